Background: an optimization exercise with open tools, aiming at small area, a short achievable clock period and few clock cycles per item. Do not read the settings as production practice.
Where RTL was checked, it was by simulation tests only, not by an equivalence proof against the original.
Runs are listed by start time; runs that overlapped did not see each other's results, and the first one shown may already differ from the original design.
Some runs may be left out. An edit can pass the tests and still lose a function that they never use.
Only the layout flow was run in runs 2, 3 and 5 to 7; the RTL was not checked for function there.
Power is estimated from default activity; no workload was simulated.

`flow/design.v`:
```
package gsu_pkg;
  localparam int ROW_W       = 6;
  localparam int COL_W       = 6;
  localparam int HEIGHT_W    = 8;
  localparam int STATUS_W    = 2;
  localparam int CFG_W       = 4;
  localparam int COUNT_VALUES = 2 ** CFG_W;
  localparam int QUEUE_DEPTH = 2;
  localparam logic [CFG_W-1:0] COUNT_RESET = 4'd5;
  localparam logic CMD_LOAD = 1'b0;
  localparam logic CMD_READ = 1'b1;
  localparam logic [STATUS_W-1:0] STATUS_OK      = 2'd0;
  localparam logic [STATUS_W-1:0] STATUS_ADDR    = 2'd1;
  localparam logic [STATUS_W-1:0] STATUS_SPACING = 2'd2;
  typedef struct packed {
    logic                command;
    logic [ROW_W-1:0]    row;
    logic [COL_W-1:0]    col;
    logic [HEIGHT_W-1:0] height;
  } gsu_in_t;
  typedef struct packed {
    logic [HEIGHT_W-1:0] height_out;
    logic [STATUS_W-1:0] status;
  } gsu_out_t;
  typedef enum logic [1:0] {
    KIND_LOAD,
    KIND_READ,
    KIND_ERR_ADDR,
    KIND_ERR_SPACING
  } gsu_kind_e;
  typedef struct packed {
    gsu_kind_e           kind;
    logic [ROW_W-1:0]    row;
    logic [COL_W-1:0]    col;
    logic [HEIGHT_W-1:0] height;
  } gsu_job_t;
  typedef enum logic [3:0] {
    ST_IDLE,
    ST_DIV_ROW,
    ST_DIV_COL,
    ST_RD_A,
    ST_RD_B,
    ST_RD_C,
    ST_MUL,
    ST_DIV_START,
    ST_DIV_LERP,
    ST_VALUE,
    ST_FINISH
  } gsu_state_e;
  typedef enum logic [1:0] {
    STAGE_TOP,
    STAGE_BOT,
    STAGE_VERT
  } gsu_stage_e;
  typedef struct packed {
    logic busy;
    logic done;
  } gsu_div_stat_t;
endpackage
import gsu_pkg::*;
module gsu_div #(
  parameter int NUM_W = 15,
  parameter int DEN_W = 6
) (
  input  logic                   clk_i,
  input  logic                   rst_ni,
  input  logic                   start_i,
  input  logic [NUM_W-1:0]       num_i,
  input  logic [DEN_W-1:0]       den_i,
  output gsu_pkg::gsu_div_stat_t stat_o,
  output logic [NUM_W-1:0]       quot_o,
  output logic [DEN_W-1:0]       rem_o
);
  localparam int CNT_W = $clog2(NUM_W + 1);
  logic             busy_q, done_q;
  logic [CNT_W-1:0] cnt_q;
  logic [NUM_W-1:0] quo_q, quo_d;
  logic [DEN_W-1:0] rem_q, rem_d, den_q;
  logic [DEN_W:0]   rem_sh;
  logic             ge;
  always_comb begin
    rem_sh = {rem_q, quo_q[NUM_W-1]};
    ge     = rem_sh >= {1'b0, den_q};
    rem_d  = ge ? DEN_W'(rem_sh - {1'b0, den_q}) : rem_sh[DEN_W-1:0];
    quo_d  = {quo_q[NUM_W-2:0], ge};
  end
  always_ff @(posedge clk_i or negedge rst_ni) begin
    if (!rst_ni) begin
      busy_q <= 1'b0;
      done_q <= 1'b0;
      cnt_q  <= '0;
    end else begin
      done_q <= 1'b0;
      if (start_i) begin
        busy_q <= 1'b1;
        cnt_q  <= CNT_W'(NUM_W);
      end else if (busy_q) begin
        cnt_q <= cnt_q - CNT_W'(1);
        if (cnt_q == CNT_W'(1)) begin
          busy_q <= 1'b0;
          done_q <= 1'b1;
        end
      end
    end
  end
  always_ff @(posedge clk_i) begin
    if (start_i) begin
      quo_q <= num_i;
      rem_q <= '0;
      den_q <= den_i;
    end else if (busy_q) begin
      quo_q <= quo_d;
      rem_q <= rem_d;
    end
  end
  assign stat_o = {busy_q, done_q};
  assign quot_o = quo_q;
  assign rem_o  = rem_q;
endmodule
module gsu_ram #(
  parameter int WIDTH = 8,
  parameter int DEPTH = 81
) (
  input  logic                     clk_i,
  input  logic                     we_i,
  input  logic [$clog2(DEPTH)-1:0] waddr_i,
  input  logic [WIDTH-1:0]         wdata_i,
  input  logic [$clog2(DEPTH)-1:0] raddr_i,
  output logic [WIDTH-1:0]         rdata_o
);
  logic [WIDTH-1:0] mem_q [DEPTH];
  logic [WIDTH-1:0] rdata_q;
  always_ff @(posedge clk_i) begin
    if (we_i) begin
      mem_q[waddr_i] <= wdata_i;
    end
    rdata_q <= mem_q[raddr_i];
  end
  assign rdata_o = rdata_q;
endmodule
import gsu_pkg::*;
module gsu_queue (
  input  logic              clk_i,
  input  logic              rst_ni,
  input  logic              push_i,
  input  gsu_pkg::gsu_job_t job_i,
  output logic              full_o,
  input  logic              pop_i,
  output logic              valid_o,
  output gsu_pkg::gsu_job_t job_o
);
  localparam int PTR_W = $clog2(QUEUE_DEPTH);
  localparam int CNT_W = $clog2(QUEUE_DEPTH + 1);
  localparam int JOB_W = 2 + ROW_W + COL_W + HEIGHT_W;   
  logic [JOB_W-1:0] mem_q [QUEUE_DEPTH];
  logic [PTR_W-1:0] wptr_q, rptr_q;
  logic [CNT_W-1:0] count_q;
  always_ff @(posedge clk_i or negedge rst_ni) begin
    if (!rst_ni) begin
      wptr_q  <= '0;
      rptr_q  <= '0;
      count_q <= '0;
    end else begin
      if (push_i) wptr_q <= wptr_q + PTR_W'(1);
      if (pop_i)  rptr_q <= rptr_q + PTR_W'(1);
      if (push_i && !pop_i) begin
        count_q <= count_q + CNT_W'(1);
      end else if (pop_i && !push_i) begin
        count_q <= count_q - CNT_W'(1);
      end
    end
  end
  always_ff @(posedge clk_i) begin
    if (push_i) mem_q[wptr_q] <= job_i;
  end
  assign full_o  = count_q == CNT_W'(QUEUE_DEPTH);
  assign valid_o = count_q != '0;
  assign job_o   = mem_q[rptr_q];
endmodule
import gsu_pkg::*;
module gsu_front #(
  parameter int GRID        = 40,
  parameter int CONTROL_MAX = 9
) (
  input  logic                            clk_i,
  input  logic                            rst_ni,
  input  logic                            in_valid_i,
  output logic                            in_ready_o,
  input  gsu_pkg::gsu_in_t                in_data_i,
  input  logic                            cfg_we_i,
  input  logic [gsu_pkg::CFG_W-1:0]       cfg_data_i,
  input  logic                            q_full_i,
  output logic                            push_o,
  output gsu_pkg::gsu_job_t               job_o,
  output logic [$clog2(GRID+1)-1:0]       span_o
);
  localparam int SPAN_W = $clog2(GRID + 1);
  logic [CFG_W-1:0]  count_q;
  logic [SPAN_W-1:0] span_tab [COUNT_VALUES];
  logic              ok_tab   [COUNT_VALUES];
  logic              spacing_ok;
  for (genvar k = 0; k < COUNT_VALUES; k++) begin : g_span
    localparam int DIVISOR = (k >= 2) ? (k - 1) : 1;
    localparam bit GOOD = (k >= 2) && (k <= CONTROL_MAX) && ((GRID % DIVISOR) == 0);
    assign span_tab[k] = GOOD ? SPAN_W'(GRID / DIVISOR) : '0;
    assign ok_tab[k]   = GOOD;
  end
  always_ff @(posedge clk_i or negedge rst_ni) begin
    if (!rst_ni) begin
      count_q <= COUNT_RESET;
    end else if (cfg_we_i) begin
      count_q <= cfg_data_i;
    end
  end
  assign span_o     = span_tab[count_q];
  assign spacing_ok = ok_tab[count_q];
  always_comb begin
    job_o.row    = in_data_i.row;
    job_o.col    = in_data_i.col;
    job_o.height = in_data_i.height;
    if (in_data_i.command == CMD_LOAD) begin
      if (int'(in_data_i.row) >= CONTROL_MAX || int'(in_data_i.col) >= CONTROL_MAX) begin
        job_o.kind = KIND_ERR_ADDR;
      end else begin
        job_o.kind = KIND_LOAD;
      end
    end else if (int'(in_data_i.row) > GRID || int'(in_data_i.col) > GRID) begin
      job_o.kind = KIND_ERR_ADDR;
    end else if (!spacing_ok) begin
      job_o.kind = KIND_ERR_SPACING;
    end else begin
      job_o.kind = KIND_READ;
    end
  end
  assign in_ready_o = !q_full_i;
  assign push_o     = in_valid_i && !q_full_i;
endmodule
import gsu_pkg::*;
module gsu_back #(
  parameter int GRID        = 40,
  parameter int CONTROL_MAX = 9
) (
  input  logic                      clk_i,
  input  logic                      rst_ni,
  input  logic                      q_valid_i,
  input  gsu_pkg::gsu_job_t         q_job_i,
  output logic                      q_pop_o,
  input  logic [$clog2(GRID+1)-1:0] span_i,
  output logic                      out_valid_o,
  input  logic                      out_ready_i,
  output gsu_pkg::gsu_out_t         out_data_o
);
  localparam int SPAN_W = $clog2(GRID + 1);
  localparam int DIV_W  = SPAN_W + HEIGHT_W + 1;
  localparam int PROD_W = SPAN_W + HEIGHT_W;
  localparam int CI_W   = $clog2(CONTROL_MAX);
  localparam int DEPTH  = CONTROL_MAX * CONTROL_MAX;
  localparam int ADDR_W = $clog2(DEPTH);
  gsu_pkg::gsu_state_e          state_q;
  gsu_pkg::gsu_state_e          state_d;
  gsu_pkg::gsu_stage_e          stage_q;
  logic [COL_W-1:0]    col_q;
  logic [CI_W-1:0]     cr_q, cc_q;
  logic [SPAN_W-1:0]   roff_q, coff_q;
  logic [HEIGHT_W-1:0] a_q, b_q, top_q, val_q;
  logic                falling_q;
  logic [DIV_W-1:0]    num_q;
  gsu_pkg::gsu_out_t            res_q;
  gsu_pkg::gsu_out_t            out_data_q;
  logic                out_valid_q;
  logic                out_load;
  logic                div_start;
  logic [DIV_W-1:0]    div_num, div_quot;
  logic [SPAN_W-1:0]   div_rem;
  gsu_pkg::gsu_div_stat_t       div_stat;
  logic                ram_we;
  logic [ADDR_W-1:0]   waddr, raddr;
  logic [HEIGHT_W-1:0] rdata;
  logic [SPAN_W-1:0]   lerp_i;
  logic [HEIGHT_W-1:0] diff, quot8;
  logic                falling;
  logic [PROD_W-1:0]   prod;
  logic [ADDR_W-1:0]   rd_row, rd_col;
  gsu_ram #(.WIDTH(HEIGHT_W), .DEPTH(DEPTH)) u_store (
    .clk_i   (clk_i),
    .we_i    (ram_we),
    .waddr_i (waddr),
    .wdata_i (q_job_i.height),
    .raddr_i (raddr),
    .rdata_o (rdata)
  );
  gsu_div #(.NUM_W(DIV_W), .DEN_W(SPAN_W)) u_div (
    .clk_i   (clk_i),
    .rst_ni  (rst_ni),
    .start_i (div_start),
    .num_i   (div_num),
    .den_i   (span_i),
    .stat_o  (div_stat),
    .quot_o  (div_quot),
    .rem_o   (div_rem)
  );
  assign out_load = (state_q == ST_FINISH) && (!out_valid_q || out_ready_i);
  always_comb begin
    waddr  = ADDR_W'(q_job_i.row[CI_W-1:0]) * ADDR_W'(CONTROL_MAX)
           + ADDR_W'(q_job_i.col[CI_W-1:0]);
    rd_row = ADDR_W'(cr_q) + ((stage_q == STAGE_BOT) ? ADDR_W'(1) : ADDR_W'(0));
    rd_col = ADDR_W'(cc_q)
           + (((state_q == ST_RD_B) && (coff_q != '0)) ? ADDR_W'(1) : ADDR_W'(0));
    raddr  = rd_row * ADDR_W'(CONTROL_MAX) + rd_col;
  end
  always_comb begin
    lerp_i  = (stage_q == STAGE_VERT) ? roff_q : coff_q;
    falling = a_q > b_q;
    diff    = falling ? (a_q - b_q) : (b_q - a_q);
    prod    = PROD_W'(lerp_i) * PROD_W'(diff);
    quot8   = div_quot[HEIGHT_W-1:0];
  end
  always_ff @(posedge clk_i or negedge rst_ni) begin
    if (!rst_ni) begin
      state_q <= ST_IDLE;
    end else begin
      state_q <= state_d;
    end
  end
  always_comb begin
    state_d   = state_q;
    q_pop_o   = 1'b0;
    ram_we    = 1'b0;
    div_start = 1'b0;
    div_num   = num_q;
    unique case (state_q)
      ST_IDLE: begin
        if (q_valid_i) begin
          q_pop_o = 1'b1;
          ram_we  = q_job_i.kind == KIND_LOAD;
          if (q_job_i.kind == KIND_READ) begin
            div_start = 1'b1;
            div_num   = DIV_W'(q_job_i.row);
            state_d   = ST_DIV_ROW;
          end else begin
            state_d = ST_FINISH;
          end
        end
      end
      ST_DIV_ROW: begin
        if (div_stat.done) begin
          div_start = 1'b1;
          div_num   = DIV_W'(col_q);
          state_d   = ST_DIV_COL;
        end
      end
      ST_DIV_COL: begin
        if (div_stat.done) state_d = ST_RD_A;
      end
      ST_RD_A:      state_d = ST_RD_B;
      ST_RD_B:      state_d = (coff_q == '0) ? ST_VALUE : ST_RD_C;
      ST_RD_C:      state_d = ST_MUL;
      ST_MUL:       state_d = ST_DIV_START;
      ST_DIV_START: begin
        div_start = 1'b1;
        state_d   = ST_DIV_LERP;
      end
      ST_DIV_LERP: begin
        if (div_stat.done) state_d = ST_VALUE;
      end
      ST_VALUE: begin
        unique case (stage_q)
          STAGE_TOP: state_d = (roff_q == '0) ? ST_FINISH : ST_RD_A;
          STAGE_BOT: state_d = ST_MUL;
          default:   state_d = ST_FINISH;
        endcase
      end
      ST_FINISH: begin
        if (out_load) state_d = ST_IDLE;
      end
      default: state_d = ST_IDLE;
    endcase
  end
  always_ff @(posedge clk_i) begin
    case (state_q)
      ST_IDLE: begin
        col_q <= q_job_i.col;
        case (q_job_i.kind)
          KIND_ERR_ADDR:    res_q <= {HEIGHT_W'(0), STATUS_ADDR};
          KIND_ERR_SPACING: res_q <= {HEIGHT_W'(0), STATUS_SPACING};
          default:          res_q <= {HEIGHT_W'(0), STATUS_OK};
        endcase
      end
      ST_DIV_ROW: begin
        if (div_stat.done) begin
          cr_q   <= div_quot[CI_W-1:0];
          roff_q <= div_rem;
        end
      end
      ST_DIV_COL: begin
        if (div_stat.done) begin
          cc_q    <= div_quot[CI_W-1:0];
          coff_q  <= div_rem;
          stage_q <= STAGE_TOP;
        end
      end
      ST_RD_B: begin
        a_q   <= rdata;
        val_q <= rdata;
      end
      ST_RD_C: b_q <= rdata;
      ST_MUL: begin
        falling_q <= falling;
        num_q     <= DIV_W'(prod) + (falling ? DIV_W'(span_i - SPAN_W'(1)) : '0);
      end
      ST_DIV_LERP: begin
        if (div_stat.done) val_q <= falling_q ? (a_q - quot8) : (a_q + quot8);
      end
      ST_VALUE: begin
        case (stage_q)
          STAGE_TOP: begin
            top_q <= val_q;
            if (roff_q == '0) begin
              res_q <= {val_q, STATUS_OK};
            end else begin
              stage_q <= STAGE_BOT;
            end
          end
          STAGE_BOT: begin
            a_q     <= top_q;
            b_q     <= val_q;
            stage_q <= STAGE_VERT;
          end
          default: res_q <= {val_q, STATUS_OK};
        endcase
      end
      default: ;
    endcase
  end
  always_ff @(posedge clk_i or negedge rst_ni) begin
    if (!rst_ni) begin
      out_valid_q <= 1'b0;
    end else if (out_load) begin
      out_valid_q <= 1'b1;
    end else if (out_ready_i) begin
      out_valid_q <= 1'b0;
    end
  end
  always_ff @(posedge clk_i) begin
    if (out_load) out_data_q <= res_q;
  end
  assign out_valid_o = out_valid_q;
  assign out_data_o  = out_data_q;
endmodule
import gsu_pkg::*;
module grid_linear_upsampler #(
  parameter int GRID        = 40,
  parameter int CONTROL_MAX = 9
) (
  input  logic                      clk_i,
  input  logic                      rst_ni,
  input  logic                      in_valid_i,
  output logic                      in_ready_o,
  input  logic [20:0]               in_data_i,
  output logic                      out_valid_o,
  input  logic                      out_ready_i,
  output logic [9:0]                out_data_o,
  input  logic                      cfg_we_i,
  input  logic [3:0]                cfg_data_i
);
  localparam int SPAN_W = $clog2(GRID + 1);
  logic              push;
  gsu_pkg::gsu_job_t          push_job;
  logic              q_full;
  logic              q_valid;
  logic              q_pop;
  gsu_pkg::gsu_job_t          q_job;
  logic [SPAN_W-1:0] span;
  gsu_pkg::gsu_in_t           in_item;
  gsu_pkg::gsu_out_t          out_item;
  assign in_item    = gsu_pkg::gsu_in_t'(in_data_i);
  assign out_data_o = out_item;
  gsu_front #(.GRID(GRID), .CONTROL_MAX(CONTROL_MAX)) u_front (
    .clk_i      (clk_i),
    .rst_ni     (rst_ni),
    .in_valid_i (in_valid_i),
    .in_ready_o (in_ready_o),
    .in_data_i  (in_item),
    .cfg_we_i   (cfg_we_i),
    .cfg_data_i (cfg_data_i),
    .q_full_i   (q_full),
    .push_o     (push),
    .job_o      (push_job),
    .span_o     (span)
  );
  gsu_queue u_queue (
    .clk_i   (clk_i),
    .rst_ni  (rst_ni),
    .push_i  (push),
    .job_i   (push_job),
    .full_o  (q_full),
    .pop_i   (q_pop),
    .valid_o (q_valid),
    .job_o   (q_job)
  );
  gsu_back #(.GRID(GRID), .CONTROL_MAX(CONTROL_MAX)) u_back (
    .clk_i       (clk_i),
    .rst_ni      (rst_ni),
    .q_valid_i   (q_valid),
    .q_job_i     (q_job),
    .q_pop_o     (q_pop),
    .span_i      (span),
    .out_valid_o (out_valid_o),
    .out_ready_i (out_ready_i),
    .out_data_o  (out_item)
  );
endmodule
```
`flow/run.sh`:
```
#!/bin/bash
# synth_recipe.tcl (not shown) runs the flow's synth.tcl, then flattens the netlist and writes it again
# the make line also repeats each setting of config.mk as NAME=value (left out here)
make -C /OpenROAD-flow-scripts/flow DESIGN_CONFIG=/design/flow/config.mk WORK_HOME=/design/flow/orfs CLKGATE_MAP_FILE= SYNTH_SCRIPT=/design/flow/synth_recipe.tcl finish
```
`flow/config.mk`:
```
export PLATFORM = sky130hd
export DESIGN_NAME = grid_linear_upsampler
export DESIGN_NICKNAME = grid_linear_upsampler
export VERILOG_FILES = /design/flow/design.v
export SDC_FILE = /design/flow/constraint.sdc
export NUM_CORES = 4
export LEC_CHECK = 0
export CAP_MARGIN = 20
export CORE_MARGIN = 2
export CORE_UTILIZATION = 40
export PLACE_DENSITY = 0.6
export SLEW_MARGIN = 20
```
`flow/constraint.sdc`:
```
create_clock -name core_clock -period 8.0 [get_ports {clk_i}]
set_input_delay 1.6000 -clock core_clock [delete_from_list [all_inputs] [get_ports {clk_i}]]
set_output_delay 1.6000 -clock core_clock [all_outputs]
set_load 0.01 [all_outputs]
```
==> run_results.csv, run 1 <==
group,metric,value,unit
synth,synth.area.mux_share,11.99,%
floorplan,initial_utilization,40.40,%
worst_setup_path,critical_path_buf_inv_count,5,
synth,netlist_instances,2141,
worst_setup_path,slowest_delay,510,ps
layout,n_antenna_cell,0,
global_route,grt_max_degree,82,
floorplan,rows,110,
timing,tightest_slew,1105,ps
synth,synth_compound_area_share,4.707,%
timing,slew_viol_final,0,
timing,fin_crit_sh,85.62,%
placed_design,dpl.hpwl,50.59,mm
worst_setup_path,start_kind,"flop",
worst_setup_path,arrival,7260,ps
routing,dr.pass1.iters,8,
timing,grt_setup_unrepaired,"false",
routing,avgRoutedWirePerCell,23.05,µm
global_route,antenna_found_initial,0,
clocking,cts_setup_buffers,0,
layout,drive_above_1_share,16.62,%
global_route,grt_overflow,0,
worst_setup_path,cpMostUsedCell,"fa_1",
placed_design,io_buffers,41,
global_route,grt_pass1_vias,19596,
global_route,grt_usage,17.16,%
placed_design,pre_cts_slack,1202,ps
synth,synth_area_per_cell,16.98,µm²
layout,stdcell_count,3463,
run_status,status,"finished clean",
synth,yosysSeqAreaShare,68.90,%
timing,holdWs,419.4,ps
timing,setup_tns,0,ps
worst_setup_path,worstSetupEndpointType,"flop",
synth,synthArstFlopShare,2.257,%
routing,dr_total_vias,18939,
global_route,grt_pass1_wl,121.1,mm
layout,layout.nets,2377,
synth,synth_area,36360,µm²
synth,yosysTopAreaCell,"edfxtp_1",
floorplan,die-area,93330,µm²
synth,yosysTopAreaCellShare,66.81,%
synth,ys_warn_count,7,
run,max-cap-violations,0,
synth,syn-num-nets,2303,
clocking,cts.sink_count,842,
floorplan,dieWidth,305.5,µm
worst_setup_path,worstPathRequired,8410,ps
worst_hold_path,min_from,"u_back.res_q[6]",
worst_setup_path,r2r_start,"u_back.a_q[0]",
power_and_ir_drop,leakage,13.92,nW
clocking,hold_buffers,0,
timing,setup_viol,0,
clocking,clockBufferDepth,3,
synth,synth_comb_area_leader,"multiplexers",
synth,post_synth_num_cell_types,72,
layout,final_cell_mix,"edfxtp_1 (809), mux4_2 (168), nor2_1 (164), inv_1 (117), nand2_1 (98)",
clocking,htreeDepth,3,
timing,finalWorstSetupSlack,1150,ps
synth,synth_fa_ha_area_share,5.430,%
synth,synth_edf_count,809,
routing,ant_nets,0,
worst_setup_path,crit_start,"u_back.a_q[0]",
worst_setup_path,critical-path-slowest-cell,"fa_1",
synth,ys_ff_latch,842,
timing,maxClockFrequency,146.0,MHz
synth,post_synth_and_or_nand_nor_area_fraction,5.292,%
worst_hold_path,worst_hold_path_type,"reg -> reg",
floorplan,die_h,305.5,µm
worst_setup_path,cp_top_family,"adder cells",
clocking,clock-root-buffer,"clkbuf_16",
clocking,ctsResizeCount,0,
clocking,insertion_delay,680,ps
routing,avgViaCountPerCell,5.469,
timing,hold_viol,0,
clocking,clk_pin_slew_worst_paths,60,ps
floorplan,core_area,90010,µm²
clocking,cts_inserted_buffers,89,
clocking,cts_tree,"done",
placed_design,placed_cells,3300,
placed_design,place_congestion,0.8485,
worst_setup_path,cp_max_fo,9,
layout,area_delta_synth_final,13.27,%
synth,ys.flop_type,"edfxtp_1",
power_and_ir_drop,ir_worst_vdd,348.1,µV
routing,drt_iter0_drc,1427,
timing,fin_worst_skew,86.12,ps
power_and_ir_drop,powerDensity,377.4,nW/µm²
timing,worst_slew_margin_rel,26.10,%
synth,synth_xor_area_share,1.414,%
floorplan,ios,42,
synth,synth_area_leaders,"edfxtp_1 (67%), mux4_2 (10%), ha_1 (3.1%)",
routing,wirelength,79.82,mm
layout,layout_commonest_cell,"edfxtp_1",
worst_setup_path,path_class,"reg -> reg",
routing,drc,0,
power_and_ir_drop,p_total,15.54,mW
timing,period_needed,6850,ps
[kinds of logic (layout without fill, tap and decap cells)]
family,Yosys count,in the layout
DFF,842,842
muxes,222,222
buffers and inverters,203,349
adders and majority gates,132,132
and+or+nand+nor,418,418
AOI/OAI and AO/OA,267,267
xor gates and xnor gates,57,57
[stage by stage]
stage          area (µm²)  utilization (%)
2_1_floorplan       36360                -
3_3_place_gp        38120            42.35
3_5_place_dp        38130            42.36
4_1_cts             41170            45.74
5_1_grt             41190            45.76
6_report            41190            45.76
[path summary, 6_finish.rpt]
check                                             end  slack, ps  cells after the start
worst max-delay path                 u_back.num_q[14]       1150                     26
max in group asynchronous              u_queue.rptr_q       5930                      1
worst min register to register   u_back.out_data_q[6]        420                      0
min in group asynchronous       u_back.u_div.cnt_q[2]       1480                      1
worst max register to register       u_back.num_q[14]       1150                     26
worst min-delay path             u_back.out_data_q[6]        420                      0
[sequential cells by signal (all words and copies together) (netlist names), 6 cells and up]
register                cells
u_back.u_div.quo_q         15
u_back.col_q                6
u_back.u_div.rem_q          6
u_back.u_div.den_q          6
u_back.res_q               10
u_back.out_data_q          10
u_back.coff_q               6
u_back.u_store.mem_q      648
u_back.u_store.rdata_q      8
u_back.val_q                8
u_back.top_q                8
u_back.b_q                  8
u_back.a_q                  8
u_back.num_q               15
u_back.roff_q               6
u_queue.mem_q              44
[power breakdown]
group	total (mW)	switching (mW)	internal [mW]
clock network	4.23	1.75	2.48
logic	5.36	3.29	2.07
registers	5.96	0.209	5.75
total	15.5	5.25	10.3
[routing by layer]
layer	GRT usage, %	share of wire, %	routed length (µm)	vias up
li1	-	-	-	8472
met1	23.04	42	33880	9844
met4	5.350	2.8	2226	0
met5	0	0	0	-
met3	3.404	5.5	4387	118
met2	28.28	49	39330	505
[synth_stat cells, types with 4 or more instances]
cell and n:
edfxtp_1 809, buf_2 26, and3_1 15, nor2b_1 12
nor4_1 4, o211ai_1 6, a21oi_1 55, nand3b_1 4
a22oi_1 26, dfxtp_1 14, o22ai_1 33, nor2_1 166
or3_1 8, dfrtp_1 17, mux2i_1 30, a21boi_0 5
a221oi_1 7, and2_1 5, nand4_1 9, nor3_1 17
xnor2_1 36, o21ai_0 65, buf_1 5, xor2_1 19
a31oi_1 4, nand2b_1 21, mux4_2 168, clkbuf_1 49
fa_1 43, mux2_2 22, a211oi_1 6, a21o_1 21
o21a_1 6, or2_2 9, inv_1 117, nand2_1 98
o21bai_1 6, nand3_1 32, or2_1 5, a32oi_1 5
ha_1 89
[final cells by class]
| cell class | count | area, µm² |
|---|---|---|
| Tap cell | 1176 | 1471 |
| Sequential cell | 842 | 25050 |
| Inverter | 119 | 451.7 |
| Clock buffer | 110 | 2316 |
| Fill cell | 7708 | 48830 |
| Clock inverter | 53 | 725.7 |
| Timing Repair Buffer | 67 | 634.4 |
| Multi-Input combinational cell | 1096 | 10540 |
Testbench counts, summed over its fixed seeds: cycles 168,378, items 3,335.
==> run 2: changes to the inputs <==
==> flow/design.v (replaced) <==
package gsu_pkg;
  localparam int GRID     = 40;    
  localparam int CMAX     = 9;     
  localparam int HEIGHT_W = 8;
  localparam int T_W      = 6;     
  localparam logic [1:0] STATUS_OK      = 2'd0;
  localparam logic [1:0] STATUS_ADDR    = 2'd1;
  localparam logic [1:0] STATUS_SPACING = 2'd2;
endpackage
module gsu_lerp_a (
  input  logic [7:0]  a_i,
  input  logic [7:0]  b_i,
  input  logic [5:0]  t_i,
  output logic [7:0]  lo_o,
  output logic [10:0] y_o
);
  logic        falling;
  logic [7:0]  m;
  logic [5:0]  u;
  logic [13:0] p;
  always_comb begin
    falling = a_i > b_i;
    m       = falling ? (a_i - b_i) : (b_i - a_i);
    lo_o    = falling ? b_i : a_i;
    u       = falling ? (6'd40 - t_i) : t_i;
    p       = 14'(u) * 14'(m);
    y_o     = p[13:3];
  end
endmodule
module gsu_lerp_b (
  input  logic [7:0]  lo_i,
  input  logic [10:0] y_i,
  output logic [7:0]  h_o
);
  logic [23:0] prod;
  always_comb begin
    prod = 24'(y_i) * 24'd1639;
    h_o  = lo_i + prod[20:13];
  end
endmodule
module gsu_ram (
  input  logic       clk_i,
  input  logic       we_i,
  input  logic [8:0] rsel_i,
  input  logic [8:0] csel_i,    
  input  logic [8:0] crd_i,     
  input  logic [7:0] wdata_i,
  output logic [7:0] ee_o,      
  output logic [7:0] eo_o,      
  output logic [7:0] oe_o,
  output logic [7:0] oo_o
);
  logic [7:0] mem_q [9][9];
  logic [7:0] er [9];
  logic [7:0] orow [9];
  always_ff @(posedge clk_i) begin
    for (int r = 0; r < 9; r++) begin
      for (int c = 0; c < 9; c++) begin
        if (we_i && rsel_i[r] && csel_i[c]) mem_q[r][c] <= wdata_i;
      end
    end
  end
  always_comb begin
    for (int c = 0; c < 9; c++) begin
      er[c]   = '0;
      orow[c] = '0;
      for (int r = 0; r < 9; r += 2) er[c]   = er[c]   | (mem_q[r][c] & {8{rsel_i[r]}});
      for (int r = 1; r < 9; r += 2) orow[c] = orow[c] | (mem_q[r][c] & {8{rsel_i[r]}});
    end
    ee_o = '0;
    eo_o = '0;
    oe_o = '0;
    oo_o = '0;
    for (int c = 0; c < 9; c += 2) begin
      ee_o = ee_o | (er[c]   & {8{crd_i[c]}});
      oe_o = oe_o | (orow[c] & {8{crd_i[c]}});
    end
    for (int c = 1; c < 9; c += 2) begin
      eo_o = eo_o | (er[c]   & {8{crd_i[c]}});
      oo_o = oo_o | (orow[c] & {8{crd_i[c]}});
    end
  end
endmodule
module gsu_queue #(
  parameter int LIMIT = 7,    
  parameter int NBUF  = 6     
) (
  input  logic       clk_i,
  input  logic       rst_ni,
  input  logic       acc_i,       
  output logic       ready_o,
  input  logic       res_valid_i,
  input  logic [9:0] res_data_i,
  output logic       out_valid_o,
  input  logic       out_ready_i,
  output logic [9:0] out_data_o
);
  localparam int CW = $clog2(LIMIT + 1);
  logic [CW-1:0] owed_q, owed_d;
  logic          ready_q;
  logic          ov_q;
  logic [9:0]    od_q;
  logic [9:0]    buf_q [NBUF];
  logic [NBUF-1:0] wp_q, rp_q;     
  logic          bempty_q;
  logic [NBUF:0] bcnt_q;           
  logic          take, ofree, pop, push;
  logic [9:0]    head;
  assign take  = ov_q && out_ready_i;
  assign ofree = !ov_q || out_ready_i;
  assign pop   = ofree && !bcnt_q[0];
  assign push  = res_valid_i && !(ofree && bcnt_q[0]);
  always_comb begin
    head = '0;
    for (int i = 0; i < NBUF; i++) head = head | (buf_q[i] & {10{rp_q[i]}});
  end
  always_comb begin
    owed_d = owed_q;
    if (acc_i && !take) owed_d = owed_q + CW'(1);
    else if (!acc_i && take) owed_d = owed_q - CW'(1);
  end
  always_ff @(posedge clk_i or negedge rst_ni) begin
    if (!rst_ni) begin
      owed_q  <= '0;
      ready_q <= 1'b0;
      ov_q    <= 1'b0;
      wp_q    <= NBUF'(1);
      rp_q    <= NBUF'(1);
      bcnt_q  <= (NBUF+1)'(1);
    end else begin
      owed_q  <= owed_d;
      ready_q <= owed_d < CW'(LIMIT);
      if (ofree) ov_q <= !bcnt_q[0] || res_valid_i;
      if (push) wp_q <= {wp_q[NBUF-2:0], wp_q[NBUF-1]};
      if (pop)  rp_q <= {rp_q[NBUF-2:0], rp_q[NBUF-1]};
      if (push && !pop) bcnt_q <= {bcnt_q[NBUF-1:0], 1'b0};
      else if (pop && !push) bcnt_q <= {1'b0, bcnt_q[NBUF:1]};
    end
  end
  always_ff @(posedge clk_i) begin
    if (ofree) od_q <= !bcnt_q[0] ? head : res_data_i;
    for (int i = 0; i < NBUF; i++) begin
      if (push && wp_q[i]) buf_q[i] <= res_data_i;
    end
  end
  assign ready_o     = ready_q;
  assign out_valid_o = ov_q;
  assign out_data_o  = od_q;
endmodule
module gsu_front (
  input  logic        cmd_i,
  input  logic [5:0]  row_i,
  input  logic [5:0]  col_i,
  input  logic [4:0]  sp_i,
  output logic        we_o,       
  output logic        rd_o,       
  output logic [1:0]  status_o,
  output logic [8:0]  rsel_o,
  output logic [8:0]  csel_o,
  output logic [5:0]  tr_o,       
  output logic [5:0]  tc_o        
);
  logic       addr_ld_ok, addr_rd_ok, sp_ok;
  logic [8:0] rsel_rd, csel_rd;
  logic [14:0] rs [5];
  logic [14:0] cs [5];
  function automatic int span_of(input int i);
    case (i)
      0: span_of = 40;
      1: span_of = 20;
      2: span_of = 10;
      3: span_of = 8;
      default: span_of = 5;
    endcase
  endfunction
  for (genvar i = 0; i < 5; i++) begin : g_split
    assign rs[i] = split(row_i, span_of(i));
    assign cs[i] = split(col_i, span_of(i));
  end
  function automatic logic [14:0] split(input logic [5:0] v, input int s);
    logic [8:0] sel;
    logic [5:0] t;
    int q, r, tt;
    sel = '0;
    t   = '0;
    for (int k = 0; k <= 40; k++) begin
      if (v == 6'(k)) begin
        q  = k / s;
        r  = k % s;
        tt = r * (40 / s);
        if (q % 2 == 1) tt = 40 - tt;
        sel = 9'(1) << q;
        if (r != 0) sel = sel | (9'(1) << (q + 1));
        t = 6'(tt);
      end
    end
    split = {sel, t};
  endfunction
  always_comb begin
    rsel_rd = '0;
    csel_rd = '0;
    tr_o    = '0;
    tc_o    = '0;
    for (int i = 0; i < 5; i++) begin
      if (sp_i[i]) begin
        rsel_rd = rsel_rd | rs[i][14:6];
        csel_rd = csel_rd | cs[i][14:6];
        tr_o    = tr_o | rs[i][5:0];
        tc_o    = tc_o | cs[i][5:0];
      end
    end
  end
  assign addr_ld_ok = (row_i < 6'd9) && (col_i < 6'd9);
  assign addr_rd_ok = (row_i <= 6'd40) && (col_i <= 6'd40);
  assign sp_ok      = |sp_i;
  always_comb begin
    we_o = 1'b0;
    rd_o = 1'b0;
    if (!cmd_i) begin
      we_o     = addr_ld_ok;
      status_o = addr_ld_ok ? gsu_pkg::STATUS_OK : gsu_pkg::STATUS_ADDR;
      rsel_o   = 9'(1) << row_i[3:0];
      csel_o   = 9'(1) << col_i[3:0];
    end else begin
      rd_o     = addr_rd_ok && sp_ok;
      status_o = !addr_rd_ok ? gsu_pkg::STATUS_ADDR
               : !sp_ok      ? gsu_pkg::STATUS_SPACING : gsu_pkg::STATUS_OK;
      rsel_o   = rsel_rd;
      csel_o   = csel_rd;
    end
  end
endmodule
module grid_linear_upsampler (
  input  logic        clk_i,
  input  logic        rst_ni,
  input  logic        in_valid_i,
  output logic        in_ready_o,
  input  logic [20:0] in_data_i,
  output logic        out_valid_o,
  input  logic        out_ready_i,
  output logic [9:0]  out_data_o,
  input  logic        cfg_we_i,
  input  logic [3:0]  cfg_data_i
);
  logic [4:0] sp_q;
  logic [4:0] sp_d;
  always_comb begin
    unique case (cfg_data_i)
      4'd2:    sp_d = 5'b00001;
      4'd3:    sp_d = 5'b00010;
      4'd5:    sp_d = 5'b00100;
      4'd6:    sp_d = 5'b01000;
      4'd9:    sp_d = 5'b10000;
      default: sp_d = 5'b00000;
    endcase
  end
  always_ff @(posedge clk_i or negedge rst_ni) begin
    if (!rst_ni)       sp_q <= 5'b00100;
    else if (cfg_we_i) sp_q <= sp_d;
  end
  logic       acc;
  logic       f_we, f_rd;
  logic [1:0] f_st;
  logic [8:0] f_rsel, f_csel;
  logic [5:0] f_tr, f_tc;
  assign acc = in_valid_i && in_ready_o;
  gsu_front u_front (
    .cmd_i    (in_data_i[20]),
    .row_i    (in_data_i[19:14]),
    .col_i    (in_data_i[13:8]),
    .sp_i     (sp_q),
    .we_o     (f_we),
    .rd_o     (f_rd),
    .status_o (f_st),
    .rsel_o   (f_rsel),
    .csel_o   (f_csel),
    .tr_o     (f_tr),
    .tc_o     (f_tc)
  );
  logic       s1_vld, s1_we, s1_rd;
  logic [1:0] s1_st;
  logic [8:0] s1_rsel, s1_csel;
  logic [5:0] s1_tr, s1_tc;
  logic [7:0] s1_wd;
  always_ff @(posedge clk_i or negedge rst_ni) begin
    if (!rst_ni) begin
      s1_vld <= 1'b0;
      s1_we  <= 1'b0;
    end else begin
      s1_vld <= acc;
      s1_we  <= acc && f_we;
    end
  end
  always_ff @(posedge clk_i) begin
    s1_rd   <= f_rd;
    s1_st   <= f_st;
    s1_rsel <= f_rsel;
    s1_csel <= f_csel;
    s1_tr   <= f_tr;
    s1_tc   <= f_tc;
    s1_wd   <= in_data_i[7:0];
  end
  logic [7:0] r_ee, r_eo, r_oe, r_oo;
  gsu_ram u_store (
    .clk_i   (clk_i),
    .we_i    (s1_we),
    .rsel_i  (s1_rsel),
    .csel_i  (s1_csel),
    .crd_i   (s1_csel & {9{s1_rd}}),
    .wdata_i (s1_wd),
    .ee_o    (r_ee),
    .eo_o    (r_eo),
    .oe_o    (r_oe),
    .oo_o    (r_oo)
  );
  logic       s2_vld;
  logic [1:0] s2_st;
  logic [5:0] s2_tr, s2_tc;
  logic [7:0] s2_ee, s2_eo, s2_oe, s2_oo;
  always_ff @(posedge clk_i or negedge rst_ni) begin
    if (!rst_ni) s2_vld <= 1'b0;
    else         s2_vld <= s1_vld;
  end
  always_ff @(posedge clk_i) begin
    s2_st <= s1_st;
    s2_tr <= s1_tr;
    s2_tc <= s1_tc;
    s2_ee <= r_ee;
    s2_eo <= r_eo;
    s2_oe <= r_oe;
    s2_oo <= r_oo;
  end
  logic [7:0]  ha_elo, ha_olo;
  logic [10:0] ha_ey, ha_oy;
  gsu_lerp_a u_he_a (.a_i(s2_ee), .b_i(s2_eo), .t_i(s2_tc), .lo_o(ha_elo), .y_o(ha_ey));
  gsu_lerp_a u_ho_a (.a_i(s2_oe), .b_i(s2_oo), .t_i(s2_tc), .lo_o(ha_olo), .y_o(ha_oy));
  logic        s3_vld;
  logic [1:0]  s3_st;
  logic [5:0]  s3_tr;
  logic [7:0]  s3_elo, s3_olo;
  logic [10:0] s3_ey, s3_oy;
  always_ff @(posedge clk_i or negedge rst_ni) begin
    if (!rst_ni) s3_vld <= 1'b0;
    else         s3_vld <= s2_vld;
  end
  always_ff @(posedge clk_i) begin
    s3_st  <= s2_st;
    s3_tr  <= s2_tr;
    s3_elo <= ha_elo;
    s3_olo <= ha_olo;
    s3_ey  <= ha_ey;
    s3_oy  <= ha_oy;
  end
  logic [7:0] hb_e, hb_o;
  gsu_lerp_b u_he_b (.lo_i(s3_elo), .y_i(s3_ey), .h_o(hb_e));
  gsu_lerp_b u_ho_b (.lo_i(s3_olo), .y_i(s3_oy), .h_o(hb_o));
  logic       s4_vld;
  logic [1:0] s4_st;
  logic [5:0] s4_tr;
  logic [7:0] s4_he, s4_ho;
  always_ff @(posedge clk_i or negedge rst_ni) begin
    if (!rst_ni) s4_vld <= 1'b0;
    else         s4_vld <= s3_vld;
  end
  always_ff @(posedge clk_i) begin
    s4_st <= s3_st;
    s4_tr <= s3_tr;
    s4_he <= hb_e;
    s4_ho <= hb_o;
  end
  logic [7:0]  va_lo;
  logic [10:0] va_y;
  gsu_lerp_a u_v_a (.a_i(s4_he), .b_i(s4_ho), .t_i(s4_tr), .lo_o(va_lo), .y_o(va_y));
  logic        s5_vld;
  logic [1:0]  s5_st;
  logic [7:0]  s5_lo;
  logic [10:0] s5_y;
  always_ff @(posedge clk_i or negedge rst_ni) begin
    if (!rst_ni) s5_vld <= 1'b0;
    else         s5_vld <= s4_vld;
  end
  always_ff @(posedge clk_i) begin
    s5_st <= s4_st;
    s5_lo <= va_lo;
    s5_y  <= va_y;
  end
  logic [7:0] vb_h;
  gsu_lerp_b u_v_b (.lo_i(s5_lo), .y_i(s5_y), .h_o(vb_h));
  gsu_queue #(.LIMIT(7), .NBUF(6)) u_queue (
    .clk_i       (clk_i),
    .rst_ni      (rst_ni),
    .acc_i       (acc),
    .ready_o     (in_ready_o),
    .res_valid_i (s5_vld),
    .res_data_i  ({vb_h, s5_st}),
    .out_valid_o (out_valid_o),
    .out_ready_i (out_ready_i),
    .out_data_o  (out_data_o)
  );
endmodule
==> run 2 against run 1 <==
Compared with the run above: hold slack got worse by 95 ps; sequential power fell by 3.7%; final cell count rose by 55%; first-iteration DRC count rose by 100%; die area rose by 29%.
==> run_results.csv, run 2 <==
group,metric,value,unit
layout,largest_register_ff_count,648,
routing,avgViaCountPerCell,5.539,
synth,netlist_instances,3763,
floorplan,die_h,347.3,µm
clocking,clockBufferDepth,3,
routing,dr_total_vias,29644,
worst_setup_path,path_class,"reg -> reg",
clocking,ctsResizeCount,0,
floorplan,rows,125,
global_route,busiest_layer,"met2",
synth,ys_ff_latch,931,
floorplan,core_area,116500,µm²
global_route,grt.met2_usage,28.93,%
clocking,hold_buffers,0,
clocking,cts_setup_buffers,0,
clocking,insertion_delay,690,ps
timing,period_needed,6822,ps
synth,post_synth_num_cell_types,85,
global_route,use_met3,2.518,%
synth,ys_warn_count,12,
clocking,cts.sink_count,931,
power_and_ir_drop,switching_share,32.08,%
timing,tightest_slew,1060,ps
power_and_ir_drop,combPwrFrac,28.7,%
global_route,grt_overflow,0,
layout,registers.top_by_ff_count,"u_store.mem_q",
timing,hold_viol,0,
floorplan,dieWidth,347.3,µm
power_and_ir_drop,leakage,20.27,nW
clocking,cts_inserted_buffers,94,
clocking,htreeDepth,3,
global_route,grt_max_degree,82,
timing,setup_tns,0,ps
power_and_ir_drop,p_int,9.587,mW
routing,dr.pass1.iters,7,
routing,drc,0,
placed_design,place_congestion,0.8490,
synth,synth_area,47130,µm²
worst_hold_path,worst_hold_path_type,"reg -> reg",
routing,avgRoutedWirePerCell,20.65,µm
worst_setup_path,critical-path-slowest-cell,"nor2_2",
placed_design,dpl.hpwl,72.60,mm
clocking,cts_tree,"done",
placed_design,dpl_cell_area,49020,µm²
power_and_ir_drop,pwr-share-clk,30.6,%
synth,yosysSeqAreaShare,55.18,%
clocking,clk_pin_slew_worst_paths,60,ps
timing,grt_setup_unrepaired,"false",
power_and_ir_drop,powerDensity,271.0,nW/µm²
worst_setup_path,start_kind,"flop",
timing,slew_viol_final,0,
routing,drt_iter0_drc,2906,
power_and_ir_drop,p_sw,4.528,mW
synth,synth_area_leaders,"edfxtp_1 (46%), ha_1 (8.6%), fa_1 (7.9%)",
synth,yosysTopAreaCellShare,45.75,%
worst_setup_path,worstSetupEndpointType,"flop",
worst_setup_path,slowest_delay,850,ps
run,max-cap-violations,0,
layout,layout.nets,4288,
layout,fill_cells,10598,
layout,drive_above_1_share,6.560,%
synth,synth_edf_count,718,
global_route,antenna_found_initial,8,
synth,synth_area_per_cell,12.52,µm²
worst_setup_path,arrival,7390,ps
layout,fin_area,52090,µm²
routing,wirelength,110.5,mm
timing,holdWs,324.8,ps
synth,syn-num-nets,4302,
global_route,grt_pass1_wl,173.2,mm
synth,yosysTopAreaCell,"edfxtp_1",
worst_setup_path,worstPathRequired,8570,ps
timing,worst_slew_margin_rel,29.33,%
power_and_ir_drop,seqPwrFrac,40.7,%
worst_setup_path,cp_cell_sequence,"inv_1, ha_1, inv_1, fa_1, a211oi_1, o21ai_1, a31oi_1, nor2_2, mux2i_1, o311a_1, o21ai_0, nand3_1, fa_1, fa_1, fa_1, inv_1, ha_1, a21o_1, a21oi_1, o21bai_1, a21oi_1, o21bai_1, a21o_1, o311ai_0",
timing,maxClockFrequency,146.6,MHz
timing,setup_viol,0,
clocking,clock-root-buffer,"clkbuf_16",
routing,ant_nets,0,
floorplan,die-area,120600,µm²
layout,layout_commonest_cell,"edfxtp_1",
layout,final_cell_mix,"edfxtp_1 (718), inv_1 (374), ha_1 (323), a21oi_1 (233), a22oi_1 (210)",
layout,area_delta_synth_final,10.53,%
placed_design,pre_cts_slack,1191,ps
worst_setup_path,cpMostUsedCell,"fa_1",
synth,synth_common_cells,"edfxtp_1 (718), inv_1 (374), ha_1 (323)",
global_route,use_met1,26.72,%
layout,reg.largest.list,"u_store.mem_q (648), u_queue.buf_q (60)",
run_status,status,"finished clean",
worst_setup_path,cp_max_fo,25,
floorplan,initial_utilization,40.45,%
timing,fin_worst_skew,53.44,ps
synth,synthArstFlopShare,3.759,%
synth,synth.most_common_cell,"edfxtp_1",
floorplan,ios,42,
timing,finalWorstSetupSlack,1178,ps
global_route,grt_usage,18.30,%
timing,fin_crit_sh,85.27,%
global_route,grt_pass1_vias,29618,
synth,ys.flop_type,"edfxtp_1",
power_and_ir_drop,ir_worst_vdd,331.5,µV
placed_design,io_buffers,41,
run 2: routing by layer:
metal / wire length (µm) / vias to the layer above
li1: - / 13924
met1: 51220 / 14736
met2: 51200 / 861
met3: 6012 / 123
met4: 2099 / 0
met5: 0 / -
run 2: power groups by stage:
stage                     combinational, mW  clock [mW]  sequential [mW]
after floorplan                        3.00           0             5.81
after global placement                 4.03           0             5.85
after detailed placement               4.09           0             5.85
after CTS                              4.13        4.42             5.75
after global routing                   4.68        4.60             5.76
final                                  4.05        4.33             5.74
run 2: final timing paths:
| path | from | endpoint | slack (ps) | cells past startpoint |
|---|---|---|---|---|
| max in group asynchronous | rst_ni | u_queue.ov_q | 6540 | 2 |
| hold reg to reg | s1_st[0] | s2_st[0] | 320 | 0 |
| min in group asynchronous | rst_ni | s1_we | 1030 | 2 |
| hold / removal | s1_st[0] | s2_st[0] | 320 | 0 |
| setup / recovery | s2_ee[0] | s3_ey[10] | 1180 | 24 |
| setup reg to reg | s2_ee[0] | s3_ey[10] | 1180 | 24 |
run 2: worst max-delay path, delay by kind of cell (launching register included):
kind	cells	cell delay [ps]
buffers and inverters	3	180
AOI/OAI and AO/OA	12	2740
muxes	1	210
DFF	1	330
and+or+nand+nor	2	1030
adders and majority gates	6	2250
run 2: metrics by stage:
stage               utilization (%)  cells  power, mW
global route                  44.71   5351      15.04
finish                        44.71   5352      14.12
detailed placement            42.07   5177      9.936
floorplan                         -   3763      8.813
global placement              42.07   5177      9.880
CTS                           44.70   5350      14.29
run 2: cell type report:
| cell class | instances | area (µm²) | area share [%] |
|---|---|---|---|
| Tap cell | 1524 | 1907 | 3.660 |
| Timing Repair Buffer | 74 | 653.1 | 1.254 |
| Clock buffer | 114 | 2491 | 4.782 |
| Clock inverter | 59 | 573.1 | 1.100 |
| Multi-Input combinational cell | 2272 | 19020 | 36.52 |
| Inverter | 376 | 1411 | 2.709 |
| Sequential cell | 931 | 26030 | 49.97 |
| Antenna cell | 2 | 5.005 | 0.009608 |
run 2: cell families (layout without fill, tap and decap cells):
kind of cell,Yosys count,count (layout),share of synthesized area (%)
other,0,2,0
buffers and inverters,560,623,4.468
XOR/XNOR,113,113,2.100
AND/OR/NAND/NOR,706,706,7.569
multiplexers,55,55,1.264
adder cells (fa/ha/maj),510,510,16.50
flip-flops,931,931,55.18
AO/OA/AOI/OAI,888,888,12.93
==> run 3: changes to the inputs <==
--- a/flow/design.v
+++ b/flow/design.v
@@ -9,32 +9,65 @@
 endpackage
-module gsu_lerp_a (
-  input  logic [7:0]  a_i,
-  input  logic [7:0]  b_i,
-  input  logic [5:0]  t_i,
-  output logic [7:0]  lo_o,
-  output logic [10:0] y_o
+module gsu_lerp_a1 (
+  input  logic [7:0] a_i,
+  input  logic [7:0] b_i,
+  input  logic [5:0] t_i,
+  input  logic       mir_i,
+  output logic [7:0] lo_o,
+  output logic [7:0] m_o,
+  output logic [5:0] u_o
 );
-  logic        falling;
-  logic [7:0]  m;
-  logic [5:0]  u;
-  logic [13:0] p;
+  logic falling;
   always_comb begin
     falling = a_i > b_i;
-    m       = falling ? (a_i - b_i) : (b_i - a_i);
+    m_o     = falling ? (a_i - b_i) : (b_i - a_i);
     lo_o    = falling ? b_i : a_i;
-    u       = falling ? (6'd40 - t_i) : t_i;
-    p       = 14'(u) * 14'(m);
-    y_o     = p[13:3];
+    u_o     = (falling ^ mir_i) ? (6'd40 - t_i) : t_i;
   end
 endmodule
-module gsu_lerp_b (
-  input  logic [7:0]  lo_i,
+module gsu_lerp_a2 (
+  input  logic [7:0]  m_i,
+  input  logic [5:0]  u_i,
+  output logic [10:0] y_o
+);
+  logic [13:0] p;
+  assign p   = 14'(u_i) * 14'(m_i);
+  assign y_o = p[13:3];
+endmodule
+module gsu_div5_step (
+  input  logic [2:0] rem_i,
+  input  logic       bit_i,
+  output logic       q_o,
+  output logic [2:0] rem_o
+);
+  logic [3:0] x;
+  assign x     = {rem_i, bit_i};
+  assign q_o   = x >= 4'd5;
+  assign rem_o = q_o ? 3'(x - 4'd5) : x[2:0];
+endmodule
+module gsu_lerp_b1 (
   input  logic [10:0] y_i,
-  output logic [7:0]  h_o
+  output logic [3:0]  q_o,      
+  output logic [2:0]  rem_o
 );
-  logic [23:0] prod;
-  always_comb begin
-    prod = 24'(y_i) * 24'd1639;
-    h_o  = lo_i + prod[20:13];
+  logic [2:0] rem [5];
+  assign rem[4] = y_i[10:8];
+  for (genvar k = 3; k >= 0; k--) begin : g_step
+    gsu_div5_step u_step (.rem_i(rem[k+1]), .bit_i(y_i[k+4]), .q_o(q_o[k]), .rem_o(rem[k]));
+  end
+  assign rem_o = rem[0];
+endmodule
+module gsu_lerp_b2 (
+  input  logic [7:0] lo_i,
+  input  logic [3:0] qh_i,
+  input  logic [2:0] rem_i,
+  input  logic [3:0] yl_i,      
+  output logic [7:0] h_o
+);
+  logic [2:0] rem [5];
+  logic [3:0] ql;
+  assign rem[4] = rem_i;
+  for (genvar k = 3; k >= 0; k--) begin : g_step
+    gsu_div5_step u_step (.rem_i(rem[k+1]), .bit_i(yl_i[k]), .q_o(ql[k]), .rem_o(rem[k]));
   end
+  assign h_o = lo_i + {qh_i, ql};
 endmodule
@@ -46,11 +79,10 @@
   input  logic [8:0] crd_i,     
+  input  logic       ph_i,      
   input  logic [7:0] wdata_i,
-  output logic [7:0] ee_o,      
-  output logic [7:0] eo_o,      
-  output logic [7:0] oe_o,
-  output logic [7:0] oo_o
+  output logic [7:0] e_o,       
+  output logic [7:0] o_o        
 );
   logic [7:0] mem_q [9][9];
-  logic [7:0] er [9];
-  logic [7:0] orow [9];
+  logic [7:0] row [9];
+  logic [8:0] rrd;
   always_ff @(posedge clk_i) begin
@@ -63,20 +95,11 @@
   always_comb begin
+    for (int r = 0; r < 9; r++) rrd[r] = rsel_i[r] && (ph_i == ((r % 2) == 1));
     for (int c = 0; c < 9; c++) begin
-      er[c]   = '0;
-      orow[c] = '0;
-      for (int r = 0; r < 9; r += 2) er[c]   = er[c]   | (mem_q[r][c] & {8{rsel_i[r]}});
-      for (int r = 1; r < 9; r += 2) orow[c] = orow[c] | (mem_q[r][c] & {8{rsel_i[r]}});
-    end
-    ee_o = '0;
-    eo_o = '0;
-    oe_o = '0;
-    oo_o = '0;
-    for (int c = 0; c < 9; c += 2) begin
-      ee_o = ee_o | (er[c]   & {8{crd_i[c]}});
-      oe_o = oe_o | (orow[c] & {8{crd_i[c]}});
-    end
-    for (int c = 1; c < 9; c += 2) begin
-      eo_o = eo_o | (er[c]   & {8{crd_i[c]}});
-      oo_o = oo_o | (orow[c] & {8{crd_i[c]}});
+      row[c] = '0;
+      for (int r = 0; r < 9; r++) row[c] = row[c] | (mem_q[r][c] & {8{rrd[r]}});
     end
+    e_o = '0;
+    o_o = '0;
+    for (int c = 0; c < 9; c += 2) e_o = e_o | (row[c] & {8{crd_i[c]}});
+    for (int c = 1; c < 9; c += 2) o_o = o_o | (row[c] & {8{crd_i[c]}});
   end
@@ -84,4 +107,4 @@
 module gsu_queue #(
-  parameter int LIMIT = 7,    
-  parameter int NBUF  = 6     
+  parameter int LIMIT = 4,    
+  parameter int NBUF  = 3     
 ) (
@@ -131,3 +154,3 @@
       owed_q  <= owed_d;
-      ready_q <= owed_d < CW'(LIMIT);
+      ready_q <= !acc_i && (owed_d < CW'(LIMIT));
       if (ofree) ov_q <= !bcnt_q[0] || res_valid_i;
@@ -160,3 +183,5 @@
   output logic [5:0]  tr_o,       
-  output logic [5:0]  tc_o        
+  output logic [5:0]  tc_o,       
+  output logic        mr_o,       
+  output logic        mc_o
 );
@@ -164,4 +189,4 @@
   logic [8:0] rsel_rd, csel_rd;
-  logic [14:0] rs [5];
-  logic [14:0] cs [5];
+  logic [15:0] rs [5];
+  logic [15:0] cs [5];
   function automatic int span_of(input int i);
@@ -179,5 +204,6 @@
   end
-  function automatic logic [14:0] split(input logic [5:0] v, input int s);
+  function automatic logic [15:0] split(input logic [5:0] v, input int s);
     logic [8:0] sel;
     logic [5:0] t;
+    logic       odd;
     int q, r, tt;
@@ -185,2 +211,3 @@
     t   = '0;
+    odd = 1'b0;
     for (int k = 0; k <= 40; k++) begin
@@ -190,9 +217,9 @@
         tt = r * (40 / s);
-        if (q % 2 == 1) tt = 40 - tt;
         sel = 9'(1) << q;
         if (r != 0) sel = sel | (9'(1) << (q + 1));
-        t = 6'(tt);
+        t   = 6'(tt);
+        odd = (q % 2) == 1;
       end
     end
-    split = {sel, t};
+    split = {odd, sel, t};
   endfunction
@@ -203,2 +230,4 @@
     tc_o    = '0;
+    mr_o    = 1'b0;
+    mc_o    = 1'b0;
     for (int i = 0; i < 5; i++) begin
@@ -209,2 +238,4 @@
         tc_o    = tc_o | cs[i][5:0];
+        mr_o    = mr_o | rs[i][15];
+        mc_o    = mc_o | cs[i][15];
       end
@@ -232,2 +263,62 @@
 endmodule
+module gsu_lerp_pipe #(
+  parameter int SB = 1
+) (
+  input  logic          clk_i,
+  input  logic          rst_ni,
+  input  logic          v_i,
+  input  logic [SB-1:0] sb_i,
+  input  logic [7:0]    a_i,
+  input  logic [7:0]    b_i,
+  input  logic [5:0]    t_i,
+  input  logic          mir_i,
+  output logic          v_o,
+  output logic [SB-1:0] sb_o,
+  output logic [7:0]    h_o
+);
+  logic [7:0]  a1_lo, a1_m;
+  logic [5:0]  a1_u;
+  logic [10:0] a2_y;
+  logic [3:0]  b1_q;
+  logic [2:0]  b1_rem;
+  logic          p1_v, p2_v, p3_v;
+  logic [SB-1:0] p1_sb, p2_sb, p3_sb;
+  logic [7:0]    p1_lo, p1_m, p2_lo, p3_lo;
+  logic [5:0]    p1_u;
+  logic [10:0]   p2_y;
+  logic [3:0]    p3_q, p3_yl;
+  logic [2:0]    p3_rem;
+  gsu_lerp_a1 u_a1 (.a_i(a_i), .b_i(b_i), .t_i(t_i), .mir_i(mir_i),
+                    .lo_o(a1_lo), .m_o(a1_m), .u_o(a1_u));
+  gsu_lerp_a2 u_a2 (.m_i(p1_m), .u_i(p1_u), .y_o(a2_y));
+  gsu_lerp_b1 u_b1 (.y_i(p2_y), .q_o(b1_q), .rem_o(b1_rem));
+  always_ff @(posedge clk_i or negedge rst_ni) begin
+    if (!rst_ni) begin
+      p1_v <= 1'b0;
+      p2_v <= 1'b0;
+      p3_v <= 1'b0;
+    end else begin
+      p1_v <= v_i;
+      p2_v <= p1_v;
+      p3_v <= p2_v;
+    end
+  end
+  always_ff @(posedge clk_i) begin
+    p1_sb  <= sb_i;
+    p1_lo  <= a1_lo;
+    p1_m   <= a1_m;
+    p1_u   <= a1_u;
+    p2_sb  <= p1_sb;
+    p2_lo  <= p1_lo;
+    p2_y   <= a2_y;
+    p3_sb  <= p2_sb;
+    p3_lo  <= p2_lo;
+    p3_q   <= b1_q;
+    p3_rem <= b1_rem;
+    p3_yl  <= p2_y[3:0];
+  end
+  gsu_lerp_b2 u_b2 (.lo_i(p3_lo), .qh_i(p3_q), .rem_i(p3_rem), .yl_i(p3_yl), .h_o(h_o));
+  assign v_o  = p3_v;
+  assign sb_o = p3_sb;
+endmodule
 module grid_linear_upsampler (
@@ -265,2 +356,3 @@
   logic [5:0] f_tr, f_tc;
+  logic       f_mr, f_mc;
   assign acc = in_valid_i && in_ready_o;
@@ -277,5 +369,7 @@
     .tr_o     (f_tr),
-    .tc_o     (f_tc)
+    .tc_o     (f_tc),
+    .mr_o     (f_mr),
+    .mc_o     (f_mc)
   );
-  logic       s1_vld, s1_we, s1_rd;
+  logic       s1_p0, s1_p1, s1_we, s1_rd;
   logic [1:0] s1_st;
@@ -283,2 +377,3 @@
   logic [5:0] s1_tr, s1_tc;
+  logic       s1_mr, s1_mc;
   logic [7:0] s1_wd;
@@ -286,7 +381,9 @@
     if (!rst_ni) begin
-      s1_vld <= 1'b0;
-      s1_we  <= 1'b0;
+      s1_p0 <= 1'b0;
+      s1_p1 <= 1'b0;
+      s1_we <= 1'b0;
     end else begin
-      s1_vld <= acc;
-      s1_we  <= acc && f_we;
+      s1_p0 <= acc;
+      s1_p1 <= s1_p0;
+      s1_we <= acc && f_we;
     end
@@ -294,11 +391,15 @@
   always_ff @(posedge clk_i) begin
-    s1_rd   <= f_rd;
-    s1_st   <= f_st;
-    s1_rsel <= f_rsel;
-    s1_csel <= f_csel;
-    s1_tr   <= f_tr;
-    s1_tc   <= f_tc;
-    s1_wd   <= in_data_i[7:0];
+    if (acc) begin
+      s1_rd   <= f_rd;
+      s1_st   <= f_st;
+      s1_rsel <= f_rsel;
+      s1_csel <= f_csel;
+      s1_tr   <= f_tr;
+      s1_tc   <= f_tc;
+      s1_mr   <= f_mr;
+      s1_mc   <= f_mc;
+      s1_wd   <= in_data_i[7:0];
+    end
   end
-  logic [7:0] r_ee, r_eo, r_oe, r_oo;
+  logic [7:0] r_e, r_o;
   gsu_ram u_store (
@@ -309,17 +410,18 @@
     .crd_i   (s1_csel & {9{s1_rd}}),
+    .ph_i    (s1_p1),
     .wdata_i (s1_wd),
-    .ee_o    (r_ee),
-    .eo_o    (r_eo),
-    .oe_o    (r_oe),
-    .oo_o    (r_oo)
+    .e_o     (r_e),
+    .o_o     (r_o)
   );
-  logic       s2_vld;
+  logic       s2_v, s2_ph;
   logic [1:0] s2_st;
   logic [5:0] s2_tr, s2_tc;
-  logic [7:0] s2_ee, s2_eo, s2_oe, s2_oo;
+  logic       s2_mr, s2_mc;
+  logic [7:0] s2_e, s2_o;
   always_ff @(posedge clk_i or negedge rst_ni) begin
-    if (!rst_ni) s2_vld <= 1'b0;
-    else         s2_vld <= s1_vld;
+    if (!rst_ni) s2_v <= 1'b0;
+    else         s2_v <= s1_p0 || s1_p1;
   end
   always_ff @(posedge clk_i) begin
+    s2_ph <= s1_p1;
     s2_st <= s1_st;
@@ -327,64 +429,54 @@
     s2_tc <= s1_tc;
-    s2_ee <= r_ee;
-    s2_eo <= r_eo;
-    s2_oe <= r_oe;
-    s2_oo <= r_oo;
-  end
-  logic [7:0]  ha_elo, ha_olo;
-  logic [10:0] ha_ey, ha_oy;
-  gsu_lerp_a u_he_a (.a_i(s2_ee), .b_i(s2_eo), .t_i(s2_tc), .lo_o(ha_elo), .y_o(ha_ey));
-  gsu_lerp_a u_ho_a (.a_i(s2_oe), .b_i(s2_oo), .t_i(s2_tc), .lo_o(ha_olo), .y_o(ha_oy));
-  logic        s3_vld;
-  logic [1:0]  s3_st;
-  logic [5:0]  s3_tr;
-  logic [7:0]  s3_elo, s3_olo;
-  logic [10:0] s3_ey, s3_oy;
-  always_ff @(posedge clk_i or negedge rst_ni) begin
-    if (!rst_ni) s3_vld <= 1'b0;
-    else         s3_vld <= s2_vld;
-  end
-  always_ff @(posedge clk_i) begin
-    s3_st  <= s2_st;
-    s3_tr  <= s2_tr;
-    s3_elo <= ha_elo;
-    s3_olo <= ha_olo;
-    s3_ey  <= ha_ey;
-    s3_oy  <= ha_oy;
-  end
-  logic [7:0] hb_e, hb_o;
-  gsu_lerp_b u_he_b (.lo_i(s3_elo), .y_i(s3_ey), .h_o(hb_e));
-  gsu_lerp_b u_ho_b (.lo_i(s3_olo), .y_i(s3_oy), .h_o(hb_o));
-  logic       s4_vld;
-  logic [1:0] s4_st;
-  logic [5:0] s4_tr;
-  logic [7:0] s4_he, s4_ho;
-  always_ff @(posedge clk_i or negedge rst_ni) begin
-    if (!rst_ni) s4_vld <= 1'b0;
-    else         s4_vld <= s3_vld;
-  end
-  always_ff @(posedge clk_i) begin
-    s4_st <= s3_st;
-    s4_tr <= s3_tr;
-    s4_he <= hb_e;
-    s4_ho <= hb_o;
-  end
-  logic [7:0]  va_lo;
-  logic [10:0] va_y;
-  gsu_lerp_a u_v_a (.a_i(s4_he), .b_i(s4_ho), .t_i(s4_tr), .lo_o(va_lo), .y_o(va_y));
-  logic        s5_vld;
-  logic [1:0]  s5_st;
-  logic [7:0]  s5_lo;
-  logic [10:0] s5_y;
+    s2_mr <= s1_mr;
+    s2_mc <= s1_mc;
+    s2_e  <= r_e;
+    s2_o  <= r_o;
+  end
+  logic        h_v;
+  logic [9:0]  h_sb;
+  logic [7:0]  h_h;
+  gsu_lerp_pipe #(.SB(10)) u_hlerp (
+    .clk_i  (clk_i),
+    .rst_ni (rst_ni),
+    .v_i    (s2_v),
+    .sb_i   ({s2_ph, s2_st, s2_mr, s2_tr}),
+    .a_i    (s2_e),
+    .b_i    (s2_o),
+    .t_i    (s2_tc),
+    .mir_i  (s2_mc),
+    .v_o    (h_v),
+    .sb_o   (h_sb),
+    .h_o    (h_h)
+  );
+  logic       h4_v, h4_ph;
+  logic [1:0] h4_st;
+  logic       h4_mr;
+  logic [5:0] h4_tr;
+  logic [7:0] h4_h, h5_h;
   always_ff @(posedge clk_i or negedge rst_ni) begin
-    if (!rst_ni) s5_vld <= 1'b0;
-    else         s5_vld <= s4_vld;
+    if (!rst_ni) h4_v <= 1'b0;
+    else         h4_v <= h_v && h_sb[9];
   end
   always_ff @(posedge clk_i) begin
-    s5_st <= s4_st;
-    s5_lo <= va_lo;
-    s5_y  <= va_y;
-  end
-  logic [7:0] vb_h;
-  gsu_lerp_b u_v_b (.lo_i(s5_lo), .y_i(s5_y), .h_o(vb_h));
-  gsu_queue #(.LIMIT(7), .NBUF(6)) u_queue (
+    {h4_ph, h4_st, h4_mr, h4_tr} <= h_sb;
+    h4_h <= h_h;
+    h5_h <= h4_h;
+  end
+  logic       v_v;
+  logic [1:0] v_st;
+  logic [7:0] v_h;
+  gsu_lerp_pipe #(.SB(2)) u_vlerp (
+    .clk_i  (clk_i),
+    .rst_ni (rst_ni),
+    .v_i    (h4_v),
+    .sb_i   (h4_st),
+    .a_i    (h5_h),
+    .b_i    (h4_h),
+    .t_i    (h4_tr),
+    .mir_i  (h4_mr),
+    .v_o    (v_v),
+    .sb_o   (v_st),
+    .h_o    (v_h)
+  );
+  gsu_queue #(.LIMIT(6), .NBUF(5)) u_queue (
     .clk_i       (clk_i),
@@ -393,4 +485,4 @@
     .ready_o     (in_ready_o),
-    .res_valid_i (s5_vld),
-    .res_data_i  ({vb_h, s5_st}),
+    .res_valid_i (v_v),
+    .res_data_i  ({v_h, v_st}),
     .out_valid_o (out_valid_o),
--- a/flow/config.mk
+++ b/flow/config.mk
@@ -7,2 +7,3 @@
 export LEC_CHECK = 0
+export ABC_CLOCK_PERIOD_IN_PS = 2500
 export CAP_MARGIN = 20
@@ -11,2 +12,3 @@
 export PLACE_DENSITY = 0.6
+export SETUP_SLACK_MARGIN = 5
 export SLEW_MARGIN = 20
==> run 3 against run 2 <==
Compared with the run above: final cell count fell by 13%; critical endpoint is now u_queue.od_q[9]; synthesized cell count shrank 18%; design area shrank 4.8%; register-to-register slack improved by 2200 ps; combinational power increased to 2.6 times the previous value; die area decreased by 11%; sequential cell count rose by 71; non-clock buffer count rose by 131; clock skew is 7.0 ps higher; critical path type unchanged.
==> run_results.csv, run 3 <==
group,metric,value,unit
timing,period_needed,4595,ps
layout,area_delta_synth_final,18.46,%
synth,post_synth_num_cell_types,91,
global_route,antenna_found_initial,3,
layout,fin_area,49590,µm²
timing,holdWs,315.3,ps
synth,ys.flop_type,"edfxtp_1",
worst_setup_path,r2r_start,"u_vlerp.p3_rem[0]",
clocking,insertion_delay,700,ps
global_route,grt_pass1_vias,25731,
synth,synth_area_per_cell,13.62,µm²
layout,largest_register_ff_count,648,
layout,reg.largest.list,"u_store.mem_q (648), u_queue.buf_q (50)",
floorplan,rows,118,
layout,fin_util,47.84,%
placed_design,dpl_cell_area,44310,µm²
synth,synth_area_leaders,"edfxtp_1 (54%), dfxtp_1 (10%), ha_1 (3.6%)",
worst_setup_path,cp_max_fo,3,
floorplan,initial_utilization,40.38,%
run_status,status,"finished clean",
worst_setup_path,path_class,"reg -> reg",
worst_setup_path,ff2ff_setup_slack,3410,ps
timing,worst_slew_margin_rel,32.53,%
power_and_ir_drop,leakage,18.02,nW
clocking,clk_pin_slew_worst_paths,60,ps
worst_setup_path,crit_start,"u_vlerp.p3_rem[0]",
synth,synth.most_common_cell,"edfxtp_1",
placed_design,pre_cts_slack,3198,ps
power_and_ir_drop,ir_worst_vdd,439.8,µV
timing,finalWorstSetupSlack,3405,ps
synth,synthArstFlopShare,3.693,%
floorplan,ios,42,
routing,dr.pass1.iters,8,
synth,synth_edf_count,751,
clocking,clock-root-buffer,"clkbuf_16",
worst_setup_path,worstPathRequired,8420,ps
floorplan,die-area,107200,µm²
routing,avgRoutedWirePerCell,22.90,µm
placed_design,io_buffers,41,
layout,layout_commonest_cell,"edfxtp_1",
synth,ys_ff_latch,1002,
placed_design,dpl.hpwl,60.66,mm
global_route,grt_overflow,0,
clocking,cts_tree,"done",
layout,drive_above_1_share,18.26,%
routing,dr_total_vias,26566,
floorplan,core_area,103600,µm²
routing,ant_nets,0,
clocking,htreeDepth,3,
worst_setup_path,arrival,5010,ps
worst_setup_path,start_kind,"flop",
timing,slew_viol_final,0,
global_route,grt_max_degree,82,
synth,netlist_instances,3074,
global_route,grt_usage,19.29,%
synth,yosysSeqAreaShare,66.34,%
power_and_ir_drop,powerDensity,453.8,nW/µm²
timing,setup_tns,0,ps
layout,registers.top_by_ff_count,"u_store.mem_q",
routing,avgViaCountPerCell,5.686,
timing,fin_worst_skew,60.47,ps
synth,synth_area,41860,µm²
routing,drc,0,
worst_hold_path,worst_hold_path_type,"reg -> reg",
clocking,hold_buffers,0,
timing,setup_viol,0,
run,max-cap-violations,0,
synth,synth_common_cells,"edfxtp_1 (751), nand2_1 (228), dfxtp_1 (214)",
placed_design,place_congestion,0.8819,
layout,layout.nets,3410,
synth,yosysTopAreaCellShare,53.88,%
clocking,clockBufferDepth,3,
layout,n_antenna_cell,0,
timing,fin_crit_sh,57.43,%
timing,maxClockFrequency,217.6,MHz
timing,tightest_slew,1012,ps
floorplan,die_h,327.5,µm
clocking,cts.sink_count,1002,
worst_hold_path,min_from,"u_hlerp.p1_sb[9]",
layout,final_cell_mix,"edfxtp_1 (751), nand2_1 (219), dfxtp_1 (187), a22oi_1 (150), inv_1 (140)",
worst_setup_path,worstSetupEndpointType,"flop",
floorplan,dieWidth,327.5,µm
global_route,grt_pass1_wl,158.7,mm
timing,hold_viol,0,
synth,yosysTopAreaCell,"edfxtp_1",
routing,wirelength,107.0,mm
routing,drt_iter0_drc,3133,
timing,grt_setup_unrepaired,"true",
synth,ys_warn_count,18,
synth,syn-num-nets,3279,
clocking,cts_inserted_buffers,104,
run 3: routing by layer:
| layer | part of all wire [%] | vias to the layer above | wire length (µm) | track usage [%] |
|---|---|---|---|---|
| met5 | 0.013 | - | 14 | 0 |
| met4 | 2.5 | 4 | 2709 | 5.804 |
| met3 | 8.6 | 171 | 9236 | 3.500 |
| met2 | 47 | 1186 | 50200 | 31.15 |
| met1 | 42 | 13204 | 44850 | 26.57 |
| li1 | - | 12001 | - | - |
run 3: kinds of logic after synthesis:
family          share of synthesized area, %
xor+xnor                               1.486
compound gates                         13.53
fa+ha+maj                              6.236
buf+inv                                3.091
mux                                    1.650
flops                                  66.34
simple gates                           7.673
run 3: stage by stage:
step | std cells | total power [mW]
2_1_floorplan | 3074 | 13.59
3_5_place_dp | 4351 | 15.45
5_1_grt | 4672 | 23.98
6_report | 4672 | 22.50
4_1_cts | 4625 | 21.54
3_3_place_gp | 4351 | 15.36
run 3: final cells by class:
cell class	instances	area, µm²
sequential	1002	27840
multi-input combinational	1735	13990
clock buffer	146	2978
timing repair buffer	205	2037
tap	1380	1727
inverter	157	616.8
clock inverter	47	395.4
fill	9035	54060
run 3: power breakdown:
part	internal (mW)	switching, mW
registers	6.60	0.462
clock network	2.68	2.03
logic	5.29	5.44
run 3: critical path, cell delays in order, from the launching register on:
cell,delay (ps)
dfxtp_2,340
inv_4,50
ha_4,140
nand2b_4,130
a21oi_4,160
xnor2_2,160
ha_2,240
nor2b_4,40
or4_4,430
o311ai_4,110
xnor2_2,180
ha_2,240
nor2b_4,160
o21ai_4,70
o21bai_1,180
a21o_1,190
ha_4,160
a21o_1,170
a21oi_2,150
nor2b_1,60
o21a_1,180
o41a_1,350
xnor2_2,160
mux2_4,280
run 3: final timing paths:
path	to	cells past startpoint
min in group asynchronous	u_queue.rp_q[2]	1
max	u_queue.od_q[9]	23
max in group asynchronous	u_queue.wp_q[0]	2
min reg2reg	u_hlerp.p2_sb[9]	0
max reg2reg	u_queue.od_q[9]	23
min	u_hlerp.p2_sb[9]	0
run 3: repair_timing:
action	CTS	global route
resized for setup	155	81
pin swaps	78	69
gates cloned	3	4
setup buffers	78	41
endpoints found under the setup margin	144	123
==> run 4: changes to the inputs <==
--- a/flow/design.v
+++ b/flow/design.v
@@ -41,6 +41,9 @@
 );
-  logic [3:0] x;
-  assign x     = {rem_i, bit_i};
-  assign q_o   = x >= 4'd5;
-  assign rem_o = q_o ? 3'(x - 4'd5) : x[2:0];
+  logic r2, r1, r0, b;
+  assign {r2, r1, r0} = rem_i;
+  assign b        = bit_i;
+  assign q_o      = r2 | (r1 & r0) | (r1 & b);
+  assign rem_o[2] = (r1 & ~r0 & ~b) | (r2 & b);
+  assign rem_o[1] = (r0 & ~r1) | (r1 & r0 & b) | (r2 & ~b);
+  assign rem_o[0] = (~r1 & ~r2 & b) | (r1 & r0 & ~b) | (r2 & ~b);
 endmodule
==> run 4 against run 3 <==
Compared with the run above: design area fell by 1.4%; register-to-register slack improved by 880 ps; total power fell by 5.0%; first-iteration DRC count fell by 12%; sequential power rose by 0.7%; critical path depth fell by 10; clock skew fell by 37 ps; maximum frequency rose by 24%; sequential share of layout area rose by 0.81 points; critical endpoint is now u_hlerp.p2_y[10].
==> run_results.csv, run 4 <==
group,metric,value,unit
global_route,grt_usage,19.37,%
worst_setup_path,path_class,"reg -> reg",
placed_design,place_congestion,0.8578,
clocking,cts.sink_count,1002,
synth,post_synth_num_cell_types,84,
routing,route.met2.wl,51.89,mm
synth,synth.most_common_cell,"edfxtp_1",
layout,fin_area,48890,µm²
global_route,grt_pass1_vias,26332,
timing,fin_worst_skew,23.39,ps
timing,setup_viol,0,
global_route,grt_overflow,0,
clocking,hold_buffers,0,
clocking,clockBufferDepth,3,
layout,largest_register_ff_count,648,
clocking,insertion_delay,690,ps
routing,met1Wirelength,45.82,mm
routing,ant_nets,0,
layout,drive_above_1_share,14.66,%
power_and_ir_drop,leakage,17.56,nW
clocking,clk_pin_slew_worst_paths,60,ps
synth,synth_area_per_cell,13.20,µm²
synth,synth_area,42270,µm²
synth,ys_warn_count,18,
power_and_ir_drop,p_sw,7.638,mW
placed_design,dpl_cell_area,44190,µm²
worst_setup_path,worstSetupEndpointType,"flop",
power_and_ir_drop,switching_share,35.74,%
clocking,htreeDepth,3,
floorplan,die-area,108300,µm²
synth,synth_area_leaders,"edfxtp_1 (53%), dfxtp_1 (10%), a22oi_1 (3.1%)",
layout,registers.top_by_ff_count,"u_store.mem_q",
run_status,status,"finished clean",
layout,layout.nets,3432,
power_and_ir_drop,powerDensity,437.2,nW/µm²
synth,synth_edf_count,751,
timing,period_needed,3714,ps
floorplan,core_area,105100,µm²
power_and_ir_drop,p_int,13.73,mW
worst_setup_path,start_kind,"flop",
routing,met3_length,7.425,mm
synth,netlist_instances,3202,
routing,routed.top_layer,"met5",
layout,reg.largest.list,"u_store.mem_q (648), u_queue.buf_q (50)",
clocking,clock-root-buffer,"clkbuf_16",
synth,yosysTopAreaCellShare,53.35,%
timing,grt_setup_unrepaired,"true",
timing,setup_tns,0,ps
synth,syn-num-nets,3379,
placed_design,io_buffers,41,
routing,avgViaCountPerCell,5.764,
power_and_ir_drop,pwr-share-clk,22.6,%
placed_design,dpl.hpwl,64.21,mm
synth,synth_common_cells,"edfxtp_1 (751), nand2_1 (218), dfxtp_1 (214)",
timing,slew_viol_final,0,
global_route,grt_pass1_wl,162.3,mm
power_and_ir_drop,seqPwrFrac,33.3,%
worst_hold_path,worst_hold_path_type,"reg -> reg",
routing,dr_total_vias,27289,
timing,fin_crit_sh,46.43,%
clocking,cts_tree,"done",
clocking,cts_inserted_buffers,102,
synth,yosysSeqAreaShare,65.68,%
global_route,grt_max_degree,82,
floorplan,initial_utilization,40.21,%
timing,hold_viol,0,
worst_setup_path,cp_max_fo,5,
layout,area_delta_synth_final,15.65,%
synth,ys.flop_type,"edfxtp_1",
synth,synthArstFlopShare,3.693,%
run,max-cap-violations,0,
synth,ys_ff_latch,1002,
worst_setup_path,worstPathRequired,8600,ps
routing,avgRoutedWirePerCell,22.72,µm
floorplan,dieWidth,329.1,µm
timing,tightest_slew,1007,ps
power_and_ir_drop,ir_worst_vdd,505.0,µV
floorplan,ios,42,
timing,worst_slew_margin_rel,32.89,%
routing,dr.pass1.iters,6,
timing,maxClockFrequency,269.3,MHz
layout,layout_commonest_cell,"edfxtp_1",
routing,wirelength,107.6,mm
worst_setup_path,arrival,4310,ps
routing,drt_iter0_drc,2750,
synth,yosysTopAreaCell,"edfxtp_1",
floorplan,die_h,329.1,µm
power_and_ir_drop,p_total,21.37,mW
power_and_ir_drop,combPwrFrac,44.1,%
floorplan,rows,119,
layout,final_cell_mix,"edfxtp_1 (751), nand2_1 (203), dfxtp_1 (184), a22oi_1 (177), inv_1 (136)",
global_route,antenna_found_initial,2,
routing,drc,0,
layout,n_antenna_cell,0,
run 4: cell count changes after synthesis, sizes merged, moves of 14 or more:
cell,previous run,this run
nor3,15,37
a211oi,10,35
mux2i,36,16
buf,45,62
a31oi,31,45
xnor2,51,33
a21oi,119,147
ha,119,91
a41oi,1,15
a221oi,93,43
nor2,79,100
a22oi,151,177
run 4: per-stage QoR:
stage | utilization (%) | hold WS [ps] | worst slack (ps) | instances
2_1_floorplan | - | 309.6 | 4411 | 3202
3_3_place_gp | 42.04 | 310.5 | 3649 | 4478
3_5_place_dp | 42.04 | 312.1 | 3677 | 4478
4_1_cts | 45.97 | 312.1 | 4284 | 4706
5_1_grt | 46.51 | 329.4 | 4198 | 4734
6_report | 46.51 | 315.5 | 4286 | 4734
run 4: kinds of logic (layout without fill, tap and decap cells):
family / Yosys count / in the layout / share of synthesized area [%]
AO/OA/AOI/OAI: 881 / 881 / 14.86
buffers and inverters: 354 / 495 / 3.294
multiplexers: 36 / 36 / 0.9116
AND/OR/NAND/NOR: 727 / 727 / 8.764
adder cells (fa/ha/maj): 149 / 149 / 5.393
XOR/XNOR: 53 / 53 / 1.098
flip-flops: 1002 / 1002 / 65.68
run 4: cell type report:
cell class	instances	area, µm²
multi-input combinational	1846	13820
clock inverter	60	556.8
sequential	1002	27850
timing repair buffer	157	1484
tap	1391	1740
clock buffer	132	2888
inverter	146	553.0
fill	9301	56230
run 4: power groups by stage:
| stage | logic [mW] | registers (mW) | clock network (mW) |
|---|---|---|---|
| 2_1_floorplan | 5.89 | 6.94 | 0 |
| 3_3_place_gp | 7.41 | 7.19 | 0 |
| 3_5_place_dp | 7.48 | 7.20 | 0 |
| 4_1_cts | 8.71 | 7.10 | 4.91 |
| 5_1_grt | 10.5 | 7.18 | 5.12 |
| 6_report | 9.43 | 7.11 | 4.84 |
run 4: critical path, stage by stage, from the launching register on:
cell      delay [ps]
dfxtp_4          360
and2_4           160
fa_1             550
inv_2             40
fa_1             470
fa_1             560
inv_2             50
ha_4             250
a21o_1           170
a21oi_2          160
o21ai_2           80
or4_4            430
a211o_1          270
o211ai_1          80
run 4: layer usage:
layer | track usage [%] | vias to the layer above
met5 | 0 | -
met4 | 5.652 | 2
met3 | 3.059 | 158
met2 | 32.05 | 952
met1 | 26.39 | 13759
li1 | - | 12418
run 4: timing repair:
item	4_1_cts	5_1_grt
pin swaps	40	42
cloned	0	4
endpoints found under the setup margin	97	84
setup buffers	36	24
resized for setup	136	86
run 4: path summary, 6_finish.rpt:
kind                                     to  cells after the start  slack (ps)             start
setup / recovery           u_hlerp.p2_y[10]                     13        4290   u_hlerp.p1_u[2]
hold / removal             u_hlerp.p2_sb[9]                      0         320  u_hlerp.p1_sb[9]
setup reg to reg           u_hlerp.p2_y[10]                     13        4290   u_hlerp.p1_u[2]
hold reg to reg            u_hlerp.p2_sb[9]                      0         320  u_hlerp.p1_sb[9]
max in group asynchronous             s1_p1                      1        6280            rst_ni
min in group asynchronous      u_vlerp.p2_v                      1        1050            rst_ni
Testbench counts for the RTL of run 4, summed over its fixed seeds: cycles 6,830, items 3,335.
==> run 5: changes to the inputs <==
--- a/flow/design.v
+++ b/flow/design.v
@@ -9,27 +9,36 @@
 endpackage
-module gsu_lerp_a1 (
-  input  logic [7:0] a_i,
-  input  logic [7:0] b_i,
-  input  logic [5:0] t_i,
-  input  logic       mir_i,
-  output logic [7:0] lo_o,
-  output logic [7:0] m_o,
-  output logic [5:0] u_o
+module gsu_csa #(
+  parameter int W = 15
+) (
+  input  logic [W-1:0] a_i,
+  input  logic [W-1:0] b_i,
+  input  logic [W-1:0] c_i,
+  output logic [W-1:0] s_o,
+  output logic [W-1:0] cy_o
 );
-  logic falling;
-  always_comb begin
-    falling = a_i > b_i;
-    m_o     = falling ? (a_i - b_i) : (b_i - a_i);
-    lo_o    = falling ? b_i : a_i;
-    u_o     = (falling ^ mir_i) ? (6'd40 - t_i) : t_i;
-  end
+  logic [W-1:0] maj;
+  assign s_o  = a_i ^ b_i ^ c_i;
+  assign maj  = (a_i & b_i) | (a_i & c_i) | (b_i & c_i);
+  assign cy_o = {maj[W-2:0], 1'b0};
 endmodule
-module gsu_lerp_a2 (
-  input  logic [7:0]  m_i,
-  input  logic [5:0]  u_i,
-  output logic [10:0] y_o
+module gsu_mul_cs (
+  input  logic [8:0]  d_i,
+  input  logic [5:0]  w_i,
+  output logic [14:0] s_o,
+  output logic [14:0] c_o
 );
-  logic [13:0] p;
-  assign p   = 14'(u_i) * 14'(m_i);
-  assign y_o = p[13:3];
+  logic [14:0] sd;
+  logic [14:0] r0, r1, r2, r3, r4, k;
+  logic [14:0] s1a, c1a, s1b, c1b, s2, c2;
+  assign sd = {{6{d_i[8]}}, d_i};
+  assign r0 = w_i[0] ? sd : '0;
+  assign r1 = w_i[1] ? (sd << 1) : '0;
+  assign r2 = w_i[2] ? (sd << 2) : '0;
+  assign r3 = w_i[3] ? (sd << 3) : '0;
+  assign r4 = w_i[5] ? (sd << 5) : (w_i[4] ? (sd << 4) : '0);
+  assign k  = 15'd10240;
+  gsu_csa u_l1a (.a_i(r0),  .b_i(r1),  .c_i(r2), .s_o(s1a), .cy_o(c1a));
+  gsu_csa u_l1b (.a_i(r3),  .b_i(r4),  .c_i(k),  .s_o(s1b), .cy_o(c1b));
+  gsu_csa u_l2  (.a_i(s1a), .b_i(c1a), .c_i(s1b), .s_o(s2),  .cy_o(c2));
+  gsu_csa u_l3  (.a_i(s2),  .b_i(c2),  .c_i(c1b), .s_o(s_o), .cy_o(c_o));
 endmodule
@@ -49,11 +58,14 @@
 endmodule
-module gsu_lerp_b1 (
-  input  logic [10:0] y_i,
-  output logic [3:0]  q_o,      
-  output logic [2:0]  rem_o
+module gsu_div5_steps #(
+  parameter int N = 1
+) (
+  input  logic [2:0]   rem_i,
+  input  logic [N-1:0] bits_i,
+  output logic [N-1:0] q_o,
+  output logic [2:0]   rem_o
 );
-  logic [2:0] rem [5];
-  assign rem[4] = y_i[10:8];
-  for (genvar k = 3; k >= 0; k--) begin : g_step
-    gsu_div5_step u_step (.rem_i(rem[k+1]), .bit_i(y_i[k+4]), .q_o(q_o[k]), .rem_o(rem[k]));
+  logic [2:0] rem [N+1];
+  assign rem[N] = rem_i;
+  for (genvar k = N - 1; k >= 0; k--) begin : g_step
+    gsu_div5_step u_step (.rem_i(rem[k+1]), .bit_i(bits_i[k]), .q_o(q_o[k]), .rem_o(rem[k]));
   end
@@ -61,16 +73,30 @@
 endmodule
-module gsu_lerp_b2 (
-  input  logic [7:0] lo_i,
-  input  logic [3:0] qh_i,
-  input  logic [2:0] rem_i,
-  input  logic [3:0] yl_i,      
-  output logic [7:0] h_o
+module gsu_add #(
+  parameter int W = 8
+) (
+  input  logic [W-1:0] a_i,
+  input  logic [W-1:0] b_i,
+  input  logic         ci_i,
+  output logic [W-1:0] s_o
 );
-  logic [2:0] rem [5];
-  logic [3:0] ql;
-  assign rem[4] = rem_i;
-  for (genvar k = 3; k >= 0; k--) begin : g_step
-    gsu_div5_step u_step (.rem_i(rem[k+1]), .bit_i(yl_i[k]), .q_o(ql[k]), .rem_o(rem[k]));
+  localparam int L = (W > 1) ? $clog2(W) : 1;
+  logic [W-1:0] g [L+1];
+  logic [W-1:0] p [L+1];
+  logic [W-1:0] hp;
+  assign hp   = a_i ^ b_i;
+  assign g[0] = (a_i & b_i) | {{(W-1){1'b0}}, hp[0] & ci_i};
+  assign p[0] = hp;
+  for (genvar l = 0; l < L; l++) begin : g_lvl
+    for (genvar i = 0; i < W; i++) begin : g_bit
+      if (((i >> l) & 1) == 1) begin : g_node
+        localparam int J = ((i >> l) << l) - 1;
+        assign g[l+1][i] = g[l][i] | (p[l][i] & g[l][J]);
+        assign p[l+1][i] = p[l][i] & p[l][J];
+      end else begin : g_pass
+        assign g[l+1][i] = g[l][i];
+        assign p[l+1][i] = p[l][i];
+      end
+    end
   end
-  assign h_o = lo_i + {qh_i, ql};
+  assign s_o = hp ^ {g[L][W-2:0], ci_i};
 endmodule
@@ -186,5 +212,3 @@
   output logic [5:0]  tr_o,       
-  output logic [5:0]  tc_o,       
-  output logic        mr_o,       
-  output logic        mc_o
+  output logic [5:0]  tc_o        
 );
@@ -192,4 +216,4 @@
   logic [8:0] rsel_rd, csel_rd;
-  logic [15:0] rs [5];
-  logic [15:0] cs [5];
+  logic [14:0] rs [5];
+  logic [14:0] cs [5];
   function automatic int span_of(input int i);
@@ -207,6 +231,5 @@
   end
-  function automatic logic [15:0] split(input logic [5:0] v, input int s);
+  function automatic logic [14:0] split(input logic [5:0] v, input int s);
     logic [8:0] sel;
     logic [5:0] t;
-    logic       odd;
     int q, r, tt;
@@ -214,3 +237,2 @@
     t   = '0;
-    odd = 1'b0;
     for (int k = 0; k <= 40; k++) begin
@@ -220,9 +242,9 @@
         tt = r * (40 / s);
+        if (q % 2 == 1) tt = 40 - tt;
         sel = 9'(1) << q;
         if (r != 0) sel = sel | (9'(1) << (q + 1));
-        t   = 6'(tt);
-        odd = (q % 2) == 1;
+        t = 6'(tt);
       end
     end
-    split = {odd, sel, t};
+    split = {sel, t};
   endfunction
@@ -233,4 +255,2 @@
     tc_o    = '0;
-    mr_o    = 1'b0;
-    mc_o    = 1'b0;
     for (int i = 0; i < 5; i++) begin
@@ -241,4 +261,2 @@
         tc_o    = tc_o | cs[i][5:0];
-        mr_o    = mr_o | rs[i][15];
-        mc_o    = mc_o | cs[i][15];
       end
@@ -273,6 +291,5 @@
   input  logic [SB-1:0] sb_i,
-  input  logic [7:0]    a_i,
-  input  logic [7:0]    b_i,
-  input  logic [5:0]    t_i,
-  input  logic          mir_i,
+  input  logic [7:0]    x_i,
+  input  logic [7:0]    y_i,
+  input  logic [5:0]    w_i,
   output logic          v_o,
@@ -281,18 +298,32 @@
 );
-  logic [7:0]  a1_lo, a1_m;
-  logic [5:0]  a1_u;
-  logic [10:0] a2_y;
-  logic [3:0]  b1_q;
-  logic [2:0]  b1_rem;
-  logic          p1_v, p2_v, p3_v;
-  logic [SB-1:0] p1_sb, p2_sb, p3_sb;
-  logic [7:0]    p1_lo, p1_m, p2_lo, p3_lo;
-  logic [5:0]    p1_u;
-  logic [10:0]   p2_y;
-  logic [3:0]    p3_q, p3_yl;
-  logic [2:0]    p3_rem;
-  gsu_lerp_a1 u_a1 (.a_i(a_i), .b_i(b_i), .t_i(t_i), .mir_i(mir_i),
-                    .lo_o(a1_lo), .m_o(a1_m), .u_o(a1_u));
-  gsu_lerp_a2 u_a2 (.m_i(p1_m), .u_i(p1_u), .y_o(a2_y));
-  gsu_lerp_b1 u_b1 (.y_i(p2_y), .q_o(b1_q), .rem_o(b1_rem));
+  logic          p1_v, p2_v, p3_v, p4_v;
+  logic [SB-1:0] p1_sb, p2_sb, p3_sb, p4_sb;
+  logic [7:0]    p1_x, p2_x, p3_x, p4_x;
+  logic [8:0]  p1_d;
+  logic [5:0]  p1_w;
+  logic [14:0] m_s, m_c;
+  logic [14:0] p2_s, p2_c;
+  gsu_mul_cs u_mul (.d_i(p1_d), .w_i(p1_w), .s_o(m_s), .c_o(m_c));
+  logic [14:0] sum3;
+  logic [11:0] z;
+  logic [1:0]  q3;
+  logic [2:0]  r3;
+  logic [1:0]  p3_q;
+  logic [2:0]  p3_r;
+  logic [6:0]  p3_z;
+  gsu_add #(.W(15)) u_add3 (.a_i(p2_s), .b_i(p2_c), .ci_i(1'b0), .s_o(sum3));
+  assign z    = sum3[14:3];
+  gsu_div5_steps #(.N(2)) u_d3 (.rem_i(z[11:9]), .bits_i(z[8:7]), .q_o(q3), .rem_o(r3));
+  logic [4:0]  q4;
+  logic [2:0]  r4;
+  logic [5:0]  p4_q;    
+  logic [2:0]  p4_r;
+  logic [1:0]  p4_z;
+  gsu_div5_steps #(.N(5)) u_d4 (.rem_i(p3_r), .bits_i(p3_z[6:2]), .q_o(q4), .rem_o(r4));
+  logic [1:0]  q5;
+  logic [2:0]  r5;
+  logic [8:0]  d1;
+  gsu_add #(.W(9)) u_sub1 (.a_i({1'b0, y_i}), .b_i(~{1'b0, x_i}), .ci_i(1'b1), .s_o(d1));
+  gsu_add #(.W(8)) u_add5 (.a_i(p4_x), .b_i({p4_q, q5}), .ci_i(1'b0), .s_o(h_o));
+  gsu_div5_steps #(.N(2)) u_d5 (.rem_i(p4_r), .bits_i(p4_z), .q_o(q5), .rem_o(r5));
   always_ff @(posedge clk_i or negedge rst_ni) begin
@@ -302,2 +333,3 @@
       p3_v <= 1'b0;
+      p4_v <= 1'b0;
     end else begin
@@ -306,2 +338,3 @@
       p3_v <= p2_v;
+      p4_v <= p3_v;
     end
@@ -309,18 +342,23 @@
   always_ff @(posedge clk_i) begin
-    p1_sb  <= sb_i;
-    p1_lo  <= a1_lo;
-    p1_m   <= a1_m;
-    p1_u   <= a1_u;
-    p2_sb  <= p1_sb;
-    p2_lo  <= p1_lo;
-    p2_y   <= a2_y;
-    p3_sb  <= p2_sb;
-    p3_lo  <= p2_lo;
-    p3_q   <= b1_q;
-    p3_rem <= b1_rem;
-    p3_yl  <= p2_y[3:0];
-  end
-  gsu_lerp_b2 u_b2 (.lo_i(p3_lo), .qh_i(p3_q), .rem_i(p3_rem), .yl_i(p3_yl), .h_o(h_o));
-  assign v_o  = p3_v;
-  assign sb_o = p3_sb;
+    p1_sb <= sb_i;
+    p1_x  <= x_i;
+    p1_d  <= d1;
+    p1_w  <= w_i;
+    p2_sb <= p1_sb;
+    p2_x  <= p1_x;
+    p2_s  <= m_s;
+    p2_c  <= m_c;
+    p3_sb <= p2_sb;
+    p3_x  <= p2_x;
+    p3_q  <= q3;
+    p3_r  <= r3;
+    p3_z  <= z[6:0];
+    p4_sb <= p3_sb;
+    p4_x  <= p3_x;
+    p4_q  <= {p3_q[0], q4};
+    p4_r  <= r4;
+    p4_z  <= p3_z[1:0];
+  end
+  assign v_o  = p4_v;
+  assign sb_o = p4_sb;
 endmodule
@@ -359,3 +397,2 @@
   logic [5:0] f_tr, f_tc;
-  logic       f_mr, f_mc;
   assign acc = in_valid_i && in_ready_o;
@@ -372,5 +409,3 @@
     .tr_o     (f_tr),
-    .tc_o     (f_tc),
-    .mr_o     (f_mr),
-    .mc_o     (f_mc)
+    .tc_o     (f_tc)
   );
@@ -380,3 +415,2 @@
   logic [5:0] s1_tr, s1_tc;
-  logic       s1_mr, s1_mc;
   logic [7:0] s1_wd;
@@ -401,4 +435,2 @@
       s1_tc   <= f_tc;
-      s1_mr   <= f_mr;
-      s1_mc   <= f_mc;
       s1_wd   <= in_data_i[7:0];
@@ -421,3 +453,2 @@
   logic [5:0] s2_tr, s2_tc;
-  logic       s2_mr, s2_mc;
   logic [7:0] s2_e, s2_o;
@@ -432,4 +463,2 @@
     s2_tc <= s1_tc;
-    s2_mr <= s1_mr;
-    s2_mc <= s1_mc;
     s2_e  <= r_e;
@@ -438,5 +467,5 @@
   logic        h_v;
-  logic [9:0]  h_sb;
+  logic [8:0]  h_sb;
   logic [7:0]  h_h;
-  gsu_lerp_pipe #(.SB(10)) u_hlerp (
+  gsu_lerp_pipe #(.SB(9)) u_hlerp (
     .clk_i  (clk_i),
@@ -444,7 +473,6 @@
     .v_i    (s2_v),
-    .sb_i   ({s2_ph, s2_st, s2_mr, s2_tr}),
-    .a_i    (s2_e),
-    .b_i    (s2_o),
-    .t_i    (s2_tc),
-    .mir_i  (s2_mc),
+    .sb_i   ({s2_ph, s2_st, s2_tr}),
+    .x_i    (s2_e),
+    .y_i    (s2_o),
+    .w_i    (s2_tc),
     .v_o    (h_v),
@@ -455,3 +483,2 @@
   logic [1:0] h4_st;
-  logic       h4_mr;
   logic [5:0] h4_tr;
@@ -460,6 +487,6 @@
     if (!rst_ni) h4_v <= 1'b0;
-    else         h4_v <= h_v && h_sb[9];
+    else         h4_v <= h_v && h_sb[8];
   end
   always_ff @(posedge clk_i) begin
-    {h4_ph, h4_st, h4_mr, h4_tr} <= h_sb;
+    {h4_ph, h4_st, h4_tr} <= h_sb;
     h4_h <= h_h;
@@ -475,6 +502,5 @@
     .sb_i   (h4_st),
-    .a_i    (h5_h),
-    .b_i    (h4_h),
-    .t_i    (h4_tr),
-    .mir_i  (h4_mr),
+    .x_i    (h5_h),
+    .y_i    (h4_h),
+    .w_i    (h4_tr),
     .v_o    (v_v),
@@ -483,3 +509,3 @@
   );
-  gsu_queue #(.LIMIT(6), .NBUF(5)) u_queue (
+  gsu_queue #(.LIMIT(7), .NBUF(6)) u_queue (
     .clk_i       (clk_i),
==> run 5 against run 4 <==
Compared with the run above: synthesized cell count decreased by 2.7%; critical path depth increased by 1; maximum frequency increased by 20%; clock power increased by 4%; via count decreased by 1.9%; largest cell class unchanged; routed wire length decreased by 1.9%; still clean on timing, DRC and antenna; die area increased by 2.8%; sequential cell count increased by 82; critical endpoint is now u_queue.od_q[9]; global-route usage decreased by 0.88 points; clock skew increased by 50 ps; register-to-register slack improved by 630 ps.
==> run_results.csv, run 5 <==
group,metric,value,unit
run_status,status,"finished clean",
worst_setup_path,path_class,"reg -> reg",
routing,drt_iter0_drc,3177,
timing,grt_setup_unrepaired,"true",
timing,setup_viol,0,
power_and_ir_drop,pwr-share-clk,28.7,%
placed_design,place_congestion,0.8560,
layout,fill_cells,9413,
power_and_ir_drop,seqPwrFrac,43.1,%
synth,ys.flop_type,"edfxtp_1",
floorplan,die_h,333.6,µm
layout,reg.largest.list,"u_store.mem_q (648), u_queue.buf_q (60)",
layout,layout.nets,3318,
timing,slew_viol_final,0,
synth,synth_area,43460,µm²
floorplan,dieWidth,333.6,µm
power_and_ir_drop,powerDensity,353.7,nW/µm²
worst_hold_path,min_path_cells,0,
synth,synth.most_common_cell,"edfxtp_1",
routing,dr.pass1.iters,6,
clocking,insertion_delay,720,ps
worst_hold_path,worst_hold_path_type,"reg -> reg",
layout,fin_area,49560,µm²
power_and_ir_drop,p_sw,5.576,mW
global_route,grt_pass1_vias,26211,
synth,synthArstFlopShare,3.875,%
run,max-cap-violations,0,
worst_setup_path,start_kind,"flop",
placed_design,dpl_cell_area,45260,µm²
clocking,htreeDepth,3,
clocking,clockBufferDepth,3,
routing,drc,0,
timing,maxClockFrequency,324.1,MHz
power_and_ir_drop,combPwrFrac,28.2,%
worst_setup_path,worstSetupEndpointType,"flop",
layout,n_antenna_cell,0,
clocking,cts_tree,"done",
worst_setup_path,arrival,3520,ps
global_route,grt_pass1_wl,158.9,mm
worst_setup_path,r2r_start,"u_vlerp.p4_r[1]",
worst_hold_path,whs_endpoint,"u_vlerp.p2_x[0]",
synth,synth_area_per_cell,13.94,µm²
routing,dr_total_vias,26771,
timing,setup_tns,0,ps
synth,synth_common_cells,"edfxtp_1 (759), dfxtp_1 (283), a22oi_1 (179)",
layout,fin_util,46.17,%
layout,drive_above_1_share,11.18,%
timing,fin_worst_skew,73.44,ps
synth,ys_ff_latch,1084,
floorplan,ios,42,
synth,yosysTopAreaCell,"edfxtp_1",
timing,worst_slew_margin_rel,31.01,%
placed_design,dpl.hpwl,61.93,mm
synth,synth_edf_count,759,
routing,ant_nets,0,
routing,avgRoutedWirePerCell,22.79,µm
worst_hold_path,min_from,"u_vlerp.p1_x[0]",
global_route,grt_overflow,0,
clocking,clock-root-buffer,"clkbuf_16",
floorplan,core_area,107400,µm²
timing,fin_crit_sh,38.57,%
worst_setup_path,cp_max_fo,3,
worst_setup_path,reg2regPathDepth,14,
power_and_ir_drop,switching_share,31.81,%
synth,ys_warn_count,26,
synth,post_synth_num_cell_types,86,
routing,avgViaCountPerCell,5.780,
layout,area_delta_synth_final,14.06,%
layout,registers.top_by_ff_count,"u_store.mem_q",
global_route,antenna_found_initial,4,
layout,largest_register_ff_count,648,
synth,syn-num-nets,3294,
power_and_ir_drop,leakage,17.80,nW
clocking,cts.sink_count,1084,
floorplan,initial_utilization,40.48,%
clocking,clk_pin_slew_worst_paths,60,ps
synth,yosysTopAreaCellShare,52.45,%
worst_setup_path,worstPathRequired,8440,ps
floorplan,die-area,111300,µm²
power_and_ir_drop,p_int,11.95,mW
timing,period_needed,3086,ps
power_and_ir_drop,ir_worst_vdd,185.1,µV
layout,layout_commonest_cell,"edfxtp_1",
routing,wirelength,105.6,mm
global_route,grt_max_degree,82,
synth,synth_area_leaders,"edfxtp_1 (52%), dfxtp_1 (13%), fa_1 (3.5%)",
placed_design,io_buffers,41,
floorplan,rows,120,
clocking,cts_inserted_buffers,106,
synth,yosysSeqAreaShare,67.92,%
layout,final_cell_mix,"edfxtp_1 (759), dfxtp_1 (282), a22oi_1 (179), nand2_1 (168), clkbuf_16 (114)",
synth,netlist_instances,3117,
global_route,grt_usage,18.49,%
worst_setup_path,ff2ff_setup_slack,4910,ps
timing,tightest_slew,1035,ps
timing,hold_viol,0,
worst_setup_path,worstReg2RegEnd,"u_queue.od_q[9]",
==> run 5: layout make-up <==
| cell class | instances | area [µm²] | area share [%] |
|---|---|---|---|
| tap | 1403 | 1755 | 3.542 |
| clock buffer | 136 | 2913 | 5.877 |
| clock inverter | 60 | 668.1 | 1.348 |
| timing repair buffer | 121 | 1267 | 2.557 |
| inverter | 98 | 387.9 | 0.7826 |
| sequential | 1084 | 29520 | 59.56 |
| multi-input combinational | 1730 | 13050 | 26.33 |
==> run 5: stage by stage <==
stage | hold WS [ps] | total power [mW] | worst slack (ps) | std cells
finish | 282.7 | 17.53 | 4914 | 4632
CTS | 277.2 | 17.60 | 4863 | 4613
global route | 286.7 | 18.59 | 4785 | 4632
floorplan | 309.6 | 11.01 | 4850 | 3117
global placement | 310.3 | 12.31 | 3744 | 4405
detailed placement | 312.1 | 12.42 | 3743 | 4405
==> run 5: cells by family (layout without fill, tap and decap cells) <==
logic type,Yosys count,in the layout,synth area share (%)
AO/OA/AOI/OAI,822,822,13.71
XOR/XNOR,47,47,0.9473
adder cells (fa/ha/maj),153,153,5.684
buffers and inverters,304,415,2.784
flip-flops,1084,1084,67.92
multiplexers,40,40,0.9991
AND/OR/NAND/NOR,667,668,7.964
==> run 5: worst max-delay path by stage <==
stage                    start              end  slack, ps  depth (start not counted)
6_report       u_vlerp.p4_r[1]  u_queue.od_q[9]       4910                         14
5_1_grt        u_vlerp.p4_r[1]  u_queue.od_q[9]       4790                         14
4_1_cts        u_vlerp.p4_r[1]  u_queue.od_q[9]       4860                         14
3_5_place_dp     in_data_i[15]       s1_rsel[1]       3740                          8
3_3_place_gp     in_data_i[15]       s1_rsel[1]       3740                          8
2_1_floorplan       in_valid_i  u_queue.ready_q       4850                          7
==> run 5: power by group through the flow <==
stage	Sequential (mW)	Combinational (mW)	Clock, mW
after floorplan	7.45	3.56	0
after global placement	7.68	4.63	0
after detailed placement	7.69	4.73	0
after CTS	7.57	4.90	5.13
after global routing	7.65	5.59	5.35
final	7.56	4.94	5.03
==> run 5: timing repair <==
action	in CTS	in global routing
hold buffers	0	0
resized for setup	90	48
endpoints found under the setup margin	80	46
setup buffers	9	14
cloned	3	5
pin swaps	11	13
==> run 5: routing by layer <==
| layer | vias up | routed length [µm] | track usage [%] |
|---|---|---|---|
| met4 | 2 | 2519 | 5.189 |
| met3 | 187 | 7905 | 3.239 |
| li1 | 12073 | - | - |
| met1 | 13412 | 43550 | 24.73 |
| met2 | 1097 | 51570 | 30.95 |
| met5 | - | 17 | 0 |
==> run 5: worst max-delay path: stages (launching register included) <==
cell      delay, ps
dfxtp_2         340
inv_2            40
maj3_2          310
nand2_2          60
o311ai_2        110
ha_2            210
fa_2            370
a21o_1          190
a21o_1          200
a21o_1          200
a21oi_2         170
o21bai_2         90
xnor2_2         140
buf_6           140
mux2_4          260
==> run 6: changes to the inputs <==
--- a/flow/design.v
+++ b/flow/design.v
@@ -58,9 +58,26 @@
 endmodule
-module gsu_div5_steps #(
+module gsu_div5_step2 (
+  input  logic [2:0] rem_i,
+  input  logic [1:0] bits_i,
+  output logic [1:0] q_o,
+  output logic [2:0] rem_o
+);
+  logic r2, r1, r0, b1, b0;
+  assign {r2, r1, r0} = rem_i;
+  assign {b1, b0}     = bits_i;
+  assign q_o[1]   = r2 | (r1 & r0) | (r1 & b1);
+  assign q_o[0]   = r2 | (r0 & b1 & b0) | (r1 & ~r0 & ~b1) | (~r1 & r0 & b1) | (~r1 & r0 & b0);
+  assign rem_o[2] = (r2 & b1 & b0) | (~r1 & r0 & ~b1 & ~b0) | (r1 & ~r0 & ~b1 & b0) | (r1 & r0 & b1 & ~b0);
+  assign rem_o[1] = (r1 & ~b1 & ~b0) | (~r2 & ~r1 & b1 & b0) | (~r1 & ~r0 & b1 & ~b0) | (r2 & ~b1 & b0)
+                  | (r1 & r0 & ~b1);
+  assign rem_o[0] = (r2 & ~b0) | (~r2 & ~r0 & b1 & b0) | (r1 & r0 & ~b1 & b0) | (r1 & ~r0 & ~b1 & ~b0)
+                  | (~r1 & r0 & b1 & ~b0) | (~r2 & ~r1 & ~r0 & b0);
+endmodule
+module gsu_div5_steps2 #(
   parameter int N = 1
 ) (
-  input  logic [2:0]   rem_i,
-  input  logic [N-1:0] bits_i,
-  output logic [N-1:0] q_o,
-  output logic [2:0]   rem_o
+  input  logic [2:0]     rem_i,
+  input  logic [2*N-1:0] bits_i,
+  output logic [2*N-1:0] q_o,
+  output logic [2:0]     rem_o
 );
@@ -69,3 +86,4 @@
   for (genvar k = N - 1; k >= 0; k--) begin : g_step
-    gsu_div5_step u_step (.rem_i(rem[k+1]), .bit_i(bits_i[k]), .q_o(q_o[k]), .rem_o(rem[k]));
+    gsu_div5_step2 u_step (.rem_i(rem[k+1]), .bits_i(bits_i[2*k+1:2*k]),
+                           .q_o(q_o[2*k+1:2*k]), .rem_o(rem[k]));
   end
@@ -105,6 +123,5 @@
   input  logic       we_i,
-  input  logic [8:0] rsel_i,
+  input  logic [8:0] rsel_i,    
   input  logic [8:0] csel_i,    
   input  logic [8:0] crd_i,     
-  input  logic       ph_i,      
   input  logic [7:0] wdata_i,
@@ -115,3 +132,2 @@
   logic [7:0] row [9];
-  logic [8:0] rrd;
   always_ff @(posedge clk_i) begin
@@ -124,6 +140,5 @@
   always_comb begin
-    for (int r = 0; r < 9; r++) rrd[r] = rsel_i[r] && (ph_i == ((r % 2) == 1));
     for (int c = 0; c < 9; c++) begin
       row[c] = '0;
-      for (int r = 0; r < 9; r++) row[c] = row[c] | (mem_q[r][c] & {8{rrd[r]}});
+      for (int r = 0; r < 9; r++) row[c] = row[c] | (mem_q[r][c] & {8{rsel_i[r]}});
     end
@@ -284,3 +299,3 @@
 endmodule
-module gsu_lerp_pipe #(
+module gsu_lerp_core #(
   parameter int SB = 1
@@ -291,4 +306,4 @@
   input  logic [SB-1:0] sb_i,
+  input  logic [8:0]    d_i,
   input  logic [7:0]    x_i,
-  input  logic [7:0]    y_i,
   input  logic [5:0]    w_i,
@@ -296,37 +311,29 @@
   output logic [SB-1:0] sb_o,
-  output logic [7:0]    h_o
+  output logic [7:0]    x_o,
+  output logic [8:0]    q_o
 );
-  logic          p1_v, p2_v, p3_v, p4_v;
-  logic [SB-1:0] p1_sb, p2_sb, p3_sb, p4_sb;
-  logic [7:0]    p1_x, p2_x, p3_x, p4_x;
-  logic [8:0]  p1_d;
-  logic [5:0]  p1_w;
+  logic          p2_v, p3_v, p4_v;
+  logic [SB-1:0] p2_sb, p3_sb, p4_sb;
+  logic [7:0]    p2_x, p3_x, p4_x;
   logic [14:0] m_s, m_c;
   logic [14:0] p2_s, p2_c;
-  gsu_mul_cs u_mul (.d_i(p1_d), .w_i(p1_w), .s_o(m_s), .c_o(m_c));
+  gsu_mul_cs u_mul (.d_i(d_i), .w_i(w_i), .s_o(m_s), .c_o(m_c));
   logic [14:0] sum3;
   logic [11:0] z;
-  logic [1:0]  q3;
-  logic [2:0]  r3;
-  logic [1:0]  p3_q;
+  logic        q3a;
+  logic [2:0]  r3a, r3;
+  logic [1:0]  q3b;
+  logic [2:0]  p3_q;
   logic [2:0]  p3_r;
-  logic [6:0]  p3_z;
+  logic [5:0]  p3_z;
   gsu_add #(.W(15)) u_add3 (.a_i(p2_s), .b_i(p2_c), .ci_i(1'b0), .s_o(sum3));
-  assign z    = sum3[14:3];
-  gsu_div5_steps #(.N(2)) u_d3 (.rem_i(z[11:9]), .bits_i(z[8:7]), .q_o(q3), .rem_o(r3));
-  logic [4:0]  q4;
+  assign z = sum3[14:3];
+  gsu_div5_step   u_d3a (.rem_i(z[11:9]), .bit_i(z[8]), .q_o(q3a), .rem_o(r3a));
+  gsu_div5_steps2 #(.N(1)) u_d3b (.rem_i(r3a), .bits_i(z[7:6]), .q_o(q3b), .rem_o(r3));
+  logic [5:0]  q4;
   logic [2:0]  r4;
-  logic [5:0]  p4_q;    
-  logic [2:0]  p4_r;
-  logic [1:0]  p4_z;
-  gsu_div5_steps #(.N(5)) u_d4 (.rem_i(p3_r), .bits_i(p3_z[6:2]), .q_o(q4), .rem_o(r4));
-  logic [1:0]  q5;
-  logic [2:0]  r5;
-  logic [8:0]  d1;
-  gsu_add #(.W(9)) u_sub1 (.a_i({1'b0, y_i}), .b_i(~{1'b0, x_i}), .ci_i(1'b1), .s_o(d1));
-  gsu_add #(.W(8)) u_add5 (.a_i(p4_x), .b_i({p4_q, q5}), .ci_i(1'b0), .s_o(h_o));
-  gsu_div5_steps #(.N(2)) u_d5 (.rem_i(p4_r), .bits_i(p4_z), .q_o(q5), .rem_o(r5));
+  logic [8:0]  p4_q;
+  gsu_div5_steps2 #(.N(3)) u_d4 (.rem_i(p3_r), .bits_i(p3_z), .q_o(q4), .rem_o(r4));
   always_ff @(posedge clk_i or negedge rst_ni) begin
     if (!rst_ni) begin
-      p1_v <= 1'b0;
       p2_v <= 1'b0;
@@ -335,4 +342,3 @@
     end else begin
-      p1_v <= v_i;
-      p2_v <= p1_v;
+      p2_v <= v_i;
       p3_v <= p2_v;
@@ -342,8 +348,4 @@
   always_ff @(posedge clk_i) begin
-    p1_sb <= sb_i;
-    p1_x  <= x_i;
-    p1_d  <= d1;
-    p1_w  <= w_i;
-    p2_sb <= p1_sb;
-    p2_x  <= p1_x;
+    p2_sb <= sb_i;
+    p2_x  <= x_i;
     p2_s  <= m_s;
@@ -352,10 +354,8 @@
     p3_x  <= p2_x;
-    p3_q  <= q3;
+    p3_q  <= {q3a, q3b};
     p3_r  <= r3;
-    p3_z  <= z[6:0];
+    p3_z  <= z[5:0];
     p4_sb <= p3_sb;
     p4_x  <= p3_x;
-    p4_q  <= {p3_q[0], q4};
-    p4_r  <= r4;
-    p4_z  <= p3_z[1:0];
+    p4_q  <= {p3_q, q4};
   end
@@ -363,2 +363,4 @@
   assign sb_o = p4_sb;
+  assign x_o  = p4_x;
+  assign q_o  = p4_q;
 endmodule
@@ -392,3 +394,18 @@
   end
-  logic       acc;
+  logic        acc;
+  logic        s1_p0, s1_p1;
+  logic [20:0] s1_item;
+  assign acc = in_valid_i && in_ready_o;
+  always_ff @(posedge clk_i or negedge rst_ni) begin
+    if (!rst_ni) begin
+      s1_p0 <= 1'b0;
+      s1_p1 <= 1'b0;
+    end else begin
+      s1_p0 <= acc;
+      s1_p1 <= s1_p0;
+    end
+  end
+  always_ff @(posedge clk_i) begin
+    if (acc) s1_item <= in_data_i;
+  end
   logic       f_we, f_rd;
@@ -397,7 +414,6 @@
   logic [5:0] f_tr, f_tc;
-  assign acc = in_valid_i && in_ready_o;
   gsu_front u_front (
-    .cmd_i    (in_data_i[20]),
-    .row_i    (in_data_i[19:14]),
-    .col_i    (in_data_i[13:8]),
+    .cmd_i    (s1_item[20]),
+    .row_i    (s1_item[19:14]),
+    .col_i    (s1_item[13:8]),
     .sp_i     (sp_q),
@@ -411,16 +427,13 @@
   );
-  logic       s1_p0, s1_p1, s1_we, s1_rd;
-  logic [1:0] s1_st;
-  logic [8:0] s1_rsel, s1_csel;
-  logic [5:0] s1_tr, s1_tc;
-  logic [7:0] s1_wd;
+  logic       d_v, d_ph, d_we, d_rd;
+  logic [1:0] d_st;
+  logic [8:0] d_rsel, d_csel;
+  logic [5:0] d_tr, d_tc;
   always_ff @(posedge clk_i or negedge rst_ni) begin
     if (!rst_ni) begin
-      s1_p0 <= 1'b0;
-      s1_p1 <= 1'b0;
-      s1_we <= 1'b0;
+      d_v  <= 1'b0;
+      d_we <= 1'b0;
     end else begin
-      s1_p0 <= acc;
-      s1_p1 <= s1_p0;
-      s1_we <= acc && f_we;
+      d_v  <= s1_p0 || s1_p1;
+      d_we <= s1_p0 && f_we;
     end
@@ -428,11 +441,12 @@
   always_ff @(posedge clk_i) begin
-    if (acc) begin
-      s1_rd   <= f_rd;
-      s1_st   <= f_st;
-      s1_rsel <= f_rsel;
-      s1_csel <= f_csel;
-      s1_tr   <= f_tr;
-      s1_tc   <= f_tc;
-      s1_wd   <= in_data_i[7:0];
-    end
+    d_ph   <= s1_p1;
+    d_rd   <= f_rd;
+    d_st   <= f_st;
+    d_rsel <= !s1_item[20] ? f_rsel
+            : !f_rd        ? 9'd0
+            : s1_p1        ? (f_rsel & 9'b010101010)
+            :                (f_rsel & 9'b101010101);
+    d_csel <= f_csel;
+    d_tr   <= f_tr;
+    d_tc   <= f_tc;
   end
@@ -441,8 +455,7 @@
     .clk_i   (clk_i),
-    .we_i    (s1_we),
-    .rsel_i  (s1_rsel),
-    .csel_i  (s1_csel),
-    .crd_i   (s1_csel & {9{s1_rd}}),
-    .ph_i    (s1_p1),
-    .wdata_i (s1_wd),
+    .we_i    (d_we),
+    .rsel_i  (d_rsel),
+    .csel_i  (d_csel),
+    .crd_i   (d_csel & {9{d_rd}}),
+    .wdata_i (s1_item[7:0]),
     .e_o     (r_e),
@@ -450,45 +463,77 @@
   );
-  logic       s2_v, s2_ph;
-  logic [1:0] s2_st;
-  logic [5:0] s2_tr, s2_tc;
-  logic [7:0] s2_e, s2_o;
+  logic       s_v, s_ph;
+  logic [1:0] s_st;
+  logic [5:0] s_tr, s_tc;
+  logic [7:0] s_e, s_o;
+  always_ff @(posedge clk_i or negedge rst_ni) begin
+    if (!rst_ni) s_v <= 1'b0;
+    else         s_v <= d_v;
+  end
+  always_ff @(posedge clk_i) begin
+    s_ph <= d_ph;
+    s_st <= d_st;
+    s_tr <= d_tr;
+    s_tc <= d_tc;
+    s_e  <= r_e;
+    s_o  <= r_o;
+  end
+  logic [8:0] h_d1;
+  logic       hp1_v;
+  logic [8:0] hp1_sb;
+  logic [8:0] hp1_d;
+  logic [7:0] hp1_x;
+  logic [5:0] hp1_w;
+  gsu_add #(.W(9)) u_hsub (.a_i({1'b0, s_o}), .b_i(~{1'b0, s_e}), .ci_i(1'b1), .s_o(h_d1));
   always_ff @(posedge clk_i or negedge rst_ni) begin
-    if (!rst_ni) s2_v <= 1'b0;
-    else         s2_v <= s1_p0 || s1_p1;
+    if (!rst_ni) hp1_v <= 1'b0;
+    else         hp1_v <= s_v;
   end
   always_ff @(posedge clk_i) begin
-    s2_ph <= s1_p1;
-    s2_st <= s1_st;
-    s2_tr <= s1_tr;
-    s2_tc <= s1_tc;
-    s2_e  <= r_e;
-    s2_o  <= r_o;
-  end
-  logic        h_v;
-  logic [8:0]  h_sb;
-  logic [7:0]  h_h;
-  gsu_lerp_pipe #(.SB(9)) u_hlerp (
+    hp1_sb <= {s_ph, s_st, s_tr};
+    hp1_d  <= h_d1;
+    hp1_x  <= s_e;
+    hp1_w  <= s_tc;
+  end
+  logic       h_v;
+  logic [8:0] h_sb;
+  logic [7:0] h_x;
+  logic [8:0] h_q;
+  gsu_lerp_core #(.SB(9)) u_hlerp (
     .clk_i  (clk_i),
     .rst_ni (rst_ni),
-    .v_i    (s2_v),
-    .sb_i   ({s2_ph, s2_st, s2_tr}),
-    .x_i    (s2_e),
-    .y_i    (s2_o),
-    .w_i    (s2_tc),
+    .v_i    (hp1_v),
+    .sb_i   (hp1_sb),
+    .d_i    (hp1_d),
+    .x_i    (hp1_x),
+    .w_i    (hp1_w),
     .v_o    (h_v),
     .sb_o   (h_sb),
-    .h_o    (h_h)
+    .x_o    (h_x),
+    .q_o    (h_q)
   );
-  logic       h4_v, h4_ph;
-  logic [1:0] h4_st;
-  logic [5:0] h4_tr;
-  logic [7:0] h4_h, h5_h;
+  logic       h_ph;
+  logic [8:0] j_q, j_k, j_s, j_c, j_sum;
+  logic [7:0] he;
+  assign h_ph = h_sb[8];
+  assign j_q  = {~h_q[8], h_q[7:0]};             
+  assign j_k  = h_ph ? ~{1'b0, he} : 9'd0;
+  gsu_csa #(.W(9)) u_jcsa (.a_i({1'b0, h_x}), .b_i(j_q), .c_i(j_k), .s_o(j_s), .cy_o(j_c));
+  gsu_add #(.W(9)) u_jadd (.a_i(j_s), .b_i(j_c), .ci_i(h_ph), .s_o(j_sum));
+  always_ff @(posedge clk_i) begin
+    he <= j_sum[7:0];
+  end
+  logic       vp1_v;
+  logic [1:0] vp1_sb;
+  logic [8:0] vp1_d;
+  logic [7:0] vp1_x;
+  logic [5:0] vp1_w;
   always_ff @(posedge clk_i or negedge rst_ni) begin
-    if (!rst_ni) h4_v <= 1'b0;
-    else         h4_v <= h_v && h_sb[8];
+    if (!rst_ni) vp1_v <= 1'b0;
+    else         vp1_v <= h_v && h_ph;
   end
   always_ff @(posedge clk_i) begin
-    {h4_ph, h4_st, h4_tr} <= h_sb;
-    h4_h <= h_h;
-    h5_h <= h4_h;
+    vp1_sb <= h_sb[7:6];
+    vp1_d  <= j_sum;
+    vp1_x  <= he;
+    vp1_w  <= h_sb[5:0];
   end
@@ -496,15 +541,19 @@
   logic [1:0] v_st;
+  logic [7:0] v_x;
+  logic [8:0] v_q;
   logic [7:0] v_h;
-  gsu_lerp_pipe #(.SB(2)) u_vlerp (
+  gsu_lerp_core #(.SB(2)) u_vlerp (
     .clk_i  (clk_i),
     .rst_ni (rst_ni),
-    .v_i    (h4_v),
-    .sb_i   (h4_st),
-    .x_i    (h5_h),
-    .y_i    (h4_h),
-    .w_i    (h4_tr),
+    .v_i    (vp1_v),
+    .sb_i   (vp1_sb),
+    .d_i    (vp1_d),
+    .x_i    (vp1_x),
+    .w_i    (vp1_w),
     .v_o    (v_v),
     .sb_o   (v_st),
-    .h_o    (v_h)
+    .x_o    (v_x),
+    .q_o    (v_q)
   );
+  gsu_add #(.W(8)) u_vadd (.a_i(v_x), .b_i(v_q[7:0]), .ci_i(1'b0), .s_o(v_h));
   gsu_queue #(.LIMIT(7), .NBUF(6)) u_queue (
==> run 6 against run 5 <==
Compared with the run above: combinational power is 57% lower; still clean; largest power group unchanged; utilization hardly changed; sequential share of layout area is 1.1 points higher; via count is 6.1% lower.
==> run_results.csv, run 6 <==
group,metric,value,unit
global_route,grt_usage,17.28,%
timing,slew_viol_final,0,
timing,grt_setup_unrepaired,"true",
synth,synth_area_per_cell,14.43,µm²
placed_design,dpl.hpwl,57.99,mm
placed_design,place_congestion,0.8525,
worst_setup_path,worstSetupEndpointType,"flop",
clocking,htreeDepth,3,
routing,met3_length,6.531,mm
global_route,grt_pass1_wl,145.4,mm
worst_setup_path,ff2ff_setup_slack,5070,ps
timing,maxClockFrequency,329.0,MHz
worst_hold_path,min_from,"u_vlerp.p3_q[0]",
global_route,grt_pass1_vias,24937,
run_status,status,"finished clean",
layout,fill_cells,8907,
routing,met1Wirelength,40.17,mm
timing,worst_slew_margin_rel,36.87,%
synth,yosysTopAreaCellShare,52.81,%
layout,fin_area,47930,µm²
routing,dr.pass1.iters,7,
timing,holdWs,291.3,ps
clocking,hold_buffers,0,
timing,period_needed,3040,ps
routing,route.met2.wl,47.27,mm
worst_setup_path,r2r_start,"u_vlerp.p2_s[4]",
global_route,grt_max_degree,82,
layout,n_antenna_cell,0,
routing,dr_total_vias,25125,
worst_setup_path,path_class,"in -> reg",
layout,layout.nets,3124,
worst_setup_path,cp_cell_sequence,"clkdlybuf4s50_1, nand2_1, clkinvlp_4, xnor2_1",
global_route,grt_overflow,0,
timing,setup_viol,0,
floorplan,ios,42,
synth,synth.most_common_cell,"edfxtp_1",
routing,wirelength,96.35,mm
power_and_ir_drop,leakage,17.18,nW
floorplan,rows,118,
synth,post_synth_num_cell_types,81,
timing,setup_tns,0,ps
layout,area_delta_synth_final,14.05,%
synth,synth_xor_area_share,0.9795,%
layout,drive_above_1_share,11.88,%
power_and_ir_drop,pwr-share-clk,36.0,%
synth,synth_fa_ha_area_share,5.937,%
floorplan,die_h,328.1,µm
clocking,insertion_delay,680,ps
synth,ys_ff_latch,1070,
power_and_ir_drop,ir_worst_vdd,211.1,µV
clocking,clockBufferDepth,3,
synth,synth_common_cells,"edfxtp_1 (739), dfxtp_1 (289), clkbuf_1 (167)",
floorplan,core_area,103800,µm²
clocking,cts.sink_count,1070,
timing,tightest_slew,947.0,ps
synth,synth_area_leaders,"edfxtp_1 (53%), dfxtp_1 (14%), fa_1 (3.9%)",
layout,largest_register_ff_count,648,
layout,reg.largest.list,"u_store.mem_q (648), u_queue.buf_q (60), s1_item (21)",
synth,synth_edf_count,739,
floorplan,die-area,107700,µm²
timing,fin_crit_sh,38.00,%
timing,hold_viol,0,
power_and_ir_drop,p_total,13.94,mW
synth,synth.area.mux_share,1.134,%
worst_setup_path,arrival,3600,ps
synth,ys_warn_count,26,
routing,drt_iter0_drc,3114,
worst_setup_path,worstPathRequired,8560,ps
worst_setup_path,critical-path-slowest-cell,"clkinvlp_4",
synth,synth_area,42020,µm²
worst_hold_path,worst_hold_path_type,"reg -> reg",
synth,synthArstFlopShare,3.925,%
layout,final_cell_mix,"edfxtp_1 (739), dfxtp_1 (274), a22oi_1 (143), nand2_1 (132), clkbuf_16 (107)",
synth,synth_compound_area_share,13.01,%
worst_setup_path,start_kind,"input port",
clocking,cts_tree,"done",
placed_design,dpl_cell_area,43750,µm²
worst_setup_path,cp_max_fo,12,
layout,stdcell_count,4420,
routing,drc,0,
synth,netlist_instances,2913,
timing,fin_worst_skew,68.42,ps
layout,layout_commonest_cell,"edfxtp_1",
placed_design,placed_cells,4184,
routing,avgRoutedWirePerCell,21.80,µm
clocking,clock-root-buffer,"clkbuf_16",
worst_setup_path,crit_start,"in_valid_i",
clocking,clk_pin_slew_worst_paths,70,ps
synth,ys.flop_type,"edfxtp_1",
routing,avgViaCountPerCell,5.684,
power_and_ir_drop,p_sw,3.771,mW
floorplan,initial_utilization,40.49,%
placed_design,io_buffers,41,
power_and_ir_drop,switching_share,27.05,%
worst_setup_path,slowest_delay,750,ps
power_and_ir_drop,seqPwrFrac,48.6,%
synth,yosysSeqAreaShare,69.09,%
power_and_ir_drop,powerDensity,290.9,nW/µm²
power_and_ir_drop,combPwrFrac,15.4,%
floorplan,dieWidth,328.1,µm
routing,ant_nets,0,
synth,post_synth_and_or_nand_nor_area_fraction,7.434,%
routing,routed.top_layer,"met5",
synth,syn-num-nets,3089,
global_route,antenna_found_initial,1,
power_and_ir_drop,p_int,10.17,mW
synth,yosysTopAreaCell,"edfxtp_1",
synth,synth_comb_area_leader,"compound AO/OA/AOI/OAI gates",
run,max-cap-violations,0,
layout,registers.top_by_ff_count,"u_store.mem_q",
clocking,cts_inserted_buffers,106,
## run 6: changes by cell type after synthesis, sizes merged, moves of 26 or more
cell,previous run,this run
a22oi,179,144
nand2,174,133
a21oi,116,75
a31oi,40,14
buf,56,21
a22o,41,80
nand3,73,101
## run 6: repair_timing
action                     in CTS  in global routing
pin swaps                       4                 28
setup buffers                   3                 30
gates resized for setup        26                 57
gates cloned                    1                  1
setup endpoints to repair      32                 36
## run 6: worst max-delay path, delay by kind of cell
kind	cells	cell delay, ps
buffers and inverters	2	1150
xor gates and xnor gates	1	320
and+or+nand+nor	1	500
## run 6: power by group through the flow
stage          registers, mW  logic, mW  clock network, mW
2_1_floorplan           6.82       1.35                  0
3_3_place_gp            6.90       1.86                  0
3_5_place_dp            6.92       1.94                  0
4_1_cts                 6.80       1.98               5.12
5_1_grt                 6.82       2.36               5.34
6_report                6.78       2.14               5.02
## run 6: cells by family after synthesis
logic type | Yosys count
mux | 44
buf+inv | 268
flops | 1070
fa+ha+maj | 152
compound gates | 722
simple gates | 610
xor+xnor | 47
## run 6: metrics by stage
| step | worst slack (ps) | utilization [%] |
|---|---|---|
| final | 4960 | 46.18 |
| after floorplan | 5044 | - |
| after global placement | 3921 | 42.15 |
| after detailed placement | 3899 | 42.15 |
| after global routing | 4860 | 46.18 |
| after CTS | 4651 | 45.73 |
## run 6: area by class of cell
cell class | instances | area (µm²) | share of cell area [%]
Timing Repair inverter | 1 | 7.507 | 0.01566
Inverter | 80 | 304.0 | 0.6344
Multi-Input combinational cell | 1576 | 12250 | 25.56
Clock buffer | 140 | 2902 | 6.054
Tap cell | 1380 | 1727 | 3.603
Timing Repair Buffer | 113 | 960.9 | 2.005
Clock inverter | 60 | 718.2 | 1.498
Sequential cell | 1070 | 29060 | 60.63
## run 6: final timing paths
path,end,cells past startpoint
setup / recovery,u_queue.owed_q[0],4
hold / removal,u_vlerp.p4_q[6],0
setup reg to reg,u_vlerp.p3_r[2],12
hold reg to reg,u_vlerp.p4_q[6],0
max in group asynchronous,u_hlerp.p4_v,2
min in group asynchronous,u_queue.owed_q[2],2
## run 6: per-layer routing
layer	GRT usage (%)	vias up
li1	-	11350
met1	22.76	12617
met2	29.49	977
met3	2.657	179
met4	5.192	2
met5	0	-
==> run 7: changes to the inputs <==
--- a/flow/design.v
+++ b/flow/design.v
@@ -26,2 +26,3 @@
   input  logic [5:0]  w_i,
+  input  logic [11:0] k_i,
   output logic [14:0] s_o,
@@ -38,3 +39,3 @@
   assign r4 = w_i[5] ? (sd << 5) : (w_i[4] ? (sd << 4) : '0);
-  assign k  = 15'd10240;
+  assign k  = {k_i, 3'b000};
   gsu_csa u_l1a (.a_i(r0),  .b_i(r1),  .c_i(r2), .s_o(s1a), .cy_o(c1a));
@@ -307,3 +308,3 @@
   input  logic [8:0]    d_i,
-  input  logic [7:0]    x_i,
+  input  logic [11:0]   k_i,
   input  logic [5:0]    w_i,
@@ -311,4 +312,3 @@
   output logic [SB-1:0] sb_o,
-  output logic [7:0]    x_o,
-  output logic [8:0]    q_o
+  output logic [7:0]    h_o
 );
@@ -316,6 +316,5 @@
   logic [SB-1:0] p2_sb, p3_sb, p4_sb;
-  logic [7:0]    p2_x, p3_x, p4_x;
   logic [14:0] m_s, m_c;
   logic [14:0] p2_s, p2_c;
-  gsu_mul_cs u_mul (.d_i(d_i), .w_i(w_i), .s_o(m_s), .c_o(m_c));
+  gsu_mul_cs u_mul (.d_i(d_i), .w_i(w_i), .k_i(k_i), .s_o(m_s), .c_o(m_c));
   logic [14:0] sum3;
@@ -334,3 +333,3 @@
   logic [2:0]  r4;
-  logic [8:0]  p4_q;
+  logic [7:0]  p4_q;
   gsu_div5_steps2 #(.N(3)) u_d4 (.rem_i(p3_r), .bits_i(p3_z), .q_o(q4), .rem_o(r4));
@@ -349,3 +348,2 @@
     p2_sb <= sb_i;
-    p2_x  <= x_i;
     p2_s  <= m_s;
@@ -353,3 +351,2 @@
     p3_sb <= p2_sb;
-    p3_x  <= p2_x;
     p3_q  <= {q3a, q3b};
@@ -358,4 +355,3 @@
     p4_sb <= p3_sb;
-    p4_x  <= p3_x;
-    p4_q  <= {p3_q, q4};
+    p4_q  <= {p3_q[1:0], q4};
   end
@@ -363,4 +359,3 @@
   assign sb_o = p4_sb;
-  assign x_o  = p4_x;
-  assign q_o  = p4_q;
+  assign h_o  = p4_q;
 endmodule
@@ -479,9 +474,12 @@
   end
-  logic [8:0] h_d1;
-  logic       hp1_v;
-  logic [8:0] hp1_sb;
-  logic [8:0] hp1_d;
-  logic [7:0] hp1_x;
-  logic [5:0] hp1_w;
-  gsu_add #(.W(9)) u_hsub (.a_i({1'b0, s_o}), .b_i(~{1'b0, s_e}), .ci_i(1'b1), .s_o(h_d1));
+  logic [8:0]  h_d1;
+  logic [11:0] h_k1;
+  logic        hp1_v;
+  logic [8:0]  hp1_sb;
+  logic [8:0]  hp1_d;
+  logic [11:0] hp1_k;
+  logic [5:0]  hp1_w;
+  gsu_add #(.W(9))  u_hsub (.a_i({1'b0, s_o}), .b_i(~{1'b0, s_e}), .ci_i(1'b1), .s_o(h_d1));
+  gsu_add #(.W(12)) u_hk   (.a_i({1'b0, 1'b1, s_e, 2'b00}), .b_i({3'b000, 1'b1, s_e}), .ci_i(1'b0),
+                            .s_o(h_k1));
   always_ff @(posedge clk_i or negedge rst_ni) begin
@@ -493,3 +491,3 @@
     hp1_d  <= h_d1;
-    hp1_x  <= s_e;
+    hp1_k  <= h_k1;
     hp1_w  <= s_tc;
@@ -498,4 +496,3 @@
   logic [8:0] h_sb;
-  logic [7:0] h_x;
-  logic [8:0] h_q;
+  logic [7:0] h_h;
   gsu_lerp_core #(.SB(9)) u_hlerp (
@@ -506,3 +503,3 @@
     .d_i    (hp1_d),
-    .x_i    (hp1_x),
+    .k_i    (hp1_k),
     .w_i    (hp1_w),
@@ -510,21 +507,20 @@
     .sb_o   (h_sb),
-    .x_o    (h_x),
-    .q_o    (h_q)
+    .h_o    (h_h)
   );
   logic       h_ph;
-  logic [8:0] j_q, j_k, j_s, j_c, j_sum;
   logic [7:0] he;
+  logic [8:0] j_d;
+  logic [11:0] j_k;
   assign h_ph = h_sb[8];
-  assign j_q  = {~h_q[8], h_q[7:0]};             
-  assign j_k  = h_ph ? ~{1'b0, he} : 9'd0;
-  gsu_csa #(.W(9)) u_jcsa (.a_i({1'b0, h_x}), .b_i(j_q), .c_i(j_k), .s_o(j_s), .cy_o(j_c));
-  gsu_add #(.W(9)) u_jadd (.a_i(j_s), .b_i(j_c), .ci_i(h_ph), .s_o(j_sum));
+  gsu_add #(.W(9))  u_jsub (.a_i({1'b0, h_h}), .b_i(~{1'b0, he}), .ci_i(1'b1), .s_o(j_d));
+  gsu_add #(.W(12)) u_jk   (.a_i({1'b0, 1'b1, he, 2'b00}), .b_i({3'b000, 1'b1, he}), .ci_i(1'b0),
+                            .s_o(j_k));
   always_ff @(posedge clk_i) begin
-    he <= j_sum[7:0];
+    he <= h_h;
   end
-  logic       vp1_v;
-  logic [1:0] vp1_sb;
-  logic [8:0] vp1_d;
-  logic [7:0] vp1_x;
-  logic [5:0] vp1_w;
+  logic        vp1_v;
+  logic [1:0]  vp1_sb;
+  logic [8:0]  vp1_d;
+  logic [11:0] vp1_k;
+  logic [5:0]  vp1_w;
   always_ff @(posedge clk_i or negedge rst_ni) begin
@@ -535,4 +531,4 @@
     vp1_sb <= h_sb[7:6];
-    vp1_d  <= j_sum;
-    vp1_x  <= he;
+    vp1_d  <= j_d;
+    vp1_k  <= j_k;
     vp1_w  <= h_sb[5:0];
@@ -541,4 +537,2 @@
   logic [1:0] v_st;
-  logic [7:0] v_x;
-  logic [8:0] v_q;
   logic [7:0] v_h;
@@ -550,3 +544,3 @@
     .d_i    (vp1_d),
-    .x_i    (vp1_x),
+    .k_i    (vp1_k),
     .w_i    (vp1_w),
@@ -554,6 +548,4 @@
     .sb_o   (v_st),
-    .x_o    (v_x),
-    .q_o    (v_q)
+    .h_o    (v_h)
   );
-  gsu_add #(.W(8)) u_vadd (.a_i(v_x), .b_i(v_q[7:0]), .ci_i(1'b0), .s_o(v_h));
   gsu_queue #(.LIMIT(7), .NBUF(6)) u_queue (
--- a/flow/config.mk
+++ b/flow/config.mk
@@ -11,2 +11,5 @@
 export CORE_UTILIZATION = 40
+export CTS_BUF_LIST = sky130_fd_sc_hd__clkbuf_16
+export CTS_CLUSTER_DIAMETER = 100
+export CTS_CLUSTER_SIZE = 30
 export PLACE_DENSITY = 0.6
==> run 7 against run 6 <==
Compared with the run above: still clean on timing, DRC and antenna; first-iteration DRC count down 20%; sequential share of layout area up 1.9 points; global-route usage is 0.46 points lower; clock-buffer cell count fell by 95.
==> run_results.csv, run 7 <==
group,metric,value,unit
worst_setup_path,path_class,"in -> reg",
timing,hold_viol,0,
clocking,cts_inserted_buffers,43,
routing,avgRoutedWirePerCell,21.27,µm
layout,layout.nets,3112,
timing,worst_slew_margin_rel,37.68,%
floorplan,die-area,107700,µm²
run_status,status,"finished clean",
routing,dr.pass1.iters,6,
floorplan,initial_utilization,40.46,%
worst_setup_path,crit_start,"in_valid_i",
global_route,grt_max_degree,82,
timing,slew_viol_final,0,
layout,registers.top_by_ff_count,"u_store.mem_q",
placed_design,dpl_cell_area,43730,µm²
layout,largest_register_ff_count,648,
timing,maxClockFrequency,330.4,MHz
worst_setup_path,start_kind,"input port",
timing,tightest_slew,934.8,ps
routing,drt_iter0_drc,2500,
worst_setup_path,worstPathRequired,8510,ps
synth,post_synth_num_cell_types,82,
floorplan,rows,118,
clocking,cts_tree,"done",
global_route,grt_overflow,0,
clocking,clk_pin_slew_worst_paths,110,ps
timing,fin_crit_sh,37.83,%
worst_setup_path,reg2regPathDepth,12,
timing,period_needed,3026,ps
routing,drc,0,
clocking,insertion_delay,650,ps
timing,setup_tns,0,ps
routing,avgViaCountPerCell,5.610,
layout,fill_cells,9415,
clocking,cts.sink_count,1036,
worst_hold_path,min_from,"u_vlerp.p2_sb[0]",
routing,ant_nets,0,
run,max-cap-violations,0,
synth,yosysTopAreaCellShare,52.77,%
synth,synth.most_common_cell,"edfxtp_1",
synth,synth_area,42050,µm²
synth,syn-num-nets,3174,
clocking,clock-root-buffer,"clkbuf_16",
layout,reg.largest.list,"u_store.mem_q (648), u_queue.buf_q (60), s1_item (21)",
routing,wirelength,92.46,mm
floorplan,die_h,328.2,µm
worst_setup_path,worstSetupEndpointType,"flop",
power_and_ir_drop,p_total,11.52,mW
synth,synth_common_cells,"edfxtp_1 (739), dfxtp_1 (255), inv_1 (187)",
power_and_ir_drop,leakage,16.08,nW
placed_design,place_congestion,0.8573,
timing,finalWorstSetupSlack,4974,ps
worst_setup_path,cp_max_fo,12,
synth,netlist_instances,2993,
synth,synth_area_per_cell,14.05,µm²
power_and_ir_drop,ir_worst_vdd,158.7,µV
layout,drive_above_1_share,6.541,%
worst_hold_path,worst_hold_path_type,"reg -> reg",
worst_setup_path,cp_cell_sequence,"clkdlybuf4s50_1, nand2_1, clkinvlp_4, xnor2_1",
worst_setup_path,arrival,3540,ps
global_route,grt_pass1_wl,142.2,mm
synth,ys.flop_type,"edfxtp_1",
placed_design,pre_cts_slack,4016,ps
clocking,clockBufferDepth,3,
synth,ys_warn_count,26,
power_and_ir_drop,powerDensity,253.8,nW/µm²
clocking,htreeDepth,2,
global_route,antenna_found_initial,3,
worst_setup_path,slowest_delay,720,ps
layout,final_cell_mix,"edfxtp_1 (739), dfxtp_1 (245), inv_1 (212), a22oi_1 (153), nand2_1 (126)",
synth,ys_ff_latch,1036,
worst_setup_path,r2r_start,"u_vlerp.p2_c[4]",
global_route,grt_usage,16.82,%
floorplan,core_area,103900,µm²
synth,yosysTopAreaCell,"edfxtp_1",
placed_design,io_buffers,41,
synth,synth_area_leaders,"edfxtp_1 (53%), dfxtp_1 (12%), fa_1 (4.6%)",
synth,yosysSeqAreaShare,67.43,%
floorplan,ios,42,
synth,synthArstFlopShare,4.054,%
layout,fin_area,45370,µm²
global_route,grt_pass1_vias,23986,
timing,fin_worst_skew,63.78,ps
placed_design,dpl.hpwl,55.68,mm
timing,setup_viol,0,
worst_setup_path,critical-path-slowest-cell,"clkinvlp_4",
floorplan,dieWidth,328.2,µm
worst_hold_path,min_path_cells,0,
timing,grt_setup_unrepaired,"true",
layout,layout_commonest_cell,"edfxtp_1",
layout,area_delta_synth_final,7.903,%
synth,synth_edf_count,739,
clocking,hold_buffers,0,
routing,dr_total_vias,24393,
==> run 7: critical path, delay by kind of cell <==
kind | cells | cell delay, ps
XOR/XNOR | 1 | 320
AND/OR/NAND/NOR | 1 | 460
buffers and inverters | 2 | 1120
==> run 7: path summary, 6_finish.rpt <==
| path | end | slack, ps |
|---|---|---|
| worst max-delay path | u_queue.owed_q[0] | 4970 |
| worst min-delay path | u_vlerp.p3_sb[0] | 330 |
| worst max register to register | u_vlerp.p3_r[0] | 5120 |
| min in group asynchronous | u_queue.owed_q[1] | 1040 |
| max in group asynchronous | d_we | 6500 |
| worst min register to register | u_vlerp.p3_sb[0] | 330 |
==> run 7: final cells by class <==
class                   count  area [µm²]  share of cell area (%)
well taps                1380        1727                   3.806
multi-input cells        1580       12460                   27.46
clock buffers              45        1126                   2.482
diodes                      2       5.005                 0.01103
flip-flops and latches   1036       28390                   62.57
inverters                 187       705.7                   1.555
repair buffers             82       711.9                   1.569
clock inverters            35       241.5                  0.5322
repair inverters            1       7.507                 0.01655
==> run 7: repair_timing <==
action,CTS,global route
hold endpoints to repair,0,0
setup buffers,2,10
pin swaps,1,11
gates resized for setup,21,29
endpoints found under the setup margin,30,27
cloned,0,2
==> run 7: per-stage QoR <==
stage | std cells | util [%] | hold WS, ps
after global routing | 4346 | 43.65 | 329.2
after floorplan | 2993 | - | 309.6
after detailed placement | 4252 | 42.07 | 312.1
final | 4348 | 43.65 | 333.7
after global placement | 4252 | 42.07 | 310.2
after CTS | 4334 | 43.42 | 323.6
==> run 7: power breakdown <==
part | internal, mW | total (mW) | switching, mW
Sequential | 6.22 | 6.56 | 0.337
Combinational | 0.880 | 2.24 | 1.36
Clock | 1.07 | 2.71 | 1.64
Total | 8.18 | 11.5 | 3.34
==> run 7: kinds of logic (layout without fill, tap and decap cells) <==
logic type      count (synthesis)  in the layout  share of synthesized area, %
flops                        1036           1036                         67.43
compound gates                736            736                         13.39
simple gates                  597            598                         7.394
buf+inv                       378            350                         3.383
fa+ha+maj                     156            156                         6.326
xor+xnor                       49             49                         1.021
mux                            41             41                         1.059
other cells                     0              2                             0
==> run 7: metal layers <==
layer | GRT usage, % | vias to the layer above | wire length, µm
li1 | - | 11265 | -
met1 | 23.61 | 12264 | 41400
met2 | 27.61 | 761 | 43370
met4 | 4.030 | 2 | 1962
met5 | 0 | - | 10
met3 | 2.464 | 101 | 5722
==> run 8: changes to the inputs <==
--- a/flow/design.v
+++ b/flow/design.v
@@ -152,4 +152,4 @@
 module gsu_queue #(
-  parameter int LIMIT = 4,    
-  parameter int NBUF  = 3     
+  parameter int LIMIT = 7,    
+  parameter int NBUF  = 6     
 ) (
@@ -166,12 +166,12 @@
   localparam int CW = $clog2(LIMIT + 1);
-  logic [CW-1:0] owed_q, owed_d;
-  logic          ready_q;
-  logic          ov_q;
-  logic [9:0]    od_q;
-  logic [9:0]    buf_q [NBUF];
-  logic [NBUF-1:0] wp_q, rp_q;     
-  logic          bempty_q;
-  logic [NBUF:0] bcnt_q;           
-  logic          take, ofree, pop, push;
-  logic [9:0]    head;
+  logic [CW-1:0]   owed_q, owed_inc, owed_dec;
+  logic            below_q;            
+  logic            ready_q;
+  logic            ov_q;
+  logic [9:0]      od_q;
+  logic [9:0]      buf_q [NBUF];
+  logic [NBUF-1:0] wp_q, rp_q;         
+  logic [NBUF:0]   bcnt_q;             
+  logic            take, ofree, pop, push, up, dn;
+  logic [9:0]      head;
   assign take  = ov_q && out_ready_i;
@@ -180,2 +180,6 @@
   assign push  = res_valid_i && !(ofree && bcnt_q[0]);
+  assign up    = res_valid_i && ov_q && !out_ready_i;
+  assign dn    = !bcnt_q[0] && !res_valid_i && ofree;
+  assign owed_inc = owed_q + CW'(1);
+  assign owed_dec = owed_q - CW'(1);
   always_comb begin
@@ -184,7 +188,2 @@
   end
-  always_comb begin
-    owed_d = owed_q;
-    if (acc_i && !take) owed_d = owed_q + CW'(1);
-    else if (!acc_i && take) owed_d = owed_q - CW'(1);
-  end
   always_ff @(posedge clk_i or negedge rst_ni) begin
@@ -192,2 +191,3 @@
       owed_q  <= '0;
+      below_q <= 1'b1;
       ready_q <= 1'b0;
@@ -198,4 +198,10 @@
     end else begin
-      owed_q  <= owed_d;
-      ready_q <= !acc_i && (owed_d < CW'(LIMIT));
+      if (acc_i && !take) begin
+        owed_q  <= owed_inc;
+        below_q <= owed_inc < CW'(LIMIT);
+      end else if (!acc_i && take) begin
+        owed_q  <= owed_dec;
+        below_q <= 1'b1;
+      end
+      ready_q <= !acc_i && (below_q || take);
       if (ofree) ov_q <= !bcnt_q[0] || res_valid_i;
@@ -203,4 +209,4 @@
       if (pop)  rp_q <= {rp_q[NBUF-2:0], rp_q[NBUF-1]};
-      if (push && !pop) bcnt_q <= {bcnt_q[NBUF-1:0], 1'b0};
-      else if (pop && !push) bcnt_q <= {1'b0, bcnt_q[NBUF:1]};
+      if (up)      bcnt_q <= {bcnt_q[NBUF-1:0], 1'b0};
+      else if (dn) bcnt_q <= {1'b0, bcnt_q[NBUF:1]};
     end
@@ -210,3 +216,3 @@
     for (int i = 0; i < NBUF; i++) begin
-      if (push && wp_q[i]) buf_q[i] <= res_data_i;
+      if (res_valid_i && wp_q[i]) buf_q[i] <= res_data_i;
     end
@@ -403,3 +409,3 @@
   always_ff @(posedge clk_i) begin
-    if (acc) s1_item <= in_data_i;
+    if (in_ready_o) s1_item <= in_data_i;
   end
==> run 8 against run 7 <==
Compared with the run above: die area increased by 0.42%; clock skew decreased by 20 ps; total power increased by 5.9%; sequential cell count increased by 1; sequential share of layout area decreased by 0.34 points; via count increased by 3.4%; hold slack got worse by 7.1 ps; synthesized cell count increased by 1.6%; global-route usage increased by 0.50 points; synthesized area increased by 0.42%.
==> run_results.csv, run 8 <==
group,metric,value,unit
layout,area_delta_synth_final,8.145,%
synth,syn-num-nets,3222,
worst_setup_path,cp_max_fo,12,
synth,ys_ff_latch,1037,
placed_design,dpl.hpwl,57.89,mm
synth,synth.most_common_cell,"edfxtp_1",
placed_design,place_congestion,0.8691,
power_and_ir_drop,ir_worst_vdd,233.7,µV
clocking,clk_pin_slew_worst_paths,120,ps
layout,final_cell_mix,"edfxtp_1 (739), dfxtp_1 (244), inv_1 (209), a22oi_1 (143), nand2_1 (134)",
clocking,clockBufferDepth,3,
placed_design,io_buffers,41,
timing,tightest_slew,1077,ps
synth,post_synth_num_cell_types,81,
synth,ys_warn_count,26,
clocking,cts_inserted_buffers,43,
routing,avgRoutedWirePerCell,21.67,µm
layout,layout_commonest_cell,"edfxtp_1",
clocking,cts_tree,"done",
clocking,htreeDepth,2,
timing,hold_viol,0,
synth,yosysTopAreaCell,"edfxtp_1",
floorplan,dieWidth,328.9,µm
global_route,grt_max_degree,82,
floorplan,ios,42,
layout,n_antenna_cell,0,
synth,yosysTopAreaCellShare,52.55,%
synth,synth_common_cells,"edfxtp_1 (739), dfxtp_1 (255), inv_1 (187)",
synth,yosysSeqAreaShare,67.20,%
timing,fin_crit_sh,37.74,%
routing,dr.pass1.iters,6,
timing,period_needed,3020,ps
floorplan,die-area,108200,µm²
worst_setup_path,reg2regPathDepth,12,
synth,synth_area_leaders,"edfxtp_1 (53%), dfxtp_1 (12%), fa_1 (4.6%)",
timing,maxClockFrequency,331.2,MHz
global_route,grt_pass1_wl,145.8,mm
global_route,antenna_found_initial,3,
synth,synth_area,42230,µm²
clocking,cts.sink_count,1037,
layout,fin_util,43.50,%
routing,ant_nets,0,
worst_setup_path,ff2ff_setup_slack,5010,ps
timing,worst_slew_margin_rel,27.94,%
layout,layout.nets,3172,
global_route,grt_pass1_vias,24375,
routing,wirelength,95.66,mm
run_status,status,"finished clean",
timing,fin_worst_skew,43.94,ps
floorplan,rows,119,
routing,avgViaCountPerCell,5.711,
layout,registers.top_by_ff_count,"u_store.mem_q",
timing,setup_viol,0,
worst_setup_path,worstPathRequired,6400,ps
global_route,grt_overflow,0,
global_route,grt_usage,17.32,%
run,max-cap-violations,0,
worst_setup_path,worstReg2RegEnd,"u_vlerp.p3_r[0]",
clocking,insertion_delay,680,ps
power_and_ir_drop,powerDensity,267.0,nW/µm²
layout,fill_cells,9433,
worst_setup_path,crit_start,"u_queue.ready_q",
floorplan,core_area,105000,µm²
clocking,clock-root-buffer,"clkbuf_16",
worst_setup_path,r2r_start,"u_vlerp.p2_c[4]",
layout,largest_register_ff_count,648,
worst_setup_path,worstSetupEndpointType,"output pin",
floorplan,die_h,328.9,µm
synth,synth_edf_count,739,
timing,setup_tns,0,ps
worst_setup_path,cp-endpoint,"in_ready_o",
synth,synth_area_per_cell,13.89,µm²
synth,ys.flop_type,"edfxtp_1",
worst_setup_path,arrival,1420,ps
power_and_ir_drop,leakage,16.21,nW
layout,drive_above_1_share,6.680,%
routing,drt_iter0_drc,3075,
layout,reg.largest.list,"u_store.mem_q (648), u_queue.buf_q (60), s1_item (21)",
timing,slew_viol_final,0,
floorplan,initial_utilization,40.23,%
routing,dr_total_vias,25214,
routing,drc,0,
timing,grt_setup_unrepaired,"true",
worst_setup_path,start_kind,"flop",
synth,netlist_instances,3041,
synth,synthArstFlopShare,4.147,%
worst_hold_path,worst_hold_path_type,"reg -> reg",
worst_setup_path,path_class,"reg -> out",
==> run 8: power breakdown <==
part | switching (mW) | internal (mW)
sequential | 0.463 | 6.34
combinational | 1.60 | 1.06
clock | 1.69 | 1.04
total | 3.75 | 8.44
==> run 8: critical path, stage by stage (launching register included) <==
cell      delay, ps
dfrtp_2         450
buf_12          150
clkbuf_2        140
==> run 8: layer usage <==
| layer | share of wire [%] | GRT usage (%) |
|---|---|---|
| met2 | 49 | 29.03 |
| met3 | 5.8 | 1.942 |
| met1 | 43 | 23.82 |
| met5 | 0.017 | 0 |
| met4 | 2.6 | 5.003 |
==> run 8: layout make-up <==
class,count,area [µm²],share of cell area [%]
Sequential cell,1037,28420,62.23
Clock buffer,43,1076,2.356
Inverter,190,716.9,1.570
Multi-Input combinational cell,1621,12610,27.61
Tap cell,1391,1740,3.811
Timing Repair inverter,1,5.005,0.01096
Timing Repair Buffer,97,845.8,1.852
Clock inverter,35,257.7,0.5644
==> run 8: repair_timing <==
item,CTS,global route
gates resized for setup,27,36
endpoints found under the setup margin,22,25
pin swaps,4,13
gates cloned,1,1
setup buffers,8,18
hold buffers,0,0
==> run 8: kinds of logic (layout without fill, tap and decap cells) <==
family                     after synthesis  after routing  share of synthesized area, %
xor gates and xnor gates                54             54                         1.120
muxes                                   41             41                         1.049
and+or+nand+nor                        607            607                         7.378
adders and majority gates              152            152                         6.208
AOI/OAI and AO/OA                      767            767                         13.60
buffers and inverters                  383            366                         3.443
DFF                                   1037           1037                         67.20
==> run 8: worst min-delay path by stage <==
stage                           from               end  slack (ps)  cells past startpoint
floorplan                    s_tr[0]         hp1_sb[0]         310                      0
global placement    u_hlerp.p2_sb[4]  u_hlerp.p3_sb[4]         310                      0
detailed placement           s_tr[3]         hp1_sb[3]         310                      0
CTS                 u_hlerp.p4_sb[3]          vp1_w[3]         330                      0
global route                 d_tr[4]           s_tr[4]         330                      0
finish              u_hlerp.p4_sb[3]          vp1_w[3]         330                      0
==> run 8: through the flow <==
stage | total power, mW | hold slack, ps | instances | worst slack (ps) | cell area [µm²]
6_report | 12.19 | 326.5 | 4415 | 4980 | 45670
5_1_grt | 12.82 | 330.4 | 4415 | 4929 | 45670
4_1_cts | 12.19 | 328.1 | 4396 | 4792 | 45370
3_5_place_dp | 9.443 | 312.1 | 4309 | 4393 | 43890
3_3_place_gp | 9.407 | 310.8 | 4309 | 4427 | 43890
2_1_floorplan | 8.585 | 309.6 | 3041 | 5003 | 42230
Testbench counts for the RTL of run 8, summed over its fixed seeds: cycles 6,862, items 3,335.
==> run 9: changes to the inputs <==
--- a/flow/config.mk
+++ b/flow/config.mk
@@ -10,3 +10,3 @@
 export CORE_MARGIN = 2
-export CORE_UTILIZATION = 40
+export CORE_UTILIZATION = 55
 export CTS_BUF_LIST = sky130_fd_sc_hd__clkbuf_16
@@ -14,3 +14,3 @@
 export CTS_CLUSTER_SIZE = 30
-export PLACE_DENSITY = 0.6
+export PLACE_DENSITY = 0.7
 export SETUP_SLACK_MARGIN = 5
==> run 9 against run 8 <==
Compared with the run above: utilization rose by 16 points; setup slack improved by 39 ps; register-to-register slack about the same; global-route usage is 6.2 points higher; sequential power shrank 0.6%; die area decreased by 27%; critical path type is now reg -> reg.
==> run_results.csv, run 9 <==
group,metric,value,unit
floorplan,die-area,79010,µm²
worst_setup_path,arrival,3490,ps
layout,n_antenna_cell,0,
timing,setup_tns,0,ps
placed_design,place_congestion,0.8664,
worst_setup_path,worstSetupEndpointType,"flop",
worst_setup_path,r2r_start,"u_vlerp.p2_c[4]",
layout,largest_register_ff_count,648,
timing,slew_viol_final,0,
worst_hold_path,min_from,"s_tr[3]",
synth,netlist_instances,3041,
synth,synth_area_per_cell,13.89,µm²
clocking,cts_inserted_buffers,41,
global_route,antenna_found_initial,0,
synth,ys_warn_count,26,
worst_setup_path,cp_max_fo,4,
timing,worst_slew_margin_rel,24.65,%
layout,drive_above_1_share,6.594,%
worst_setup_path,worstReg2RegEnd,"u_vlerp.p3_r[2]",
floorplan,die_h,281.1,µm
worst_hold_path,whs_endpoint,"hp1_sb[3]",
floorplan,core_area,75950,µm²
synth,syn-num-nets,3222,
layout,area_delta_synth_final,6.824,%
floorplan,dieWidth,281.1,µm
synth,yosysSeqAreaShare,67.20,%
clocking,clockBufferDepth,3,
synth,synth_area,42230,µm²
floorplan,rows,101,
clocking,clk_pin_slew_worst_paths,110,ps
worst_setup_path,ff2ff_setup_slack,5020,ps
routing,dr.pass1.iters,7,
routing,avgRoutedWirePerCell,23.26,µm
placed_design,io_buffers,41,
worst_setup_path,worstPathRequired,8510,ps
global_route,grt_usage,23.53,%
routing,ant_nets,0,
floorplan,ios,42,
worst_setup_path,slowest_delay,360,ps
routing,drc,0,
global_route,grt_overflow,0,
clocking,clock-root-buffer,"clkbuf_16",
synth,yosysTopAreaCell,"edfxtp_1",
routing,drt_iter0_drc,3463,
timing,hold_viol,0,
synth,yosysTopAreaCellShare,52.55,%
worst_setup_path,critical-path-slowest-cell,"fa_2",
worst_setup_path,critical_path_buf_inv_count,1,
timing,grt_setup_unrepaired,"true",
synth,synthArstFlopShare,4.147,%
placed_design,dpl.hpwl,57.35,mm
power_and_ir_drop,powerDensity,266.8,nW/µm²
global_route,grt_max_degree,82,
floorplan,initial_utilization,55.60,%
worst_hold_path,min_path_cells,0,
synth,synth.most_common_cell,"edfxtp_1",
synth,synth_area_leaders,"edfxtp_1 (53%), dfxtp_1 (12%), fa_1 (4.6%)",
timing,setup_viol,0,
worst_hold_path,worst_hold_path_type,"reg -> reg",
power_and_ir_drop,ir_worst_vdd,198.5,µV
layout,layout_commonest_cell,"edfxtp_1",
layout,fill_cells,5778,
layout,multiInputGateArea,12640,µm²
global_route,grt_pass1_vias,25114,
power_and_ir_drop,p_total,12.03,mW
run_status,status,"finished clean",
timing,maxClockFrequency,335.5,MHz
synth,synth_edf_count,739,
layout,layout.nets,3171,
clocking,insertion_delay,630,ps
layout,reg.largest.list,"u_store.mem_q (648), u_queue.buf_q (60), s1_item (21)",
timing,fin_worst_skew,24.09,ps
timing,period_needed,2981,ps
layout,fin_util,59.39,%
synth,ys.flop_type,"edfxtp_1",
timing,fin_crit_sh,37.26,%
layout,regArea,28390,µm²
worst_setup_path,path_class,"reg -> reg",
routing,avgViaCountPerCell,6.320,
clocking,cts.sink_count,1037,
synth,synth_common_cells,"edfxtp_1 (739), dfxtp_1 (255), inv_1 (187)",
worst_setup_path,cp_top_family,"multiplexers",
synth,ys_ff_latch,1037,
layout,registers.top_by_ff_count,"u_store.mem_q",
power_and_ir_drop,leakage,16.16,nW
timing,tightest_slew,1116,ps
worst_setup_path,reg2regPathDepth,11,
synth,post_synth_num_cell_types,81,
layout,final_cell_mix,"edfxtp_1 (739), dfxtp_1 (245), inv_1 (208), a22oi_1 (143), nand2_1 (134)",
clocking,htreeDepth,2,
run,max-cap-violations,0,
worst_setup_path,start_kind,"flop",
routing,wirelength,94.16,mm
worst_setup_path,cp_cell_sequence,"ha_1, inv_1, fa_2, nor2b_4, o2111ai_4, a31oi_4, mux2i_4, o22ai_2, mux2i_2, mux2_4, a221o_1",
global_route,grt_pass1_wl,144.0,mm
routing,dr_total_vias,25583,
clocking,cts_tree,"done",
## run 9: worst max-delay path by stage
stage                    start              end  slack (ps)  cells after the start
4_1_cts        u_queue.ready_q       in_ready_o        4820                      2
5_1_grt        u_vlerp.p2_c[4]  u_vlerp.p3_r[0]        4930                     12
6_report       u_vlerp.p2_c[4]  u_vlerp.p3_r[2]        5020                     11
3_3_place_gp       out_ready_i  u_queue.wp_q[5]        4410                      6
2_1_floorplan  u_vlerp.p2_c[4]  u_vlerp.p3_r[2]        5000                     11
3_5_place_dp       out_ready_i  u_queue.wp_q[2]        4300                      6
## run 9: logic make-up (layout without fill, tap and decap cells)
kind of cell | count (synthesis) | count (layout) | synth area share [%]
xor+xnor | 54 | 54 | 1.120
flops | 1037 | 1037 | 67.20
simple gates | 607 | 607 | 7.378
fa+ha+maj | 152 | 152 | 6.208
compound gates | 767 | 767 | 13.60
mux | 41 | 41 | 1.049
buf+inv | 383 | 360 | 3.443
## run 9: layout make-up
| cell class | count | area share [%] |
|---|---|---|
| Inverter | 190 | 1.589 |
| Timing Repair inverter | 1 | 0.01110 |
| Clock buffer | 41 | 2.274 |
| Multi-Input combinational cell | 1621 | 28.02 |
| Timing Repair Buffer | 98 | 1.922 |
| Sequential cell | 1037 | 62.95 |
| Clock inverter | 30 | 0.3828 |
| Tap cell | 1030 | 2.857 |
## run 9: per-stage QoR
stage                     std cells  hold slack [ps]  cell area, µm²  setup slack [ps]
after global placement         3952            310.6           43450              4414
after detailed placement       3952            312.1           43450              4303
after floorplan                3041            309.6           42230              5003
after global routing           4048            329.2           45110              4931
after CTS                      4029            328.0           44760              4821
final                          4048            334.0           45110              5019
## run 9: worst register-to-register path: stages (launching register included)
cell and delay (ps):
dfxtp_2 330, ha_1 130, inv_1 50, fa_2 360, nor2b_4 180, o2111ai_4 150
a31oi_4 290, mux2i_4 330, o22ai_2 130, mux2i_2 300, mux2_4 330, a221o_1 290
## run 9: layer usage
| layer | track usage [%] | wire [µm] |
|---|---|---|
| met5 | 0 | 0 |
| met4 | 6.390 | 2516 |
| met3 | 2.411 | 6904 |
| met2 | 40.19 | 46780 |
| met1 | 32.30 | 37960 |
## run 9: report_power, final
part           switching [mW]  total, mW  internal (mW)  leakage, nW
Clock                    1.57       2.54          0.969        0.667
Sequential              0.422       6.77           6.34         9.31
Combinational            1.67       2.73           1.06         6.18
Total                    3.66       12.0           8.38         16.2
## run 9: timing repair
| action | in CTS | in global routing |
|---|---|---|
| hold buffers | 0 | 0 |
| gates cloned | 1 | 1 |
| setup buffers | 5 | 17 |
| pin swaps | 4 | 9 |
| endpoints found under the hold margin | 0 | 0 |
| resized for setup | 32 | 33 |
| setup endpoints to repair | 25 | 36 |
==> run 10: changes to the inputs <==
--- a/flow/design.v
+++ b/flow/design.v
@@ -152,4 +152,4 @@
 module gsu_queue #(
-  parameter int LIMIT = 7,    
-  parameter int NBUF  = 6     
+  parameter int LIMIT = 8,    
+  parameter int NBUF  = 7     
 ) (
@@ -166,23 +166,30 @@
   localparam int CW = $clog2(LIMIT + 1);
-  logic [CW-1:0]   owed_q, owed_inc, owed_dec;
-  logic            below_q;            
-  logic            ready_q;
-  logic            ov_q;
-  logic [9:0]      od_q;
-  logic [9:0]      buf_q [NBUF];
-  logic [NBUF-1:0] wp_q, rp_q;         
-  logic [NBUF:0]   bcnt_q;             
-  logic            take, ofree, pop, push, up, dn;
-  logic [9:0]      head;
+  localparam int PW = $clog2(NBUF);
+  localparam int NW = $clog2(NBUF + 1);
+  logic [CW-1:0] owed_q, owed_inc, owed_dec;
+  logic          below_q;              
+  logic          ready_q;
+  logic          ov_q;
+  logic [9:0]    od_q;
+  logic [9:0]    buf_q [NBUF];
+  logic [PW-1:0] wp_q, rp_q, wp_inc, rp_inc;
+  logic [NW-1:0] n_q, n_inc, n_dec;    
+  logic          bempty_q;             
+  logic          take, ofree, pop, push, up, dn;
+  logic [9:0]    head;
   assign take  = ov_q && out_ready_i;
   assign ofree = !ov_q || out_ready_i;
-  assign pop   = ofree && !bcnt_q[0];
-  assign push  = res_valid_i && !(ofree && bcnt_q[0]);
+  assign pop   = ofree && !bempty_q;
+  assign push  = res_valid_i && !(ofree && bempty_q);
   assign up    = res_valid_i && ov_q && !out_ready_i;
-  assign dn    = !bcnt_q[0] && !res_valid_i && ofree;
+  assign dn    = !bempty_q && !res_valid_i && ofree;
   assign owed_inc = owed_q + CW'(1);
   assign owed_dec = owed_q - CW'(1);
+  assign wp_inc   = (wp_q == PW'(NBUF - 1)) ? '0 : wp_q + PW'(1);
+  assign rp_inc   = (rp_q == PW'(NBUF - 1)) ? '0 : rp_q + PW'(1);
+  assign n_inc    = n_q + NW'(1);
+  assign n_dec    = n_q - NW'(1);
   always_comb begin
     head = '0;
-    for (int i = 0; i < NBUF; i++) head = head | (buf_q[i] & {10{rp_q[i]}});
+    for (int i = 0; i < NBUF; i++) if (rp_q == PW'(i)) head = buf_q[i];
   end
@@ -190,9 +197,10 @@
     if (!rst_ni) begin
-      owed_q  <= '0;
-      below_q <= 1'b1;
-      ready_q <= 1'b0;
-      ov_q    <= 1'b0;
-      wp_q    <= NBUF'(1);
-      rp_q    <= NBUF'(1);
-      bcnt_q  <= (NBUF+1)'(1);
+      owed_q   <= '0;
+      below_q  <= 1'b1;
+      ready_q  <= 1'b0;
+      ov_q     <= 1'b0;
+      wp_q     <= '0;
+      rp_q     <= '0;
+      n_q      <= '0;
+      bempty_q <= 1'b1;
     end else begin
@@ -206,7 +214,12 @@
       ready_q <= !acc_i && (below_q || take);
-      if (ofree) ov_q <= !bcnt_q[0] || res_valid_i;
-      if (push) wp_q <= {wp_q[NBUF-2:0], wp_q[NBUF-1]};
-      if (pop)  rp_q <= {rp_q[NBUF-2:0], rp_q[NBUF-1]};
-      if (up)      bcnt_q <= {bcnt_q[NBUF-1:0], 1'b0};
-      else if (dn) bcnt_q <= {1'b0, bcnt_q[NBUF:1]};
+      if (ofree) ov_q <= !bempty_q || res_valid_i;
+      if (push) wp_q <= wp_inc;
+      if (pop)  rp_q <= rp_inc;
+      if (up) begin
+        n_q      <= n_inc;
+        bempty_q <= 1'b0;
+      end else if (dn) begin
+        n_q      <= n_dec;
+        bempty_q <= n_q == NW'(1);
+      end
     end
@@ -214,5 +227,5 @@
   always_ff @(posedge clk_i) begin
-    if (ofree) od_q <= !bcnt_q[0] ? head : res_data_i;
+    if (ofree) od_q <= !bempty_q ? head : res_data_i;
     for (int i = 0; i < NBUF; i++) begin
-      if (res_valid_i && wp_q[i]) buf_q[i] <= res_data_i;
+      if (res_valid_i && wp_q == PW'(i)) buf_q[i] <= res_data_i;
     end
@@ -320,4 +333,4 @@
 );
-  logic          p2_v, p3_v, p4_v;
-  logic [SB-1:0] p2_sb, p3_sb, p4_sb;
+  logic          p2_v, pa_v, p3_v, p4_v;
+  logic [SB-1:0] p2_sb, pa_sb, p3_sb, p4_sb;
   logic [14:0] m_s, m_c;
@@ -325,3 +338,2 @@
   gsu_mul_cs u_mul (.d_i(d_i), .w_i(w_i), .k_i(k_i), .s_o(m_s), .c_o(m_c));
-  logic [14:0] sum3;
   logic [11:0] z;
@@ -333,4 +345,10 @@
   logic [5:0]  p3_z;
-  gsu_add #(.W(15)) u_add3 (.a_i(p2_s), .b_i(p2_c), .ci_i(1'b0), .s_o(sum3));
-  assign z = sum3[14:3];
+  logic [8:0]  lo3;
+  logic [4:0]  pa_zl;
+  logic        pa_cy;
+  logic [6:0]  pa_s, pa_c;
+  logic [6:0]  hi3;
+  gsu_add #(.W(9)) u_add3l (.a_i({1'b0, p2_s[7:0]}), .b_i({1'b0, p2_c[7:0]}), .ci_i(1'b0), .s_o(lo3));
+  gsu_add #(.W(7)) u_add3h (.a_i(pa_s), .b_i(pa_c), .ci_i(pa_cy), .s_o(hi3));
+  assign z = {hi3, pa_zl};
   gsu_div5_step   u_d3a (.rem_i(z[11:9]), .bit_i(z[8]), .q_o(q3a), .rem_o(r3a));
@@ -344,2 +362,3 @@
       p2_v <= 1'b0;
+      pa_v <= 1'b0;
       p3_v <= 1'b0;
@@ -348,3 +367,4 @@
       p2_v <= v_i;
-      p3_v <= p2_v;
+      pa_v <= p2_v;
+      p3_v <= pa_v;
       p4_v <= p3_v;
@@ -356,3 +376,8 @@
     p2_c  <= m_c;
-    p3_sb <= p2_sb;
+    pa_sb <= p2_sb;
+    pa_zl <= lo3[7:3];
+    pa_cy <= lo3[8];
+    pa_s  <= p2_s[14:8];
+    pa_c  <= p2_c[14:8];
+    p3_sb <= pa_sb;
     p3_q  <= {q3a, q3b};
@@ -556,3 +581,3 @@
   );
-  gsu_queue #(.LIMIT(7), .NBUF(6)) u_queue (
+  gsu_queue #(.LIMIT(8), .NBUF(7)) u_queue (
     .clk_i       (clk_i),
--- a/flow/config.mk
+++ b/flow/config.mk
@@ -10,3 +10,3 @@
 export CORE_MARGIN = 2
-export CORE_UTILIZATION = 55
+export CORE_UTILIZATION = 40
 export CTS_BUF_LIST = sky130_fd_sc_hd__clkbuf_16
@@ -14,3 +14,3 @@
 export CTS_CLUSTER_SIZE = 30
-export PLACE_DENSITY = 0.7
+export PLACE_DENSITY = 0.6
 export SETUP_SLACK_MARGIN = 5
==> run 10 against run 9 <==
Compared with the run above: clock skew rose by 13 ps; setup slack got worse by 91 ps; sequential power rose by 9.7%; critical endpoint is now u_vlerp.p3_q[0]; sequential share of layout area fell by 0.51 points; register-to-register slack got worse by 90 ps; critical path type unchanged; synthesized area rose by 4.4%; total power rose by 14%; first-iteration DRC count fell by 21%; clock power rose by 8.7%; maximum frequency fell by 3.0%; synthesized cell count rose by 5.3%; sequential cell count rose by 55.
==> run_results.csv, run 10 <==
group,metric,value,unit
run_status,status,"finished clean",
worst_setup_path,ff2ff_setup_slack,4930,ps
synth,yosysTopAreaCellShare,51.04,%
power_and_ir_drop,seqPwrFrac,54.0,%
synth,synth_area,44070,µm²
placed_design,place_congestion,0.8590,
synth,synth_area_per_cell,13.76,µm²
synth,yosysSeqAreaShare,67.05,%
worst_setup_path,worstPathRequired,8510,ps
worst_setup_path,arrival,3590,ps
layout,area_delta_synth_final,7.533,%
synth,synth.most_common_cell,"edfxtp_1",
routing,dr.pass1.iters,6,
synth,post_synth_num_cell_types,106,
floorplan,die-area,112800,µm²
synth,ys.flop_type,"edfxtp_1",
worst_setup_path,critical-path-slowest-cell,"fa_2",
worst_setup_path,path_class,"reg -> reg",
worst_hold_path,worst_hold_path_type,"reg -> reg",
placed_design,placed_cells,4486,
power_and_ir_drop,p_total,13.75,mW
placed_design,dpl_cell_area,45700,µm²
worst_setup_path,worstReg2RegEnd,"u_vlerp.p3_q[0]",
timing,maxClockFrequency,325.5,MHz
worst_hold_path,min_from,"u_hlerp.p4_sb[1]",
worst_setup_path,cp_max_fo,5,
timing,worst_slew_margin_rel,31.53,%
global_route,grt_usage,16.86,%
layout,layout.nets,3324,
layout,fill_cells,9849,
floorplan,die_h,335.9,µm
power_and_ir_drop,ir_worst_vdd,237.5,µV
worst_hold_path,whs_endpoint,"vp1_w[1]",
layout,fin_area,47390,µm²
floorplan,initial_utilization,40.43,%
layout,drive_above_1_share,6.593,%
worst_setup_path,cpMostUsedCell,"fa_2",
power_and_ir_drop,leakage,16.65,nW
worst_setup_path,r2r_start,"u_vlerp.pa_cy",
layout,multiInputGateArea,13110,µm²
synth,ys_warn_count,26,
timing,tightest_slew,1027,ps
synth,synth_area_leaders,"edfxtp_1 (51%), dfxtp_1 (14%), fa_1 (4.6%)",
power_and_ir_drop,pwr-share-clk,20.1,%
timing,hold_viol,0,
synth,syn-num-nets,3391,
placed_design,pre_cts_slack,4248,ps
floorplan,dieWidth,335.9,µm
layout,fin_util,43.47,%
power_and_ir_drop,p_sw,4.444,mW
worst_setup_path,worstSetupEndpointType,"flop",
layout,final_cell_mix,"edfxtp_1 (749), dfxtp_1 (296), inv_1 (224), nand2_1 (165), a22oi_1 (141)",
global_route,antenna_found_initial,0,
power_and_ir_drop,powerDensity,290.1,nW/µm²
routing,drt_iter0_drc,2741,
placed_design,dpl.hpwl,58.44,mm
routing,ant_nets,0,
global_route,grt_overflow,0,
clocking,cts_tree,"done",
timing,period_needed,3072,ps
layout,largest_register_ff_count,648,
timing,holdWs,312.5,ps
worst_setup_path,cp_top_family,"adder cells",
timing,setup_viol,0,
floorplan,ios,42,
worst_setup_path,critical_path_buf_inv_count,3,
power_and_ir_drop,combPwrFrac,25.9,%
layout,registers.top_by_ff_count,"u_store.mem_q",
routing,avgRoutedWirePerCell,21.14,µm
worst_setup_path,cp.depth,14,
synth,synthArstFlopShare,3.388,%
synth,yosysTopAreaCell,"edfxtp_1",
layout,stdcell_count,4585,
run,max-cap-violations,0,
global_route,grt_max_degree,82,
clocking,clockBufferDepth,3,
worst_hold_path,min_path_cells,0,
worst_setup_path,reg2regPathDepth,14,
routing,dr_total_vias,25969,
clocking,cts.sink_count,1092,
clocking,insertion_delay,650,ps
routing,drc,0,
layout,regArea,29580,µm²
clocking,clock-root-buffer,"clkbuf_16",
layout,reg.largest.list,"u_store.mem_q (648), u_queue.buf_q (70), s1_item (21)",
timing,grt_setup_unrepaired,"true",
worst_setup_path,slowest_delay,390,ps
global_route,grt_pass1_wl,149.6,mm
synth,synth_edf_count,749,
floorplan,rows,121,
power_and_ir_drop,switching_share,32.33,%
global_route,grt_pass1_vias,24915,
synth,synth_common_cells,"edfxtp_1 (749), dfxtp_1 (306), inv_1 (201)",
clocking,htreeDepth,2,
clocking,clk_pin_slew_worst_paths,110,ps
timing,finalWorstSetupSlack,4928,ps
timing,fin_worst_skew,36.68,ps
synth,netlist_instances,3203,
floorplan,core_area,109000,µm²
power_and_ir_drop,p_int,9.304,mW
timing,fin_crit_sh,38.40,%
routing,wirelength,96.92,mm
timing,slew_viol_final,0,
worst_setup_path,start_kind,"flop",
timing,setup_tns,0,ps
routing,avgViaCountPerCell,5.664,
clocking,hold_buffers,0,
placed_design,io_buffers,41,
synth,ys_ff_latch,1092,
worst_setup_path,cp_cell_sequence,"inv_2, fa_2, fa_2, nor2b_4, o21ai_4, or2b_1, fa_2, xor2_4, buf_4, buf_6, nand2_1, a31oi_1, o22ai_1, a221o_1",
layout,layout_commonest_cell,"edfxtp_1",
clocking,cts_inserted_buffers,43,
run 10: cells by family (layout without fill, tap and decap cells):
logic type	after synthesis	after routing	share of synthesized area, %
xor+xnor	46	46	0.9824
fa+ha+maj	160	160	6.269
simple gates	658	658	7.609
other cells	0	1	0
buf+inv	412	379	3.677
mux	44	44	1.039
flops	1092	1092	67.05
compound gates	791	791	13.37
run 10: worst max-delay path by stage:
stage	startpoint	endpoint	slack [ps]
floorplan	u_vlerp.pa_c[0]	u_vlerp.p3_r[0]	5010
global placement	out_ready_i	u_queue.n_q[1]	4280
detailed placement	out_ready_i	u_queue.n_q[1]	4250
CTS	u_hlerp.pa_c[0]	u_hlerp.p3_r[0]	4870
global route	u_vlerp.pa_cy	u_vlerp.p3_r[0]	4800
finish	u_vlerp.pa_cy	u_vlerp.p3_q[0]	4930
run 10: cell type report:
type                            instances  area share [%]
Multi-Input combinational cell       1699           27.66
Clock inverter                         34          0.3881
Timing Repair Buffer                   96           1.793
Clock buffer                           45           2.376
Tap cell                             1414           3.734
Antenna cell                            1        0.005281
Inverter                              204           1.616
Sequential cell                      1092           62.43
run 10: power by group through the flow:
stage               sequential (mW)  clock [mW]  combinational, mW
CTS                            7.44        2.84               3.45
global route                   7.52        3.02               3.98
floorplan                      7.32           0               2.55
detailed placement             7.56           0               3.35
finish                         7.43        2.76               3.56
global placement               7.55           0               3.31
run 10: what timing repair did:
item / 4_1_cts / 5_1_grt
gates resized for setup: 40 / 30
pin swaps: 13 / 24
setup buffers: 10 / 9
endpoints found under the setup margin: 23 / 11
endpoints found under the hold margin: 0 / 0
run 10: layer usage:
layer  up-vias  part of all wire (%)  track usage [%]
met5         -                     0                0
met4         0                   1.7            3.721
met3       106                   5.8            1.938
met2       824                    49            28.48
met1     13088                    43            23.42
li1      11951                     -                -
Testbench counts for the RTL of run 10, summed over its fixed seeds: cycles 6,894, items 3,335.
==> run 11: changes to the inputs <==
--- a/flow/design.v
+++ b/flow/design.v
@@ -152,4 +152,4 @@
 module gsu_queue #(
-  parameter int LIMIT = 8,    
-  parameter int NBUF  = 7     
+  parameter int LIMIT = 7,    
+  parameter int NBUF  = 6     
 ) (
@@ -333,4 +333,4 @@
 );
-  logic          p2_v, pa_v, p3_v, p4_v;
-  logic [SB-1:0] p2_sb, pa_sb, p3_sb, p4_sb;
+  logic          p2_v, p3_v, p4_v;
+  logic [SB-1:0] p2_sb, p3_sb, p4_sb;
   logic [14:0] m_s, m_c;
@@ -338,2 +338,3 @@
   gsu_mul_cs u_mul (.d_i(d_i), .w_i(w_i), .k_i(k_i), .s_o(m_s), .c_o(m_c));
+  logic [14:0] sum3;
   logic [11:0] z;
@@ -345,10 +346,4 @@
   logic [5:0]  p3_z;
-  logic [8:0]  lo3;
-  logic [4:0]  pa_zl;
-  logic        pa_cy;
-  logic [6:0]  pa_s, pa_c;
-  logic [6:0]  hi3;
-  gsu_add #(.W(9)) u_add3l (.a_i({1'b0, p2_s[7:0]}), .b_i({1'b0, p2_c[7:0]}), .ci_i(1'b0), .s_o(lo3));
-  gsu_add #(.W(7)) u_add3h (.a_i(pa_s), .b_i(pa_c), .ci_i(pa_cy), .s_o(hi3));
-  assign z = {hi3, pa_zl};
+  gsu_add #(.W(15)) u_add3 (.a_i(p2_s), .b_i(p2_c), .ci_i(1'b0), .s_o(sum3));
+  assign z = sum3[14:3];
   gsu_div5_step   u_d3a (.rem_i(z[11:9]), .bit_i(z[8]), .q_o(q3a), .rem_o(r3a));
@@ -362,3 +357,2 @@
       p2_v <= 1'b0;
-      pa_v <= 1'b0;
       p3_v <= 1'b0;
@@ -367,4 +361,3 @@
       p2_v <= v_i;
-      pa_v <= p2_v;
-      p3_v <= pa_v;
+      p3_v <= p2_v;
       p4_v <= p3_v;
@@ -376,8 +369,3 @@
     p2_c  <= m_c;
-    pa_sb <= p2_sb;
-    pa_zl <= lo3[7:3];
-    pa_cy <= lo3[8];
-    pa_s  <= p2_s[14:8];
-    pa_c  <= p2_c[14:8];
-    p3_sb <= pa_sb;
+    p3_sb <= p2_sb;
     p3_q  <= {q3a, q3b};
@@ -581,3 +569,3 @@
   );
-  gsu_queue #(.LIMIT(8), .NBUF(7)) u_queue (
+  gsu_queue #(.LIMIT(7), .NBUF(6)) u_queue (
     .clk_i       (clk_i),
==> run 11 against run 10 <==
Compared with the run above: still clean; clock skew grew 12 ps; combinational power shrank 26%; utilization down 0.24 points; synthesized cell count is 3.7% lower; setup slack improved by 120 ps; sequential power is 9.2% lower; clock power fell by 3%; critical path depth down 12; critical endpoint is now in_ready_o; largest cell class unchanged.
==> run_results.csv, run 11 <==
group,metric,value,unit
global_route,grt_max_degree,82,
synth,ys_ff_latch,1028,
worst_setup_path,reg2regPathDepth,12,
floorplan,dieWidth,329.0,µm
routing,dr_total_vias,24955,
floorplan,initial_utilization,40.25,%
global_route,grt_pass1_vias,24221,
timing,hold_viol,0,
global_route,antenna_found_initial,2,
floorplan,die_h,329.0,µm
worst_setup_path,path_class,"reg -> out",
timing,holdWs,307.2,ps
synth,yosysTopAreaCellShare,52.53,%
timing,finalWorstSetupSlack,5048,ps
power_and_ir_drop,p_sw,3.718,mW
timing,setup_tns,0,ps
clocking,hold_buffers,0,
layout,final_cell_mix,"edfxtp_1 (739), dfxtp_1 (244), inv_1 (220), nand2_1 (144), a22oi_1 (129)",
synth,yosysSeqAreaShare,66.63,%
timing,tightest_slew,1135,ps
power_and_ir_drop,p_total,12.05,mW
worst_setup_path,cp_max_fo,3,
timing,slew_viol_final,0,
worst_setup_path,ff2ff_setup_slack,5070,ps
worst_hold_path,min_path_cells,0,
synth,synth_edf_count,739,
placed_design,io_buffers,41,
placed_design,place_congestion,0.8661,
clocking,clk_pin_slew_worst_paths,110,ps
routing,ant_nets,0,
timing,fin_crit_sh,36.90,%
worst_setup_path,start_kind,"flop",
synth,ys_warn_count,26,
layout,fin_area,45380,µm²
worst_hold_path,min_from,"d_tr[5]",
power_and_ir_drop,combPwrFrac,21.8,%
layout,layout.nets,3197,
layout,n_antenna_cell,0,
run_status,status,"finished clean",
power_and_ir_drop,ir_worst_vdd,313.2,µV
synth,synth_area,42250,µm²
clocking,htreeDepth,2,
timing,setup_viol,0,
clocking,cts.sink_count,1028,
synth,synth_area_per_cell,13.69,µm²
worst_setup_path,r2r_start,"u_hlerp.p2_s[4]",
global_route,grt_pass1_wl,145.1,mm
layout,area_delta_synth_final,7.410,%
timing,grt_setup_unrepaired,"true",
clocking,cts_inserted_buffers,42,
timing,period_needed,2952,ps
routing,drc,0,
synth,ys.flop_type,"edfxtp_1",
placed_design,placed_cells,4348,
synth,synth_area_leaders,"edfxtp_1 (53%), dfxtp_1 (12%), fa_1 (4.5%)",
floorplan,die-area,108200,µm²
clocking,clockBufferDepth,3,
worst_setup_path,worstSetupEndpointType,"output pin",
floorplan,rows,119,
routing,dr.pass1.iters,6,
placed_design,pre_cts_slack,4466,ps
synth,synth_common_cells,"edfxtp_1 (739), dfxtp_1 (255), inv_1 (199)",
worst_setup_path,cp-endpoint,"in_ready_o",
routing,wirelength,94.14,mm
layout,largest_register_ff_count,648,
power_and_ir_drop,powerDensity,265.6,nW/µm²
global_route,grt_overflow,0,
run,max-cap-violations,0,
worst_setup_path,worstPathRequired,6400,ps
layout,fin_util,43.23,%
routing,avgViaCountPerCell,5.629,
routing,avgRoutedWirePerCell,21.24,µm
power_and_ir_drop,p_int,8.334,mW
synth,yosysTopAreaCell,"edfxtp_1",
synth,syn-num-nets,3271,
layout,drive_above_1_share,5.194,%
worst_setup_path,arrival,1350,ps
timing,fin_worst_skew,48.31,ps
synth,synth.most_common_cell,"edfxtp_1",
routing,drt_iter0_drc,2587,
synth,synthArstFlopShare,3.307,%
synth,netlist_instances,3085,
power_and_ir_drop,pwr-share-clk,22.2,%
layout,layout_commonest_cell,"edfxtp_1",
worst_setup_path,crit_start,"u_queue.ready_q",
worst_hold_path,worst_hold_path_type,"reg -> reg",
layout,stdcell_count,4433,
worst_setup_path,worstReg2RegEnd,"u_hlerp.p3_r[0]",
power_and_ir_drop,leakage,16.12,nW
global_route,grt_usage,17.18,%
power_and_ir_drop,switching_share,30.85,%
synth,post_synth_num_cell_types,83,
placed_design,dpl_cell_area,43890,µm²
layout,registers.top_by_ff_count,"u_store.mem_q",
clocking,clock-root-buffer,"clkbuf_16",
timing,worst_slew_margin_rel,24.32,%
clocking,insertion_delay,690,ps
floorplan,ios,42,
power_and_ir_drop,seqPwrFrac,56.0,%
placed_design,dpl.hpwl,57.92,mm
timing,maxClockFrequency,338.7,MHz
layout,reg.largest.list,"u_store.mem_q (648), u_queue.buf_q (60), s1_item (21)",
clocking,cts_tree,"done",
floorplan,core_area,105000,µm²
[run 11: power by group through the flow]
stage | registers (mW) | clock network, mW | logic, mW
2_1_floorplan | 6.72 | 0 | 1.89
3_3_place_gp | 6.88 | 0 | 2.56
3_5_place_dp | 6.88 | 0 | 2.59
4_1_cts | 6.76 | 2.76 | 2.62
5_1_grt | 6.81 | 2.92 | 2.96
6_report | 6.75 | 2.67 | 2.63
[run 11: routing by layer]
metal / global-route usage [%] / part of all wire [%] / up-vias
li1: - / - / 11562
met1: 23.90 / 44 / 12516
met2: 29.06 / 48 / 776
met3: 1.915 / 5.6 / 101
met4: 3.732 / 1.9 / 0
met5: 0 / 0 / -
[run 11: worst min-delay path by stage]
stage	slack (ps)	to
after global placement	310	u_hlerp.p2_sb[8]
after detailed placement	310	hp1_sb[1]
final	310	s_tr[5]
after floorplan	310	hp1_sb[0]
after global routing	310	s_tr[3]
after CTS	300	s_tr[5]
[run 11: cell families after synthesis]
logic type	synth area share (%)
AND/OR/NAND/NOR	7.446
multiplexers	0.8470
XOR/XNOR	1.037
buffers and inverters	3.634
adder cells (fa/ha/maj)	6.326
AO/OA/AOI/OAI	14.08
flip-flops	66.63
[run 11: cell type report]
class / count / area (µm²)
sequential: 1028 / 28190
tap: 1391 / 1740
fill: 9445 / 59590
clock inverter: 33 / 265.3
timing repair buffer: 84 / 728.2
clock buffer: 42 / 1051
multi-input combinational: 1655 / 12650
inverter: 200 / 750.7
[run 11: critical path: stages (launching register included)]
cell and delay [ps]:
dfrtp_1 400, buf_6 150, buf_6 130
[run 11: timing repair]
action                     in CTS  in global routing
resized for setup              28                 18
setup buffers                   9                  1
pin swaps                       7                  4
hold endpoints to repair        0                  0
setup endpoints to repair      24                 22
Testbench counts for the RTL of run 11, summed over its fixed seeds: cycles 6,862, items 3,335.
==> run 12: changes to the inputs <==
--- a/flow/config.mk
+++ b/flow/config.mk
@@ -12,4 +12,4 @@
 export CTS_BUF_LIST = sky130_fd_sc_hd__clkbuf_16
-export CTS_CLUSTER_DIAMETER = 100
-export CTS_CLUSTER_SIZE = 30
+export CTS_CLUSTER_DIAMETER = 60
+export CTS_CLUSTER_SIZE = 34
 export PLACE_DENSITY = 0.6
==> run 12 against run 11 <==
Compared with the run above: synthesized cell count did not move; maximum frequency rose by 0.27%; utilization rose by 1.8 points; critical endpoint is now out_valid_o; highest routed layer unchanged.
==> run_results.csv, run 12 <==
group,metric,value,unit
synth,ys.flop_type,"edfxtp_1",
layout,largest_register_ff_count,648,
floorplan,ios,42,
power_and_ir_drop,ir_worst_vdd,311.9,µV
timing,fin_crit_sh,36.80,%
timing,fin_worst_skew,54.36,ps
timing,maxClockFrequency,339.6,MHz
clocking,clockBufferDepth,3,
worst_setup_path,critical-path-slowest-cell,"dfrtp_1",
worst_setup_path,worstReg2RegEnd,"u_hlerp.p3_r[0]",
layout,fin_util,45.01,%
routing,avgViaCountPerCell,5.622,
placed_design,io_buffers,41,
power_and_ir_drop,p_sw,4.383,mW
floorplan,dieWidth,329.0,µm
routing,avgRoutedWirePerCell,21.14,µm
timing,period_needed,2944,ps
placed_design,place_congestion,0.8661,
placed_design,dpl.hpwl,57.92,mm
layout,n_antenna_cell,0,
floorplan,die-area,108200,µm²
layout,stdcell_count,4512,
clocking,clk_pin_slew_worst_paths,100,ps
power_and_ir_drop,p_int,9.574,mW
routing,drc,0,
synth,yosysTopAreaCellShare,52.53,%
worst_setup_path,critical_path_buf_inv_count,1,
routing,drt_iter0_drc,2513,
timing,finalWorstSetupSlack,5056,ps
power_and_ir_drop,powerDensity,295.4,nW/µm²
worst_setup_path,path_class,"reg -> out",
layout,fill_cells,9249,
worst_hold_path,worst_hold_path_type,"reg -> reg",
worst_setup_path,arrival,1340,ps
synth,synth_edf_count,739,
floorplan,initial_utilization,40.25,%
power_and_ir_drop,p_total,13.96,mW
worst_setup_path,worstPathRequired,6400,ps
clocking,cts_inserted_buffers,81,
power_and_ir_drop,combPwrFrac,19.1,%
synth,yosysSeqAreaShare,66.63,%
synth,synth_common_cells,"edfxtp_1 (739), dfxtp_1 (255), inv_1 (199)",
worst_hold_path,min_from,"d_tr[5]",
routing,dr.pass1.iters,7,
floorplan,core_area,105000,µm²
power_and_ir_drop,switching_share,31.41,%
synth,ys_warn_count,26,
timing,tightest_slew,1121,ps
timing,worst_slew_margin_rel,25.27,%
synth,yosysTopAreaCell,"edfxtp_1",
synth,ys_ff_latch,1028,
clocking,hold_buffers,0,
layout,layout_commonest_cell,"edfxtp_1",
global_route,grt_pass1_wl,147.3,mm
worst_setup_path,slowest_delay,410,ps
synth,synth_area_leaders,"edfxtp_1 (53%), dfxtp_1 (12%), fa_1 (4.5%)",
timing,setup_tns,0,ps
worst_hold_path,min_path_cells,0,
timing,slew_viol_final,0,
layout,drive_above_1_share,8.299,%
worst_setup_path,reg2regPathDepth,12,
clocking,cts.sink_count,1028,
worst_setup_path,worstSetupEndpointType,"output pin",
global_route,grt_overflow,0,
synth,synth.most_common_cell,"edfxtp_1",
routing,ant_nets,0,
layout,final_cell_mix,"edfxtp_1 (739), dfxtp_1 (245), inv_1 (200), nand2_1 (144), a22oi_1 (129)",
run_status,status,"finished clean",
synth,post_synth_num_cell_types,83,
layout,layout.nets,3238,
worst_setup_path,start_kind,"flop",
floorplan,rows,119,
layout,reg.largest.list,"u_store.mem_q (648), u_queue.buf_q (60), s1_item (21)",
clocking,htreeDepth,3,
synth,syn-num-nets,3271,
timing,setup_viol,0,
worst_setup_path,cp_cell_sequence,"dlygate4sd2_1",
power_and_ir_drop,leakage,16.93,nW
global_route,antenna_found_initial,1,
worst_hold_path,whs_endpoint,"s_tr[5]",
synth,synth_area,42250,µm²
worst_setup_path,cp_max_fo,3,
routing,dr_total_vias,25367,
worst_setup_path,ff2ff_setup_slack,5060,ps
routing,wirelength,95.39,mm
floorplan,die_h,329.0,µm
clocking,insertion_delay,700,ps
clocking,clock-root-buffer,"clkbuf_16",
global_route,grt_pass1_vias,24766,
timing,grt_setup_unrepaired,"true",
synth,synth_area_per_cell,13.69,µm²
layout,area_delta_synth_final,11.83,%
clocking,cts_tree,"done",
power_and_ir_drop,pwr-share-clk,32.6,%
placed_design,placed_cells,4348,
synth,synthArstFlopShare,3.307,%
worst_setup_path,cp_top_family,"flip-flops",
run,max-cap-violations,0,
power_and_ir_drop,seqPwrFrac,48.4,%
global_route,grt_usage,17.48,%
synth,netlist_instances,3085,
worst_setup_path,r2r_start,"u_hlerp.p2_s[4]",
layout,registers.top_by_ff_count,"u_store.mem_q",
timing,hold_viol,0,
global_route,grt_max_degree,82,
placed_design,pre_cts_slack,4466,ps
## run 12: worst max-delay path by stage
| stage | startpoint | end | slack, ps | depth (start not counted) |
|---|---|---|---|---|
| 3_3_place_gp | out_ready_i | u_queue.rp_q[1] | 4480 | 5 |
| 5_1_grt | u_hlerp.p2_c[4] | u_hlerp.p3_r[0] | 4940 | 12 |
| 4_1_cts | u_queue.ready_q | in_ready_o | 4830 | 2 |
| 3_5_place_dp | out_ready_i | u_queue.rp_q[1] | 4470 | 5 |
| 2_1_floorplan | u_hlerp.p2_c[4] | u_hlerp.p3_r[0] | 5010 | 11 |
| 6_report | u_queue.ov_q | out_valid_o | 5060 | 1 |
## run 12: layout make-up
class | count | area (µm²) | area share, %
Inverter | 200 | 750.7 | 1.589
Timing Repair Buffer | 86 | 748.2 | 1.584
Clock inverter | 70 | 1082 | 2.291
Clock buffer | 82 | 2052 | 4.343
Multi-Input combinational cell | 1655 | 12680 | 26.85
Tap cell | 1391 | 1740 | 3.684
Sequential cell | 1028 | 28190 | 59.66
## run 12: cells by family after synthesis
kind of cell | count (synthesis) | synth area share (%)
buf+inv | 402 | 3.634
xor+xnor | 50 | 1.037
flops | 1028 | 66.63
compound gates | 796 | 14.08
simple gates | 618 | 7.446
fa+ha+maj | 156 | 6.326
mux | 35 | 0.8470
## run 12: per-stage QoR
step | area (µm²) | hold slack, ps
after floorplan | 42250 | 309.6
after global placement | 43890 | 310.9
after detailed placement | 43890 | 312.1
after CTS | 47120 | 313.3
after global routing | 47240 | 316.4
final | 47240 | 310.3
## run 12: per-layer routing
metal | vias up | GRT usage [%] | share of wire [%]
li1 | 11718 | - | -
met1 | 12671 | 24.03 | 43
met2 | 843 | 29.25 | 49
met3 | 135 | 2.240 | 6.0
met4 | 0 | 4.795 | 2.2
met5 | - | 0 | 0
## run 12: power groups by stage
stage | Sequential, mW | Combinational, mW | Clock [mW]
3_3_place_gp | 6.88 | 2.56 | 0
2_1_floorplan | 6.72 | 1.89 | 0
5_1_grt | 6.82 | 2.99 | 4.84
4_1_cts | 6.76 | 2.61 | 4.65
6_report | 6.75 | 2.66 | 4.55
3_5_place_dp | 6.88 | 2.59 | 0
## run 12: repair_timing
| item | CTS | global route |
|---|---|---|
| setup buffers | 8 | 4 |
| gates resized for setup | 24 | 23 |
| pin swaps | 7 | 3 |
| setup endpoints to repair | 23 | 26 |

[port drivers added, routing unchanged]
The results above use ideal ports. As a check the final layouts listed here were re-extracted and re-timed, cells and wires unchanged. Step 1 assumes that a clkbuf_16 drives the clock port and a buf_2 every other input. Step 2 adds t to the input delays and takes it off the output delays; t is the mean of the earliest and latest rising clock arrival at the registers after step 1. Input paths then give back, and output paths get back, about the clock's delay inside the block. Slacks: no drivers / after step 1 / after step 2; pairs: no drivers / after step 1.
run	t (ns)	setup WS [ns]	worst setup path at the end	worst data-port slew with drivers (ns)
run 1	0.700	1.150 / 1.150 / 1.150	register to register	0.05
run 2	0.728	1.178 / 1.178 / 1.178	register to register	0.16
run 3	0.740	3.405 / 3.405 / 3.405	register to register	0.09
run 4	0.752	4.286 / 4.286 / 4.286	register to register	0.11
run 5	0.738	4.914 / 4.914 / 4.342	input to register	0.05
run 6	0.741	4.960 / 4.993 / 4.266	input to register	0.05
run 7	0.677	4.974 / 5.014 / 4.337	input to register	0.11
run 8	0.714	4.980 / 4.915 / 4.436	input to register	0.09
run 9	0.688	5.019 / 4.983 / 4.434	input to register	0.04
run 10	0.698	4.928 / 4.928 / 4.539	input to register	0.04
run 11	0.732	5.048 / 4.980 / 4.437	input to register	0.13
run 12	0.738	5.056 / 4.988 / 4.666	input to register	0.13
After both steps every run listed still meets setup and hold. The setup slack of run 6, which loses most, moves by +0.033 ns with the drivers and by -0.694 ns with both steps.
